Background: an optimization exercise with open tools, aiming at small area, a short achievable clock period and few clock cycles per item. Do not read the settings as production practice.
Where RTL was checked, it was by simulation tests only, not by an equivalence proof against the original.
Order is by start time. A run may have started before the one above it ended, and the first run may already hold edits.
The series may have gaps, and a smaller design here may also do less where the tests do not look.
The RTL of run 2 was laid out without a check of its function.
Power figures rest on the tool's default switching activity, not on a simulated workload.

### design.v
`timescale 1ns / 1ps
`default_nettype none
package mnsa_pkg;
  localparam int MAX_SITES  = 64;
  localparam int COORD_BITS = 11;
  localparam int ADDR_W  = $clog2(MAX_SITES);
  localparam int CNT_W   = $clog2(MAX_SITES + 1);
  localparam int DIFF_W  = COORD_BITS + 1;
  localparam int DSUM_W  = COORD_BITS + 2;
  localparam int OP_W      = 3;
  localparam int IDX_W     = 6;
  localparam int XY_W      = 11;
  localparam int DIST_W    = 12;
  localparam int AREA_W    = 20;
  localparam int CFG_W     = 7;
  localparam int S_TDATA_W = 32;
  localparam int M_TDATA_W = 40;
  localparam logic [AREA_W-1:0] AREA_MAX = {AREA_W{1'b1}};
  localparam logic [DIST_W-1:0] DIST_MAX = {DIST_W{1'b1}};
  typedef enum logic [OP_W-1:0] {
    OP_LOAD     = 3'd0,
    OP_CLASSIFY = 3'd1,
    OP_CLEAR    = 3'd2,
    OP_READ     = 3'd3,
    OP_FIND     = 3'd4
  } op_e;
  typedef enum logic [2:0] {
    ST_IDLE,
    ST_LOAD,
    ST_SCAN,
    ST_WB,
    ST_DONE
  } state_e;
  typedef struct packed {
    logic [COORD_BITS-1:0] x;
    logic [COORD_BITS-1:0] y;
    logic [AREA_W-1:0]     area;
    logic                  grew;
  } site_t;
  typedef struct packed {
    logic [ADDR_W-1:0] idx;
    logic [DSUM_W-1:0] dsum;
    site_t             site;
    logic              shared;
  } best_t;
endpackage
`default_nettype wire
`timescale 1ns / 1ps
`default_nettype none
module mnsa_site_eval (
  input  mnsa_pkg::op_e                      op_i,
  input  logic                               first_i,
  input  logic [mnsa_pkg::ADDR_W-1:0]        idx_i,
  input  mnsa_pkg::site_t                    site_i,
  input  logic [mnsa_pkg::COORD_BITS-1:0]    qx_i,
  input  logic [mnsa_pkg::COORD_BITS-1:0]    qy_i,
  input  mnsa_pkg::best_t                    best_i,
  output mnsa_pkg::best_t                    best_o
);
  logic [mnsa_pkg::DIFF_W-1:0] dx, dy, ax, ay;
  logic [mnsa_pkg::DSUM_W-1:0] man_d;
  logic                        better;
  mnsa_pkg::best_t             cand;
  always_comb begin
    dx = {site_i.x[mnsa_pkg::COORD_BITS-1], site_i.x} - {qx_i[mnsa_pkg::COORD_BITS-1], qx_i};
    dy = {site_i.y[mnsa_pkg::COORD_BITS-1], site_i.y} - {qy_i[mnsa_pkg::COORD_BITS-1], qy_i};
    ax = dx[mnsa_pkg::DIFF_W-1] ? (~dx + 1'b1) : dx;
    ay = dy[mnsa_pkg::DIFF_W-1] ? (~dy + 1'b1) : dy;
    man_d = {1'b0, ax} + {1'b0, ay};
    cand.idx    = idx_i;
    cand.dsum   = man_d;
    cand.site   = site_i;
    cand.shared = 1'b0;
    if (site_i.grew == best_i.site.grew) begin
      better = site_i.area > best_i.site.area;
    end else begin
      better = !site_i.grew;
    end
    best_o = best_i;
    if (first_i) begin
      best_o = cand;
    end else begin
      case (op_i)
        mnsa_pkg::OP_CLASSIFY: begin
          if (man_d < best_i.dsum) begin
            best_o = cand;
          end else if (man_d == best_i.dsum) begin
            best_o.shared = 1'b1;
          end
        end
        mnsa_pkg::OP_FIND: begin
          if (better) begin
            best_o = cand;
          end
        end
        default: begin
          best_o = best_i;
        end
      endcase
    end
  end
endmodule
`default_nettype wire
`timescale 1ns / 1ps
`default_nettype none
module manhattan_nearest_site_area (
  input  logic                              clk_i,
  input  logic                              rst_ni,
  input  logic                              cfg_valid_i,
  output logic                              cfg_ready_o,
  input  logic [mnsa_pkg::CFG_W-1:0]        cfg_data_i,       
  input  logic                              s_axis_tvalid,
  output logic                              s_axis_tready,
  input  logic [mnsa_pkg::S_TDATA_W-1:0]    s_axis_tdata,
  input  logic [mnsa_pkg::OP_W-1:0]         s_axis_tuser,     
  output logic                              m_axis_tvalid,
  input  logic                              m_axis_tready,
  output logic [mnsa_pkg::M_TDATA_W-1:0]    m_axis_tdata
);
  mnsa_pkg::state_e state_q, state_d;
  logic [mnsa_pkg::CFG_W-1:0]      site_count_q;
  logic [mnsa_pkg::CNT_W-1:0]      n_active;
  mnsa_pkg::op_e                   op_q;
  logic [mnsa_pkg::IDX_W-1:0]      idx_q;
  logic [mnsa_pkg::COORD_BITS-1:0] qx_q, qy_q;
  logic                            in_range_q;
  logic [mnsa_pkg::CNT_W-1:0]      issue_q, end_q;
  logic                            rd_vld_q;
  logic [mnsa_pkg::ADDR_W-1:0]     rd_idx_q;
  logic                            first_q;
  mnsa_pkg::best_t                 best_q, best_next;
  logic [2*mnsa_pkg::COORD_BITS+mnsa_pkg::AREA_W:0] mem_q [0:mnsa_pkg::MAX_SITES-1];
  mnsa_pkg::site_t                 rd_data_q;
  mnsa_pkg::site_t                 rd_site;
  mnsa_pkg::site_t                 wr_data;
  logic [mnsa_pkg::ADDR_W-1:0]     mem_addr;
  logic                            mem_we, mem_re;
  logic [mnsa_pkg::MAX_SITES-1:0]  area_vld_q, grew_vld_q;
  logic                            m_valid_q;
  logic [mnsa_pkg::M_TDATA_W-1:0]  m_data_q;
  logic                            s_acc, issuing, out_free, idx_ok;
  mnsa_pkg::op_e                   in_op;
  logic [mnsa_pkg::AREA_W-1:0]     area_inc;
  logic [mnsa_pkg::DIST_W-1:0]     dist_sat;
  logic [mnsa_pkg::IDX_W-1:0]      r_index;
  logic                            r_tie, r_grew;
  logic [mnsa_pkg::DIST_W-1:0]     r_dist;
  logic [mnsa_pkg::AREA_W-1:0]     r_area;
  assign cfg_ready_o   = 1'b1;
  assign s_axis_tready = (state_q == mnsa_pkg::ST_IDLE);
  assign s_acc         = s_axis_tvalid && s_axis_tready;
  assign in_op         = mnsa_pkg::op_e'(s_axis_tuser);
  assign idx_ok        = 32'(s_axis_tdata[5:0]) < mnsa_pkg::MAX_SITES;
  assign issuing       = (state_q == mnsa_pkg::ST_SCAN) && (issue_q < end_q);
  assign out_free      = !m_valid_q || m_axis_tready;
  assign m_axis_tvalid = m_valid_q;
  assign m_axis_tdata  = m_data_q;
  always_comb begin
    if (site_count_q == '0) begin
      n_active = mnsa_pkg::CNT_W'(1);
    end else if (32'(site_count_q) > mnsa_pkg::MAX_SITES) begin
      n_active = mnsa_pkg::CNT_W'(mnsa_pkg::MAX_SITES);
    end else begin
      n_active = mnsa_pkg::CNT_W'(site_count_q);
    end
  end
  always_ff @(posedge clk_i or negedge rst_ni) begin
    if (!rst_ni) begin
      site_count_q <= mnsa_pkg::CFG_W'(1);
    end else if (cfg_valid_i && cfg_ready_o) begin
      site_count_q <= cfg_data_i;
    end
  end
  always_comb begin
    rd_site      = rd_data_q;
    rd_site.area = area_vld_q[rd_idx_q] ? rd_data_q.area : '0;
    rd_site.grew = area_vld_q[rd_idx_q] && grew_vld_q[rd_idx_q] && rd_data_q.grew;
  end
  mnsa_site_eval u_eval (
    .op_i    (op_q),
    .first_i (first_q),
    .idx_i   (rd_idx_q),
    .site_i  (rd_site),
    .qx_i    (qx_q),
    .qy_i    (qy_q),
    .best_i  (best_q),
    .best_o  (best_next)
  );
  assign area_inc = (best_q.site.area == mnsa_pkg::AREA_MAX) ? mnsa_pkg::AREA_MAX
                                                             : best_q.site.area + 1'b1;
  assign dist_sat = (32'(best_q.dsum) > 32'(mnsa_pkg::DIST_MAX)) ? mnsa_pkg::DIST_MAX
                                                                 : mnsa_pkg::DIST_W'(best_q.dsum);
  always_comb begin
    mem_we   = 1'b0;
    mem_re   = 1'b0;
    mem_addr = issue_q[mnsa_pkg::ADDR_W-1:0];
    wr_data  = best_q.site;
    case (state_q)
      mnsa_pkg::ST_LOAD: begin
        mem_we       = 1'b1;
        mem_addr     = mnsa_pkg::ADDR_W'(idx_q);
        wr_data.x    = qx_q;
        wr_data.y    = qy_q;
        wr_data.area = '0;
        wr_data.grew = 1'b0;
      end
      mnsa_pkg::ST_SCAN: begin
        mem_re = issuing;
      end
      mnsa_pkg::ST_WB: begin
        mem_we       = 1'b1;
        mem_addr     = best_q.idx;
        wr_data.area = area_inc;
        wr_data.grew = 1'b1;
      end
      default: begin
        mem_we = 1'b0;
      end
    endcase
  end
  always_ff @(posedge clk_i) begin
    if (mem_we) begin
      mem_q[mem_addr] <= wr_data;
    end else if (mem_re) begin
      rd_data_q <= mem_q[mem_addr];
    end
  end
  always_ff @(posedge clk_i or negedge rst_ni) begin
    if (!rst_ni) begin
      area_vld_q <= '0;
      grew_vld_q <= '0;
    end else begin
      if (s_acc && (in_op == mnsa_pkg::OP_CLEAR)) begin
        grew_vld_q <= '0;
      end
      if (mem_we) begin
        area_vld_q[mem_addr] <= 1'b1;
        grew_vld_q[mem_addr] <= 1'b1;
      end
    end
  end
  always_comb begin
    state_d = state_q;
    case (state_q)
      mnsa_pkg::ST_IDLE: begin
        if (s_acc) begin
          case (in_op)
            mnsa_pkg::OP_LOAD:     state_d = idx_ok ? mnsa_pkg::ST_LOAD : mnsa_pkg::ST_DONE;
            mnsa_pkg::OP_CLASSIFY: state_d = mnsa_pkg::ST_SCAN;
            mnsa_pkg::OP_FIND:     state_d = mnsa_pkg::ST_SCAN;
            mnsa_pkg::OP_READ:     state_d = idx_ok ? mnsa_pkg::ST_SCAN : mnsa_pkg::ST_DONE;
            default:               state_d = mnsa_pkg::ST_DONE;
          endcase
        end
      end
      mnsa_pkg::ST_LOAD: begin
        state_d = mnsa_pkg::ST_DONE;
      end
      mnsa_pkg::ST_SCAN: begin
        if (!issuing) begin
          if ((op_q == mnsa_pkg::OP_CLASSIFY) && !best_next.shared) begin
            state_d = mnsa_pkg::ST_WB;
          end else begin
            state_d = mnsa_pkg::ST_DONE;
          end
        end
      end
      mnsa_pkg::ST_WB: begin
        state_d = mnsa_pkg::ST_DONE;
      end
      mnsa_pkg::ST_DONE: begin
        if (out_free) begin
          state_d = mnsa_pkg::ST_IDLE;
        end
      end
      default: begin
        state_d = mnsa_pkg::ST_IDLE;
      end
    endcase
  end
  always_ff @(posedge clk_i or negedge rst_ni) begin
    if (!rst_ni) begin
      state_q <= mnsa_pkg::ST_IDLE;
    end else begin
      state_q <= state_d;
    end
  end
  always_ff @(posedge clk_i or negedge rst_ni) begin
    if (!rst_ni) begin
      issue_q  <= '0;
      end_q    <= '0;
      rd_vld_q <= 1'b0;
      rd_idx_q <= '0;
      first_q  <= 1'b0;
    end else begin
      rd_vld_q <= issuing;
      if (issuing) begin
        rd_idx_q <= issue_q[mnsa_pkg::ADDR_W-1:0];
        issue_q  <= issue_q + 1'b1;
      end
      if (rd_vld_q) begin
        first_q <= 1'b0;
      end
      if (s_acc) begin
        first_q <= 1'b1;
        if (in_op == mnsa_pkg::OP_READ) begin
          issue_q <= mnsa_pkg::CNT_W'(s_axis_tdata[5:0]);
          end_q   <= mnsa_pkg::CNT_W'(s_axis_tdata[5:0]) + 1'b1;
        end else begin
          issue_q <= '0;
          end_q   <= n_active;
        end
      end
    end
  end
  always_ff @(posedge clk_i) begin
    if (s_acc) begin
      op_q       <= in_op;
      idx_q      <= s_axis_tdata[5:0];
      qx_q       <= mnsa_pkg::COORD_BITS'(s_axis_tdata[16:6]);
      qy_q       <= mnsa_pkg::COORD_BITS'(s_axis_tdata[27:17]);
      in_range_q <= idx_ok;
    end
    if (rd_vld_q) begin
      best_q <= best_next;
    end else if (state_q == mnsa_pkg::ST_WB) begin
      best_q.site.area <= area_inc;
      best_q.site.grew <= 1'b1;
    end
  end
  always_comb begin
    r_index = '0;
    r_tie   = 1'b0;
    r_dist  = '0;
    r_area  = '0;
    r_grew  = 1'b0;
    case (op_q)
      mnsa_pkg::OP_LOAD: begin
        r_index = idx_q;
      end
      mnsa_pkg::OP_CLASSIFY: begin
        r_index = mnsa_pkg::IDX_W'(best_q.idx);
        r_dist  = dist_sat;
        r_tie   = best_q.shared;
        r_area  = best_q.shared ? '0 : best_q.site.area;
        r_grew  = !best_q.shared && best_q.site.grew;
      end
      mnsa_pkg::OP_READ: begin
        r_index = idx_q;
        r_area  = in_range_q ? best_q.site.area : '0;
        r_grew  = in_range_q && best_q.site.grew;
      end
      mnsa_pkg::OP_FIND: begin
        r_index = mnsa_pkg::IDX_W'(best_q.idx);
        r_area  = best_q.site.area;
        r_grew  = best_q.site.grew;
      end
      default: begin
        r_index = '0;
      end
    endcase
  end
  always_ff @(posedge clk_i or negedge rst_ni) begin
    if (!rst_ni) begin
      m_valid_q <= 1'b0;
    end else if ((state_q == mnsa_pkg::ST_DONE) && out_free) begin
      m_valid_q <= 1'b1;
    end else if (m_axis_tready) begin
      m_valid_q <= 1'b0;
    end
  end
  always_ff @(posedge clk_i) begin
    if ((state_q == mnsa_pkg::ST_DONE) && out_free) begin
      m_data_q <= {r_grew, r_area, r_dist, r_tie, r_index};
    end
  end
endmodule
`default_nettype wire
### constraint.sdc
create_clock -name core_clock -period 8.0 [get_ports {clk_i}]
set_input_delay 1.6000 -clock core_clock [delete_from_list [all_inputs] [get_ports {clk_i}]]
set_output_delay 1.6000 -clock core_clock [all_outputs]
set_load 0.01 [all_outputs]
### run.sh
#!/bin/bash
# synth_recipe.tcl (not shown) runs the flow's synth.tcl, then flattens the netlist and writes it again
# the make line also repeats each setting of config.mk as NAME=value (left out here)
make -C /OpenROAD-flow-scripts/flow DESIGN_CONFIG=/design/flow/config.mk WORK_HOME=/design/flow/orfs CLKGATE_MAP_FILE= SYNTH_SCRIPT=/design/flow/synth_recipe.tcl finish
### config.mk
export PLATFORM = sky130hd
export DESIGN_NAME = manhattan_nearest_site_area
export DESIGN_NICKNAME = manhattan_nearest_site_area
export VERILOG_FILES = /design/flow/design.v
export SDC_FILE = /design/flow/constraint.sdc
export NUM_CORES = 4
export LEC_CHECK = 0
export CAP_MARGIN = 20
export CORE_MARGIN = 2
export CORE_UTILIZATION = 40
export SLEW_MARGIN = 20
==> results.yml, run 1 <==
floorplanning:
  start_util: 0.401
  die_h_microns: 543
  rows: 198
  die_x_microns: 543
  die_area_sq_um: 295000
  coreArea_sq_um: 290000
  io_pins: 90
finish:
  design_area_sq_um: 133000
  fillers: 24300
  area_delta_synth_final_pct: 14.4
  fin_nets: 7043
  drive_above_1_share: 0.123
logic_synthesis:
  syn_inst: 6673
  synth-edff-count: 2929
  synth_cell_types: 79
  async_flop_share: 0.0521
  seq_area_frac_synth: 0.790
  ys_seq_elements: 3090
  netlist_area_sq_um: 116000
  synth_warnings: 2
  synth_ff_type: "edfxtp_1"
  syn_area_per_cell_sq_um: 17.4
grt:
  grt.busiest_layer: "met2"
  overflow: 0
  grt_max_degree: 91
  first_global_vias: 66200
  grt_usage: 0.244
  grt_util_met3: 0.0553
  gr-usage-met2: 0.378
  grt_pass1_wl_mm: 513
  grt.met1_usage: 0.337
  antenna_found_initial: 22
route:
  vias_per_cell: 6.29
  antenna_left: 0
  wl_per_cell_microns: 33.4
  drc: 0
  vias: 69500
  drt_iter0_drc: 10800
  dr.pass1.iters: 8
  wl_mm: 369
timing:
  fin_crit_sh: 0.875
  hold_slack_ns: 0.453
  fin_setup_tns_ns: 0
  fmax_mhz: 143
  clock_skew_ns: 0.0785
  worst_slew_pin_slew_ns: 1.23
  drv_slew: 0
  finalHoldViolCount: 0
  slew_headroom: 0.178
  setup_violations: 0
  rsz0062_at_grt: "no"
  min_period_ns: 7.00
clock_tree:
  post_cts_buffers: 0
  cts_resized: 0
  worstSkewPairLatency_ns: 0.95
  cts_sinks: 3090
  numCtsBuffers: 324
  cts-root-buf: "clkbuf_16"
  holdBufCountCts: 0
  h-tree-depth: 5
  clk_pin_slew_ns: 0.06
  cts_tree: "built"
  clk_path_buf_depth: 4
power_and_ir_drop:
  ir_worst_vdd_mv: 0.549
  combPwrFrac: 0.337
  power_frac_seq: 0.394
  power_density_nw_per_um2: 395
  intPower_mw: 34.0
  p_sw_mw: 18.7
  power.static_leakage_nw: 41.8
  swShare: 0.355
  clockPowerShare: 0.269
outcome:
  status: "no timing/DRC/antenna violations"
worst_setup_path:
  path_buf_inv: 0
  cp_data_required_time_ns: 8.53
  critPathMaxStageDelay_ns: 0.61
  critical_path_class: "reg2reg"
  critPathSlowestCell: "a21oi_1"
  crit_fanout: 21
  cpMostUsedCell: "a21oi_1"
  crit_arrival_ns: 7.53
  cp_top_family: "compound AO/OA/AOI/OAI gates"
  start_kind: "register"
  critPathCaptureType: "register"
placement:
  place_area_sq_um: 123000
  place_congestion: 0.843
  portBuffers: 84
  hpwl_mm: 204
flow_run:
  max_cap_viol_count: 0
hold_path:
  min_path_type: "reg2reg"
==> cell type report <==
type | instances | area (sq um) | area share
Sequential cell | 3090 | 92000 | 0.691
Multi-Input combinational cell | 3073 | 23200 | 0.174
Clock buffer | 409 | 8610 | 0.0647
Tap cell | 3900 | 4880 | 0.0367
Timing Repair Buffer | 331 | 3000 | 0.0226
Clock inverter | 147 | 1120 | 0.00838
Inverter | 92 | 345 | 0.00259
Antenna cell | 2 | 5.00 | 0.0000376
==> metal layers <==
layer	share of wire	wire, microns
met5	0.00034	126
met4	0.042	15500
met1	0.39	143000
met2	0.45	168000
met3	0.11	42300
==> per-stage QoR <==
stage / worst slack [ns] / power [mW] / utilization / cells
final: 1.00 / 52.6 / 0.459 / 11000
after global placement: 0.937 / 38.2 / 0.425 / 10500
after CTS: 1.01 / 52.5 / 0.459 / 11000
after global routing: 0.478 / 54.6 / 0.459 / 11000
after floorplan: 0.839 / 31.5 / - / 6673
after detailed placement: 1.11 / 38.5 / 0.425 / 10500
==> state kept, by name, summed over array words and instances, names as in the netlist <==
| signal | flops |
|---|---|
| mem_q | 2752 |
| area_vld_q | 64 |
| grew_vld_q | 64 |
| best_q | 63 |
| rd_data_q | 43 |
| m_data_q | 40 |
| qx_q | 11 |
| qy_q | 11 |
| end_q | 7 |
| issue_q | 7 |
| site_count_q | 7 |
| idx_q | 6 |
| rd_idx_q | 6 |
| op_q | 3 |
| state_q | 3 |
| first_q | 1 |
| m_valid_q | 1 |
| rd_vld_q | 1 |
==> logic make-up (layout without fill, tap and decap cells) <==
kind of cell | count (synthesis) | count (layout) | share of synthesized area
other | 1 | 3 | 0.0000322
DFF | 3090 | 3090 | 0.790
AOI/OAI and AO/OA | 2114 | 2114 | 0.134
and+or+nand+nor | 717 | 717 | 0.0314
muxes | 92 | 92 | 0.0120
buffers and inverters | 510 | 979 | 0.0183
adders and majority gates | 85 | 85 | 0.00932
xor gates and xnor gates | 64 | 64 | 0.00482
==> placed cells by master, fill, tap and decap left out, types with 14 or more instances in the layout <==
| cell | instances |
|---|---|
| a21o_1 | 42 |
| a21oi_1 | 172 |
| a221oi_1 | 192 |
| a22o_1 | 209 |
| a22oi_1 | 997 |
| a31oi_1 | 189 |
| a41oi_1 | 74 |
| and2_1 | 60 |
| buf_12 | 22 |
| buf_4 | 222 |
| bufinv_16 | 17 |
| clkbuf_1 | 75 |
| clkbuf_16 | 331 |
| clkdlybuf4s50_1 | 83 |
| clkinv_1 | 66 |
| clkinv_2 | 57 |
| dfrtp_1 | 158 |
| edfxtp_1 | 2929 |
| ha_1 | 81 |
| inv_1 | 90 |
| mux2_2 | 31 |
| mux2_4 | 14 |
| mux2i_1 | 15 |
| mux4_2 | 29 |
| nand2_1 | 132 |
| nand2b_1 | 21 |
| nand3_1 | 79 |
| nand4_1 | 99 |
| nor2_1 | 95 |
| nor2_4 | 63 |
| nor2b_1 | 15 |
| nor3_1 | 24 |
| nor4_1 | 51 |
| o21ai_0 | 86 |
| o21bai_1 | 52 |
| xnor2_1 | 48 |
| xor2_1 | 16 |
==> Yosys cell counts (all sizes together), types with 15 or more instances <==
library cell / count / area share
a21o: 42 / 0.0027
a221oi: 192 / 0.014
a21oi: 172 / 0.0074
nor3: 33 / 0.0016
inv: 92 / 0.0030
a22o: 209 / 0.016
o21bai: 53 / 0.0034
nand4: 99 / 0.0053
nor4: 54 / 0.0030
nand2b: 22 / 0.0012
nand3: 82 / 0.0035
nor2: 162 / 0.0052
o21ai: 101 / 0.0044
a22oi: 997 / 0.064
buf: 206 / 0.0085
a41oi: 74 / 0.0056
mux2i: 15 / 0.0013
ha: 81 / 0.0087
a31oi: 190 / 0.010
xnor2: 48 / 0.0036
clkbuf: 212 / 0.0068
nor2b: 16 / 0.00086
mux4: 32 / 0.0063
xor2: 16 / 0.0012
edfxtp: 2929 / 0.76
and2: 62 / 0.0033
mux2: 45 / 0.0044
o22ai: 18 / 0.00097
dfrtp: 160 / 0.034
nand2: 138 / 0.0045
==> worst paths after layout <==
path / start / to / slack (ns) / depth (start not counted)
min in group asynchronous: rst_ni / area_vld_q[57] / 0.74 / 1
setup reg to reg: rd_data_q[33] / best_q[15] / 1.0 / 27
hold reg to reg: area_vld_q[18] / area_vld_q[18] / 0.45 / 1
setup / recovery: rd_data_q[33] / best_q[15] / 1.0 / 27
hold / removal: area_vld_q[18] / area_vld_q[18] / 0.45 / 1
max in group asynchronous: rst_ni / rd_vld_q / 6.04 / 2
==> power groups by stage <==
stage | Combinational, mW | Sequential (mW) | Clock (mW)
3_3_place_gp | 17.1 | 21.1 | 0
4_1_cts | 17.4 | 20.8 | 14.2
2_1_floorplan | 10.5 | 21.0 | 0
5_1_grt | 18.9 | 20.8 | 14.8
3_5_place_dp | 17.4 | 21.1 | 0
6_report | 17.7 | 20.8 | 14.2
Testbench counts, summed over its fixed seeds: cycles 168,376, items 3,728.
==> run 2: changes to the inputs <==
==> design.v (replaced) <==
`timescale 1ns / 1ps
`default_nettype none
package mnsa_pkg;
  localparam int MAX_SITES  = 64;
  localparam int COORD_BITS = 11;
  localparam int ADDR_W     = 6;
  localparam int DIST_W     = 12;
  localparam int AREA_W     = 20;
  localparam int KEY_W      = AREA_W + 1;
  localparam int CFG_W      = 7;
  localparam int S_TDATA_W  = 32;
  localparam int M_TDATA_W  = 40;
  localparam int OP_W       = 3;
  localparam logic [OP_W-1:0] OP_LOAD     = 3'd0;
  localparam logic [OP_W-1:0] OP_CLASSIFY = 3'd1;
  localparam logic [OP_W-1:0] OP_CLEAR    = 3'd2;
  localparam logic [OP_W-1:0] OP_READ     = 3'd3;
  localparam logic [OP_W-1:0] OP_FIND     = 3'd4;
  function automatic logic [12:0] padd12(input logic [11:0] a, input logic [11:0] b,
                                         input logic cin);
    logic [12:0] g, p;
    g = {a & b, cin};
    p = {a ^ b, 1'b0};
    for (int l = 0; l < 4; l++) begin
      for (int i = 0; i < 13; i++) begin
        if (((i >> l) & 1) == 1) begin
          g[i] = g[i] | (p[i] & g[((i >> l) << l) - 1]);
          p[i] = p[i] & p[((i >> l) << l) - 1];
        end
      end
    end
    padd12 = {g[12], (a ^ b) ^ g[11:0]};
  endfunction
  function automatic logic [1:0] lt_eq(input logic [31:0] a, input logic [31:0] b);
    logic [31:0] g, e;
    g = ~a & b;
    e = ~(a ^ b);
    for (int s = 1; s < 32; s = s * 2) begin
      for (int i = 0; i + s < 32; i = i + 2 * s) begin
        g[i] = g[i+s] | (e[i+s] & g[i]);
        e[i] = e[i+s] & e[i];
      end
    end
    lt_eq = {g[0], e[0]};
  endfunction
endpackage
`default_nettype wire
`timescale 1ns / 1ps
`default_nettype none
module mnsa_site_eval (
  input  logic [mnsa_pkg::COORD_BITS-1:0] sx_i,
  input  logic [mnsa_pkg::COORD_BITS-1:0] sy_i,
  input  logic [mnsa_pkg::COORD_BITS-1:0] nqx_i,
  input  logic [mnsa_pkg::COORD_BITS-1:0] nqy_i,
  output logic [mnsa_pkg::DIST_W-1:0]     dist_o
);
  logic [12:0] ax, ay, r;
  logic        s, t;
  logic [11:0] p, q, cs_s, cs_c;
  assign ax = mnsa_pkg::padd12({sx_i[10], sx_i}, {nqx_i[10], nqx_i}, 1'b1);
  assign ay = mnsa_pkg::padd12({sy_i[10], sy_i}, {nqy_i[10], nqy_i}, 1'b1);
  assign s  = ax[11];
  assign t  = ay[11];
  assign p    = {1'b0, ax[10:0] ^ {11{s}}};
  assign q    = {1'b0, ay[10:0] ^ {11{t}}};
  assign cs_s = {p[11:1] ^ q[11:1], p[0] ^ q[0] ^ s};
  assign cs_c = {p[10:1] & q[10:1], (p[0] & q[0]) | (p[0] & s) | (q[0] & s), 1'b0};
  assign r    = mnsa_pkg::padd12(cs_s, cs_c, t);
  assign dist_o = r[11:0];
endmodule
`default_nettype wire
`timescale 1ns / 1ps
`default_nettype none
module manhattan_nearest_site_area (
  input  logic                              clk_i,
  input  logic                              rst_ni,
  input  logic                              cfg_valid_i,
  output logic                              cfg_ready_o,
  input  logic [mnsa_pkg::CFG_W-1:0]        cfg_data_i,       
  input  logic                              s_axis_tvalid,
  output logic                              s_axis_tready,
  input  logic [mnsa_pkg::S_TDATA_W-1:0]    s_axis_tdata,
  input  logic [mnsa_pkg::OP_W-1:0]         s_axis_tuser,     
  output logic                              m_axis_tvalid,
  input  logic                              m_axis_tready,
  output logic [mnsa_pkg::M_TDATA_W-1:0]    m_axis_tdata
);
  localparam int N      = mnsa_pkg::MAX_SITES;
  localparam int CW     = mnsa_pkg::COORD_BITS;
  localparam int DW     = mnsa_pkg::DIST_W;
  localparam int AW     = mnsa_pkg::AREA_W;
  localparam int KW     = mnsa_pkg::KEY_W;
  localparam int MW     = mnsa_pkg::M_TDATA_W;
  localparam logic [2:0] OP_LOAD     = mnsa_pkg::OP_LOAD;
  localparam logic [2:0] OP_CLASSIFY = mnsa_pkg::OP_CLASSIFY;
  localparam logic [2:0] OP_CLEAR    = mnsa_pkg::OP_CLEAR;
  localparam logic [2:0] OP_READ     = mnsa_pkg::OP_READ;
  localparam logic [2:0] OP_FIND     = mnsa_pkg::OP_FIND;
  localparam int CCUT   = 3;
  localparam int FDEPTH = 7;
  localparam int PW     = 3;    
  logic [mnsa_pkg::CFG_W-1:0] n_q;
  logic [N-1:0]               active;
  assign cfg_ready_o = 1'b1;
  always_ff @(posedge clk_i or negedge rst_ni) begin
    if (!rst_ni) begin
      n_q <= mnsa_pkg::CFG_W'(1);
    end else if (cfg_valid_i) begin
      n_q <= cfg_data_i;
    end
  end
  for (genvar i = 0; i < N; i++) begin : g_active
    assign active[i] = (i == 0) || (32'(n_q) > i);
  end
  logic          tready_q;
  logic          s_acc, pop;
  logic [6:0]    sweep_q;
  logic          sweeping;
  logic [PW-1:0] occ_q, occ_d;
  assign s_axis_tready = tready_q;
  assign s_acc         = s_axis_tvalid && tready_q;
  assign sweeping      = !sweep_q[6];
  always_comb begin
    occ_d = occ_q;
    if (s_acc && !pop) occ_d = occ_q + 1'b1;
    if (!s_acc && pop) occ_d = occ_q - 1'b1;
  end
  always_ff @(posedge clk_i or negedge rst_ni) begin
    if (!rst_ni) begin
      sweep_q  <= '0;
      occ_q    <= '0;
      tready_q <= 1'b0;
    end else begin
      if (sweeping) sweep_q <= sweep_q + 1'b1;
      occ_q    <= occ_d;
      tready_q <= !sweeping && (32'(occ_d) < FDEPTH)
                  && !(s_acc && (s_axis_tuser == OP_FIND));
    end
  end
  logic          v0;
  logic [2:0]    op0;
  logic [5:0]    idx0;
  logic [CW-1:0] qx0, qy0;
  always_ff @(posedge clk_i or negedge rst_ni) begin
    if (!rst_ni) v0 <= 1'b0;
    else         v0 <= s_acc;
  end
  always_ff @(posedge clk_i) begin
    op0  <= s_axis_tuser;
    idx0 <= s_axis_tdata[5:0];
    qx0  <= s_axis_tdata[16:6];
    qy0  <= s_axis_tdata[27:17];
  end
  logic [CW-1:0] px_q [N];
  logic [CW-1:0] py_q [N];
  logic [CW-1:0] nqx0, nqy0;
  assign nqx0 = ~qx0;
  assign nqy0 = ~qy0;
  logic [127:0][DW-1:0] cd;
  logic [127:0][5:0]    ci;
  logic [127:0]         ct;
  for (genvar i = 0; i < N; i++) begin : g_site
    logic [DW-1:0] sd, sd_q;
    always_ff @(posedge clk_i) begin
      if (v0 && (op0 == OP_LOAD) && (idx0 == 6'(i))) begin
        px_q[i] <= qx0;
        py_q[i] <= qy0;
      end
    end
    mnsa_site_eval u_eval (
      .sx_i   (px_q[i]),
      .sy_i   (py_q[i]),
      .nqx_i  (nqx0),
      .nqy_i  (nqy0),
      .dist_o (sd)
    );
    always_ff @(posedge clk_i) begin
      sd_q <= sd;
    end
    assign cd[N+i] = sd_q;
    assign ci[N+i] = 6'(i);
    assign ct[N+i] = 1'b0;
  end
  for (genvar k = 1; k < N; k++) begin : g_cnode
    localparam int DEP = $clog2(k + 1) - 1;                
    localparam int M   = ((2 * k + 1) << (5 - DEP)) - N;   
    logic          vr, selr;
    logic [1:0]    le;
    logic [DW-1:0] d_c;
    logic [5:0]    i_c;
    logic          t_c;
    assign vr   = active[M];
    assign le   = mnsa_pkg::lt_eq(32'(cd[2*k+1]), 32'(cd[2*k]));
    assign selr = vr && le[1];
    assign d_c  = selr ? cd[2*k+1] : cd[2*k];
    assign i_c  = selr ? ci[2*k+1] : ci[2*k];
    assign t_c  = selr ? ct[2*k+1] : (ct[2*k] || (vr && le[0]));
    if (DEP == CCUT) begin : g_reg
      logic [DW-1:0] d_q;
      logic [5:0]    i_q;
      logic          t_q;
      always_ff @(posedge clk_i) begin
        d_q <= d_c;
        i_q <= i_c;
        t_q <= t_c;
      end
      assign cd[k] = d_q;
      assign ci[k] = i_q;
      assign ct[k] = t_q;
    end else begin : g_comb
      assign cd[k] = d_c;
      assign ci[k] = i_c;
      assign ct[k] = t_c;
    end
  end
  assign cd[0] = '0;
  assign ci[0] = '0;
  assign ct[0] = 1'b0;
  logic       v1, v2;
  logic [2:0] op1, op2;
  logic [5:0] idx1, idx2;
  always_ff @(posedge clk_i or negedge rst_ni) begin
    if (!rst_ni) begin
      v1 <= 1'b0;
      v2 <= 1'b0;
    end else begin
      v1 <= v0;
      v2 <= v1;
    end
  end
  always_ff @(posedge clk_i) begin
    op1  <= op0;
    idx1 <= idx0;
    op2  <= op1;
    idx2 <= idx1;
  end
  logic          v3;
  logic [2:0]    op3;
  logic [5:0]    a3;        
  logic [DW-1:0] d3;
  logic          tie3;
  logic          wa3;       
  logic          inc3;      
  logic          sg3;       
  logic          cg3;       
  logic          ca3;       
  always_ff @(posedge clk_i or negedge rst_ni) begin
    if (!rst_ni) begin
      v3   <= 1'b0;
      wa3  <= 1'b0;
      inc3 <= 1'b0;
      sg3  <= 1'b0;
      cg3  <= 1'b0;
      ca3  <= 1'b0;
    end else begin
      v3   <= v2;
      wa3  <= sweeping || (v2 && (op2 == OP_LOAD)) || (v2 && (op2 == OP_CLASSIFY) && !ct[1]);
      inc3 <= v2 && (op2 == OP_CLASSIFY);
      sg3  <= v2 && (op2 == OP_CLASSIFY) && !ct[1];
      cg3  <= v2 && (op2 == OP_LOAD);
      ca3  <= sweeping || (v2 && (op2 == OP_CLEAR));
    end
  end
  always_ff @(posedge clk_i) begin
    op3  <= op2;
    d3   <= cd[1];
    tie3 <= ct[1];
    if (sweeping)                 a3 <= sweep_q[5:0];
    else if (op2 == OP_CLASSIFY)  a3 <= ci[1];
    else                          a3 <= idx2;
  end
  logic [AW-1:0] area_q [N];
  logic [N-1:0]  grew_q;
  logic [AW-1:0] rd_area, inc_area, wr_area;
  logic          rd_grew;
  assign rd_area  = area_q[a3];
  assign rd_grew  = grew_q[a3];
  assign inc_area = (&rd_area) ? rd_area : rd_area + 1'b1;
  assign wr_area  = inc3 ? inc_area : '0;
  for (genvar i = 0; i < N; i++) begin : g_cnt
    always_ff @(posedge clk_i) begin
      if (wa3 && (a3 == 6'(i))) begin
        area_q[i] <= wr_area;
      end
      if (ca3) begin
        grew_q[i] <= 1'b0;
      end else if ((sg3 || cg3) && (a3 == 6'(i))) begin
        grew_q[i] <= sg3;
      end
    end
  end
  logic [MW-1:0] res_w;
  always_comb begin
    res_w = '0;
    case (op3)
      OP_LOAD: begin
        res_w[5:0] = a3;
      end
      OP_CLASSIFY: begin
        res_w[5:0]  = a3;
        res_w[6]    = tie3;
        res_w[18:7] = d3;
        if (!tie3) begin
          res_w[38:19] = inc_area;
          res_w[39]    = 1'b1;
        end
      end
      OP_READ: begin
        res_w[5:0]   = a3;
        res_w[38:19] = rd_area;
        res_w[39]    = rd_grew;
      end
      default: begin
        res_w = '0;
      end
    endcase
  end
  logic [KW-1:0][N-1:0] kbit;    
  for (genvar i = 0; i < N; i++) begin : g_key
    assign kbit[KW-1][i] = !grew_q[i];
    for (genvar b = 0; b < AW; b++) begin : g_b
      assign kbit[b][i] = area_q[i][b];
    end
  end
  function automatic logic [N+1:0] elim2(input logic [N-1:0] alive,
                                         input logic [N-1:0] kh,
                                         input logic [N-1:0] kl);
    logic [N-1:0] th, a1;
    logic         anyh, anyl;
    th   = alive & kh;
    anyh = |th;
    anyl = anyh ? |(th & kl) : |(alive & kl);
    a1   = anyh ? th : alive;
    elim2 = {anyh, anyl, (anyl ? (a1 & kl) : a1)};
  endfunction
  function automatic logic [N:0] elim1(input logic [N-1:0] alive,
                                       input logic [N-1:0] kb);
    logic any_b;
    any_b = |(alive & kb);
    elim1 = {any_b, (any_b ? (alive & kb) : alive)};
  endfunction
  logic [N-1:0] fa_w [4];
  logic [6:0]   fk_w;
  logic [N+1:0] e2_w [3];
  logic [N:0]   e1_w;
  assign e2_w[0] = elim2(active,   kbit[20], kbit[19]);
  assign e2_w[1] = elim2(e2_w[0][N-1:0], kbit[18], kbit[17]);
  assign e2_w[2] = elim2(e2_w[1][N-1:0], kbit[16], kbit[15]);
  assign e1_w    = elim1(e2_w[2][N-1:0], kbit[14]);
  assign fk_w    = {e2_w[0][N+1:N], e2_w[1][N+1:N], e2_w[2][N+1:N], e1_w[N]};
  logic         fv4;
  logic [N-1:0] falive4;
  logic [6:0]   fkey4;
  always_ff @(posedge clk_i or negedge rst_ni) begin
    if (!rst_ni) fv4 <= 1'b0;
    else         fv4 <= v3 && (op3 == OP_FIND);
  end
  always_ff @(posedge clk_i) begin
    falive4 <= e1_w[N-1:0];
    fkey4   <= fk_w;
  end
  logic [N+1:0] e2_f [3];
  logic [N:0]   e1_f;
  assign e2_f[0] = elim2(falive4,        kbit[13], kbit[12]);
  assign e2_f[1] = elim2(e2_f[0][N-1:0], kbit[11], kbit[10]);
  assign e2_f[2] = elim2(e2_f[1][N-1:0], kbit[9],  kbit[8]);
  assign e1_f    = elim1(e2_f[2][N-1:0], kbit[7]);
  logic         fv5;
  logic [N-1:0] falive5;
  logic [13:0]  fkey5;
  always_ff @(posedge clk_i or negedge rst_ni) begin
    if (!rst_ni) fv5 <= 1'b0;
    else         fv5 <= fv4;
  end
  always_ff @(posedge clk_i) begin
    falive5 <= e1_f[N-1:0];
    fkey5   <= {fkey4, e2_f[0][N+1:N], e2_f[1][N+1:N], e2_f[2][N+1:N], e1_f[N]};
  end
  logic [N+1:0] e2_g [3];
  logic [N:0]   e1_g;
  logic [KW-1:0] fkey_g;
  logic [5:0]   fidx_g;
  assign e2_g[0] = elim2(falive5,        kbit[6], kbit[5]);
  assign e2_g[1] = elim2(e2_g[0][N-1:0], kbit[4], kbit[3]);
  assign e2_g[2] = elim2(e2_g[1][N-1:0], kbit[2], kbit[1]);
  assign e1_g    = elim1(e2_g[2][N-1:0], kbit[0]);
  assign fkey_g  = {fkey5, e2_g[0][N+1:N], e2_g[1][N+1:N], e2_g[2][N+1:N], e1_g[N]};
  always_comb begin
    fidx_g = '0;
    for (int i = N - 1; i >= 0; i--) begin
      if (e1_g[i]) fidx_g = 6'(i);
    end
  end
  logic          v4;
  logic [MW-1:0] res4;
  always_ff @(posedge clk_i or negedge rst_ni) begin
    if (!rst_ni) v4 <= 1'b0;
    else         v4 <= v3 && (op3 != OP_FIND);
  end
  always_ff @(posedge clk_i) begin
    res4 <= res_w;
  end
  logic [MW-1:0] fifo_q [FDEPTH];
  logic [PW-1:0] wp_q, rp_q, cnt_q, cnt_d;
  logic          mvalid_q, push;
  logic [MW-1:0] push_data;
  assign push          = v4 || fv5;
  assign push_data     = fv5 ? {!fkey_g[KW-1], fkey_g[AW-1:0], 13'b0, fidx_g} : res4;
  assign pop           = mvalid_q && m_axis_tready;
  assign m_axis_tvalid = mvalid_q;
  assign m_axis_tdata  = fifo_q[rp_q];
  always_comb begin
    cnt_d = cnt_q;
    if (push && !pop) cnt_d = cnt_q + 1'b1;
    if (!push && pop) cnt_d = cnt_q - 1'b1;
  end
  always_ff @(posedge clk_i or negedge rst_ni) begin
    if (!rst_ni) begin
      wp_q     <= '0;
      rp_q     <= '0;
      cnt_q    <= '0;
      mvalid_q <= 1'b0;
    end else begin
      if (push) wp_q <= (32'(wp_q) == FDEPTH - 1) ? '0 : wp_q + 1'b1;
      if (pop)  rp_q <= (32'(rp_q) == FDEPTH - 1) ? '0 : rp_q + 1'b1;
      cnt_q    <= cnt_d;
      mvalid_q <= (cnt_d != '0);
    end
  end
  for (genvar e = 0; e < FDEPTH; e++) begin : g_fifo
    always_ff @(posedge clk_i) begin
      if (push && (wp_q == PW'(e))) fifo_q[e] <= push_data;
    end
  end
endmodule
`default_nettype wire
==> run 2 against run 1 <==
Net effect:
- largest power group is now combinational logic
- the layout now fails its checks (setup timing)
- critical path type unchanged
- via count increased to 3.3 times the previous value
- final cell count increased to 3.4 times the previous value
- count of clock-buffer cells in the layout increased by 310
- flip-flop and latch count increased by 1138
- maximum frequency decreased by 26%
==> results.yml, run 2 <==
power_and_ir_drop:
  swShare: 0.412
  power_frac_seq: 0.270
  combPwrFrac: 0.487
  ir_worst_vdd_mv: 0.513
  p_total_mw: 102
  intPower_mw: 60.1
  p_sw_mw: 42.1
  clockPowerShare: 0.243
  power_density_nw_per_um2: 307
  power.static_leakage_nw: 142
timing:
  clock_skew_ns: 0.0844
  fin_ws_ns: -1.49
  rsz0062_at_grt: "yes"
  fmax_mhz: 105
  drv_slew: 0
  hold_slack_ns: 0.327
  min_period_ns: 9.49
  slew_headroom: 0.110
  setup_violations: 199
  finalHoldViolCount: 0
  worst_slew_pin_slew_ns: 1.33
  fin_crit_sh: 1.19
logic_synthesis:
  yosys.area.top_type_share: 0.328
  async_flop_share: 0.00946
  syn_inst: 25200
  synth_common_cells: "ha_1, edfxtp_1, inv_1"
  synth_cell_types: 104
  synth-edff-count: 2968
  synth_ff_type: "edfxtp_1"
  synth_area_leaders: "edfxtp_1, ha_1, dfxtp_1"
  yosysTopAreaCell: "edfxtp_1"
  netlist_area_sq_um: 272000
  yosysMostFrequentCell: "ha_1"
  ys_seq_elements: 4228
  seq_area_frac_synth: 0.422
  syn_area_per_cell_sq_um: 10.8
  synth_warnings: 16
grt:
  first_global_vias: 218000
  grt_pass1_wl_mm: 1850
  overflow: 0
  grt_max_degree: 67
  antenna_found_initial: 161
  grt_usage: 0.392
outcome:
  so_faults: "setup timing"
  status: "failed layout checks"
floorplanning:
  start_util: 0.401
  die_x_microns: 828
  rows: 302
  die_area_sq_um: 686000
  die_h_microns: 828
  coreArea_sq_um: 677000
  io_pins: 90
placement:
  portBuffers: 84
  hpwl_mm: 1040
  dpl_worst_slack_ns: -3.21
  placedCellCount: 36700
  place_congestion: 1.09
finish:
  fin_cells: 37900
  top_regs: "area_q (1280), g_site.sd_q (768)"
  fin_nets: 32500
  drive_above_1_share: 0.192
  mostFrequentLayoutCells: "ha_1, edfxtp_1, buf_4, inv_1, xnor2_1"
  area_delta_synth_final_pct: 22.6
  final_common_cell: "ha_1"
  largest_reg_flops: 1280
  fillers: 61700
  regMostFlops: "area_q"
clock_tree:
  clk_path_buf_depth: 4
  clk_pin_slew_ns: 0.06
  worstSkewPairLatency_ns: 1.16
  cts_tree: "built"
  cts-root-buf: "clkbuf_16"
  numCtsBuffers: 524
  h-tree-depth: 6
  holdBufCountCts: 0
  cts_sinks: 4228
route:
  wl_per_cell_microns: 36.8
  dr.pass1.iters: 7
  wl_mm: 1400
  antenna_left: 0
  vias: 228000
  drt_iter0_drc: 27500
  vias_per_cell: 6.02
  drc: 0
worst_setup_path:
  critPathSlowestCell: "or4_4"
  critPathCaptureType: "register"
  crit_path_end: "fifo_q[3][2]"
  start_kind: "register"
  regToRegEndpoint: "fifo_q[3][2]"
  cp_data_required_time_ns: 8.96
  crit_fanout: 23
  r2r_start: "area_q[49][6]"
  critical_path_class: "reg2reg"
  crit_arrival_ns: 10.44
  critPathMaxStageDelay_ns: 0.57
  critPathLaunch: "area_q[49][6]"
  cpMostUsedCell: "buf_4"
  r2r_slack_ns: -1.49
  ff2ff_path_depth: 43
flow_run:
  max_cap_viol_count: 0
hold_path:
  min_path_type: "reg2reg"
[run 2: cell count changes in the layout (fill, tap and decap cells not counted), sizes merged, moves of 633 or more]
cell / previous run / this run
dfxtp: 0 / 1220
inv: 94 / 2852
buf: 248 / 3257
a21oi: 172 / 1459
nor2: 162 / 1324
ha: 81 / 3516
o21ai: 101 / 861
xnor2: 48 / 1592
xor2: 16 / 649
[run 2: critical path: cells and delay by family, from the launching register on]
kind	cells	cell delay (ns)
DFF	1	0.38
buffers and inverters	17	2.70
AOI/OAI and AO/OA	15	3.46
and+or+nand+nor	11	2.73
[run 2: cell type report]
class / count / area, sq um / area share
multi-input combinational: 17400 / 150000 / 0.449
sequential: 4228 / 115000 / 0.344
antenna: 98 / 245 / 0.000736
clock inverter: 251 / 2820 / 0.00846
clock buffer: 719 / 14800 / 0.0444
tap: 8968 / 11200 / 0.0337
inverter: 2819 / 10700 / 0.0321
timing repair buffer: 3364 / 29000 / 0.0871
[run 2: metrics by stage]
step,setup TNS [ns],area (sq um),utilization
finish,-215.22,333000,0.492
global route,-275.58,333000,0.492
CTS,-199.60,330000,0.487
detailed placement,-382.36,310000,0.458
global placement,-385.01,310000,0.458
floorplan,-42.85,273000,-
[run 2: worst min-delay path by stage]
stage,start,depth (start not counted),to
2_1_floorplan,fkey4[3],0,fkey5[10]
3_3_place_gp,idx1[4],0,idx2[4]
3_5_place_dp,idx1[2],0,idx2[2]
4_1_cts,idx1[2],0,idx2[2]
5_1_grt,idx1[0],0,idx2[0]
6_report,op1[0],0,op2[0]
[run 2: power by group through the flow]
| stage | Clock (mW) | Sequential [mW] | Combinational [mW] |
|---|---|---|---|
| 2_1_floorplan | 0 | 27.4 | 29.8 |
| 3_5_place_dp | 0 | 28.0 | 48.8 |
| 5_1_grt | 25.9 | 27.7 | 54.7 |
| 3_3_place_gp | 0 | 28.0 | 48.1 |
| 4_1_cts | 25.1 | 27.5 | 49.2 |
| 6_report | 24.9 | 27.6 | 49.8 |
[run 2: kinds of logic after synthesis]
logic type	count (synthesis)	synth area share
AOI/OAI and AO/OA	5766	0.144
and+or+nand+nor	4999	0.0939
DFF	4228	0.422
adders and majority gates	4092	0.204
buffers and inverters	3541	0.0495
xor gates and xnor gates	2241	0.0722
muxes	336	0.0142
other	1	0.0000138
[run 2: routing by layer]
layer	wire length [microns]	vias to the layer above	GRT usage
met3	129000	4019	0.0849
met1	534000	113000	0.487
met2	605000	13200	0.602
met4	126000	46	0.286
li1	-	98100	-
met5	354	-	0.000764
[run 2: repair_timing]
item | CTS | global route
gates resized for setup | 298 | 404
pin swaps | 72 | 121
gates cloned | 8 | 27
endpoints found under the setup margin | 192 | 302
setup buffers | 41 | 53
==> run 3: changes to the inputs <==
--- a/design.v
+++ b/design.v
@@ -69,4 +69,46 @@
   assign dist_o = r[11:0];
 endmodule
+module mnsa_min2 #(
+  parameter int IW  = 1,
+  parameter int IW0 = (IW > 0) ? IW : 1
+) (
+  input  logic [mnsa_pkg::DIST_W-1:0] dl_i,
+  input  logic [mnsa_pkg::DIST_W-1:0] dr_i,
+  input  logic [IW0-1:0]              il_i,    
+  input  logic [IW0-1:0]              ir_i,
+  input  logic                        tl_i,
+  input  logic                        tr_i,
+  input  logic                        vr_i,
+  output logic [mnsa_pkg::DIST_W-1:0] d_o,
+  output logic [IW:0]                 i_o,
+  output logic                        t_o
+);
+  logic [1:0] le;
+  logic       selr;
+  assign le   = mnsa_pkg::lt_eq(32'(dr_i), 32'(dl_i));
+  assign selr = vr_i && le[1];
+  assign d_o  = selr ? dr_i : dl_i;
+  if (IW > 0) begin : g_idx
+    assign i_o = selr ? {1'b1, ir_i[IW0-1:0]} : {1'b0, il_i[IW0-1:0]};
+  end else begin : g_leaf
+    assign i_o = selr;
+  end
+  assign t_o  = selr ? tr_i : (tl_i || (vr_i && le[0]));
+endmodule
+module mnsa_elim2 (
+  input  logic [mnsa_pkg::MAX_SITES-1:0] alive_i,
+  input  logic [mnsa_pkg::MAX_SITES-1:0] kh_i,
+  input  logic [mnsa_pkg::MAX_SITES-1:0] kl_i,
+  output logic [mnsa_pkg::MAX_SITES-1:0] alive_o,
+  output logic                           anyh_o,
+  output logic                           anyl_o
+);
+  logic [mnsa_pkg::MAX_SITES-1:0] th, a1;
+  assign th      = alive_i & kh_i;
+  assign anyh_o  = |th;
+  assign anyl_o  = anyh_o ? |(th & kl_i) : |(alive_i & kl_i);
+  assign a1      = anyh_o ? th : alive_i;
+  assign alive_o = anyl_o ? (a1 & kl_i) : a1;
+endmodule
 `default_nettype wire
 `timescale 1ns / 1ps
@@ -100,17 +142,15 @@
   localparam int FDEPTH = 7;
   localparam int PW     = 3;    
-  logic [mnsa_pkg::CFG_W-1:0] n_q;
-  logic [N-1:0]               active;
+  logic [N-1:0] active;
   assign cfg_ready_o = 1'b1;
   always_ff @(posedge clk_i or negedge rst_ni) begin
     if (!rst_ni) begin
-      n_q <= mnsa_pkg::CFG_W'(1);
+      active <= N'(1);
     end else if (cfg_valid_i) begin
-      n_q <= cfg_data_i;
+      for (int i = 0; i < N; i++) begin
+        active[i] <= (i == 0) || (32'(cfg_data_i) > i);
+      end
     end
   end
-  for (genvar i = 0; i < N; i++) begin : g_active
-    assign active[i] = (i == 0) || (32'(n_q) > i);
-  end
   logic          tready_q;
   logic          s_acc, pop;
@@ -118,7 +158,13 @@
   logic          sweeping;
   logic [PW-1:0] occ_q, occ_d;
+  logic          big_q;         
+  logic          slow_acc;      
+  logic          blocked_q, blocked_d;
+  logic          slow_done;     
   assign s_axis_tready = tready_q;
   assign s_acc         = s_axis_tvalid && tready_q;
   assign sweeping      = !sweep_q[6];
+  assign slow_acc      = s_acc && (s_axis_tuser == OP_FIND) && big_q;
+  assign blocked_d     = slow_acc || (blocked_q && !slow_done);
   always_comb begin
     occ_d = occ_q;
@@ -128,21 +174,27 @@
   always_ff @(posedge clk_i or negedge rst_ni) begin
     if (!rst_ni) begin
-      sweep_q  <= '0;
-      occ_q    <= '0;
-      tready_q <= 1'b0;
+      sweep_q   <= '0;
+      occ_q     <= '0;
+      tready_q  <= 1'b0;
+      blocked_q <= 1'b0;
     end else begin
       if (sweeping) sweep_q <= sweep_q + 1'b1;
-      occ_q    <= occ_d;
-      tready_q <= !sweeping && (32'(occ_d) < FDEPTH)
-                  && !(s_acc && (s_axis_tuser == OP_FIND));
+      occ_q     <= occ_d;
+      blocked_q <= blocked_d;
+      tready_q  <= !sweeping && (32'(occ_d) < FDEPTH) && !blocked_d;
     end
   end
-  logic          v0;
+  logic          v0, sl0;
   logic [2:0]    op0;
   logic [5:0]    idx0;
   logic [CW-1:0] qx0, qy0;
   always_ff @(posedge clk_i or negedge rst_ni) begin
-    if (!rst_ni) v0 <= 1'b0;
-    else         v0 <= s_acc;
+    if (!rst_ni) begin
+      v0  <= 1'b0;
+      sl0 <= 1'b0;
+    end else begin
+      v0  <= s_acc;
+      sl0 <= slow_acc;
+    end
   end
   always_ff @(posedge clk_i) begin
@@ -179,5 +231,5 @@
     end
     assign cd[N+i] = sd_q;
-    assign ci[N+i] = 6'(i);
+    assign ci[N+i] = '0;
     assign ct[N+i] = 1'b0;
   end
@@ -185,18 +237,23 @@
     localparam int DEP = $clog2(k + 1) - 1;                
     localparam int M   = ((2 * k + 1) << (5 - DEP)) - N;   
-    logic          vr, selr;
-    logic [1:0]    le;
+    localparam int IW  = 5 - DEP;                           
     logic [DW-1:0] d_c;
-    logic [5:0]    i_c;
+    logic [IW:0]   i_c;
     logic          t_c;
-    assign vr   = active[M];
-    assign le   = mnsa_pkg::lt_eq(32'(cd[2*k+1]), 32'(cd[2*k]));
-    assign selr = vr && le[1];
-    assign d_c  = selr ? cd[2*k+1] : cd[2*k];
-    assign i_c  = selr ? ci[2*k+1] : ci[2*k];
-    assign t_c  = selr ? ct[2*k+1] : (ct[2*k] || (vr && le[0]));
+    mnsa_min2 #(.IW(IW)) u_min (
+      .dl_i (cd[2*k]),
+      .dr_i (cd[2*k+1]),
+      .il_i (ci[2*k][(IW > 0 ? IW : 1)-1:0]),
+      .ir_i (ci[2*k+1][(IW > 0 ? IW : 1)-1:0]),
+      .tl_i (ct[2*k]),
+      .tr_i (ct[2*k+1]),
+      .vr_i (active[M]),
+      .d_o  (d_c),
+      .i_o  (i_c),
+      .t_o  (t_c)
+    );
     if (DEP == CCUT) begin : g_reg
       logic [DW-1:0] d_q;
-      logic [5:0]    i_q;
+      logic [IW:0]   i_q;
       logic          t_q;
       always_ff @(posedge clk_i) begin
@@ -206,9 +263,9 @@
       end
       assign cd[k] = d_q;
-      assign ci[k] = i_q;
+      assign ci[k] = 6'(i_q);
       assign ct[k] = t_q;
     end else begin : g_comb
       assign cd[k] = d_c;
-      assign ci[k] = i_c;
+      assign ci[k] = 6'(i_c);
       assign ct[k] = t_c;
     end
@@ -217,14 +274,18 @@
   assign ci[0] = '0;
   assign ct[0] = 1'b0;
-  logic       v1, v2;
+  logic       v1, v2, sl1, sl2;
   logic [2:0] op1, op2;
   logic [5:0] idx1, idx2;
   always_ff @(posedge clk_i or negedge rst_ni) begin
     if (!rst_ni) begin
-      v1 <= 1'b0;
-      v2 <= 1'b0;
+      v1  <= 1'b0;
+      v2  <= 1'b0;
+      sl1 <= 1'b0;
+      sl2 <= 1'b0;
     end else begin
-      v1 <= v0;
-      v2 <= v1;
+      v1  <= v0;
+      v2  <= v1;
+      sl1 <= sl0;
+      sl2 <= sl1;
     end
   end
@@ -235,5 +296,5 @@
     idx2 <= idx1;
   end
-  logic          v3;
+  logic          v3, sl3;
   logic [2:0]    op3;
   logic [5:0]    a3;        
@@ -245,7 +306,10 @@
   logic          cg3;       
   logic          ca3;       
+  logic          scan_q;    
+  logic          scan_go;   
   always_ff @(posedge clk_i or negedge rst_ni) begin
     if (!rst_ni) begin
       v3   <= 1'b0;
+      sl3  <= 1'b0;
       wa3  <= 1'b0;
       inc3 <= 1'b0;
@@ -255,4 +319,5 @@
     end else begin
       v3   <= v2;
+      sl3  <= sl2;
       wa3  <= sweeping || (v2 && (op2 == OP_LOAD)) || (v2 && (op2 == OP_CLASSIFY) && !ct[1]);
       inc3 <= v2 && (op2 == OP_CLASSIFY);
@@ -266,6 +331,8 @@
     d3   <= cd[1];
     tie3 <= ct[1];
-    if (sweeping)                 a3 <= sweep_q[5:0];
+    if (scan_go || scan_q)        a3 <= a3 + 1'b1;
+    else if (sweeping)            a3 <= sweep_q[5:0];
     else if (op2 == OP_CLASSIFY)  a3 <= ci[1];
+    else if (op2 == OP_FIND)      a3 <= '0;
     else                          a3 <= idx2;
   end
@@ -274,4 +341,5 @@
   logic [AW-1:0] rd_area, inc_area, wr_area;
   logic          rd_grew;
+  logic [N-1:0]  big_row;
   assign rd_area  = area_q[a3];
   assign rd_grew  = grew_q[a3];
@@ -289,4 +357,9 @@
       end
     end
+    assign big_row[i] = |area_q[i][AW-1:8];
+  end
+  always_ff @(posedge clk_i or negedge rst_ni) begin
+    if (!rst_ni) big_q <= 1'b0;
+    else         big_q <= |big_row;
   end
   logic [MW-1:0] res_w;
@@ -316,4 +389,21 @@
     endcase
   end
+  logic [KW-1:0] sc_key_q, rd_key;
+  logic [5:0]    sc_idx_q;
+  logic          sc_last;
+  assign scan_go = v3 && (op3 == OP_FIND) && sl3;
+  assign rd_key  = {!rd_grew, rd_area};
+  assign sc_last = (a3 == 6'(N - 1)) || !active[a3 + 1'b1];
+  assign slow_done = (scan_go || scan_q) && sc_last;
+  always_ff @(posedge clk_i or negedge rst_ni) begin
+    if (!rst_ni) scan_q <= 1'b0;
+    else         scan_q <= (scan_go || scan_q) && !sc_last;
+  end
+  always_ff @(posedge clk_i) begin
+    if (scan_go || (scan_q && (rd_key > sc_key_q))) begin
+      sc_key_q <= rd_key;
+      sc_idx_q <= a3;
+    end
+  end
   logic [KW-1:0][N-1:0] kbit;    
   for (genvar i = 0; i < N; i++) begin : g_key
@@ -323,88 +413,66 @@
     end
   end
-  function automatic logic [N+1:0] elim2(input logic [N-1:0] alive,
-                                         input logic [N-1:0] kh,
-                                         input logic [N-1:0] kl);
-    logic [N-1:0] th, a1;
-    logic         anyh, anyl;
-    th   = alive & kh;
-    anyh = |th;
-    anyl = anyh ? |(th & kl) : |(alive & kl);
-    a1   = anyh ? th : alive;
-    elim2 = {anyh, anyl, (anyl ? (a1 & kl) : a1)};
-  endfunction
-  function automatic logic [N:0] elim1(input logic [N-1:0] alive,
-                                       input logic [N-1:0] kb);
-    logic any_b;
-    any_b = |(alive & kb);
-    elim1 = {any_b, (any_b ? (alive & kb) : alive)};
-  endfunction
   logic [N-1:0] fa_w [4];
-  logic [6:0]   fk_w;
-  logic [N+1:0] e2_w [3];
-  logic [N:0]   e1_w;
-  assign e2_w[0] = elim2(active,   kbit[20], kbit[19]);
-  assign e2_w[1] = elim2(e2_w[0][N-1:0], kbit[18], kbit[17]);
-  assign e2_w[2] = elim2(e2_w[1][N-1:0], kbit[16], kbit[15]);
-  assign e1_w    = elim1(e2_w[2][N-1:0], kbit[14]);
-  assign fk_w    = {e2_w[0][N+1:N], e2_w[1][N+1:N], e2_w[2][N+1:N], e1_w[N]};
-  logic         fv4;
-  logic [N-1:0] falive4;
-  logic [6:0]   fkey4;
+  logic [5:0]   fk_w;
+  assign fa_w[0] = active;
+  for (genvar s = 0; s < 3; s++) begin : g_fw
+    localparam int HB = (s == 0) ? KW - 1 : 9 - 2 * s;
+    localparam int LB = 8 - 2 * s;
+    mnsa_elim2 u_elim (
+      .alive_i (fa_w[s]),
+      .kh_i    (kbit[HB]),
+      .kl_i    (kbit[LB]),
+      .alive_o (fa_w[s+1]),
+      .anyh_o  (fk_w[5-2*s]),
+      .anyl_o  (fk_w[4-2*s])
+    );
+  end
+  logic          v4, find4;
+  logic [N-1:0]  falive4;
+  logic [5:0]    fkey4;
+  logic [MW-1:0] res4;
   always_ff @(posedge clk_i or negedge rst_ni) begin
-    if (!rst_ni) fv4 <= 1'b0;
-    else         fv4 <= v3 && (op3 == OP_FIND);
+    if (!rst_ni) v4 <= 1'b0;
+    else         v4 <= (v3 && !scan_go) || slow_done;
   end
   always_ff @(posedge clk_i) begin
-    falive4 <= e1_w[N-1:0];
+    find4   <= (op3 == OP_FIND) && !scan_go && !scan_q;
+    falive4 <= fa_w[3];
     fkey4   <= fk_w;
+    if (slow_done) begin
+      if (scan_go || (rd_key > sc_key_q)) begin
+        res4 <= {!rd_key[KW-1], rd_key[AW-1:0], 13'b0, a3};
+      end else begin
+        res4 <= {!sc_key_q[KW-1], sc_key_q[AW-1:0], 13'b0, sc_idx_q};
+      end
+    end else begin
+      res4 <= res_w;
+    end
   end
-  logic [N+1:0] e2_f [3];
-  logic [N:0]   e1_f;
-  assign e2_f[0] = elim2(falive4,        kbit[13], kbit[12]);
-  assign e2_f[1] = elim2(e2_f[0][N-1:0], kbit[11], kbit[10]);
-  assign e2_f[2] = elim2(e2_f[1][N-1:0], kbit[9],  kbit[8]);
-  assign e1_f    = elim1(e2_f[2][N-1:0], kbit[7]);
-  logic         fv5;
-  logic [N-1:0] falive5;
-  logic [13:0]  fkey5;
-  always_ff @(posedge clk_i or negedge rst_ni) begin
-    if (!rst_ni) fv5 <= 1'b0;
-    else         fv5 <= fv4;
-  end
-  always_ff @(posedge clk_i) begin
-    falive5 <= e1_f[N-1:0];
-    fkey5   <= {fkey4, e2_f[0][N+1:N], e2_f[1][N+1:N], e2_f[2][N+1:N], e1_f[N]};
+  logic [N-1:0] fa_f [3];
+  logic [3:0]   fk_f;
+  logic [5:0]   fidx;
+  assign fa_f[0] = falive4;
+  for (genvar s = 0; s < 2; s++) begin : g_ff
+    mnsa_elim2 u_elim (
+      .alive_i (fa_f[s]),
+      .kh_i    (kbit[3-2*s]),
+      .kl_i    (kbit[2-2*s]),
+      .alive_o (fa_f[s+1]),
+      .anyh_o  (fk_f[3-2*s]),
+      .anyl_o  (fk_f[2-2*s])
+    );
   end
-  logic [N+1:0] e2_g [3];
-  logic [N:0]   e1_g;
-  logic [KW-1:0] fkey_g;
-  logic [5:0]   fidx_g;
-  assign e2_g[0] = elim2(falive5,        kbit[6], kbit[5]);
-  assign e2_g[1] = elim2(e2_g[0][N-1:0], kbit[4], kbit[3]);
-  assign e2_g[2] = elim2(e2_g[1][N-1:0], kbit[2], kbit[1]);
-  assign e1_g    = elim1(e2_g[2][N-1:0], kbit[0]);
-  assign fkey_g  = {fkey5, e2_g[0][N+1:N], e2_g[1][N+1:N], e2_g[2][N+1:N], e1_g[N]};
   always_comb begin
-    fidx_g = '0;
+    fidx = '0;
     for (int i = N - 1; i >= 0; i--) begin
-      if (e1_g[i]) fidx_g = 6'(i);
+      if (fa_f[2][i]) fidx = 6'(i);
     end
   end
-  logic          v4;
-  logic [MW-1:0] res4;
-  always_ff @(posedge clk_i or negedge rst_ni) begin
-    if (!rst_ni) v4 <= 1'b0;
-    else         v4 <= v3 && (op3 != OP_FIND);
-  end
-  always_ff @(posedge clk_i) begin
-    res4 <= res_w;
-  end
   logic [MW-1:0] fifo_q [FDEPTH];
   logic [PW-1:0] wp_q, rp_q, cnt_q, cnt_d;
-  logic          mvalid_q, push;
+  logic          mvalid_q;
   logic [MW-1:0] push_data;
-  assign push          = v4 || fv5;
-  assign push_data     = fv5 ? {!fkey_g[KW-1], fkey_g[AW-1:0], 13'b0, fidx_g} : res4;
+  assign push_data     = find4 ? {!fkey4[5], 11'b0, fkey4[4:0], fk_f, 13'b0, fidx} : res4;
   assign pop           = mvalid_q && m_axis_tready;
   assign m_axis_tvalid = mvalid_q;
@@ -412,6 +480,6 @@
   always_comb begin
     cnt_d = cnt_q;
-    if (push && !pop) cnt_d = cnt_q + 1'b1;
-    if (!push && pop) cnt_d = cnt_q - 1'b1;
+    if (v4 && !pop) cnt_d = cnt_q + 1'b1;
+    if (!v4 && pop) cnt_d = cnt_q - 1'b1;
   end
   always_ff @(posedge clk_i or negedge rst_ni) begin
@@ -422,6 +490,6 @@
       mvalid_q <= 1'b0;
     end else begin
-      if (push) wp_q <= (32'(wp_q) == FDEPTH - 1) ? '0 : wp_q + 1'b1;
-      if (pop)  rp_q <= (32'(rp_q) == FDEPTH - 1) ? '0 : rp_q + 1'b1;
+      if (v4)  wp_q <= (32'(wp_q) == FDEPTH - 1) ? '0 : wp_q + 1'b1;
+      if (pop) rp_q <= (32'(rp_q) == FDEPTH - 1) ? '0 : rp_q + 1'b1;
       cnt_q    <= cnt_d;
       mvalid_q <= (cnt_d != '0);
@@ -430,5 +498,5 @@
   for (genvar e = 0; e < FDEPTH; e++) begin : g_fifo
     always_ff @(posedge clk_i) begin
-      if (push && (wp_q == PW'(e))) fifo_q[e] <= push_data;
+      if (v4 && (wp_q == PW'(e))) fifo_q[e] <= push_data;
     end
   end
--- a/config.mk
+++ b/config.mk
@@ -10,2 +10,3 @@
 export CORE_UTILIZATION = 40
 export SLEW_MARGIN = 20
+export SYNTH_HIERARCHICAL = 1
==> run 3 against run 2 <==
Net effect:
- now clean on timing, DRC and antenna
- clock skew rose by 0.068 ns
- critical path depth shrank 14
- sequential power rose by 2%
- design area decreased by 2.9%
- die area grew 6.6%
- via count is 3.8% lower
- worst hold slack lost 0.0032 ns
- synthesized area is 6.7% higher
- global-route usage down 8.5 points
- combinational power increased by 19%
- count of clock-buffer cells in the layout fell by 89
==> results.yml, run 3 <==
outcome:
  status: "no timing/DRC/antenna violations"
grt:
  grt_max_degree: 66
  grt_pass1_wl_mm: 1600
  overflow: 0
  grt_usage: 0.306
  first_global_vias: 213000
  antenna_found_initial: 172
timing:
  drv_slew: 0
  clock_skew_ns: 0.153
  finalHoldViolCount: 0
  fin_setup_tns_ns: 0
  fmax_mhz: 132
  fin_crit_sh: 0.950
  rsz0062_at_grt: "no"
  setup_violations: 0
  slew_headroom: 0.106
  min_period_ns: 7.60
  fin_ws_ns: 0.404
  worst_slew_pin_slew_ns: 1.34
power_and_ir_drop:
  power.static_leakage_nw: 132
  ir_worst_vdd_mv: 0.585
  power_density_nw_per_um2: 344
route:
  drc: 0
  maxUsedRoutingLayer: "met5"
  dr_wl_met2_mm: 498
  antenna_left: 0
  dr.pass1.iters: 8
  wl_per_cell_microns: 31.3
  vias_per_cell: 5.93
  vias: 220000
  routed-wl-met3_mm: 109
  drt_iter0_drc: 27900
  wl_mm: 1160
  wl_met1_mm: 462
floorplanning:
  io_pins: 90
  die_x_microns: 855
  rows: 312
  coreArea_sq_um: 722000
  die_h_microns: 855
  die_area_sq_um: 731000
  start_util: 0.402
finish:
  final_common_cell: "ha_1"
  regMostFlops: "area_q"
  fin_cells: 37000
  largest_reg_flops: 1280
  fin_nets: 31100
  final_util: 0.448
  design_area_sq_um: 323000
  mostFrequentLayoutCells: "ha_1, edfxtp_1, inv_1, xnor2_1, nor2_1"
  fillers: 66900
  drive_above_1_share: 0.143
  top_regs: "area_q (1280), g_site.sd_q (768)"
  area_delta_synth_final_pct: 11.6
logic_synthesis:
  synth_cell_types: 118
  synth_warnings: 26
  netlist_area_sq_um: 290000
  seq_area_frac_synth: 0.398
  async_flop_share: 0.0238
  yosysMostFrequentCell: "ha_1"
  syn_area_per_cell_sq_um: 11.1
  yosysTopAreaCell: "edfxtp_1"
  yosys.area.top_type_share: 0.310
  synth_ff_type: "edfxtp_1"
  synth_area_leaders: "edfxtp_1, ha_1, dfxtp_1"
  syn_inst: 26200
  synth_common_cells: "ha_1, edfxtp_1, inv_1"
  synth-edff-count: 2995
  ys_seq_elements: 4238
clock_tree:
  clk_path_buf_depth: 4
  cts_tree: "built"
  h-tree-depth: 5
  numCtsBuffers: 481
  cts_resized: 0
  worstSkewPairLatency_ns: 1.18
  cts_sinks: 4238
  post_cts_buffers: 0
  clk_pin_slew_ns: 0.07
  holdBufCountCts: 0
  cts-root-buf: "clkbuf_16"
hold_path:
  min_path_type: "reg2reg"
worst_setup_path:
  r2r_slack_ns: 0.40
  critPathSlowestCell: "nor4_4"
  start_kind: "register"
  critPathMaxStageDelay_ns: 0.52
  critPathCaptureType: "register"
  cp_data_required_time_ns: 8.96
  crit_arrival_ns: 8.56
  critical_path_class: "reg2reg"
  crit_fanout: 48
placement:
  placedCellCount: 36000
  portBuffers: 84
  place_congestion: 1.02
  place_area_sq_um: 306000
  dpl_worst_slack_ns: 0.562
  hpwl_mm: 823
flow_run:
  max_cap_viol_count: 0
-- run 3: changes by cell type in the layout (fill, tap and decap cells not counted), moves of 432 or more --
cell,change
a22oi_1,-527
and3_1,+528
buf_4,-2288
mux2_4,+532
nand3_1,+520
nor2_1,+482
nor2b_1,-432
-- run 3: area by class of cell --
cell class	count	area, sq um	share of cell area
Multi-Input combinational cell	18600	161000	0.498
Sequential cell	4238	115000	0.357
Clock buffer	630	13600	0.0420
Tap cell	9577	12000	0.0371
Inverter	2757	10500	0.0325
Timing Repair Buffer	830	7310	0.0226
Clock inverter	287	3250	0.0100
Antenna cell	148	370	0.00115
-- run 3: final timing paths --
check,start,to,cells after the start
min in group asynchronous,rst_ni,tready_q,1
max reg2reg,falive4[11],fifo_q[5][1],29
min reg2reg,idx1[5],idx2[5],0
max,falive4[11],fifo_q[5][1],29
min,idx1[5],idx2[5],0
max in group asynchronous,rst_ni,active[62],2
-- run 3: power by group --
| group | switching, mW | total (mW) | internal [mW] |
|---|---|---|---|
| clock | 10.1 | 23.8 | 13.7 |
| sequential | 1.96 | 28.1 | 26.2 |
| combinational | 33.8 | 59.3 | 25.5 |
| total | 45.8 | 111 | 65.4 |
-- run 3: worst max-delay path: cells and delay by family, from the launching register on --
family	cells	cell delay, ns
AO/OA/AOI/OAI	17	4.05
flip-flops	1	0.47
AND/OR/NAND/NOR	6	1.66
buffers and inverters	6	1.19
-- run 3: per-module statistics from Yosys, one instance, submodules excluded, a selection --
module,cell area [sq um],copies in the design
manhattan_nearest_site_area,138000,1
mnsa_elim2,1980,5
mnsa_site_eval,1690,64
-- run 3: kinds of logic (layout without fill, tap and decap cells) --
family / after synthesis / in the layout / synth area share
flops: 4238 / 4238 / 0.398
compound gates: 4838 / 4838 / 0.128
buf+inv: 3436 / 4504 / 0.0516
simple gates: 5972 / 5972 / 0.104
xor+xnor: 2458 / 2458 / 0.0743
other cells: 2 / 217 / 0.0000259
fa+ha+maj: 4119 / 4119 / 0.193
mux: 1123 / 1123 / 0.0518
-- run 3: routing by layer --
| metal | up-vias | global-route usage |
|---|---|---|
| met5 | - | 0 |
| met4 | 52 | 0.194 |
| met3 | 3052 | 0.0612 |
| met2 | 11500 | 0.469 |
| met1 | 108000 | 0.397 |
| li1 | 97100 | - |
-- run 3: through the flow --
| stage | power, mW | hold WS [ns] |
|---|---|---|
| 6_report | 111 | 0.323 |
| 3_3_place_gp | 86.3 | 0.313 |
| 4_1_cts | 111 | 0.324 |
| 3_5_place_dp | 87.1 | 0.312 |
| 2_1_floorplan | 70.8 | 0.310 |
| 5_1_grt | 117 | 0.331 |
Testbench counts for the RTL of run 3, summed over its fixed seeds: cycles 3,776, items 3,728.
==> run 4: changes to the inputs <==
--- a/config.mk
+++ b/config.mk
@@ -8,5 +8,6 @@
 export CAP_MARGIN = 20
 export CORE_MARGIN = 2
-export CORE_UTILIZATION = 40
+export CORE_UTILIZATION = 50
+export SETUP_SLACK_MARGIN = 2
 export SLEW_MARGIN = 20
 export SYNTH_HIERARCHICAL = 1
==> run 4 against run 3 <==
Net effect:
- critical endpoint is now falive4[62]
- routed wire length up 0.13%
- count of clock-buffer cells in the layout rose by 10
- combinational power rose by 7.4%
- largest cell class unchanged
- die area is 20% lower
- utilization grew 12 points
- via count rose by 1.8%
- clock power barely moved
- worst setup slack improved by 0.84 ns
- the layout now fails its checks (antenna rules)
- clock skew is 0.011 ns lower
- sequential share of layout area shrank 0.55 points
- total power is 3.7% higher
==> results.yml, run 4 <==
outcome:
  status: "failed layout checks"
  so_faults: "antenna rules"
worst_setup_path:
  critPathLaunch: "area_q[38][8]"
  critical_path_class: "reg2reg"
  crit_path_end: "falive4[62]"
  ff2ff_path_depth: 27
  regToRegEndpoint: "falive4[62]"
  crit_arrival_ns: 7.83
  cp_data_required_time_ns: 9.07
  start_kind: "register"
  r2r_slack_ns: 1.24
  crit_fanout: 14
  r2r_start: "area_q[38][8]"
  critPathCaptureType: "register"
flow_run:
  max_cap_viol_count: 0
finish:
  top_regs: "area_q (1280), g_site.sd_q (768)"
  final_util: 0.569
  mostFrequentLayoutCells: "ha_1, edfxtp_1, inv_1, xnor2_1, nor2_1"
  fin_nets: 31400
  final_common_cell: "ha_1"
  regMostFlops: "area_q"
  fillers: 49100
  largest_reg_flops: 1280
  drive_above_1_share: 0.168
  area_delta_synth_final_pct: 13.4
power_and_ir_drop:
  clockPowerShare: 0.204
  ir_worst_vdd_mv: 0.860
  power_frac_seq: 0.244
  intPower_mw: 66.5
  p_sw_mw: 48.9
  power_density_nw_per_um2: 351
  power.static_leakage_nw: 135
  combPwrFrac: 0.552
  p_total_mw: 115
  swShare: 0.424
route:
  antenna_left: 1
  vias: 223000
  vias_per_cell: 6.29
  drt_iter0_drc: 28200
  drc: 0
  wl_mm: 1160
  dr.pass1.iters: 10
  wl_per_cell_microns: 32.7
logic_synthesis:
  syn_inst: 26200
  synthSimpleGateAreaFrac: 0.104
  synth-compound-area-share: 0.128
  synth_fa_ha_area_frac: 0.193
  yosysTopAreaCell: "edfxtp_1"
  yosysMostFrequentCell: "ha_1"
  synth-edff-count: 2995
  synthMuxAreaShare: 0.0518
  seq_area_frac_synth: 0.398
  synth_ff_type: "edfxtp_1"
  syn_area_per_cell_sq_um: 11.1
  synth_common_cells: "ha_1, edfxtp_1, inv_1"
  synth_cell_types: 118
  synth_warnings: 26
  async_flop_share: 0.0238
  synth_comb_area_leader: "adder cells"
  yosys.area.top_type_share: 0.310
  netlist_area_sq_um: 290000
  synth_area_leaders: "edfxtp_1, ha_1, dfxtp_1"
  ys_seq_elements: 4238
  synth_xor_area_frac: 0.0743
grt:
  overflow: 0
  grt_max_degree: 75
  grt_usage: 0.383
  first_global_vias: 213000
  grt_pass1_wl_mm: 1590
  antenna_found_initial: 184
timing:
  worst_slew_pin_slew_ns: 1.35
  fmax_mhz: 148
  rsz0062_at_grt: "yes"
  finalHoldViolCount: 0
  hold_slack_ns: 0.319
  fin_crit_sh: 0.845
  fin_ws_ns: 1.24
  fin_setup_tns_ns: 0
  drv_slew: 0
  min_period_ns: 6.76
  clock_skew_ns: 0.141
  slew_headroom: 0.0896
  setup_violations: 0
clock_tree:
  cts-root-buf: "clkbuf_16"
  clk_pin_slew_ns: 0.06
  numCtsBuffers: 479
  cts_sinks: 4238
  h-tree-depth: 5
  worstSkewPairLatency_ns: 1.21
  cts_tree: "built"
  clk_path_buf_depth: 4
floorplanning:
  start_util: 0.502
  die_h_microns: 765
  rows: 279
  die_x_microns: 765
  die_area_sq_um: 586000
  coreArea_sq_um: 577000
  io_pins: 90
placement:
  portBuffers: 84
  hpwl_mm: 803
  place_congestion: 1.03
  dpl_worst_slack_ns: 0.645
hold_path:
  min_path_type: "reg2reg"
run 4: cell counts after synthesis:
Identical to the previous run, type by type.
run 4: kinds of logic (layout without fill, tap and decap cells):
logic type / count (synthesis) / after routing
other cells: 2 / 216
xor+xnor: 2458 / 2458
compound gates: 4838 / 4841
flops: 4238 / 4238
simple gates: 5972 / 5985
fa+ha+maj: 4119 / 4119
mux: 1123 / 1123
buf+inv: 3436 / 4788
run 4: worst min path at each step:
stage / endpoint / cells past startpoint / start
2_1_floorplan: idx2[0] / 0 / idx1[0]
3_3_place_gp: idx2[1] / 0 / idx1[1]
3_5_place_dp: idx2[2] / 0 / idx1[2]
4_1_cts: idx2[2] / 0 / idx1[2]
5_1_grt: idx2[2] / 0 / idx1[2]
6_report: idx2[2] / 0 / idx1[2]
run 4: final cells by class:
type,count,area (sq um),share of cell area
clock inverters,269,2680,0.00815
inverters,2757,10500,0.0320
well taps,7727,9670,0.0294
clock buffers,640,14000,0.0427
multi-input cells,18600,165000,0.502
diodes,147,368,0.00112
flip-flops and latches,4238,115000,0.351
repair buffers,1122,10900,0.0331
run 4: critical path, cell delays in order (launching register included):
cell	delay, ns
edfxtp_1	0.63
a22oi_1	0.36
nand2_1	0.11
nor4_1	0.38
nand4_1	0.23
a2111oi_4	0.40
buf_6	0.21
bufbuf_16	0.33
o221a_2	0.42
a22oi_1	0.14
nand2_1	0.15
nor4_2	0.06
buf_4	0.15
nand4_1	0.13
a2111oi_4	0.10
buf_12	0.17
buf_4	0.15
buf_6	0.17
o221a_4	0.30
a221oi_4	0.44
nand4_1	0.23
nor4_4	0.42
a2111oi_4	0.12
buf_6	0.15
buf_12	0.12
buf_6	0.12
buf_16	0.15
o221a_4	0.27
run 4: power groups by stage:
stage	Sequential (mW)	Combinational, mW	Clock, mW
after global routing	28.4	68.4	24.5
after floorplan	27.6	43.2	0
after CTS	28.1	62.7	23.7
after detailed placement	28.6	60.9	0
after global placement	28.5	60.3	0
final	28.2	63.7	23.6
run 4: per-stage QoR:
step | instance area [sq um] | instances
global route | 328000 | 35400
floorplan | 290000 | 26300
detailed placement | 304000 | 34100
finish | 329000 | 35500
CTS | 326000 | 35200
global placement | 304000 | 34100
run 4: what timing repair did:
item,CTS,global route
endpoints found under the setup margin,1501,586
hold buffers,0,0
gates cloned,35,9
pin swaps,179,138
setup buffers,167,119
resized for setup,589,306
run 4: modules after synthesis, one instance, submodules excluded, a selection:
module | copies in the design | flops+latches | cells inside | cell area (sq um)
mnsa_site_eval | 64 | 0 | 205 | 1690
mnsa_elim2 | 5 | 0 | 259 | 1980
manhattan_nearest_site_area | 1 | 4238 | 7972 | 138000
run 4: per-layer routing:
layer,GRT usage,vias to the layer above,share of wire
met1,0.498,109000,0.39
li1,-,97800,-
met3,0.0940,3611,0.11
met5,0,-,0.00046
met4,0.231,80,0.076
met2,0.578,12900,0.42
==> run 5: changes to the inputs <==
--- a/design.v
+++ b/design.v
@@ -139,7 +139,8 @@
   localparam logic [2:0] OP_READ     = mnsa_pkg::OP_READ;
   localparam logic [2:0] OP_FIND     = mnsa_pkg::OP_FIND;
-  localparam int CCUT   = 3;
-  localparam int FDEPTH = 7;
-  localparam int PW     = 3;    
+  localparam logic [6:0] CUTS = 7'b0010100;
+  localparam int FDEPTH = 9;
+  localparam int PW     = 4;    
+  localparam int FB     = 8;
   logic [N-1:0] active;
   assign cfg_ready_o = 1'b1;
@@ -253,5 +254,5 @@
       .t_o  (t_c)
     );
-    if (DEP == CCUT) begin : g_reg
+    if (CUTS[DEP]) begin : g_reg
       logic [DW-1:0] d_q;
       logic [IW:0]   i_q;
@@ -274,88 +275,90 @@
   assign ci[0] = '0;
   assign ct[0] = 1'b0;
-  logic       v1, v2, sl1, sl2;
-  logic [2:0] op1, op2;
-  logic [5:0] idx1, idx2;
+  logic [3:1]       vs, sls;
+  logic [3:1][2:0]  ops;
+  logic [3:1][5:0]  idxs;
   always_ff @(posedge clk_i or negedge rst_ni) begin
     if (!rst_ni) begin
-      v1  <= 1'b0;
-      v2  <= 1'b0;
-      sl1 <= 1'b0;
-      sl2 <= 1'b0;
+      vs  <= '0;
+      sls <= '0;
     end else begin
-      v1  <= v0;
-      v2  <= v1;
-      sl1 <= sl0;
-      sl2 <= sl1;
+      vs  <= {vs[2:1], v0};
+      sls <= {sls[2:1], sl0};
     end
   end
   always_ff @(posedge clk_i) begin
-    op1  <= op0;
-    idx1 <= idx0;
-    op2  <= op1;
-    idx2 <= idx1;
+    ops  <= {ops[2:1], op0};
+    idxs <= {idxs[2:1], idx0};
   end
-  logic          v3, sl3;
-  logic [2:0]    op3;
-  logic [5:0]    a3;        
-  logic [DW-1:0] d3;
-  logic          tie3;
-  logic          wa3;       
-  logic          inc3;      
-  logic          sg3;       
-  logic          cg3;       
-  logic          ca3;       
-  logic          scan_q;    
+  logic          v1, sl1;
+  logic [2:0]    op1;
+  logic [5:0]    a1;        
+  logic [DW-1:0] d1;
+  logic          tie1;
+  logic          wa1, inc1, sg1, cg1, ca1;
   logic          scan_go;   
+  logic          scan_q;    
+  logic          sc_last;   
   always_ff @(posedge clk_i or negedge rst_ni) begin
     if (!rst_ni) begin
-      v3   <= 1'b0;
-      sl3  <= 1'b0;
-      wa3  <= 1'b0;
-      inc3 <= 1'b0;
-      sg3  <= 1'b0;
-      cg3  <= 1'b0;
-      ca3  <= 1'b0;
+      v1   <= 1'b0;
+      sl1  <= 1'b0;
+      wa1  <= 1'b0;
+      inc1 <= 1'b0;
+      sg1  <= 1'b0;
+      cg1  <= 1'b0;
+      ca1  <= 1'b0;
     end else begin
-      v3   <= v2;
-      sl3  <= sl2;
-      wa3  <= sweeping || (v2 && (op2 == OP_LOAD)) || (v2 && (op2 == OP_CLASSIFY) && !ct[1]);
-      inc3 <= v2 && (op2 == OP_CLASSIFY);
-      sg3  <= v2 && (op2 == OP_CLASSIFY) && !ct[1];
-      cg3  <= v2 && (op2 == OP_LOAD);
-      ca3  <= sweeping || (v2 && (op2 == OP_CLEAR));
+      v1   <= vs[3];
+      sl1  <= sls[3];
+      wa1  <= sweeping || (vs[3] && (ops[3] == OP_LOAD))
+              || (vs[3] && (ops[3] == OP_CLASSIFY) && !ct[1]);
+      inc1 <= vs[3] && (ops[3] == OP_CLASSIFY);
+      sg1  <= vs[3] && (ops[3] == OP_CLASSIFY) && !ct[1];
+      cg1  <= vs[3] && (ops[3] == OP_LOAD);
+      ca1  <= sweeping || (vs[3] && (ops[3] == OP_CLEAR));
     end
   end
   always_ff @(posedge clk_i) begin
-    op3  <= op2;
-    d3   <= cd[1];
-    tie3 <= ct[1];
-    if (scan_go || scan_q)        a3 <= a3 + 1'b1;
-    else if (sweeping)            a3 <= sweep_q[5:0];
-    else if (op2 == OP_CLASSIFY)  a3 <= ci[1];
-    else if (op2 == OP_FIND)      a3 <= '0;
-    else                          a3 <= idx2;
+    op1  <= ops[3];
+    d1   <= cd[1];
+    tie1 <= ct[1];
+    if (scan_go || scan_q)            a1 <= a1 + 1'b1;
+    else if (sweeping)                a1 <= sweep_q[5:0];
+    else if (ops[3] == OP_CLASSIFY)   a1 <= ci[1];
+    else if (ops[3] == OP_FIND)       a1 <= '0;
+    else                              a1 <= idxs[3];
   end
   logic [AW-1:0] area_q [N];
-  logic [N-1:0]  grew_q;
-  logic [AW-1:0] rd_area, inc_area, wr_area;
-  logic          rd_grew;
+  logic [N-1:0]  grew_q, grew_d, area_hi_d;
   logic [N-1:0]  big_row;
-  assign rd_area  = area_q[a3];
-  assign rd_grew  = grew_q[a3];
-  assign inc_area = (&rd_area) ? rd_area : rd_area + 1'b1;
-  assign wr_area  = inc3 ? inc_area : '0;
+  logic [AW-1:0] rd_area;
+  logic          rd_grew;
+  logic          v2, sl2, sf2, sv2, se2;
+  logic [2:0]    op2;
+  logic [5:0]    a2;
+  logic [DW-1:0] d2;
+  logic          tie2;
+  logic          wa2, inc2, sg2, cg2, ca2;
+  logic [AW-1:0] rda2, inc_area, wr_area;
+  logic          rdg2;
+  assign rd_area = (wa2 && (a2 == a1)) ? wr_area : area_q[a1];
+  assign rd_grew = ca2 ? 1'b0 : (((sg2 || cg2) && (a2 == a1)) ? sg2 : grew_q[a1]);
+  assign inc_area = (&rda2) ? rda2 : rda2 + 1'b1;
+  assign wr_area  = inc2 ? inc_area : '0;
   for (genvar i = 0; i < N; i++) begin : g_cnt
+    logic row;
+    assign row = (a2 == 6'(i));
     always_ff @(posedge clk_i) begin
-      if (wa3 && (a3 == 6'(i))) begin
+      if (wa2 && row) begin
         area_q[i] <= wr_area;
       end
-      if (ca3) begin
-        grew_q[i] <= 1'b0;
-      end else if ((sg3 || cg3) && (a3 == 6'(i))) begin
-        grew_q[i] <= sg3;
-      end
     end
-    assign big_row[i] = |area_q[i][AW-1:8];
+    assign grew_d[i]    = ca2 ? 1'b0 : (((sg2 || cg2) && row) ? sg2 : grew_q[i]);
+    assign area_hi_d[i] = (wa2 && row) ? wr_area[FB-1] : area_q[i][FB-1];
+    assign big_row[i]   = |area_q[i][AW-1:FB-1];
+  end
+  always_ff @(posedge clk_i) begin
+    grew_q <= grew_d;
   end
   always_ff @(posedge clk_i or negedge rst_ni) begin
@@ -363,16 +366,51 @@
     else         big_q <= |big_row;
   end
+  assign scan_go = v1 && (op1 == OP_FIND) && sl1;
+  assign sc_last = (a1 == 6'(N - 1)) || !active[a1 + 1'b1];
+  always_ff @(posedge clk_i or negedge rst_ni) begin
+    if (!rst_ni) scan_q <= 1'b0;
+    else         scan_q <= (scan_go || scan_q) && !sc_last;
+  end
+  always_ff @(posedge clk_i or negedge rst_ni) begin
+    if (!rst_ni) begin
+      v2  <= 1'b0;
+      sv2 <= 1'b0;
+      wa2 <= 1'b0;
+      inc2 <= 1'b0;
+      sg2 <= 1'b0;
+      cg2 <= 1'b0;
+      ca2 <= 1'b0;
+    end else begin
+      v2  <= v1 && !scan_go;
+      sv2 <= scan_go || scan_q;
+      wa2 <= wa1;
+      inc2 <= inc1;
+      sg2 <= sg1;
+      cg2 <= cg1;
+      ca2 <= ca1;
+    end
+  end
+  always_ff @(posedge clk_i) begin
+    op2  <= op1;
+    a2   <= a1;
+    d2   <= d1;
+    tie2 <= tie1;
+    rda2 <= rd_area;
+    rdg2 <= rd_grew;
+    sf2  <= scan_go;
+    se2  <= sc_last;
+  end
   logic [MW-1:0] res_w;
   always_comb begin
     res_w = '0;
-    case (op3)
+    case (op2)
       OP_LOAD: begin
-        res_w[5:0] = a3;
+        res_w[5:0] = a2;
       end
       OP_CLASSIFY: begin
-        res_w[5:0]  = a3;
-        res_w[6]    = tie3;
-        res_w[18:7] = d3;
-        if (!tie3) begin
+        res_w[5:0]  = a2;
+        res_w[6]    = tie2;
+        res_w[18:7] = d2;
+        if (!tie2) begin
           res_w[38:19] = inc_area;
           res_w[39]    = 1'b1;
@@ -380,7 +418,7 @@
       end
       OP_READ: begin
-        res_w[5:0]   = a3;
-        res_w[38:19] = rd_area;
-        res_w[39]    = rd_grew;
+        res_w[5:0]   = a2;
+        res_w[38:19] = rda2;
+        res_w[39]    = rdg2;
       end
       default: begin
@@ -389,98 +427,107 @@
     endcase
   end
-  logic [KW-1:0] sc_key_q, rd_key;
-  logic [5:0]    sc_idx_q;
-  logic          sc_last;
-  assign scan_go = v3 && (op3 == OP_FIND) && sl3;
-  assign rd_key  = {!rd_grew, rd_area};
-  assign sc_last = (a3 == 6'(N - 1)) || !active[a3 + 1'b1];
-  assign slow_done = (scan_go || scan_q) && sc_last;
-  always_ff @(posedge clk_i or negedge rst_ni) begin
-    if (!rst_ni) scan_q <= 1'b0;
-    else         scan_q <= (scan_go || scan_q) && !sc_last;
-  end
+  logic [KW-1:0] sc_key_q, rd_key2, best_key;
+  logic [5:0]    sc_idx_q, best_idx;
+  logic          take;
+  assign rd_key2   = {!rdg2, rda2};
+  assign take      = sf2 || (rd_key2 > sc_key_q);
+  assign best_key  = take ? rd_key2 : sc_key_q;
+  assign best_idx  = take ? a2 : sc_idx_q;
+  assign slow_done = sv2 && se2;
   always_ff @(posedge clk_i) begin
-    if (scan_go || (scan_q && (rd_key > sc_key_q))) begin
-      sc_key_q <= rd_key;
-      sc_idx_q <= a3;
+    if (sv2) begin
+      sc_key_q <= best_key;
+      sc_idx_q <= best_idx;
     end
   end
-  logic [KW-1:0][N-1:0] kbit;    
+  logic [AW-1:0][N-1:0] abit;    
   for (genvar i = 0; i < N; i++) begin : g_key
-    assign kbit[KW-1][i] = !grew_q[i];
     for (genvar b = 0; b < AW; b++) begin : g_b
-      assign kbit[b][i] = area_q[i][b];
+      assign abit[b][i] = area_q[i][b];
     end
   end
-  logic [N-1:0] fa_w [4];
-  logic [5:0]   fk_w;
-  assign fa_w[0] = active;
-  for (genvar s = 0; s < 3; s++) begin : g_fw
-    localparam int HB = (s == 0) ? KW - 1 : 9 - 2 * s;
-    localparam int LB = 8 - 2 * s;
-    mnsa_elim2 u_elim (
-      .alive_i (fa_w[s]),
-      .kh_i    (kbit[HB]),
-      .kl_i    (kbit[LB]),
-      .alive_o (fa_w[s+1]),
-      .anyh_o  (fk_w[5-2*s]),
-      .anyl_o  (fk_w[4-2*s])
-    );
+  logic [N-1:0] fa1;
+  logic [1:0]   fk1;
+  mnsa_elim2 u_elim_w1 (
+    .alive_i (active),
+    .kh_i    (~grew_d),
+    .kl_i    (area_hi_d),
+    .alive_o (fa1),
+    .anyh_o  (fk1[1]),
+    .anyl_o  (fk1[0])
+  );
+  logic [N-1:0] fa2;
+  logic [1:0]   fk2;
+  always_ff @(posedge clk_i) begin
+    fa2 <= fa1;
+    fk2 <= fk1;
   end
-  logic          v4, find4;
-  logic [N-1:0]  falive4;
-  logic [5:0]    fkey4;
-  logic [MW-1:0] res4;
+  logic [N-1:0] fa2m, fa2e;
+  logic [3:0]   fk2n;
+  mnsa_elim2 u_elim_w2a (
+    .alive_i (fa2),
+    .kh_i    (abit[6]),
+    .kl_i    (abit[5]),
+    .alive_o (fa2m),
+    .anyh_o  (fk2n[3]),
+    .anyl_o  (fk2n[2])
+  );
+  mnsa_elim2 u_elim_w2b (
+    .alive_i (fa2m),
+    .kh_i    (abit[4]),
+    .kl_i    (abit[3]),
+    .alive_o (fa2e),
+    .anyh_o  (fk2n[1]),
+    .anyl_o  (fk2n[0])
+  );
+  logic          v3, find3;
+  logic [MW-1:0] res3;
+  logic [N-1:0]  fa3;
+  logic [5:0]    fk3;
   always_ff @(posedge clk_i or negedge rst_ni) begin
-    if (!rst_ni) v4 <= 1'b0;
-    else         v4 <= (v3 && !scan_go) || slow_done;
+    if (!rst_ni) v3 <= 1'b0;
+    else         v3 <= v2 || slow_done;
   end
   always_ff @(posedge clk_i) begin
-    find4   <= (op3 == OP_FIND) && !scan_go && !scan_q;
-    falive4 <= fa_w[3];
-    fkey4   <= fk_w;
-    if (slow_done) begin
-      if (scan_go || (rd_key > sc_key_q)) begin
-        res4 <= {!rd_key[KW-1], rd_key[AW-1:0], 13'b0, a3};
-      end else begin
-        res4 <= {!sc_key_q[KW-1], sc_key_q[AW-1:0], 13'b0, sc_idx_q};
-      end
-    end else begin
-      res4 <= res_w;
-    end
+    find3 <= v2 && (op2 == OP_FIND);
+    fa3   <= fa2e;
+    fk3   <= {fk2, fk2n};
+    if (slow_done) res3 <= {!best_key[KW-1], best_key[AW-1:0], 13'b0, best_idx};
+    else           res3 <= res_w;
   end
-  logic [N-1:0] fa_f [3];
-  logic [3:0]   fk_f;
+  logic [N-1:0] fa3m;
+  logic [2:0]   fk3n;
   logic [5:0]   fidx;
-  assign fa_f[0] = falive4;
-  for (genvar s = 0; s < 2; s++) begin : g_ff
-    mnsa_elim2 u_elim (
-      .alive_i (fa_f[s]),
-      .kh_i    (kbit[3-2*s]),
-      .kl_i    (kbit[2-2*s]),
-      .alive_o (fa_f[s+1]),
-      .anyh_o  (fk_f[3-2*s]),
-      .anyl_o  (fk_f[2-2*s])
-    );
-  end
+  mnsa_elim2 u_elim_f (
+    .alive_i (fa3),
+    .kh_i    (abit[2]),
+    .kl_i    (abit[1]),
+    .alive_o (fa3m),
+    .anyh_o  (fk3n[2]),
+    .anyl_o  (fk3n[1])
+  );
+  logic [5:0] fidx1, fidx0;
+  assign fk3n[0] = |(fa3m & abit[0]);
   always_comb begin
-    fidx = '0;
+    fidx1 = '0;
+    fidx0 = '0;
     for (int i = N - 1; i >= 0; i--) begin
-      if (fa_f[2][i]) fidx = 6'(i);
+      if (fa3m[i] && abit[0][i]) fidx1 = 6'(i);
+      if (fa3m[i])               fidx0 = 6'(i);
     end
   end
-  logic [MW-1:0] fifo_q [FDEPTH];
-  logic [PW-1:0] wp_q, rp_q, cnt_q, cnt_d;
-  logic          mvalid_q;
-  logic [MW-1:0] push_data;
-  assign push_data     = find4 ? {!fkey4[5], 11'b0, fkey4[4:0], fk_f, 13'b0, fidx} : res4;
+  assign fidx = fk3n[0] ? fidx1 : fidx0;
+  localparam int QD = FDEPTH - 1;
+  logic [MW-1:0] fifo_q [QD];
+  logic [MW-1:0] out_q, push_data;
+  logic [PW-1:0] wp_q, rp_q, cnt_q;
+  logic          mvalid_q, head_load, q_push, q_pop;
+  assign push_data     = find3 ? {!fk3[5], 12'b0, fk3[4:0], fk3n, 13'b0, fidx} : res3;
   assign pop           = mvalid_q && m_axis_tready;
   assign m_axis_tvalid = mvalid_q;
-  assign m_axis_tdata  = fifo_q[rp_q];
-  always_comb begin
-    cnt_d = cnt_q;
-    if (v4 && !pop) cnt_d = cnt_q + 1'b1;
-    if (!v4 && pop) cnt_d = cnt_q - 1'b1;
-  end
+  assign m_axis_tdata  = out_q;
+  assign head_load = !mvalid_q || m_axis_tready;
+  assign q_pop     = head_load && (cnt_q != '0);
+  assign q_push    = v3 && !(head_load && (cnt_q == '0));
   always_ff @(posedge clk_i or negedge rst_ni) begin
     if (!rst_ni) begin
@@ -490,13 +537,17 @@
       mvalid_q <= 1'b0;
     end else begin
-      if (v4)  wp_q <= (32'(wp_q) == FDEPTH - 1) ? '0 : wp_q + 1'b1;
-      if (pop) rp_q <= (32'(rp_q) == FDEPTH - 1) ? '0 : rp_q + 1'b1;
-      cnt_q    <= cnt_d;
-      mvalid_q <= (cnt_d != '0);
+      if (q_push) wp_q <= (32'(wp_q) == QD - 1) ? '0 : wp_q + 1'b1;
+      if (q_pop)  rp_q <= (32'(rp_q) == QD - 1) ? '0 : rp_q + 1'b1;
+      if (q_push && !q_pop) cnt_q <= cnt_q + 1'b1;
+      if (!q_push && q_pop) cnt_q <= cnt_q - 1'b1;
+      if (head_load) mvalid_q <= (cnt_q != '0) || v3;
     end
   end
-  for (genvar e = 0; e < FDEPTH; e++) begin : g_fifo
+  always_ff @(posedge clk_i) begin
+    if (head_load) out_q <= (cnt_q != '0) ? fifo_q[rp_q] : push_data;
+  end
+  for (genvar e = 0; e < QD; e++) begin : g_fifo
     always_ff @(posedge clk_i) begin
-      if (v4 && (wp_q == PW'(e))) fifo_q[e] <= push_data;
+      if (q_push && (wp_q == PW'(e))) fifo_q[e] <= push_data;
     end
   end
--- a/config.mk
+++ b/config.mk
@@ -8,6 +8,6 @@
 export CAP_MARGIN = 20
 export CORE_MARGIN = 2
-export CORE_UTILIZATION = 50
-export SETUP_SLACK_MARGIN = 2
+export CORE_UTILIZATION = 45
+export SETUP_SLACK_MARGIN = 3.5
 export SLEW_MARGIN = 20
 export SYNTH_HIERARCHICAL = 1
==> run 5 against run 4 <==
Net effect:
- still fails the layout checks on antenna rules
- global-route usage fell by 4.8 points
- largest power group unchanged
- non-clock buffer count rose by 480
- routed wire length rose by 2.6%
- via count rose by 1.7%
- final cell count rose by 4.9%
- critical endpoint is now fk3[0]
- sequential power rose by 12%
- first-iteration DRC count fell by 2.0%
- clock power rose by 11%
- largest cell class unchanged
- clock skew fell by 0.0035 ns
- flip-flop and latch count rose by 393
- register-to-register slack improved by 1.6 ns
==> results.yml, run 5 <==
logic_synthesis:
  yosysMostFrequentCell: "ha_1"
  synth_ff_type: "edfxtp_1"
  ys_seq_elements: 4631
  synth-edff-count: 3075
  synthMuxAreaShare: 0.0538
  synth_comb_area_leader: "adder cells"
  netlist_area_sq_um: 297000
  synth_cell_types: 113
  synth_xor_area_frac: 0.0727
  seq_area_frac_synth: 0.418
  syn_inst: 26300
  synth_area_leaders: "edfxtp_1, ha_1, dfxtp_1"
  synth_common_cells: "ha_1, edfxtp_1, inv_1"
  synthSimpleGateAreaFrac: 0.0851
  async_flop_share: 0.0246
  syn_area_per_cell_sq_um: 11.3
  synth-compound-area-share: 0.134
  yosysTopAreaCell: "edfxtp_1"
  synth_warnings: 22
  synth_fa_ha_area_frac: 0.188
  yosys.area.top_type_share: 0.311
timing:
  finalHoldViolCount: 0
  fin_setup_tns_ns: 0
  fin_crit_sh: 0.649
  setup_violations: 0
  drv_slew: 0
  worst_slew_pin_slew_ns: 1.33
  fmax_mhz: 193
  slew_headroom: 0.110
  rsz0062_at_grt: "yes"
  min_period_ns: 5.19
  clock_skew_ns: 0.138
route:
  antenna_left: 1
  drc: 0
  vias_per_cell: 6.10
  dr.pass1.iters: 13
  drt_iter0_drc: 27700
  wl_mm: 1190
  wl_per_cell_microns: 32.0
  vias: 227000
finish:
  largest_reg_flops: 1280
  fin_nets: 32100
  regMostFlops: "area_q"
  top_regs: "area_q (1280), g_site.sd_q (768)"
  final_common_cell: "edfxtp_1"
  drive_above_1_share: 0.239
  fillers: 55400
  area_delta_synth_final_pct: 21.0
  design_area_sq_um: 360000
  mostFrequentLayoutCells: "edfxtp_1, ha_1, inv_1, xnor2_1, nor2_1"
worst_setup_path:
  crit_fanout: 10
  start_kind: "register"
  crit_arrival_ns: 6.12
  ff2ff_path_depth: 16
  r2r_start: "area_q[27][6]"
  regToRegEndpoint: "fk3[0]"
  r2r_slack_ns: 2.81
  critical_path_class: "reg2reg"
  cp_data_required_time_ns: 8.93
  critPathCaptureType: "register"
floorplanning:
  coreArea_sq_um: 658000
  die_x_microns: 817
  die_area_sq_um: 667000
  io_pins: 90
  rows: 298
  start_util: 0.452
  die_h_microns: 817
flow_run:
  max_cap_viol_count: 0
grt:
  overflow: 0
  grt_pass1_wl_mm: 1600
  grt_usage: 0.335
  grt_max_degree: 130
  first_global_vias: 216000
  antenna_found_initial: 129
placement:
  place_area_sq_um: 315000
  portBuffers: 84
  hpwl_mm: 771
  place_congestion: 0.989
hold_path:
  whs_endpoint: "ops[5]"
  holdPathStages: 0
  hold_path.startpoint: "ops[2]"
  min_path_type: "reg2reg"
clock_tree:
  cts-root-buf: "clkbuf_16"
  clk_path_buf_depth: 4
  cts_tree: "built"
  holdBufCountCts: 0
  numCtsBuffers: 552
  clk_pin_slew_ns: 0.06
  worstSkewPairLatency_ns: 1.20
  h-tree-depth: 6
  cts_sinks: 4631
outcome:
  so_faults: "antenna rules"
  status: "failed layout checks"
power_and_ir_drop:
  power.static_leakage_nw: 143
  power_density_nw_per_um2: 307
  ir_worst_vdd_mv: 0.310
-- run 5: cell types whose count changed in the layout (fill, tap and decap cells not counted), moves of 153 or more --
cell / delta
and3_1: -499
ha_1: -498
a22oi_1: +451
nand3_1: -451
ha_4: +442
dfxtp_1: +300
buf_4: +286
fa_2: +183
fa_1: -182
a21oi_2: +180
xnor2_1: -167
xnor2_2: +162
a21oi_1: -153
-- run 5: logic make-up (layout without fill, tap and decap cells) --
group           Yosys count  count (layout)
other cells               2             171
buf+inv                3354            5370
flops                  4631            4631
compound gates         5281            5281
fa+ha+maj              4127            4127
xor+xnor               2468            2468
simple gates           5266            5266
mux                    1218            1218
-- run 5: cell type report --
class                   count  area, sq um  area share
multi-input cells       18400       178000       0.496
diodes                    102          255    0.000710
inverters                2751        10500      0.0291
well taps                8700        10900      0.0303
repair inverters            5         65.1    0.000181
repair buffers           1602        16500      0.0458
clock buffers             753        16100      0.0449
flip-flops and latches   4631       124000       0.346
clock inverters           259         2690     0.00747
-- run 5: layer usage --
metal | GRT usage | up-vias | wire length (microns)
li1 | - | 99000 | -
met1 | 0.430 | 112000 | 459000
met3 | 0.0742 | 3628 | 120000
met2 | 0.514 | 12600 | 516000
met4 | 0.210 | 52 | 93900
met5 | 0.00114 | - | 458
-- run 5: timing repair --
action / CTS / global route
gates cloned: 27 / 36
endpoints found under the setup margin: 962 / 500
pin swaps: 248 / 1031
setup buffers: 419 / 530
gates resized for setup: 852 / 1577
-- run 5: worst max path at each step --
stage                   from             endpoint  slack [ns]  depth (start not counted)
6_report       area_q[27][6]               fk3[0]        2.81                         16
3_5_place_dp          qx0[4]  g_site[38].sd_q[11]        1.43                         17
5_1_grt        area_q[27][6]              fa3[26]        2.86                         19
3_3_place_gp          qx0[4]  g_site[38].sd_q[11]        1.54                         17
4_1_cts        area_q[50][2]             out_q[1]        3.20                         17
2_1_floorplan         qx0[3]   g_site[20].sd_q[8]        2.58                         16
-- run 5: report_power, final --
part / internal, mW / switching [mW] / total (mW)
Clock: 15.1 / 11.2 / 26.3
Sequential: 28.9 / 2.81 / 31.7
Combinational: 24.2 / 28.0 / 52.2
Total: 68.3 / 41.9 / 110
-- run 5: stage by stage --
stage | total power [mW] | hold slack (ns) | instances | setup WS (ns) | utilization
final | 110 | 0.326 | 37200 | 2.81 | 0.546
after global routing | 116 | 0.330 | 37200 | 2.86 | 0.546
after CTS | 107 | 0.327 | 36600 | 3.20 | 0.523
after detailed placement | 79.6 | 0.312 | 35100 | 1.43 | 0.479
after global placement | 78.8 | 0.312 | 35100 | 1.54 | 0.478
after floorplan | 67.3 | 0.310 | 26400 | 2.58 | -
-- run 5: worst max-delay path, stage by stage, from the launching register on --
cell	delay [ns]
edfxtp_1	0.51
a22o_1	0.30
a221oi_4	0.33
nand4_1	0.44
nor4_4	0.32
buf_4	0.18
a2111oi_4	0.07
buf_6	0.17
buf_4	0.21
o221a_2	0.37
nand3_1	0.13
nand4_1	0.24
or4_4	0.60
a2111oi_4	0.34
buf_6	0.21
buf_12	0.17
clkinvlp_4	0.35
-- run 5: Yosys stat by module (local to each module, per instance), a selection --
module,times used,flops+latches
mnsa_site_eval,64,0
mnsa_elim2,4,0
manhattan_nearest_site_area,1,4631
Testbench counts for the RTL of run 5, summed over its fixed seeds: cycles 3,792, items 3,728.
==> run 6: changes to the inputs <==
--- a/config.mk
+++ b/config.mk
@@ -8,6 +8,6 @@
 export CAP_MARGIN = 20
 export CORE_MARGIN = 2
-export CORE_UTILIZATION = 45
-export SETUP_SLACK_MARGIN = 3.5
+export CORE_UTILIZATION = 40
+export SETUP_SLACK_MARGIN = 2.5
 export SLEW_MARGIN = 20
 export SYNTH_HIERARCHICAL = 1
==> run 6 against run 5 <==
Net effect:
- the run now finishes clean
- worst hold slack lost 0.018 ns
- clock power shrank 3%
- combinational power fell by 11%
- maximum frequency down 8.3%
- critical path depth decreased by 1
- critical path type unchanged
- largest cell class unchanged
- largest power group unchanged
==> results.yml, run 6 <==
outcome:
  status: "no timing/DRC/antenna violations"
clock_tree:
  worstSkewPairLatency_ns: 1.13
  clk_path_buf_depth: 4
  cts-root-buf: "clkbuf_16"
  cts_tree: "built"
  h-tree-depth: 6
  clk_pin_slew_ns: 0.07
  cts_sinks: 4631
  numCtsBuffers: 537
logic_synthesis:
  seq_area_frac_synth: 0.418
  yosysMostFrequentCell: "ha_1"
  netlist_area_sq_um: 297000
  synth_cell_types: 113
  yosys.area.top_type_share: 0.311
  async_flop_share: 0.0246
  syn_inst: 26300
  ys_seq_elements: 4631
  syn_area_per_cell_sq_um: 11.3
  synth-edff-count: 3075
  synth_ff_type: "edfxtp_1"
  synth_warnings: 22
  yosysTopAreaCell: "edfxtp_1"
  synth_common_cells: "ha_1, edfxtp_1, inv_1"
  synth_area_leaders: "edfxtp_1, ha_1, dfxtp_1"
grt:
  grt_max_degree: 76
  antenna_found_initial: 136
  overflow: 0
  first_global_vias: 212000
  grt_pass1_wl_mm: 1550
  grt_usage: 0.287
power_and_ir_drop:
  p_total_mw: 103
  power_density_nw_per_um2: 311
  ir_worst_vdd_mv: 0.310
  power.static_leakage_nw: 134
route:
  wl_per_cell_microns: 29.7
  drc: 0
  drt_iter0_drc: 26800
  antenna_left: 0
  wl_mm: 1110
  dr.pass1.iters: 9
  vias: 219000
  vias_per_cell: 5.83
worst_setup_path:
  cp_data_required_time_ns: 8.90
  path_buf_inv: 5
  critPathMaxStageDelay_ns: 0.61
  critPathSlowestCell: "o221a_1"
  start_kind: "register"
  regToRegEndpoint: "fk3[0]"
  cp_top_family: "compound AO/OA/AOI/OAI gates"
  crit_arrival_ns: 6.56
  r2r_slack_ns: 2.34
  critPathCaptureType: "register"
  r2r_start: "area_q[17][6]"
  critical_path_class: "reg2reg"
  ff2ff_path_depth: 15
  worstPathCellList: "a22o_1 > a221oi_1 > nand4_1 > nor4_4 > buf_6 > buf_6 > o221a_1 > a22oi_1 > and4_1 > nand4_1 > nor4_4 > buf_4 > a2111oi_4 > clkbuf_8 > inv_1"
  crit_fanout: 44
timing:
  min_period_ns: 5.66
  slew_headroom: 0.0812
  drv_slew: 0
  setup_violations: 0
  fin_setup_tns_ns: 0
  clock_skew_ns: 0.0774
  fin_crit_sh: 0.708
  worst_slew_pin_slew_ns: 1.37
  finalHoldViolCount: 0
  fmax_mhz: 177
  rsz0062_at_grt: "yes"
finish:
  fillers: 68100
  regMostFlops: "area_q"
  area_delta_synth_final_pct: 12.0
  final_common_cell: "ha_1"
  largest_reg_flops: 1280
  multi_input_area_sq_um: 161000
  top_regs: "area_q (1280), g_site.sd_q (768)"
  final_util: 0.450
  seq_area_sq_um: 124000
  drive_above_1_share: 0.143
  mostFrequentLayoutCells: "ha_1, edfxtp_1, inv_1, xnor2_1, nor2_1"
  fin_nets: 31200
placement:
  portBuffers: 84
  place_congestion: 0.996
  hpwl_mm: 761
hold_path:
  holdPathStages: 0
  whs_endpoint: "idxs[17]"
  min_path_type: "reg2reg"
  hold_path.startpoint: "idxs[11]"
flow_run:
  max_cap_viol_count: 0
floorplanning:
  start_util: 0.401
  die_h_microns: 866
  die_x_microns: 866
  rows: 316
  coreArea_sq_um: 741000
  die_area_sq_um: 750000
  io_pins: 90
## run 6: cell families (layout without fill, tap and decap cells)
| kind of cell | after synthesis | after routing | share of synthesized area |
|---|---|---|---|
| buffers and inverters | 3354 | 4458 | 0.0485 |
| AND/OR/NAND/NOR | 5266 | 5266 | 0.0851 |
| AO/OA/AOI/OAI | 5281 | 5281 | 0.134 |
| flip-flops | 4631 | 4631 | 0.418 |
| XOR/XNOR | 2468 | 2468 | 0.0727 |
| adder cells (fa/ha/maj) | 4127 | 4127 | 0.188 |
| multiplexers | 1218 | 1218 | 0.0538 |
| other | 2 | 157 | 0.0000253 |
## run 6: per-layer routing
metal  GRT usage  routed length [microns]
met1       0.373                   442000
met2       0.437                   478000
met3      0.0619                   111000
met4       0.173                    83000
met5           0                      251
## run 6: through the flow
step           std cells  setup WS, ns  instance area [sq um]  hold slack [ns]
6_report           37500          2.34                 333000            0.308
5_1_grt            37400          2.42                 333000            0.312
4_1_cts            37300          2.50                 332000            0.301
3_5_place_dp       36300          1.47                 313000            0.312
3_3_place_gp       36300          1.26                 312000            0.311
2_1_floorplan      26400          2.50                 297000            0.310
## run 6: worst max-delay path by stage
stage,end,cells after the start,startpoint
after floorplan,g_site[0].sd_q[8],16,qx0[3]
after global placement,g_site[41].sd_q[8],16,qy0[5]
after detailed placement,g_site[50].sd_q[11],17,qy0[1]
after CTS,g_site[33].sd_q[7],17,qx0[4]
after global routing,fk3[0],14,area_q[17][6]
final,fk3[0],15,area_q[17][6]
## run 6: repair_timing
action	4_1_cts	5_1_grt
setup buffers	34	75
resized for setup	106	51
hold buffers	0	0
endpoints found under the setup margin	734	362
pin swaps	4	14
## run 6: layout make-up
| class | count | share of cell area |
|---|---|---|
| clock inverter | 258 | 0.00829 |
| sequential | 4631 | 0.373 |
| antenna | 88 | 0.000662 |
| clock buffer | 733 | 0.0456 |
| timing repair buffer | 716 | 0.0190 |
| tap | 9858 | 0.0371 |
| inverter | 2751 | 0.0314 |
| multi-input combinational | 18400 | 0.485 |
## run 6: power by group
group,leakage (nW),switching (mW),internal (mW)
combinational,86.8,25.4,21.1
clock,8.76,10.9,14.4
sequential,38.3,2.66,28.9
## run 6: per-module statistics from Yosys, one instance, submodules excluded, a selection
| module | cells inside | copies in the design |
|---|---|---|
| manhattan_nearest_site_area | 8392 | 1 |
| mnsa_elim2 | 259 | 4 |
| mnsa_site_eval | 205 | 64 |
## run 6: worst reg2reg max path: cells and delay by family, from the launching register on
kind / cells / cell delay [ns]
AOI/OAI and AO/OA: 5 / 1.86
buffers and inverters: 5 / 1.74
DFF: 1 / 0.50
and+or+nand+nor: 5 / 1.35
==> run 7: changes to the inputs <==
--- a/config.mk
+++ b/config.mk
@@ -9,5 +9,8 @@
 export CORE_MARGIN = 2
 export CORE_UTILIZATION = 40
-export SETUP_SLACK_MARGIN = 2.5
+export CTS_BUF_LIST = sky130_fd_sc_hd__clkbuf_16
+export CTS_CLUSTER_DIAMETER = 100
+export CTS_CLUSTER_SIZE = 20
+export SETUP_SLACK_MARGIN = 3.0
 export SLEW_MARGIN = 20
 export SYNTH_HIERARCHICAL = 1
==> run 7 against run 6 <==
Net effect:
- via count shrank 0.22%
- first-iteration DRC count shrank 2.3%
- synthesized cell count is the same
- critical endpoint is now rda2[0]
- count of clock-buffer cells in the layout shrank 442
- non-clock buffer count grew 103
- combinational power grew 4.5%
- total power shrank 7.4%
- utilization shrank 0.42 points
- final cell count shrank 0.95%
- routed wire length grew 1.7%
==> results.yml, run 7 <==
finish:
  regMostFlops: "area_q"
  final_common_cell: "ha_1"
  area_delta_synth_final_pct: 11.0
  mostFrequentLayoutCells: "ha_1, edfxtp_1, inv_1, xnor2_1, nor2_1"
  largest_reg_flops: 1280
  fillers: 68300
  fin_nets: 31100
  top_regs: "area_q (1280), g_site.sd_q (768)"
  drive_above_1_share: 0.158
clock_tree:
  holdBufCountCts: 0
  cts_sinks: 4631
  cts-root-buf: "clkbuf_16"
  clk_pin_slew_ns: 0.09
  clk_path_buf_depth: 4
  h-tree-depth: 5
  cts_tree: "built"
  numCtsBuffers: 279
  worstSkewPairLatency_ns: 1.11
timing:
  min_period_ns: 5.14
  clock_skew_ns: 0.113
  fmax_mhz: 195
  hold_slack_ns: 0.324
  fin_ws_ns: 2.86
  setup_violations: 0
  slew_headroom: 0.178
  rsz0062_at_grt: "yes"
  fin_crit_sh: 0.642
  finalHoldViolCount: 0
  fin_setup_tns_ns: 0
  worst_slew_pin_slew_ns: 1.22
  drv_slew: 0
worst_setup_path:
  crit_arrival_ns: 6.05
  cp_data_required_time_ns: 8.91
  critPathCaptureType: "register"
  start_kind: "register"
  critical_path_class: "reg2reg"
  cpMostUsedCell: "buf_4"
  worstPathCellList: "buf_4 > ha_1 > nand3_1 > nor3_4 > buf_4 > a22oi_1 > nand4_1 > nor4_1 > nand2_1 > a211oi_1 > a21oi_1"
  crit_fanout: 38
  critPathMaxStageDelay_ns: 0.99
  critPathSlowestCell: "nor3_4"
floorplanning:
  io_pins: 90
  rows: 316
  die_area_sq_um: 750000
  coreArea_sq_um: 741000
  start_util: 0.401
  die_h_microns: 866
  die_x_microns: 866
route:
  drt_iter0_drc: 26200
  drc: 0
  vias_per_cell: 5.88
  antenna_left: 0
  wl_per_cell_microns: 30.5
  vias: 218000
  wl_mm: 1130
  dr.pass1.iters: 10
grt:
  first_global_vias: 211000
  grt_usage: 0.291
  antenna_found_initial: 156
  grt_pass1_wl_mm: 1560
  overflow: 0
  grt_max_degree: 76
logic_synthesis:
  seq_area_frac_synth: 0.418
  syn_area_per_cell_sq_um: 11.3
  synth_area_leaders: "edfxtp_1, ha_1, dfxtp_1"
  yosysMostFrequentCell: "ha_1"
  synth_common_cells: "ha_1, edfxtp_1, inv_1"
  synth_cell_types: 113
  synth-edff-count: 3075
  async_flop_share: 0.0246
  synth_comb_area_leader: "adder cells"
  synthMuxAreaShare: 0.0538
  yosys.area.top_type_share: 0.311
  synth_fa_ha_area_frac: 0.188
  netlist_area_sq_um: 297000
  ys_seq_elements: 4631
  synth_xor_area_frac: 0.0727
  synth_warnings: 22
  syn_inst: 26300
  synthSimpleGateAreaFrac: 0.0851
  yosysTopAreaCell: "edfxtp_1"
  synth-compound-area-share: 0.134
  synth_ff_type: "edfxtp_1"
flow_run:
  max_cap_viol_count: 0
placement:
  portBuffers: 84
  place_congestion: 1.01
  dpl_worst_slack_ns: 1.37
  hpwl_mm: 773
hold_path:
  min_path_type: "reg2reg"
power_and_ir_drop:
  power_density_nw_per_um2: 290
  ir_worst_vdd_mv: 0.316
  power.static_leakage_nw: 132
outcome:
  status: "no timing/DRC/antenna violations"
[run 7: cell counts after synthesis]
Identical to the previous run, type by type.
[run 7: area by class of cell]
type	count	area (sq um)	area share
Multi-Input combinational cell	18400	166000	0.505
Sequential cell	4631	124000	0.377
Tap cell	9858	12300	0.0374
Inverter	2751	10500	0.0318
Timing Repair Buffer	819	7590	0.0230
Clock buffer	291	7280	0.0221
Clock inverter	225	1180	0.00358
Antenna cell	101	253	0.000766
Timing Repair inverter	3	27.5	0.0000835
[run 7: per-stage QoR]
step / util / cell area [sq um] / power [mW] / instances
after floorplan: - / 301000 / 67.3 / 26400
after global placement: 0.427 / 316000 / 79.1 / 36300
after detailed placement: 0.427 / 316000 / 79.8 / 36300
after CTS: 0.442 / 327000 / 95.8 / 36900
after global routing: 0.445 / 330000 / 101 / 37000
final: 0.445 / 330000 / 95.7 / 37100
[run 7: path summary, 6_finish.rpt]
kind                        start  slack, ns  endpoint  cells after the start
setup / recovery            a1[0]       2.86   rda2[0]                     11
hold / removal              d1[7]       0.32     d2[7]                      0
setup reg to reg            a1[0]       2.86   rda2[0]                     11
hold reg to reg             d1[7]       0.32     d2[7]                      0
max in group asynchronous  rst_ni       6.24   rp_q[2]                      2
min in group asynchronous  rst_ni       0.52       ca1                      1
[run 7: critical path, delay by kind of cell (launching register included)]
family | cells | cell delay, ns
adder cells (fa/ha/maj) | 1 | 0.61
flip-flops | 1 | 0.33
AND/OR/NAND/NOR | 5 | 1.84
buffers and inverters | 2 | 1.25
AO/OA/AOI/OAI | 3 | 0.90
[run 7: per-module statistics from Yosys (local to each module, per instance), excerpt]
module / cell area, sq um / cells inside
manhattan_nearest_site_area: 147000 / 8392
mnsa_elim2: 1980 / 259
mnsa_site_eval: 1690 / 205
[run 7: power breakdown]
group | total [mW] | internal (mW) | switching [mW]
clock network | 15.6 | 6.76 | 8.88
registers | 31.6 | 28.9 | 2.69
logic | 48.5 | 22.0 | 26.5
total | 95.7 | 57.7 | 38.1
[run 7: metal layers]
| metal | vias up | GRT usage | wire length, microns |
|---|---|---|---|
| met5 | - | 0.000254 | 385 |
| met4 | 58 | 0.175 | 85900 |
| met3 | 3026 | 0.0592 | 108000 |
| met2 | 11200 | 0.452 | 490000 |
| met1 | 107000 | 0.374 | 448000 |
| li1 | 96700 | - | - |
[run 7: kinds of logic (layout without fill, tap and decap cells)]
kind of cell    Yosys count  in the layout
compound gates         5281           5281
simple gates           5266           5267
flops                  4631           4631
fa+ha+maj              4127           4127
buf+inv                3354           4089
xor+xnor               2468           2468
mux                    1218           1218
other cells               2            170
[run 7: what timing repair did]
action | CTS | global route
gates cloned | 5 | 6
setup buffers | 113 | 103
endpoints found under the setup margin | 936 | 378
endpoints found under the hold margin | 0 | 0
resized for setup | 249 | 202
pin swaps | 36 | 69
==> run 8: changes to the inputs <==
--- a/design.v
+++ b/design.v
@@ -242,16 +242,17 @@
     logic [IW:0]   i_c;
     logic          t_c;
-    mnsa_min2 #(.IW(IW)) u_min (
-      .dl_i (cd[2*k]),
-      .dr_i (cd[2*k+1]),
-      .il_i (ci[2*k][(IW > 0 ? IW : 1)-1:0]),
-      .ir_i (ci[2*k+1][(IW > 0 ? IW : 1)-1:0]),
-      .tl_i (ct[2*k]),
-      .tr_i (ct[2*k+1]),
-      .vr_i (active[M]),
-      .d_o  (d_c),
-      .i_o  (i_c),
-      .t_o  (t_c)
-    );
+    logic          vr, selr;
+    logic [1:0]    le;
+    assign vr   = active[M];
+    assign le   = mnsa_pkg::lt_eq(32'(cd[2*k+1]), 32'(cd[2*k]));
+    assign selr = vr && le[1];
+    assign d_c  = selr ? cd[2*k+1] : cd[2*k];
+    if (IW > 0) begin : g_idx
+      assign i_c = selr ? {1'b1, ci[2*k+1][(IW > 0 ? IW : 1)-1:0]}
+                        : {1'b0, ci[2*k][(IW > 0 ? IW : 1)-1:0]};
+    end else begin : g_leaf
+      assign i_c = selr;
+    end
+    assign t_c  = selr ? ct[2*k+1] : (ct[2*k] || (vr && le[0]));
     if (CUTS[DEP]) begin : g_reg
       logic [DW-1:0] d_q;
==> run 8 against run 7 <==
Net effect:
- via count grew 0.27%
- non-clock buffer count grew 35
- global-route usage rose by 0.49 points
- highest routed layer unchanged
- flip-flop and latch count is the same
- synthesized cell count shrank 0.34%
- final cell count decreased by 1.0%
- utilization grew 0.29 points
- still clean on timing, DRC and antenna
- critical endpoint is now fa3[27]
- maximum frequency increased by 0.48%
- first-iteration DRC count is 2.1% higher
- largest power group unchanged
- synthesized area fell by 1.8%
==> results.yml, run 8 <==
timing:
  slew_headroom: 0.0680
  finalHoldViolCount: 0
  rsz0062_at_grt: "yes"
  hold_slack_ns: 0.331
  worst_slew_pin_slew_ns: 1.38
  fin_setup_tns_ns: 0
  drv_slew: 0
  min_period_ns: 5.11
  fin_crit_sh: 0.639
  fmax_mhz: 196
  setup_violations: 0
  clock_skew_ns: 0.119
floorplanning:
  die_h_microns: 858
  die_area_sq_um: 736000
  start_util: 0.402
  io_pins: 90
  coreArea_sq_um: 727000
  rows: 313
  die_x_microns: 858
logic_synthesis:
  synth_cell_types: 104
  seq_area_frac_synth: 0.425
  synth-edff-count: 3075
  synth_ff_type: "edfxtp_1"
  async_flop_share: 0.0246
  synth_warnings: 16
  yosys.area.top_type_share: 0.316
  syn_area_per_cell_sq_um: 11.1
  syn_inst: 26300
  yosysTopAreaCell: "edfxtp_1"
  yosysMostFrequentCell: "ha_1"
  ys_seq_elements: 4631
  netlist_area_sq_um: 292000
  synth_common_cells: "ha_1, edfxtp_1, inv_1"
  synth_area_leaders: "edfxtp_1, ha_1, dfxtp_1"
power_and_ir_drop:
  clockPowerShare: 0.178
  p_sw_mw: 36.3
  swShare: 0.404
  power_frac_seq: 0.351
  combPwrFrac: 0.471
  ir_worst_vdd_mv: 0.243
  intPower_mw: 53.6
  power_density_nw_per_um2: 276
  power.static_leakage_nw: 131
outcome:
  status: "no timing/DRC/antenna violations"
finish:
  regMostFlops: "area_q"
  fin_nets: 31000
  mostFrequentLayoutCells: "ha_1, edfxtp_1, inv_1, xnor2_1, nor2_1"
  fin_cells: 36700
  area_delta_synth_final_pct: 11.6
  top_regs: "area_q (1280), g_site.sd_q (768)"
  final_common_cell: "ha_1"
  largest_reg_flops: 1280
  drive_above_1_share: 0.125
route:
  drt_iter0_drc: 26800
  antenna_left: 0
  vias: 219000
  drc: 0
  vias_per_cell: 5.96
  wl_mm: 1130
  wl_per_cell_microns: 30.8
  dr.pass1.iters: 7
grt:
  grt_usage: 0.295
  overflow: 0
  antenna_found_initial: 127
  grt_max_degree: 66
  first_global_vias: 212000
  grt_pass1_wl_mm: 1560
worst_setup_path:
  r2r_start: "area_q[17][6]"
  cp_data_required_time_ns: 9.02
  start_kind: "register"
  r2r_slack_ns: 2.89
  ff2ff_path_depth: 15
  critPathSlowestCell: "edfxtp_1"
  crit_fanout: 65
  path_buf_inv: 4
  critPathCaptureType: "register"
  critical_path_class: "reg2reg"
  regToRegEndpoint: "fa3[27]"
  worstPathCellList: "a22o_1 > a221oi_2 > nand4_1 > nor4_4 > a2111oi_4 > buf_4 > clkbuf_16 > o221a_2 > a22o_1 > a221oi_1 > nand4_1 > nor4_4 > buf_4 > buf_12 > o221a_1"
  cp_top_family: "compound AO/OA/AOI/OAI gates"
  critPathMaxStageDelay_ns: 0.48
  cp.depth: 15
  crit_arrival_ns: 6.13
hold_path:
  whs_endpoint: "idxs[7]"
  holdPathStages: 0
  hold_path.startpoint: "idxs[1]"
  min_path_type: "reg2reg"
clock_tree:
  cts-root-buf: "clkbuf_16"
  numCtsBuffers: 284
  worstSkewPairLatency_ns: 1.10
  cts_sinks: 4631
  clk_path_buf_depth: 4
  clk_pin_slew_ns: 0.09
  h-tree-depth: 5
  cts_tree: "built"
placement:
  portBuffers: 84
  placedCellCount: 35800
  hpwl_mm: 769
  place_congestion: 1.00
flow_run:
  max_cap_viol_count: 0
==> run 8: repair_timing <==
action                     4_1_cts  5_1_grt
setup buffers                  104      169
setup endpoints to repair     1049      514
pin swaps                       36       81
gates cloned                    13        6
hold buffers                     0        0
gates resized for setup        278      221
==> run 8: cells by family (layout without fill, tap and decap cells) <==
kind of cell,Yosys count,in the layout,synth area share
AO/OA/AOI/OAI,5318,5319,0.134
AND/OR/NAND/NOR,5310,5314,0.0881
flip-flops,4631,4631,0.425
adder cells (fa/ha/maj),4127,4127,0.192
buffers and inverters,3301,4064,0.0464
XOR/XNOR,2471,2471,0.0742
multiplexers,1098,1098,0.0405
other,1,90,0.0000128
==> run 8: worst max-delay path by stage <==
stage | startpoint | end | slack, ns
final | area_q[17][6] | fa3[27] | 2.89
after global routing | area_q[27][2] | fifo_q[6][0] | 2.83
after CTS | g_cnode[27].g_reg.d_q[1] | g_cnode[6].g_reg.d_q[2] | 2.90
after detailed placement | qy0[6] | g_site[2].sd_q[11] | 1.40
after global placement | qy0[6] | g_site[7].sd_q[11] | 1.41
after floorplan | qx0[3] | g_site[20].sd_q[8] | 2.58
==> run 8: final cells by class <==
class	count	area, sq um
antenna	85	213
clock buffer	302	7560
clock inverter	209	1240
fill	67200	401000
inverter	2698	10300
multi-input combinational	18300	162000
sequential	4631	124000
tap	9607	12000
timing repair buffer	854	8140
timing repair inverter	1	8.76
==> run 8: per-stage QoR <==
stage          instance area, sq um   util  power (mW)  setup slack [ns]
2_1_floorplan                296000      -        59.8              2.58
3_3_place_gp                 311000  0.427        72.3              1.41
3_5_place_dp                 311000  0.427        72.9              1.40
4_1_cts                      322000  0.444        89.3              2.90
5_1_grt                      326000  0.448        95.5              2.83
6_report                     326000  0.448        89.9              2.89
==> run 8: power groups by stage <==
stage	clock (mW)	sequential [mW]	combinational [mW]
final	16.0	31.6	42.3
after global routing	16.9	31.8	46.7
after CTS	16.2	31.6	41.5
after detailed placement	0	32.1	40.7
after global placement	0	32.1	40.2
after floorplan	0	30.6	29.2
==> run 8: modules after synthesis, one instance, submodules excluded <==
module,flip-flops and latches,area (sq um)
mnsa_elim2,0,1980
manhattan_nearest_site_area,4631,176000
mnsa_site_eval,0,1690
==> run 8: routing by layer <==
layer	part of all wire	global-route usage
met4	0.078	0.183
met3	0.095	0.0549
met1	0.39	0.381
met2	0.44	0.460
met5	0.00016	0
Testbench counts for the RTL of run 8, summed over its fixed seeds: cycles 3,792, items 3,728.
==> run 9: changes to the inputs <==
--- a/config.mk
+++ b/config.mk
@@ -12,5 +12,5 @@
 export CTS_CLUSTER_DIAMETER = 100
 export CTS_CLUSTER_SIZE = 20
-export SETUP_SLACK_MARGIN = 3.0
+export SETUP_SLACK_MARGIN = 3.4
 export SLEW_MARGIN = 20
 export SYNTH_HIERARCHICAL = 1
==> run 9 against run 8 <==
Net effect:
- global-route usage shrank 0.57 points
- synthesized cell count is the same
- first-iteration DRC count is 3.8% higher
- critical path type unchanged
- critical endpoint is now out_q[0]
- largest cell class unchanged
==> results.yml, run 9 <==
outcome:
  status: "no timing/DRC/antenna violations"
logic_synthesis:
  synth_ff_type: "edfxtp_1"
  synth-edff-count: 3075
  synth_common_cells: "ha_1, edfxtp_1, inv_1"
  netlist_area_sq_um: 292000
  synth_cell_types: 104
  synth_area_leaders: "edfxtp_1, ha_1, dfxtp_1"
  yosysMostFrequentCell: "ha_1"
  yosysTopAreaCell: "edfxtp_1"
  syn_area_per_cell_sq_um: 11.1
  yosys.area.top_type_share: 0.316
  ys_seq_elements: 4631
  seq_area_frac_synth: 0.425
  syn_inst: 26300
  synth_warnings: 16
  async_flop_share: 0.0246
grt:
  grt_pass1_wl_mm: 1540
  grt_max_degree: 72
  first_global_vias: 211000
  antenna_found_initial: 154
  overflow: 0
  grt_usage: 0.290
power_and_ir_drop:
  p_sw_mw: 37.7
  power_density_nw_per_um2: 276
  combPwrFrac: 0.496
  power_frac_seq: 0.337
  power.static_leakage_nw: 136
  clockPowerShare: 0.167
  swShare: 0.404
  ir_worst_vdd_mv: 0.346
  intPower_mw: 55.7
  p_total_mw: 93.4
timing:
  fin_setup_tns_ns: 0
  setup_violations: 0
  fmax_mhz: 200
  worst_slew_pin_slew_ns: 1.29
  slew_headroom: 0.134
  finalHoldViolCount: 0
  drv_slew: 0
  rsz0062_at_grt: "yes"
  clock_skew_ns: 0.113
  fin_crit_sh: 0.624
  min_period_ns: 5.00
route:
  dr.pass1.iters: 9
  drc: 0
  antenna_left: 0
  vias_per_cell: 5.96
  wl_mm: 1130
  vias: 223000
  drt_iter0_drc: 27800
  wl_per_cell_microns: 30.2
floorplanning:
  die_area_sq_um: 736000
  die_x_microns: 858
  io_pins: 90
  rows: 313
  start_util: 0.402
  die_h_microns: 858
  coreArea_sq_um: 727000
clock_tree:
  numCtsBuffers: 281
  cts_tree: "built"
  h-tree-depth: 5
  cts_sinks: 4631
  clk_path_buf_depth: 4
  cts-root-buf: "clkbuf_16"
  worstSkewPairLatency_ns: 1.15
  clk_pin_slew_ns: 0.09
finish:
  mostFrequentLayoutCells: "ha_1, edfxtp_1, inv_1, xnor2_1, nor2_1"
  fin_cells: 37400
  regMostFlops: "area_q"
  top_regs: "area_q (1280), g_site.sd_q (768)"
  fillers: 66100
  fin_nets: 31600
  final_common_cell: "ha_1"
  drive_above_1_share: 0.165
  largest_reg_flops: 1280
  area_delta_synth_final_pct: 16.0
placement:
  hpwl_mm: 739
  portBuffers: 84
  place_congestion: 1.02
  placedCellCount: 35800
hold_path:
  min_path_type: "reg2reg"
worst_setup_path:
  critical_path_class: "reg2reg"
  start_kind: "register"
  crit_arrival_ns: 5.92
  cp_data_required_time_ns: 8.93
  crit_fanout: 7
  critPathCaptureType: "register"
flow_run:
  max_cap_viol_count: 0
==> run 9: cell counts after synthesis <==
Identical to the previous run, type by type.
==> run 9: repair_timing <==
item | CTS | global route
hold buffers | 0 | 0
gates cloned | 29 | 31
setup endpoints to repair | 1237 | 757
pin swaps | 177 | 542
hold endpoints to repair | 0 | 0
resized for setup | 694 | 900
setup buffers | 403 | 494
==> run 9: kinds of logic (layout without fill, tap and decap cells) <==
kind of cell | after synthesis | in the layout | synth area share
buffers and inverters | 3301 | 4710 | 0.0464
DFF | 4631 | 4631 | 0.425
muxes | 1098 | 1098 | 0.0405
other | 1 | 158 | 0.0000128
AOI/OAI and AO/OA | 5318 | 5326 | 0.134
and+or+nand+nor | 5310 | 5315 | 0.0881
adders and majority gates | 4127 | 4127 | 0.192
xor gates and xnor gates | 2471 | 2471 | 0.0742
==> run 9: final cells by class <==
class                           count  area (sq um)  share of cell area
Antenna cell                      153           383             0.00113
Clock buffer                      289          7230              0.0214
Clock inverter                    221          1270             0.00375
Inverter                         2698         10300              0.0304
Multi-Input combinational cell  18300        168000               0.497
Sequential cell                  4631        124000               0.367
Tap cell                         9607         12000              0.0355
Timing Repair Buffer             1499         14800              0.0436
Timing Repair inverter              3          33.8           0.0000998
==> run 9: through the flow <==
step                hold slack, ns  setup WS [ns]  cell area [sq um]  utilization
floorplan                    0.310           2.58             296000            -
global placement             0.310           1.53             311000        0.427
detailed placement           0.312           1.40             311000        0.428
CTS                          0.297           3.13             328000        0.451
global route                 0.308           3.09             338000        0.466
finish                       0.302           3.00             339000        0.466
==> run 9: final timing paths <==
check | startpoint | cells past startpoint | end | slack [ns]
max | area_q[34][2] | 16 | out_q[0] | 3.00
min | idxs[2] | 0 | idxs[8] | 0.30
max reg2reg | area_q[34][2] | 16 | out_q[0] | 3.00
min reg2reg | idxs[2] | 0 | idxs[8] | 0.30
max in group asynchronous | rst_ni | 2 | active[31] | 6.16
min in group asynchronous | rst_ni | 1 | rp_q[1] | 0.40
==> run 9: power by group through the flow <==
| stage | sequential [mW] | combinational (mW) | clock, mW |
|---|---|---|---|
| after global routing | 31.7 | 50.7 | 16.5 |
| after detailed placement | 32.0 | 41.1 | 0 |
| after global placement | 32.0 | 40.4 | 0 |
| after floorplan | 30.6 | 29.2 | 0 |
| after CTS | 31.4 | 43.0 | 15.8 |
| final | 31.5 | 46.3 | 15.6 |
==> run 9: worst max-delay path: stages, from the launching register on <==
cell	delay, ns
edfxtp_1	0.52
a22oi_1	0.42
nand4_1	0.32
nor4_4	0.37
a2111oi_4	0.14
buf_6	0.18
buf_16	0.15
o221a_4	0.28
a22oi_1	0.24
nand4_1	0.17
or4_4	0.62
nor2b_4	0.24
nand4b_1	0.21
nor3_2	0.34
nor4_2	0.11
buf_4	0.24
o31ai_4	0.25
==> run 9: per-module statistics from Yosys (local to each module, per instance) <==
module	area (sq um)	flip-flops and latches
manhattan_nearest_site_area	176000	4631
mnsa_site_eval	1690	0
mnsa_elim2	1980	0
==> run 9: layer usage <==
metal | track usage | vias to the layer above | share of wire
met5 | 0 | - | 0.00024
met4 | 0.166 | 30 | 0.076
met3 | 0.0652 | 3329 | 0.11
met2 | 0.442 | 12600 | 0.43
met1 | 0.380 | 109000 | 0.39
li1 | - | 98100 | -
==> run 10: changes to the inputs <==
--- a/config.mk
+++ b/config.mk
@@ -12,5 +12,6 @@
 export CTS_CLUSTER_DIAMETER = 100
 export CTS_CLUSTER_SIZE = 20
-export SETUP_SLACK_MARGIN = 3.4
+export SETUP_SLACK_MARGIN = 3.2
 export SLEW_MARGIN = 20
 export SYNTH_HIERARCHICAL = 1
+export TNS_END_PERCENT = 10
==> run 10 against run 9 <==
Net effect:
- die area unchanged
- flip-flop and latch count unchanged
- largest power group unchanged
- count of clock-buffer cells in the layout is 5 higher
==> results.yml, run 10 <==
worst_setup_path:
  critPathSlowestCell: "dfrtp_1"
  regToRegEndpoint: "g_cnode[7].g_reg.i_q[2]"
  critPathCaptureType: "register"
  r2r_slack_ns: 2.87
  r2r_start: "active[60]"
  ff2ff_path_depth: 12
  cp_top_family: "compound AO/OA/AOI/OAI gates"
  crit_fanout: 17
  cpMostUsedCell: "a21o_1"
  worstPathCellList: "nand3_1 > o21ai_4 > mux2i_1 > ha_1 > a21o_1 > a21o_1 > a21o_1 > a21o_1 > a21o_1 > a2bb2oi_2 > buf_4 > mux2i_1"
  critPathMaxStageDelay_ns: 0.99
  critical_path_class: "reg2reg"
  crit_arrival_ns: 6.02
  start_kind: "register"
  cp_data_required_time_ns: 8.89
  path_buf_inv: 1
floorplanning:
  start_util: 0.402
  io_pins: 90
  die_area_sq_um: 736000
  rows: 313
  die_h_microns: 858
  coreArea_sq_um: 727000
  die_x_microns: 858
route:
  drc: 0
  drt_iter0_drc: 28800
  dr.pass1.iters: 9
  vias: 219000
  wl_met1_mm: 428
  maxUsedRoutingLayer: "met5"
  wl_per_cell_microns: 30.2
  wl_mm: 1110
  routed-wl-met3_mm: 118
  dr_wl_met2_mm: 479
  vias_per_cell: 5.94
  antenna_left: 0
logic_synthesis:
  synth_cell_types: 104
  syn_area_per_cell_sq_um: 11.1
  yosys.area.top_type_share: 0.316
  synth_ff_type: "edfxtp_1"
  syn_inst: 26300
  ys_seq_elements: 4631
  synth_warnings: 16
  async_flop_share: 0.0246
  netlist_area_sq_um: 292000
  yosysTopAreaCell: "edfxtp_1"
  yosysMostFrequentCell: "ha_1"
  synth_area_leaders: "edfxtp_1, ha_1, dfxtp_1"
  synth-edff-count: 3075
  synth_common_cells: "ha_1, edfxtp_1, inv_1"
  seq_area_frac_synth: 0.425
hold_path:
  whs_endpoint: "ops[4]"
  min_path_type: "reg2reg"
  holdPathStages: 0
  hold_path.startpoint: "ops[1]"
clock_tree:
  clk_path_buf_depth: 4
  clk_pin_slew_ns: 0.09
  holdBufCountCts: 0
  numCtsBuffers: 284
  cts_sinks: 4631
  cts_tree: "built"
  worstSkewPairLatency_ns: 1.13
  cts-root-buf: "clkbuf_16"
  h-tree-depth: 5
timing:
  fmax_mhz: 195
  finalHoldViolCount: 0
  worst_slew_pin_slew_ns: 1.30
  fin_crit_sh: 0.642
  rsz0062_at_grt: "yes"
  fin_setup_tns_ns: 0
  slew_headroom: 0.130
  setup_violations: 0
  drv_slew: 0
  clock_skew_ns: 0.127
  min_period_ns: 5.13
finish:
  design_area_sq_um: 323000
  largest_reg_flops: 1280
  top_regs: "area_q (1280), g_site.sd_q (768)"
  mostFrequentLayoutCells: "ha_1, edfxtp_1, inv_1, xnor2_1, nor2_1"
  regMostFlops: "area_q"
  drive_above_1_share: 0.110
  area_delta_synth_final_pct: 10.8
  fin_nets: 31000
  final_common_cell: "ha_1"
  final_util: 0.445
grt:
  antenna_found_initial: 143
  first_global_vias: 211000
  grt_pass1_wl_mm: 1540
  overflow: 0
  grt_max_degree: 88
  grt_usage: 0.290
power_and_ir_drop:
  ir_worst_vdd_mv: 0.258
  power.static_leakage_nw: 131
  power_density_nw_per_um2: 278
outcome:
  status: "no timing/DRC/antenna violations"
placement:
  portBuffers: 84
  place_congestion: 1.03
  place_area_sq_um: 308000
  hpwl_mm: 749
flow_run:
  max_cap_viol_count: 0
## run 10: cell counts after synthesis
No cell type changed its count.
## run 10: Yosys stat by module, one instance, submodules excluded
module | flip-flops and latches | area [sq um]
mnsa_elim2 | 0 | 1980
mnsa_site_eval | 0 | 1690
manhattan_nearest_site_area | 4631 | 176000
## run 10: logic make-up (layout without fill, tap and decap cells)
kind of cell    Yosys count  count (layout)  synth area share
xor+xnor               2471            2471            0.0742
fa+ha+maj              4127            4127             0.192
simple gates           5310            5314            0.0881
compound gates         5318            5319             0.134
flops                  4631            4631             0.425
mux                    1098            1098            0.0405
other cells               1             107         0.0000128
buf+inv                3301            4095            0.0464
## run 10: layout make-up
class / count / area [sq um]
Multi-Input combinational cell: 18300 / 160000
Fill cell: 67500 / 403000
Timing Repair inverter: 3 / 26.3
Clock buffer: 294 / 7360
Tap cell: 9607 / 12000
Inverter: 2698 / 10200
Antenna cell: 102 / 255
Timing Repair Buffer: 876 / 8040
Sequential cell: 4631 / 124000
Clock inverter: 224 / 1340
## run 10: worst max-delay path by stage
stage,from,end,slack [ns],depth (start not counted)
floorplan,qx0[3],g_site[36].sd_q[8],2.52,16
global placement,qy0[8],g_site[60].sd_q[11],1.36,15
detailed placement,qy0[8],g_site[57].sd_q[11],1.37,15
CTS,area_q[62][6],fa3[14],2.92,14
global route,area_q[59][2],out_q[5],2.75,16
finish,active[60],g_cnode[7].g_reg.i_q[2],2.87,12
## run 10: power breakdown
part	internal, mW	switching, mW	leakage, nW	total [mW]
clock network	6.93	8.95	4.83	15.9
registers	28.8	2.64	38.3	31.4
logic	17.7	24.8	87.5	42.5
## run 10: layer usage
metal  GRT usage  up-vias
met5           0        -
met4       0.174       50
met3      0.0711     3171
met2       0.447    12000
met1       0.369   107000
li1            -    96800
## run 10: what timing repair did
action | CTS | global route
pin swaps | 56 | 55
gates resized for setup | 294 | 249
gates cloned | 10 | 7
setup buffers | 176 | 127
setup endpoints to repair | 1158 | 821
## run 10: metrics by stage
stage	power, mW	setup slack [ns]	hold WS, ns	cells
floorplan	59.0	2.52	0.310	26300
global placement	71.9	1.36	0.310	35800
detailed placement	72.6	1.37	0.312	35800
CTS	89.0	2.92	0.307	36500
global route	95.3	2.75	0.330	36700
finish	89.8	2.87	0.294	36800
==> run 11: changes to the inputs <==
--- a/config.mk
+++ b/config.mk
@@ -12,5 +12,5 @@
 export CTS_CLUSTER_DIAMETER = 100
 export CTS_CLUSTER_SIZE = 20
-export SETUP_SLACK_MARGIN = 3.2
+export SETUP_SLACK_MARGIN = 3.5
 export SLEW_MARGIN = 20
 export SYNTH_HIERARCHICAL = 1
==> run 11 against run 10 <==
Net effect:
- now fails the layout checks on antenna rules
- first-iteration DRC count down 6.6%
- design area is 2.0% higher
- largest cell class unchanged
- worst setup slack better by 0.050 ns
- total power about the same
- synthesized cell count stayed put
- utilization up 0.87 points
- clock power about the same
- routed wire length is 1.9% higher
- count of clock-buffer cells in the layout grew 1
- flip-flop and latch count did not move
- maximum frequency up 0.98%
- combinational power about the same
==> results.yml, run 11 <==
outcome:
  status: "failed layout checks"
  so_faults: "antenna rules"
clock_tree:
  worstSkewPairLatency_ns: 1.10
  cts-root-buf: "clkbuf_16"
  cts_sinks: 4631
  numCtsBuffers: 282
  clk_path_buf_depth: 4
  holdBufCountCts: 0
  cts_tree: "built"
  h-tree-depth: 5
  clk_pin_slew_ns: 0.11
worst_setup_path:
  cp_top_family: "compound AO/OA/AOI/OAI gates"
  cp.depth: 15
  cp_data_required_time_ns: 8.85
  crit_fanout: 47
  start_kind: "register"
  crit_arrival_ns: 5.94
  critPathCaptureType: "register"
  path_buf_inv: 5
  critical_path_class: "reg2reg"
  regToRegEndpoint: "fk3[1]"
  worstPathCellList: "a22o_1 > a221oi_4 > nand4_1 > nor4_4 > a2111oi_4 > buf_6 > buf_16 > o221a_4 > a22o_1 > a221oi_2 > nand4_1 > nor4_4 > buf_4 > buf_8 > inv_1"
  ff2ff_path_depth: 15
  critPathMaxStageDelay_ns: 0.43
  r2r_start: "area_q[11][6]"
  critPathSlowestCell: "a221oi_4"
  r2r_slack_ns: 2.92
route:
  drt_iter0_drc: 26900
  wl_mm: 1130
  wl_per_cell_microns: 30.6
  drc: 0
  vias_per_cell: 5.95
  vias: 220000
  antenna_left: 1
  dr.pass1.iters: 13
grt:
  overflow: 0
  grt.met1_usage: 0.378
  grt_pass1_wl_mm: 1570
  first_global_vias: 212000
  grt_max_degree: 73
  grt.busiest_layer: "met2"
  grt_usage: 0.295
  antenna_found_initial: 138
  grt_util_met3: 0.0575
  gr-usage-met2: 0.458
timing:
  clock_skew_ns: 0.131
  finalHoldViolCount: 0
  setup_violations: 0
  fin_crit_sh: 0.635
  drv_slew: 0
  fmax_mhz: 197
  min_period_ns: 5.08
  worst_slew_pin_slew_ns: 1.28
  fin_setup_tns_ns: 0
  rsz0062_at_grt: "yes"
  slew_headroom: 0.144
logic_synthesis:
  synth-edff-count: 3075
  synth_area_leaders: "edfxtp_1, ha_1, dfxtp_1"
  yosysTopAreaCell: "edfxtp_1"
  synth_ff_type: "edfxtp_1"
  synth_warnings: 16
  yosys.area.top_type_share: 0.316
  yosysMostFrequentCell: "ha_1"
  syn_inst: 26300
  async_flop_share: 0.0246
  synth_common_cells: "ha_1, edfxtp_1, inv_1"
  syn_area_per_cell_sq_um: 11.1
  ys_seq_elements: 4631
  netlist_area_sq_um: 292000
  synth_cell_types: 104
  seq_area_frac_synth: 0.425
finish:
  final_common_cell: "ha_1"
  regMostFlops: "area_q"
  drive_above_1_share: 0.131
  largest_reg_flops: 1280
  top_regs: "area_q (1280), g_site.sd_q (768)"
  area_delta_synth_final_pct: 13.0
  mostFrequentLayoutCells: "ha_1, edfxtp_1, inv_1, xnor2_1, nor2_1"
  design_area_sq_um: 330000
  fillers: 66800
  final_util: 0.454
  fin_nets: 31200
floorplanning:
  die_x_microns: 858
  die_area_sq_um: 736000
  io_pins: 90
  rows: 313
  coreArea_sq_um: 727000
  start_util: 0.402
  die_h_microns: 858
hold_path:
  min_path_type: "reg2reg"
  whs_endpoint: "idxs[14]"
  hold_path.startpoint: "idxs[8]"
  holdPathStages: 0
power_and_ir_drop:
  ir_worst_vdd_mv: 0.275
  power.static_leakage_nw: 133
  power_density_nw_per_um2: 272
  p_total_mw: 89.8
placement:
  place_congestion: 0.995
  portBuffers: 84
  place_area_sq_um: 310000
  hpwl_mm: 757
flow_run:
  max_cap_viol_count: 0
[run 11: cell count changes in the layout (fill, tap and decap cells not counted), sizes merged, moves of 2 or more]
cell / before / now
buf: 785 / 973
diode: 102 / 127
inv: 2869 / 2852
clkinv: 33 / 22
clkbuf: 299 / 309
clkinvlp: 19 / 23
bufinv: 4 / 2
[run 11: what timing repair did]
item	4_1_cts	5_1_grt
pin swaps	216	95
cloned	20	15
gates resized for setup	672	241
endpoints found under the setup margin	1242	1011
setup buffers	403	75
[run 11: kinds of logic after synthesis]
logic type      share of synthesized area
simple gates                       0.0881
fa+ha+maj                           0.192
other cells                     0.0000128
compound gates                      0.134
flops                               0.425
xor+xnor                           0.0742
buf+inv                            0.0464
mux                                0.0405
[run 11: per-module statistics from Yosys (local to each module, per instance)]
| module | cell area [sq um] | flip-flops and latches | cells |
|---|---|---|---|
| mnsa_elim2 | 1980 | 0 | 259 |
| mnsa_site_eval | 1690 | 0 | 205 |
| manhattan_nearest_site_area | 176000 | 4631 | 12100 |
[run 11: worst max-delay path by stage]
| stage | to | startpoint |
|---|---|---|
| 4_1_cts | out_q[0] | area_q[43][2] |
| 2_1_floorplan | g_site[20].sd_q[8] | qx0[3] |
| 3_5_place_dp | g_site[51].sd_q[8] | qy0[1] |
| 5_1_grt | g_site[27].sd_q[8] | qy0[4] |
| 3_3_place_gp | g_site[18].sd_q[11] | qy0[1] |
| 6_report | fk3[1] | area_q[11][6] |
[run 11: where the power goes]
part	total [mW]	internal, mW	switching (mW)
registers	31.3	28.8	2.50
clock network	15.8	6.85	8.90
logic	42.8	18.0	24.7
total	89.8	53.7	36.1
[run 11: per-stage QoR]
step / setup WS, ns / hold WS, ns / std cells
final: 2.92 / 0.322 / 37000
after global routing: 3.00 / 0.329 / 36900
after CTS: 3.21 / 0.323 / 36700
after detailed placement: 1.55 / 0.313 / 35800
after global placement: 1.58 / 0.310 / 35800
after floorplan: 2.58 / 0.310 / 26300
[run 11: cell type report]
class | instances | area, sq um | share of cell area
Multi-Input combinational cell | 18300 | 164000 | 0.497
Sequential cell | 4631 | 124000 | 0.377
Tap cell | 9607 | 12000 | 0.0365
Timing Repair Buffer | 1072 | 10500 | 0.0318
Inverter | 2698 | 10300 | 0.0311
Clock buffer | 295 | 7380 | 0.0224
Clock inverter | 198 | 1130 | 0.00343
Antenna cell | 127 | 318 | 0.000964
Timing Repair inverter | 3 | 33.8 | 0.000102
[run 11: layer usage]
layer  wire length [microns]  vias up
met3                  109000     3272
li1                        -    97100
met5                     172        -
met2                  492000    12000
met1                  441000   107000
met4                   88600       22
[run 11: worst register-to-register path, stage by stage (launching register included)]
cell	delay (ns)
edfxtp_1	0.42
a22o_1	0.28
a221oi_4	0.43
nand4_1	0.25
nor4_4	0.29
a2111oi_4	0.12
buf_6	0.19
buf_16	0.18
o221a_4	0.30
a22o_1	0.25
a221oi_2	0.31
nand4_1	0.37
nor4_4	0.42
buf_4	0.17
buf_8	0.38
inv_1	0.51
==> run 12: changes to the inputs <==
--- a/config.mk
+++ b/config.mk
@@ -11,6 +11,6 @@
 export CTS_BUF_LIST = sky130_fd_sc_hd__clkbuf_16
 export CTS_CLUSTER_DIAMETER = 100
-export CTS_CLUSTER_SIZE = 20
-export SETUP_SLACK_MARGIN = 3.5
+export CTS_CLUSTER_SIZE = 25
+export SETUP_SLACK_MARGIN = 3.0
 export SLEW_MARGIN = 20
 export SYNTH_HIERARCHICAL = 1
==> run 12 against run 11 <==
Net effect:
- the run now finishes clean
- register-to-register slack worse by 0.47 ns
- synthesized area did not move
- flip-flop and latch count did not move
- worst setup slack worse by 0.47 ns
- first-iteration DRC count is 1.1% lower
- sequential share of layout area grew 1.2 points
- synthesized cell count unchanged
- die area stayed put
- worst hold slack improved by 0.0029 ns
- clock power shrank 6%
- critical path type unchanged
==> results.yml, run 12 <==
placement:
  portBuffers: 84
  hpwl_mm: 748
  dpl_worst_slack_ns: 1.55
  place_congestion: 1.03
  place_area_sq_um: 307000
worst_setup_path:
  cpMostUsedCell: "buf_4"
  cp_data_required_time_ns: 8.91
  critPathCaptureType: "register"
  critical_path_class: "reg2reg"
  critPathMaxStageDelay_ns: 0.88
  start_kind: "register"
  crit_fanout: 13
  critPathSlowestCell: "ha_1"
  crit_arrival_ns: 6.46
  worstPathCellList: "ha_1 > nand3b_1 > nor3b_2 > buf_4 > nor4_1 > nand4_1 > nor3_2 > buf_4 > a2111oi_0 > a21oi_1"
grt:
  grt_usage: 0.288
  overflow: 0
  first_global_vias: 208000
  antenna_found_initial: 115
  grt_max_degree: 75
  grt_pass1_wl_mm: 1530
clock_tree:
  cts_tree: "built"
  holdBufCountCts: 0
  worstSkewPairLatency_ns: 1.18
  cts_sinks: 4631
  h-tree-depth: 4
  clk_path_buf_depth: 4
  clk_pin_slew_ns: 0.11
  numCtsBuffers: 238
  cts-root-buf: "clkbuf_16"
logic_synthesis:
  yosysMostFrequentCell: "ha_1"
  synth-compound-area-share: 0.134
  synth_comb_area_leader: "adder cells"
  synth_xor_area_frac: 0.0742
  synth_fa_ha_area_frac: 0.192
  synthMuxAreaShare: 0.0405
  synth-edff-count: 3075
  yosys.area.top_type_share: 0.316
  seq_area_frac_synth: 0.425
  ys_seq_elements: 4631
  syn_area_per_cell_sq_um: 11.1
  synth_ff_type: "edfxtp_1"
  synth_cell_types: 104
  async_flop_share: 0.0246
  synth_common_cells: "ha_1, edfxtp_1, inv_1"
  syn_inst: 26300
  synthSimpleGateAreaFrac: 0.0881
  synth_area_leaders: "edfxtp_1, ha_1, dfxtp_1"
  yosysTopAreaCell: "edfxtp_1"
  netlist_area_sq_um: 292000
  synth_warnings: 16
floorplanning:
  die_x_microns: 858
  die_area_sq_um: 736000
  coreArea_sq_um: 727000
  rows: 313
  start_util: 0.402
  io_pins: 90
  die_h_microns: 858
finish:
  largest_reg_flops: 1280
  fin_nets: 30900
  design_area_sq_um: 320000
  final_common_cell: "ha_1"
  fillers: 67600
  top_regs: "area_q (1280), g_site.sd_q (768)"
  regMostFlops: "area_q"
  mostFrequentLayoutCells: "ha_1, edfxtp_1, inv_1, xnor2_1, nor2_1"
  drive_above_1_share: 0.100
  area_delta_synth_final_pct: 9.57
power_and_ir_drop:
  power_density_nw_per_um2: 274
  ir_worst_vdd_mv: 0.267
  power.static_leakage_nw: 129
flow_run:
  max_cap_viol_count: 0
route:
  wl_per_cell_microns: 30.1
  wl_mm: 1110
  antenna_left: 0
  drt_iter0_drc: 26600
  vias: 217000
  dr.pass1.iters: 7
  drc: 0
  vias_per_cell: 5.91
timing:
  fmax_mhz: 180
  drv_slew: 0
  fin_ws_ns: 2.45
  setup_violations: 0
  finalHoldViolCount: 0
  rsz0062_at_grt: "yes"
  fin_crit_sh: 0.694
  min_period_ns: 5.55
  worst_slew_pin_slew_ns: 1.34
  slew_headroom: 0.100
  fin_setup_tns_ns: 0
  clock_skew_ns: 0.170
outcome:
  status: "no timing/DRC/antenna violations"
hold_path:
  min_path_type: "reg2reg"
## run 12: cell count changes in the layout (fill, tap and decap cells not counted), sizes merged
cell / previous run / this run
clkinv: 22 / 44
inv: 2852 / 2842
diode: 127 / 135
clkbuf: 309 / 246
bufbuf: 3 / 1
clkinvlp: 23 / 19
buf: 973 / 752
a2bb2oi: 195 / 197
bufinv: 2 / 3
and2: 124 / 123
## run 12: cell type report
cell class	count	area, sq um	area share
inverter	2698	10300	0.0321
multi-input combinational	18300	158000	0.494
antenna	135	338	0.00106
sequential	4631	124000	0.388
clock buffer	242	6060	0.0189
timing repair buffer	839	7340	0.0229
timing repair inverter	4	50.0	0.000157
tap	9607	12000	0.0376
clock inverter	206	1670	0.00522
## run 12: metal layers
layer | vias to the layer above | global-route usage | wire length (microns)
met5 | - | 0.00103 | 275
met4 | 24 | 0.183 | 86400
met3 | 3029 | 0.0564 | 106000
met2 | 11300 | 0.442 | 475000
met1 | 106000 | 0.372 | 437000
li1 | 96600 | - | -
## run 12: cells by family after synthesis
| family | after synthesis |
|---|---|
| AOI/OAI and AO/OA | 5318 |
| xor gates and xnor gates | 2471 |
| adders and majority gates | 4127 |
| buffers and inverters | 3301 |
| DFF | 4631 |
| muxes | 1098 |
| other | 1 |
| and+or+nand+nor | 5310 |
## run 12: path summary, 6_finish.rpt
kind,from,end,slack [ns],cells past startpoint
min reg2reg,ops[2],ops[5],0.32,0
min in group asynchronous,rst_ni,cnt_q[0],0.41,1
max,a1[1],rda2[14],2.45,10
min,ops[2],ops[5],0.32,0
max in group asynchronous,rst_ni,active[37],6.20,2
max reg2reg,a1[1],rda2[14],2.45,10
## run 12: per-stage QoR
step / hold slack [ns] / power (mW) / cells / utilization
2_1_floorplan: 0.310 / 58.7 / 26300 / -
3_3_place_gp: 0.311 / 71.2 / 35800 / 0.423
3_5_place_dp: 0.312 / 71.8 / 35800 / 0.423
4_1_cts: 0.331 / 86.7 / 36400 / 0.435
5_1_grt: 0.336 / 92.9 / 36600 / 0.440
6_report: 0.325 / 87.5 / 36700 / 0.440
## run 12: power breakdown
group	internal (mW)	switching [mW]	leakage (nW)
Sequential	28.8	2.71	38.3
Combinational	17.0	24.3	86.9
Clock	5.86	8.94	4.16
Total	51.6	35.9	129
## run 12: per-module statistics from Yosys (local to each module, per instance)
module                       area, sq um  flops+latches
mnsa_elim2                          1980              0
mnsa_site_eval                      1690              0
manhattan_nearest_site_area       176000           4631
## run 12: worst max-delay path: cells and delay by family (launching register included)
family                     cells  cell delay (ns)
AOI/OAI and AO/OA              2             1.24
DFF                            1             0.73
adders and majority gates      1             0.88
buffers and inverters          2             0.87
and+or+nand+nor                5             1.56
## run 12: timing repair
item                       in CTS  in global routing
cloned                          8                  4
pin swaps                      12                 51
setup buffers                  61                194
setup endpoints to repair     983                867
gates resized for setup       148                193

port drivers added, routing unchanged:
No port has a modelled driver above. Below, the same layouts with a new extraction and two added sets of constraints. Step 1 assumes that a clkbuf_16 drives the clock port and a buf_2 every other input. Step 2, shift: input delay + t, output delay - t, t = (earliest + latest rising clock arrival at the registers) / 2. This alone moves slack from input paths to output paths. Three values: no drivers, after step 1, after step 2; two values: the first two.
run | t (ns) | setup WS [ns] | latest minus earliest clock arrival (ns)
run 1 | 1.022 | 1.000 / 1.000 / 1.000 | 0.087 / 0.087
run 2 | 1.258 | -1.486 / -1.486 / -1.486 | 0.088 / 0.088
run 3 | 1.258 | 0.404 / 0.404 / 0.404 | 0.173 / 0.173
run 4 | 1.280 | 1.242 / 1.242 / 1.242 | 0.163 / 0.163
run 5 | 1.271 | 2.806 / 2.806 / 2.806 | 0.143 / 0.144
run 6 | 1.231 | 2.338 / 2.338 / 2.338 | 0.095 / 0.095
run 7 | 1.203 | 2.865 / 2.865 / 2.865 | 0.115 / 0.115
run 8 | 1.200 | 2.889 / 2.889 / 2.889 | 0.138 / 0.137
run 9 | 1.207 | 3.005 / 3.005 / 3.005 | 0.130 / 0.130
run 10 | 1.216 | 2.868 / 2.868 / 2.868 | 0.136 / 0.136
run 11 | 1.182 | 2.917 / 2.917 / 2.917 | 0.149 / 0.150
run 12 | 1.259 | 2.451 / 2.451 / 2.451 | 0.182 / 0.182
